What follows belongs to an exercise in optimizing a design on an open flow for small area, a short achievable clock period and few clock cycles; a production flow would make more cautious choices. RTL that was checked went through simulation tests only; none was proved equivalent to the original. The runs stand in the order in which they began. Some may have run side by side, so a run need not build on the results above it, and the first need not be the original design. Some runs may be left out. An edit can pass the tests and still lose a function that they never use. For runs 3 to 10, only the layout was checked, not whether the RTL still works. Power is estimated from default activity; no workload was simulated.

$ cat flow/config.mk
export PLATFORM = sky130hd
export DESIGN_NAME = calendar_clock_with_keypad_setup_unit
export DESIGN_NICKNAME = calendar_clock_with_keypad_setup_unit
export VERILOG_FILES = /design/flow/design.v
export SDC_FILE = /design/flow/constraint.sdc
export NUM_CORES = 4
export LEC_CHECK = 0
export CAP_MARGIN = 20
export CORE_MARGIN = 2
export CORE_UTILIZATION = 40
export SLEW_MARGIN = 20
$ cat flow/constraint.sdc
create_clock -name core_clock -period 14.0 [get_ports {clock}]
set_input_delay 2.8000 -clock core_clock [delete_from_list [all_inputs] [get_ports {clock}]]
set_output_delay 2.8000 -clock core_clock [all_outputs]
set_load 0.01 [all_outputs]
$ cat flow/design.v
`timescale 1ns / 1ps
`default_nettype none
package ccks_pkg;
   localparam int YEAR_W   = 14;
   localparam int MONTH_W  = 8;
   localparam int DAY_W    = 8;
   localparam int HMS_W    = 7;
   localparam int COL_W    = 4;
   localparam int KEY_W    = 5;
   localparam int REQ_DATA_W = 8;
   localparam int RSP_DATA_W = 64;
   localparam logic OP_TICK = 1'b0;
   localparam logic OP_KEY  = 1'b1;
   localparam logic [KEY_W-1:0] KEY_ROW_TOGGLE = 5'd4;
   localparam logic [KEY_W-1:0] KEY_RIGHT      = 5'd12;
   localparam logic [KEY_W-1:0] KEY_LEFT       = 5'd13;
   localparam logic [KEY_W-1:0] KEY_RUN        = 5'd15;
   localparam logic [KEY_W-1:0] KEY_SETUP      = 5'd16;
   localparam logic [YEAR_W-1:0] YEAR_LAST = 14'd9999;
   typedef struct packed {
      logic [YEAR_W-1:0]  year;
      logic [MONTH_W-1:0] month;
      logic [DAY_W-1:0]   day;
      logic [HMS_W-1:0]   hour;
      logic [HMS_W-1:0]   minute;
      logic [HMS_W-1:0]   second;
      logic               cursor_row;
      logic [COL_W-1:0]   cursor_col;
      logic               running;
   } cal_state_type;
   localparam cal_state_type CAL_RESET = {
      14'd2001, 8'd2, 8'd28, 7'd23, 7'd59, 7'd57, 1'b0, 4'd15, 1'b0
   };
endpackage
`default_nettype wire
`timescale 1ns / 1ps
`default_nettype none
module ccks_tick (
   input  ccks_pkg::cal_state_type cur,
   output ccks_pkg::cal_state_type nxt
);
   logic leap;
   function automatic logic long_month(input logic [ccks_pkg::MONTH_W-1:0] m);
      long_month = m == 8'd1 || m == 8'd3 || m == 8'd5 || m == 8'd7 || m == 8'd8 || m == 8'd10;
   endfunction
   function automatic logic short_month(input logic [ccks_pkg::MONTH_W-1:0] m);
      short_month = m == 8'd4 || m == 8'd6 || m == 8'd9 || m == 8'd11;
   endfunction
   function automatic logic [ccks_pkg::YEAR_W-1:0] bump_year(input logic [ccks_pkg::YEAR_W-1:0] y);
      bump_year = (y >= ccks_pkg::YEAR_LAST) ? '0 : y + 14'd1;
   endfunction
   always_comb begin
      nxt  = cur;
      leap = (cur.year[1:0] == 2'd0);
      if (nxt.hour > 7'd23) begin
         nxt.hour   = 7'd23;
         nxt.minute = '0;
         nxt.day    = nxt.day + 8'd1;
      end
      if (nxt.month > 8'd12) begin
         if (nxt.day > 8'd31) begin
            nxt.day = 8'd1;
         end
         nxt.month = 8'd1;
         nxt.year  = bump_year(nxt.year);
         leap      = (nxt.year[1:0] == 2'd0);
      end
      if (long_month(nxt.month)) begin
         if (nxt.day > 8'd31) begin
            nxt.day   = 8'd1;
            nxt.month = nxt.month + 8'd1;
         end
      end else if (short_month(nxt.month)) begin
         if (nxt.day > 8'd30) begin
            nxt.day   = 8'd1;
            nxt.month = nxt.month + 8'd1;
         end
      end else if (nxt.month == 8'd2) begin
         if (nxt.day > (leap ? 8'd29 : 8'd28)) begin
            nxt.day   = 8'd1;
            nxt.month = nxt.month + 8'd1;
         end
      end
      leap       = (nxt.year[1:0] == 2'd0);
      nxt.second = nxt.second + 7'd1;
      if (nxt.second > 7'd59) begin
         nxt.second = '0;
         nxt.minute = nxt.minute + 7'd1;
      end
      if (nxt.minute > 7'd59) begin
         nxt.minute = '0;
         nxt.hour   = nxt.hour + 7'd1;
      end
      if (nxt.hour > 7'd23) begin
         nxt.hour = '0;
         nxt.day  = nxt.day + 8'd1;
      end
      if (long_month(nxt.month) && nxt.day == 8'd32) begin
         nxt.day   = 8'd1;
         nxt.month = nxt.month + 8'd1;
      end else if (short_month(nxt.month) && nxt.day == 8'd31) begin
         nxt.day   = 8'd1;
         nxt.month = nxt.month + 8'd1;
      end else if (nxt.month == 8'd2 && nxt.day == (leap ? 8'd30 : 8'd29)) begin
         nxt.day   = 8'd1;
         nxt.month = nxt.month + 8'd1;
      end
      if (nxt.month == 8'd12 && nxt.day == 8'd32) begin
         nxt.day   = 8'd1;
         nxt.month = 8'd1;
         nxt.year  = bump_year(nxt.year);
      end
   end
endmodule
`default_nettype wire
`timescale 1ns / 1ps
`default_nettype none
module ccks_key (
   input  ccks_pkg::cal_state_type          cur,
   input  logic [ccks_pkg::KEY_W-1:0]       key,
   output ccks_pkg::cal_state_type          nxt
);
   localparam logic [ccks_pkg::COL_W-1:0] COL_YEAR_3  = 4'd6;
   localparam logic [ccks_pkg::COL_W-1:0] COL_YEAR_2  = 4'd7;
   localparam logic [ccks_pkg::COL_W-1:0] COL_YEAR_1  = 4'd8;
   localparam logic [ccks_pkg::COL_W-1:0] COL_YEAR_0  = 4'd9;
   localparam logic [ccks_pkg::COL_W-1:0] COL_MONTH_1 = 4'd11;
   localparam logic [ccks_pkg::COL_W-1:0] COL_MONTH_0 = 4'd12;
   localparam logic [ccks_pkg::COL_W-1:0] COL_DAY_1   = 4'd14;
   localparam logic [ccks_pkg::COL_W-1:0] COL_DAY_0   = 4'd15;
   localparam logic [ccks_pkg::COL_W-1:0] COL_HOUR_1  = 4'd6;
   localparam logic [ccks_pkg::COL_W-1:0] COL_HOUR_0  = 4'd7;
   localparam logic [ccks_pkg::COL_W-1:0] COL_MIN_1   = 4'd9;
   localparam logic [ccks_pkg::COL_W-1:0] COL_MIN_0   = 4'd10;
   localparam logic [ccks_pkg::COL_W-1:0] COL_SEC_1   = 4'd12;
   localparam logic [ccks_pkg::COL_W-1:0] COL_SEC_0   = 4'd13;
   logic              is_digit;
   logic [3:0]        digit;
   logic [ccks_pkg::YEAR_W-1:0] d14;
   logic [ccks_pkg::YEAR_W-1:0] y_r1000;
   logic [ccks_pkg::YEAR_W-1:0] y_r100;
   logic [ccks_pkg::YEAR_W-1:0] y_r10;
   function automatic logic [ccks_pkg::YEAR_W-1:0] rem_by(input logic [ccks_pkg::YEAR_W-1:0] v,
                                                input logic [ccks_pkg::YEAR_W-1:0] step);
      logic [ccks_pkg::YEAR_W-1:0] r;
      r = v;
      for (int k = 1; k <= 16; k++) begin
         if (int'(v) >= int'(step) * k) begin
            r = v - ccks_pkg::YEAR_W'(int'(step) * k);
         end
      end
      rem_by = r;
   endfunction
   function automatic logic [ccks_pkg::YEAR_W-1:0] set_tens(input logic [ccks_pkg::YEAR_W-1:0] v,
                                                  input logic [ccks_pkg::YEAR_W-1:0] d);
      logic [ccks_pkg::YEAR_W-1:0] r100;
      logic [ccks_pkg::YEAR_W-1:0] r10;
      r100 = rem_by(v, 14'd100);
      r10  = rem_by(r100, 14'd10);
      set_tens = v - r100 + d * 14'd10 + r10;
   endfunction
   function automatic logic [ccks_pkg::YEAR_W-1:0] set_ones(input logic [ccks_pkg::YEAR_W-1:0] v,
                                                  input logic [ccks_pkg::YEAR_W-1:0] d);
      logic [ccks_pkg::YEAR_W-1:0] r10;
      r10 = rem_by(rem_by(v, 14'd100), 14'd10);
      set_ones = v - r10 + d;
   endfunction
   always_comb begin
      is_digit = 1'b1;
      case (key)
         5'd1, 5'd2, 5'd3:   digit = key[3:0];
         5'd5, 5'd6, 5'd7:   digit = key[3:0] - 4'd1;
         5'd9, 5'd10, 5'd11: digit = key[3:0] - 4'd2;
         5'd14:              digit = 4'd0;
         default: begin
            digit    = 4'd0;
            is_digit = 1'b0;
         end
      endcase
   end
   assign d14     = {{(ccks_pkg::YEAR_W-4){1'b0}}, digit};
   assign y_r1000 = rem_by(cur.year, 14'd1000);
   assign y_r100  = rem_by(y_r1000, 14'd100);
   assign y_r10   = rem_by(y_r100, 14'd10);
   always_comb begin
      nxt = cur;
      if (key == ccks_pkg::KEY_RIGHT) begin
         nxt.cursor_col = cur.cursor_col + 4'd1;
      end else if (key == ccks_pkg::KEY_LEFT) begin
         nxt.cursor_col = cur.cursor_col - 4'd1;
      end else if (key == ccks_pkg::KEY_ROW_TOGGLE) begin
         nxt.cursor_row = ~cur.cursor_row;
      end else if (is_digit) begin
         if (cur.cursor_row == 1'b0) begin
            case (cur.cursor_col)
               COL_YEAR_3:  nxt.year = y_r1000 + d14 * 14'd1000;
               COL_YEAR_2:  nxt.year = cur.year - y_r1000 + d14 * 14'd100 + y_r100;
               COL_YEAR_1:  nxt.year = cur.year - y_r100 + d14 * 14'd10 + y_r10;
               COL_YEAR_0:  nxt.year = cur.year - y_r10 + d14;
               COL_MONTH_1: nxt.month = ccks_pkg::MONTH_W'(set_tens(ccks_pkg::YEAR_W'(cur.month), d14));
               COL_MONTH_0: nxt.month = ccks_pkg::MONTH_W'(set_ones(ccks_pkg::YEAR_W'(cur.month), d14));
               COL_DAY_1:   nxt.day = ccks_pkg::DAY_W'(set_tens(ccks_pkg::YEAR_W'(cur.day), d14));
               COL_DAY_0:   nxt.day = ccks_pkg::DAY_W'(set_ones(ccks_pkg::YEAR_W'(cur.day), d14));
               default:     nxt = cur;
            endcase
         end else begin
            case (cur.cursor_col)
               COL_HOUR_1: nxt.hour = ccks_pkg::HMS_W'(set_tens(ccks_pkg::YEAR_W'(cur.hour), d14));
               COL_HOUR_0: nxt.hour = ccks_pkg::HMS_W'(set_ones(ccks_pkg::YEAR_W'(cur.hour), d14));
               COL_MIN_1:  nxt.minute = ccks_pkg::HMS_W'(set_tens(ccks_pkg::YEAR_W'(cur.minute), d14));
               COL_MIN_0:  nxt.minute = ccks_pkg::HMS_W'(set_ones(ccks_pkg::YEAR_W'(cur.minute), d14));
               COL_SEC_1:  nxt.second = ccks_pkg::HMS_W'(set_tens(ccks_pkg::YEAR_W'(cur.second), d14));
               COL_SEC_0:  nxt.second = ccks_pkg::HMS_W'(set_ones(ccks_pkg::YEAR_W'(cur.second), d14));
               default:    nxt = cur;
            endcase
         end
      end
   end
endmodule
`default_nettype wire
`timescale 1ns / 1ps
`default_nettype none
module calendar_clock_with_keypad_setup_unit (
   input  wire                                clock,
   input  wire                                reset,
   input  wire                                req_tvalid,
   output logic                               req_tready,
   input  wire  [ccks_pkg::REQ_DATA_W-1:0]    req_tdata,   
   input  wire                                req_tuser,   
   output logic                               rsp_tvalid,
   input  wire                                rsp_tready,
   output logic [ccks_pkg::RSP_DATA_W-1:0]    rsp_tdata
);
   logic                  in_valid_ff;
   logic                  in_valid_in;
   logic                  in_op_ff;
   logic [ccks_pkg::KEY_W-1:0]      in_key_ff;
   logic                  rsp_valid_ff;
   logic                  rsp_valid_in;
   logic [ccks_pkg::RSP_DATA_W-1:0] rsp_data_ff;
   logic [ccks_pkg::RSP_DATA_W-1:0] rsp_data_in;
   ccks_pkg::cal_state_type         state_ff;
   ccks_pkg::cal_state_type         state_in;
   ccks_pkg::cal_state_type         tick_next;
   ccks_pkg::cal_state_type         key_next;
   logic                  out_free;
   logic                  fire;
   logic                  take;
   ccks_tick u_tick (
      .cur (state_ff),
      .nxt (tick_next)
   );
   ccks_key u_key (
      .cur (state_ff),
      .key (in_key_ff),
      .nxt (key_next)
   );
   assign out_free   = !rsp_valid_ff || rsp_tready;
   assign fire       = in_valid_ff && out_free;
   assign req_tready = !in_valid_ff || out_free;
   assign take       = req_tvalid && req_tready;
   always_comb begin
      state_in = state_ff;
      if (in_op_ff == ccks_pkg::OP_TICK) begin
         if (state_ff.running) begin
            state_in = tick_next;
         end
      end else if (in_key_ff == ccks_pkg::KEY_RUN) begin
         state_in.running = 1'b1;
      end else if (in_key_ff == ccks_pkg::KEY_SETUP) begin
         state_in.running = 1'b0;
      end else if (!state_ff.running) begin
         state_in = key_next;
      end
   end
   assign in_valid_in  = take ? 1'b1 : (fire ? 1'b0 : in_valid_ff);
   assign rsp_valid_in = fire ? 1'b1 : (rsp_tready ? 1'b0 : rsp_valid_ff);
   assign rsp_data_in  = {7'd0, state_in.running, state_in.cursor_col, state_in.cursor_row,
                          state_in.second, state_in.minute, state_in.hour,
                          state_in.day, state_in.month, state_in.year};
   always_ff @(posedge clock) begin
      if (reset) begin
         in_valid_ff  <= 1'b0;
         rsp_valid_ff <= 1'b0;
         state_ff     <= ccks_pkg::CAL_RESET;
      end else begin
         in_valid_ff  <= in_valid_in;
         rsp_valid_ff <= rsp_valid_in;
         if (fire) begin
            state_ff <= state_in;
         end
      end
   end
   always_ff @(posedge clock) begin
      if (take) begin
         in_op_ff  <= req_tuser;
         in_key_ff <= req_tdata[ccks_pkg::KEY_W-1:0];
      end
      if (fire) begin
         rsp_data_ff <= rsp_data_in;
      end
   end
   assign rsp_tvalid = rsp_valid_ff;
   assign rsp_tdata  = rsp_data_ff;
endmodule
`default_nettype wire
$ cat flow/run.sh
#!/bin/bash
# synth_recipe.tcl (not shown) runs the flow's synth.tcl, then flattens the netlist and writes it again
# the make line also repeats each setting of config.mk as NAME=value (left out here)
make -C /OpenROAD-flow-scripts/flow DESIGN_CONFIG=/design/flow/config.mk WORK_HOME=/design/flow/orfs CLKGATE_MAP_FILE= SYNTH_SCRIPT=/design/flow/synth_recipe.tcl finish
==> impl_metrics.yaml, run 1 <==
power:
  p_per_area_nw_per_um2: 172
  p_leak_nw: 15.6
  netSwitchingFraction_pct: 55.4
  p_int_mw: 2.96
  p_comb_share_pct: 86.0
  ir_worst_vdd_uv: 195
  pwr-share-seq_pct: 6.5
  p_sw_mw: 3.68
  pwr-share-clk_pct: 7.4
clock_network:
  cts-buffers-inserted: 17
  h-tree-depth: 4
  cts_tree: "built"
  path_clk_slew_ns: 0.08
  root_buffer: "clkbuf_16"
  ctsLongestPathBuffers: 2
  worstSkewPairLatency_ns: 0.47
  clkSinkCount: 122
routing:
  remaining_drc_errors: 0
  dr_wl_met2_mm: 62.0
  wl_per_cell_um: 23.7
  viasPerCell: 6.54
  wl_met1_mm: 61.6
  top_layer_used: "met4"
  drt_iter0_drc: 4983
  drt-total-wl_mm: 144
  via_count: 39908
  dr.pass1.iters: 6
  ant_nets: 0
  routed-wl-met3_mm: 15.1
logic_synthesis:
  yosysWarnings: 3
  synth_ff_type: "edfxtp_1"
  synth_edf_count: 63
  async_reset_ff_share_pct: 0
  synth_top_area_share_pct: 14.2
  synth.area.top_cells: "ha_1, fa_1, a21oi_1"
  yosysSeqAreaShare_pct: 8.64
  synth_cells: 4928
  syn_area_um2: 35600
  syn_avg_cell_area_um2: 7.22
  synth_top_area_cell: "ha_1"
  ys_ff_latch: 122
  yosysUniqueCellTypes: 123
outcome:
  run_status: "finished clean"
critical_path:
  cp.arrival_ns: 13.67
  crit_top_cell: "a21oi_1"
  cp_slowest_cell: "o41ai_1"
  cp-start-kind: "flop"
  cp-end-kind: "flop"
  max_stage_delay_ns: 0.63
  crit_type: "flop to flop"
  cp.required_ns: 14.19
  crit_fanout: 16
timing:
  tightest_slew_ns: 1.08
  finalCritPeriodShare_pct: 96.3
  setup_viol_count_final: 0
  rsz0062_at_grt: "false"
  maxSlewViolCount: 0
  relSlewSlack_pct: 27.3
  skew_ns: 0.0290
  finalSetupTns_ns: 0
  fin_crit_ns: 13.48
  fmax_mhz: 74.2
  hold_viol_final: 0
finish:
  design_area_um2: 38700
  n_fill_cell: 9007
  multiInputGateArea_um2: 30200
  nets: 5466
  final_common_cell: "nand2_1"
  final_cell_mix: "nand2_1, a21oi_1, ha_1, nor2_1, inv_1"
  drive_above_1_share_pct: 7.50
  regArea_um2: 3080
  areaGrowthSynthToFinish_pct: 8.75
grt:
  grt.overflow.total: 0
  grt_pass1_wl_mm: 220
  track_usage_pct: 30.5
  grt_antenna_before_repair: 1
  grt_max_degree: 65
  grt_pass1_vias: 36775
die:
  die_h_um: 302
  core_um2: 88200
  chipWidth_um: 302
  rows: 109
  dieArea_um2: 91400
  initial_core_util_pct: 40.3
  ioPinCount: 79
flow_run:
  cap_viol_max_count: 0
placement:
  post_dp_cell_area_um2: 38000
  hpwl_mm: 109
  gp_congestion: 1.03
  portBuffers: 68
hold_path:
  min_path_type: "flop to flop"
==> synthesized netlist by cell type (all sizes together) (48+ instances only) <==
cell and number:
nor3 107, a21o 64, nand3 173, a31oi 95
dfxtp 59, o21bai 53, a211oi 101, o211ai 87
o21ai 324, nand2 468, nor2 388, clkbuf 209
o22ai 67, edfxtp 63, buf 86, xnor2 229
ha 405, fa 127, inv 317, and3 61
nand2b 60, a21oi 454, nand4 48, and2 50
==> worst paths after layout <==
check / start / end / depth (start not counted) / slack (ns)
worst max-delay path: state_ff[50] / rsp_data_ff[13] / 56 / 0.52
worst min-delay path: state_ff[47] / state_ff[47] / 2 / 0.53
worst max register to register: state_ff[50] / rsp_data_ff[13] / 56 / 0.52
worst min register to register: state_ff[47] / state_ff[47] / 2 / 0.53
==> per-stage QoR <==
step / std cells / util, % / total power [mW] / hold WS (ns) / worst slack [ns]
floorplan: 4934 / - / 4.56 / 0.487 / 1.54
global placement: 6061 / 43.0 / 5.94 / 0.512 / 0.656
detailed placement: 6061 / 43.0 / 5.98 / 0.522 / 0.598
CTS: 6093 / 43.7 / 6.52 / 0.537 / 0.520
global route: 6099 / 43.9 / 7.22 / 0.566 / 0.0247
finish: 6100 / 43.9 / 6.64 / 0.532 / 0.517
==> layout make-up <==
cell class	instances	share of cell area [%]
flip-flops and latches	122	7.96
well taps	1165	3.77
clock inverters	15	0.475
inverters	329	3.21
diodes	1	0.00647
multi-input cells	4188	78.0
clock buffers	17	1.10
repair buffers	263	5.53
==> worst max-delay path: cells and delay by family (launching register included) <==
family,cells,cell delay [ns]
XOR/XNOR,5,0.73
buffers and inverters,7,1.52
adder cells (fa/ha/maj),5,1.95
AND/OR/NAND/NOR,10,1.95
flip-flops,1,0.34
AO/OA/AOI/OAI,29,6.67
==> routing by layer <==
| metal | vias to the layer above | global-route usage, % |
|---|---|---|
| met5 | - | 0 |
| met4 | 0 | 10.8 |
| met3 | 357 | 5.83 |
| met2 | 2372 | 46.7 |
| met1 | 18935 | 42.4 |
| li1 | 18244 | - |
==> power groups by stage <==
stage	combinational, mW	clock, mW	sequential [mW]
finish	5.71	0.494	0.433
CTS	5.59	0.499	0.432
detailed placement	5.54	0	0.440
global route	6.27	0.512	0.436
global placement	5.50	0	0.440
floorplan	4.13	0	0.427
==> logic make-up after synthesis <==
group | count (synthesis) | share of synthesized area [%]
muxes | 42 | 1.23
DFF | 122 | 8.64
xor gates and xnor gates | 276 | 6.81
AOI/OAI and AO/OA | 1785 | 34.0
buffers and inverters | 624 | 7.02
adders and majority gates | 532 | 21.4
and+or+nand+nor | 1546 | 21.0
other | 1 | 0.0105
==> sequential cells by signal, summed over array words and instances (netlist names) <==
name	flops
rsp_data_ff	57
state_ff	57
in_key_ff	5
in_op_ff	1
in_valid_ff	1
rsp_valid_ff	1
==> what timing repair did <==
action | CTS | global route
setup endpoints to repair | 0 | 8
hold buffers | 0 | 0
setup buffers | 0 | 5
resized for setup | 0 | 20
Testbench counts, summed over its fixed seeds: cycles 40,016.
==> run 2: changes to the inputs <==
==> flow/design.v (replaced) <==
`timescale 1ns / 1ps
`default_nettype none
package ccks_pkg;
   localparam int REQ_DATA_W = 8;
   localparam int RSP_DATA_W = 64;
endpackage
`default_nettype wire
`timescale 1ns / 1ps
`default_nettype none
module ccks_tick (
   input  wire [6:0] yh,
   input  wire [6:0] yl,
   input  wire [7:0] month,
   input  wire [7:0] day,
   input  wire [6:0] hour,
   input  wire [6:0] minute,
   input  wire [6:0] second,
   output logic [6:0] n_yh,
   output logic [6:0] n_yl,
   output logic [7:0] n_month,
   output logic [7:0] n_day,
   output logic [6:0] n_hour,
   output logic [6:0] n_minute,
   output logic [6:0] n_second
);
   function automatic logic long_month(input logic [7:0] m);
      long_month = m == 8'd1 || m == 8'd3 || m == 8'd5 || m == 8'd7 || m == 8'd8 || m == 8'd10;
   endfunction
   function automatic logic short_month(input logic [7:0] m);
      short_month = m == 8'd4 || m == 8'd6 || m == 8'd9 || m == 8'd11;
   endfunction
   logic [7:0] d1, d2, m2, d3, m3, d4, m4;
   logic [6:0] h1, mi1, s4, mi4, h4;
   logic       h_bad, m_bad, over, s_c, m_c, h_c, end_m, dec, bump, leap;
   always_comb begin
      h_bad = hour > 7'd23;
      h1    = h_bad ? 7'd23 : hour;
      mi1   = h_bad ? 7'd0 : minute;
      d1    = day + {7'd0, h_bad};
      m_bad = month > 8'd12;
      d2    = (m_bad && d1 > 8'd31) ? 8'd1 : d1;
      m2    = m_bad ? 8'd1 : month;
      leap  = yl[1:0] == 2'd0;
      over  = !m_bad && ((long_month(month) && d1 > 8'd31) ||
                         (short_month(month) && d1 > 8'd30) ||
                         (month == 8'd2 && d1 > (leap ? 8'd29 : 8'd28)));
      d3    = over ? 8'd1 : d2;
      m3    = over ? month + 8'd1 : m2;
      s_c   = second >= 7'd59;
      s4    = s_c ? 7'd0 : second + 7'd1;
      mi4   = mi1 + {6'd0, s_c};
      m_c   = mi4 > 7'd59;
      if (m_c) mi4 = 7'd0;
      h4    = h1 + {6'd0, m_c};
      h_c   = h4 > 7'd23;
      if (h_c) h4 = 7'd0;
      d4    = d3 + {7'd0, h_c};
      m4    = m3;
      end_m = (long_month(m3) && d4 == 8'd32) ||
              (short_month(m3) && d4 == 8'd31) ||
              (m3 == 8'd2 && d4 == (leap ? 8'd30 : 8'd29));
      if (end_m) begin
         d4 = 8'd1;
         m4 = m3 + 8'd1;
      end
      dec = m4 == 8'd12 && d4 == 8'd32;
      if (dec) begin
         d4 = 8'd1;
         m4 = 8'd1;
      end
      bump = m_bad || dec;
      n_yl = yl;
      n_yh = yh;
      if (bump) begin
         if (yl == 7'd99) begin
            n_yl = 7'd0;
            n_yh = (yh == 7'd99) ? 7'd0 : yh + 7'd1;
         end else begin
            n_yl = yl + 7'd1;
         end
      end
      n_month  = m4;
      n_day    = d4;
      n_hour   = h4;
      n_minute = mi4;
      n_second = s4;
   end
endmodule
`default_nettype wire
`timescale 1ns / 1ps
`default_nettype none
module ccks_key (
   input  wire [6:0] yh,
   input  wire [6:0] yl,
   input  wire [7:0] month,
   input  wire [7:0] day,
   input  wire [6:0] hour,
   input  wire [6:0] minute,
   input  wire [6:0] second,
   input  wire       row,
   input  wire [3:0] col,
   input  wire [4:0] key,
   output logic [7:0] val,
   output logic       w_yh,
   output logic       w_yl,
   output logic       w_month,
   output logic       w_day,
   output logic       w_hour,
   output logic       w_minute,
   output logic       w_second,
   output logic [3:0] n_col,
   output logic       n_row
);
   logic       is_digit;
   logic [3:0] digit;
   logic       s_yh, s_yl, s_month, s_day, s_hour, s_minute, s_second, tens;
   logic [7:0] v;
   logic [7:0] rest;
   logic [1:0] h;
   logic [3:0] t, o, a, b;
   always_comb begin
      is_digit = 1'b1;
      case (key)
         5'd1, 5'd2, 5'd3:   digit = key[3:0];
         5'd5, 5'd6, 5'd7:   digit = key[3:0] - 4'd1;
         5'd9, 5'd10, 5'd11: digit = key[3:0] - 4'd2;
         5'd14:              digit = 4'd0;
         default: begin
            digit    = 4'd0;
            is_digit = 1'b0;
         end
      endcase
   end
   always_comb begin
      s_yh = 1'b0; s_yl = 1'b0; s_month = 1'b0; s_day = 1'b0;
      s_hour = 1'b0; s_minute = 1'b0; s_second = 1'b0; tens = 1'b0;
      if (!row) begin
         case (col)
            4'd6:  begin s_yh = 1'b1; tens = 1'b1; end
            4'd7:  s_yh = 1'b1;
            4'd8:  begin s_yl = 1'b1; tens = 1'b1; end
            4'd9:  s_yl = 1'b1;
            4'd11: begin s_month = 1'b1; tens = 1'b1; end
            4'd12: s_month = 1'b1;
            4'd14: begin s_day = 1'b1; tens = 1'b1; end
            4'd15: s_day = 1'b1;
            default: ;
         endcase
      end else begin
         case (col)
            4'd6:  begin s_hour = 1'b1; tens = 1'b1; end
            4'd7:  s_hour = 1'b1;
            4'd9:  begin s_minute = 1'b1; tens = 1'b1; end
            4'd10: s_minute = 1'b1;
            4'd12: begin s_second = 1'b1; tens = 1'b1; end
            4'd13: s_second = 1'b1;
            default: ;
         endcase
      end
   end
   always_comb begin
      v = ({8{s_yh}} & {1'b0, yh}) | ({8{s_yl}} & {1'b0, yl}) |
          ({8{s_month}} & month) | ({8{s_day}} & day) |
          ({8{s_hour}} & {1'b0, hour}) | ({8{s_minute}} & {1'b0, minute}) |
          ({8{s_second}} & {1'b0, second});
      h    = (v >= 8'd200) ? 2'd2 : ((v >= 8'd100) ? 2'd1 : 2'd0);
      rest = v - 8'd100 * {6'd0, h};
      t    = 4'(rest / 8'd10);
      o    = 4'(rest % 8'd10);
      a    = tens ? digit : t;
      b    = tens ? o : digit;
      val  = 8'd100 * {6'd0, h} + 8'd10 * {4'd0, a} + {4'd0, b};
   end
   assign w_yh     = is_digit && s_yh;
   assign w_yl     = is_digit && s_yl;
   assign w_month  = is_digit && s_month;
   assign w_day    = is_digit && s_day;
   assign w_hour   = is_digit && s_hour;
   assign w_minute = is_digit && s_minute;
   assign w_second = is_digit && s_second;
   assign n_col = (key == 5'd12) ? col + 4'd1 : ((key == 5'd13) ? col - 4'd1 : col);
   assign n_row = (key == 5'd4) ? ~row : row;
endmodule
`default_nettype wire
`timescale 1ns / 1ps
`default_nettype none
module calendar_clock_with_keypad_setup_unit (
   input  wire                                clock,
   input  wire                                reset,
   input  wire                                req_tvalid,
   output logic                               req_tready,
   input  wire  [ccks_pkg::REQ_DATA_W-1:0]    req_tdata,   
   input  wire                                req_tuser,   
   output logic                               rsp_tvalid,
   input  wire                                rsp_tready,
   output logic [ccks_pkg::RSP_DATA_W-1:0]    rsp_tdata
);
   logic [6:0] yh, yl;
   logic [7:0] month, day;
   logic [6:0] hour, minute, second;
   logic       row;
   logic [3:0] col;
   logic       running;
   logic       rsp_v;
   logic       pend_v;
   logic       pend_op;
   logic [4:0] pend_key;
   logic       out_free, go, op;
   logic [4:0] key;
   logic [6:0] t_yh, t_yl, t_hour, t_minute, t_second;
   logic [7:0] t_month, t_day;
   logic [7:0] k_val;
   logic       w_yh, w_yl, w_month, w_day, w_hour, w_minute, w_second;
   logic [3:0] k_col;
   logic       k_row;
   logic       do_tick, do_key;
   ccks_tick u_tick (
      .yh (yh), .yl (yl), .month (month), .day (day),
      .hour (hour), .minute (minute), .second (second),
      .n_yh (t_yh), .n_yl (t_yl), .n_month (t_month), .n_day (t_day),
      .n_hour (t_hour), .n_minute (t_minute), .n_second (t_second)
   );
   ccks_key u_key (
      .yh (yh), .yl (yl), .month (month), .day (day),
      .hour (hour), .minute (minute), .second (second),
      .row (row), .col (col), .key (key),
      .val (k_val),
      .w_yh (w_yh), .w_yl (w_yl), .w_month (w_month), .w_day (w_day),
      .w_hour (w_hour), .w_minute (w_minute), .w_second (w_second),
      .n_col (k_col), .n_row (k_row)
   );
   assign req_tready = !pend_v;
   assign out_free   = !rsp_v || rsp_tready;
   assign go         = (pend_v || req_tvalid) && out_free;
   assign op         = pend_v ? pend_op : req_tuser;
   assign key        = pend_v ? pend_key : req_tdata[4:0];
   assign do_tick    = go && !op && running;
   assign do_key     = go && op && !running;
   always_ff @(posedge clock) begin
      if (reset) begin
         rsp_v  <= 1'b0;
         pend_v <= 1'b0;
      end else begin
         rsp_v  <= go || (rsp_v && !rsp_tready);
         pend_v <= !go && (pend_v || req_tvalid);
      end
      if (!pend_v) begin
         pend_op  <= req_tuser;
         pend_key <= req_tdata[4:0];
      end
   end
   always_ff @(posedge clock) begin
      if (reset) begin
         yh      <= 7'd20;
         yl      <= 7'd1;
         month   <= 8'd2;
         day     <= 8'd28;
         hour    <= 7'd23;
         minute  <= 7'd59;
         second  <= 7'd57;
         row     <= 1'b0;
         col     <= 4'd15;
         running <= 1'b0;
      end else begin
         if (do_tick) begin
            yh     <= t_yh;
            yl     <= t_yl;
            month  <= t_month;
            day    <= t_day;
            hour   <= t_hour;
            minute <= t_minute;
            second <= t_second;
         end
         if (do_key) begin
            if (w_yh)     yh     <= k_val[6:0];
            if (w_yl)     yl     <= k_val[6:0];
            if (w_month)  month  <= k_val;
            if (w_day)    day    <= k_val;
            if (w_hour)   hour   <= k_val[6:0];
            if (w_minute) minute <= k_val[6:0];
            if (w_second) second <= k_val[6:0];
            row <= k_row;
            col <= k_col;
         end
         if (go && op && key == 5'd15) running <= 1'b1;
         if (go && op && key == 5'd16) running <= 1'b0;
      end
   end
   assign rsp_tvalid = rsp_v;
   assign rsp_tdata  = {7'd0, running, col, row, second, minute, hour, day, month,
                        14'd100 * {7'd0, yh} + {7'd0, yl}};
endmodule
`default_nettype wire
==> run 2 against run 1 <==
Compared with the run above: still clean on timing, DRC and antenna; combinational power shrank 95%; register-to-register slack gained 4.7 ns; synthesized cell count shrank 79%; die area shrank 77%; synthesized area shrank 78%; wire length shrank 84%; clock-buffer cell count shrank 5; sequential power shrank 52%; via count shrank 80%; critical endpoint is now second[6].
==> impl_metrics.yaml, run 2 <==
die:
  die_h_um: 145
  initial_core_util_pct: 40.8
  dieArea_um2: 21100
  core_um2: 19500
  chipWidth_um: 145
  rows: 51
  ioPinCount: 79
clock_network:
  h-tree-depth: 3
  cts_setup_buffers: 0
  clkSinkCount: 70
  ctsLongestPathBuffers: 2
  path_clk_slew_ns: 0.05
  cts-buffers-inserted: 9
  worstSkewPairLatency_ns: 0.34
  root_buffer: "clkbuf_16"
  cts_tree: "built"
  cts.repair.resized: 0
  postCtsHoldBufs: 0
critical_path:
  max_stage_delay_ns: 0.85
  cp-start-kind: "flop"
  crit_type: "flop to flop"
  cp-end-kind: "flop"
  cp.arrival_ns: 9.03
  crit_fanout: 21
  cp_slowest_cell: "dfxtp_1"
  cp.required_ns: 14.20
  ff2ff_path_depth: 32
routing:
  drt_iter0_drc: 649
  ant_nets: 0
  wl_per_cell_um: 16.9
  via_count: 7865
  remaining_drc_errors: 0
  viasPerCell: 5.80
  drt-total-wl_mm: 23.0
  dr.pass1.iters: 7
logic_synthesis:
  yosysSeqAreaShare_pct: 17.6
  synthTopCellsByCount: "nor2_1, nand2_1, ha_1"
  syn_avg_cell_area_um2: 7.54
  ys_ff_latch: 70
  async_reset_ff_share_pct: 0
  synth.area.top_cells: "dfxtp_1, ha_1, nor2_1"
  synth_most_common_cell: "nor2_1"
  syn_area_um2: 7980
  synth_top_area_cell: "dfxtp_1"
  synth_ff_type: "dfxtp_1"
  synth_edf_count: 0
  yosysWarnings: 3
  synth_cells: 1058
  synth_top_area_share_pct: 17.6
  yosysUniqueCellTypes: 93
placement:
  placed_cells: 1341
  gp_congestion: 0.856
  hpwl_mm: 17.0
  place_ws_ns: 5.25
  post_dp_cell_area_um2: 8740
  portBuffers: 68
timing:
  whs_ns: 0.510
  fin_crit_ns: 8.83
  fmax_mhz: 113
  finalSetupTns_ns: 0
  hold_viol_final: 0
  finalCritPeriodShare_pct: 63.1
  setup_viol_count_final: 0
  skew_ns: 0.00539
  rsz0062_at_grt: "false"
  relSlewSlack_pct: 25.2
  tightest_slew_ns: 1.12
  maxSlewViolCount: 0
  setup_ws_ns: 5.17
finish:
  final_cell_mix: "nor2_1, nand2_1, ha_1, dfxtp_1, clkdlybuf4s50_1"
  fin_util_pct: 46.1
  n_antenna_cell: 0
  drive_above_1_share_pct: 4.95
  reg_top3: "day x8, month x8"
  final_common_cell: "nor2_1"
  areaGrowthSynthToFinish_pct: 12.8
  design_area_um2: 8990
  nets: 1188
  n_fill_cell: 2009
  stdcell_count: 1355
power:
  p_per_area_nw_per_um2: 78.4
  p_leak_nw: 3.69
  fin_total_pwr_uw: 705
  ir_worst_vdd_uv: 68.2
grt:
  grt.overflow.total: 0
  grt_antenna_before_repair: 0
  track_usage_pct: 21.2
  grt_max_degree: 63
  grt_pass1_wl_mm: 37.1
  grt_pass1_vias: 7112
hold_path:
  min_path_type: "flop to flop"
  min_path_cells: 2
flow_run:
  cap_viol_max_count: 0
outcome:
  run_status: "finished clean"
## run 2: changes by cell type in the layout (fill, tap and decap cells not counted), sizes merged, moves of 74 or more
cell | previous run | this run
a211oi | 101 | 18
a21oi | 454 | 58
a31oi | 95 | 21
buf | 196 | 7
fa | 127 | 7
ha | 405 | 81
inv | 324 | 63
nand2 | 468 | 87
nand3 | 173 | 35
nor2 | 388 | 108
nor3 | 107 | 29
o211ai | 87 | 13
o21ai | 324 | 52
xnor2 | 229 | 30
## run 2: layout make-up
cell class	instances	area, µm²	area share, %
multi-input combinational	869	6050	67.2
sequential	70	1400	15.6
timing repair buffer	74	721	8.01
tap	265	332	3.69
clock buffer	12	246	2.74
inverter	63	236	2.63
clock inverter	2	10.0	0.111
## run 2: final timing paths
path,startpoint,end,slack (ns)
setup reg to reg,row,second[6],5.17
hold / removal,pend_op,pend_op,0.51
hold reg to reg,pend_op,pend_op,0.51
setup / recovery,row,second[6],5.17
## run 2: power breakdown
| part | total (mW) | internal, mW | switching, mW |
|---|---|---|---|
| logic | 0.292 | 0.0971 | 0.194 |
| clock network | 0.204 | 0.122 | 0.0824 |
| registers | 0.209 | 0.203 | 0.00659 |
| total | 0.705 | 0.422 | 0.283 |
## run 2: kinds of logic (layout without fill, tap and decap cells)
logic type	after synthesis	count (layout)	synth area share, %
AO/OA/AOI/OAI	315	315	28.4
XOR/XNOR	52	52	5.80
adder cells (fa/ha/maj)	88	88	14.5
buffers and inverters	125	151	6.89
flip-flops	70	70	17.6
multiplexers	22	22	2.81
other	1	7	0.0470
AND/OR/NAND/NOR	385	385	24.0
## run 2: worst max-delay path: cells and delay by family, from the launching register on
family                     cells  cell delay, ns
buffers and inverters          4            0.41
AOI/OAI and AO/OA             12            2.37
xor gates and xnor gates       3            1.77
adders and majority gates      5            1.48
DFF                            1            0.85
and+or+nand+nor                8            1.77
## run 2: metal layers
| layer | GRT usage, % | share of wire (%) | vias to the layer above |
|---|---|---|---|
| met5 | 0 | 0 | - |
| met4 | 5.05 | 1.5 | 0 |
| met3 | 3.84 | 5.0 | 26 |
| met2 | 34.7 | 47 | 196 |
| met1 | 29.0 | 47 | 3719 |
| li1 | - | - | 3924 |
Testbench counts for the RTL of run 2, summed over its fixed seeds: cycles 40,008.
==> run 3: changes to the inputs <==
--- a/flow/design.v
+++ b/flow/design.v
@@ -23,52 +23,59 @@
    output logic [6:0] n_minute,
    output logic [6:0] n_second
 );
-   function automatic logic long_month(input logic [7:0] m);
-      long_month = m == 8'd1 || m == 8'd3 || m == 8'd5 || m == 8'd7 || m == 8'd8 || m == 8'd10;
-   endfunction
-   function automatic logic short_month(input logic [7:0] m);
-      short_month = m == 8'd4 || m == 8'd6 || m == 8'd9 || m == 8'd11;
-   endfunction
-   logic [7:0] d1, d2, m2, d3, m3, d4, m4;
-   logic [6:0] h1, mi1, s4, mi4, h4;
-   logic       h_bad, m_bad, over, s_c, m_c, h_c, end_m, dec, bump, leap;
+   logic       h_bad, s_c, m_c, h_c, inc;
+   logic       m_long, m_short, m_feb, m_dec, m_bad, m_valid, leap;
+   logic [7:0] lim, dd;
+   logic       at_lim, past_lim, over, roll, bump;
+   logic [3:0] m_next;
    always_comb begin
       h_bad = hour > 7'd23;
-      h1    = h_bad ? 7'd23 : hour;
-      mi1   = h_bad ? 7'd0 : minute;
-      d1    = day + {7'd0, h_bad};
-      m_bad = month > 8'd12;
-      d2    = (m_bad && d1 > 8'd31) ? 8'd1 : d1;
-      m2    = m_bad ? 8'd1 : month;
-      leap  = yl[1:0] == 2'd0;
-      over  = !m_bad && ((long_month(month) && d1 > 8'd31) ||
-                         (short_month(month) && d1 > 8'd30) ||
-                         (month == 8'd2 && d1 > (leap ? 8'd29 : 8'd28)));
-      d3    = over ? 8'd1 : d2;
-      m3    = over ? month + 8'd1 : m2;
       s_c   = second >= 7'd59;
-      s4    = s_c ? 7'd0 : second + 7'd1;
-      mi4   = mi1 + {6'd0, s_c};
-      m_c   = mi4 > 7'd59;
-      if (m_c) mi4 = 7'd0;
-      h4    = h1 + {6'd0, m_c};
-      h_c   = h4 > 7'd23;
-      if (h_c) h4 = 7'd0;
-      d4    = d3 + {7'd0, h_c};
-      m4    = m3;
-      end_m = (long_month(m3) && d4 == 8'd32) ||
-              (short_month(m3) && d4 == 8'd31) ||
-              (m3 == 8'd2 && d4 == (leap ? 8'd30 : 8'd29));
-      if (end_m) begin
-         d4 = 8'd1;
-         m4 = m3 + 8'd1;
-      end
-      dec = m4 == 8'd12 && d4 == 8'd32;
-      if (dec) begin
-         d4 = 8'd1;
-         m4 = 8'd1;
-      end
-      bump = m_bad || dec;
+      m_c   = !h_bad && (minute > 7'd59 || (minute == 7'd59 && s_c));
+      h_c   = !h_bad && hour == 7'd23 && m_c;
+      inc   = h_bad || h_c;
+      n_second = s_c ? 7'd0 : {1'b0, second[5:0] + 6'd1};
+      if (h_bad)
+         n_minute = {6'd0, s_c};
+      else
+         n_minute = m_c ? 7'd0 : {1'b0, minute[5:0] + {5'd0, s_c}};
+      if (h_bad)
+         n_hour = 7'd23;
+      else
+         n_hour = h_c ? 7'd0 : {2'd0, hour[4:0] + {4'd0, m_c}};
+      m_long  = month == 8'd1 || month == 8'd3 || month == 8'd5 || month == 8'd7 ||
+                month == 8'd8 || month == 8'd10;
+      m_short = month == 8'd4 || month == 8'd6 || month == 8'd9 || month == 8'd11;
+      m_feb   = month == 8'd2;
+      m_dec   = month == 8'd12;
+      m_bad   = month > 8'd12;
+      m_valid = m_long || m_short || m_feb;
+      leap    = yl[1:0] == 2'd0;
+      lim     = (m_long || m_bad) ? 8'd31 : (m_short ? 8'd30 : (leap ? 8'd29 : 8'd28));
+      dd       = day + {7'd0, inc};
+      at_lim   = day == lim;
+      past_lim = day > lim;
+      over     = h_bad ? ((at_lim || past_lim) && day != 8'd255) : past_lim;
+      roll     = h_c && at_lim;
+      m_next   = month[3:0] + 4'd1;
+      n_month = month;
+      n_day   = dd;
+      bump    = m_bad;
+      if (m_valid || m_bad) begin
+         if (over) begin
+            n_day   = {6'd0, h_c, !h_c};
+            n_month = m_bad ? 8'd1 : {4'd0, m_next};
+         end else if (roll) begin
+            n_day   = 8'd1;
+            n_month = m_bad ? 8'd2 : {4'd0, m_next};
+         end else begin
+            n_month = m_bad ? 8'd1 : month;
+         end
+      end else if (m_dec && dd == 8'd32) begin
+         n_day   = 8'd1;
+         n_month = 8'd1;
+         bump    = 1'b1;
+      end
       n_yl = yl;
       n_yh = yh;
       if (bump) begin
@@ -79,11 +86,6 @@
             n_yl = yl + 7'd1;
          end
       end
-      n_month  = m4;
-      n_day    = d4;
-      n_hour   = h4;
-      n_minute = mi4;
-      n_second = s4;
    end
 endmodule
 `default_nettype wire
@@ -115,7 +117,6 @@
    logic [3:0] digit;
    logic       s_yh, s_yl, s_month, s_day, s_hour, s_minute, s_second, tens;
    logic [7:0] v;
-   logic [7:0] rest;
    logic [1:0] h;
    logic [3:0] t, o, a, b;
    always_comb begin
@@ -158,18 +159,25 @@
          endcase
       end
    end
+   function automatic logic [9:0] to_bcd(input logic [7:0] x);
+      logic [9:0] r;
+      r = '0;
+      for (int i = 7; i >= 0; i--) begin
+         if (r[3:0] >= 4'd5) r[3:0] = r[3:0] + 4'd3;
+         if (r[7:4] >= 4'd5) r[7:4] = r[7:4] + 4'd3;
+         r = {r[8:0], x[i]};
+      end
+      to_bcd = r;
+   endfunction
    always_comb begin
       v = ({8{s_yh}} & {1'b0, yh}) | ({8{s_yl}} & {1'b0, yl}) |
           ({8{s_month}} & month) | ({8{s_day}} & day) |
           ({8{s_hour}} & {1'b0, hour}) | ({8{s_minute}} & {1'b0, minute}) |
           ({8{s_second}} & {1'b0, second});
-      h    = (v >= 8'd200) ? 2'd2 : ((v >= 8'd100) ? 2'd1 : 2'd0);
-      rest = v - 8'd100 * {6'd0, h};
-      t    = 4'(rest / 8'd10);
-      o    = 4'(rest % 8'd10);
-      a    = tens ? digit : t;
-      b    = tens ? o : digit;
-      val  = 8'd100 * {6'd0, h} + 8'd10 * {4'd0, a} + {4'd0, b};
+      {h, t, o} = to_bcd(v);
+      a   = tens ? digit : t;
+      b   = tens ? o : digit;
+      val = 8'd100 * {6'd0, h} + 8'd10 * {4'd0, a} + {4'd0, b};
    end
    assign w_yh     = is_digit && s_yh;
    assign w_yl     = is_digit && s_yl;
--- a/flow/config.mk
+++ b/flow/config.mk
@@ -5,7 +5,9 @@
 export SDC_FILE = /design/flow/constraint.sdc
 export NUM_CORES = 4
 export LEC_CHECK = 0
+export ABC_CLOCK_PERIOD_IN_PS = 3000
 export CAP_MARGIN = 20
 export CORE_MARGIN = 2
 export CORE_UTILIZATION = 40
+export SETUP_SLACK_MARGIN = 5
 export SLEW_MARGIN = 20
==> run 3 against run 2 <==
Compared with the run above: core utilization grew 1.4 points; fmax grew 6.1%; register-to-register slack gained 0.50 ns; via count shrank 13%; first-iteration DRC count shrank 31%; wire length shrank 11%; die area shrank 11%; worst setup slack gained 0.50 ns; final area shrank 9.1%; clock power grew 23%.
==> impl_metrics.yaml, run 3 <==
logic_synthesis:
  synth_top_area_cell: "dfxtp_1"
  synthTopCellsByCount: "ha_1, nor2_1, nand2_1"
  yosysSeqAreaShare_pct: 19.9
  synth_ff_type: "dfxtp_1"
  yosysUniqueCellTypes: 74
  syn_avg_cell_area_um2: 7.69
  synth_edf_count: 0
  synth_top_area_share_pct: 19.9
  syn_area_um2: 7050
  async_reset_ff_share_pct: 0
  synth.area.top_cells: "dfxtp_1, ha_1, nor2_1"
  yosysWarnings: 3
  synth_cells: 917
  ys_ff_latch: 70
critical_path:
  ff2ff_path_depth: 40
  cp.required_ns: 14.26
  max_stage_delay_ns: 0.44
  crit_fanout: 15
  cp.arrival_ns: 8.58
  crit_type: "flop to flop"
  cp-end-kind: "flop"
  cp-start-kind: "flop"
  cp_slowest_cell: "dfxtp_1"
  crit_top_cell: "ha_1"
routing:
  remaining_drc_errors: 0
  drt-total-wl_mm: 20.4
  dr.pass1.iters: 5
  wl_per_cell_um: 17.2
  drt_iter0_drc: 449
  ant_nets: 0
  via_count: 6824
  viasPerCell: 5.74
power:
  fin_total_pwr_uw: 891
  pwr-share-seq_pct: 23.7
  p_leak_nw: 3.39
  pwr-share-clk_pct: 28.0
  p_sw_uw: 375
  p_int_uw: 516
  p_per_area_nw_per_um2: 109
  p_comb_share_pct: 48.3
  ir_worst_vdd_uv: 68.8
  netSwitchingFraction_pct: 42.0
hold_path:
  min_path_cells: 2
  min_path_type: "flop to flop"
die:
  rows: 48
  dieArea_um2: 18700
  initial_core_util_pct: 40.9
  core_um2: 17200
  die_h_um: 137
  ioPinCount: 79
  chipWidth_um: 137
finish:
  drive_above_1_share_pct: 5.39
  final_cell_mix: "nor2_1, ha_1, nand2_1, dfxtp_1, clkdlybuf4s50_1"
  n_antenna_cell: 0
  nets: 1064
  areaGrowthSynthToFinish_pct: 15.9
  reg_top3: "day x8, month x8"
placement:
  hpwl_mm: 15.2
  portBuffers: 68
  gp_congestion: 0.850
flow_run:
  cap_viol_max_count: 0
grt:
  grt_antenna_before_repair: 0
  grt.overflow.total: 0
  track_usage_pct: 22.3
  grt_max_degree: 48
  grt_pass1_wl_mm: 32.9
  grt_pass1_vias: 6140
clock_network:
  root_buffer: "clkbuf_16"
  postCtsHoldBufs: 0
  clkSinkCount: 70
  worstSkewPairLatency_ns: 0.34
  h-tree-depth: 3
  path_clk_slew_ns: 0.06
  ctsLongestPathBuffers: 2
  cts-buffers-inserted: 9
  cts_tree: "built"
timing:
  rsz0062_at_grt: "false"
  fin_crit_ns: 8.32
  finalCritPeriodShare_pct: 59.5
  tightest_slew_ns: 1.02
  setup_viol_count_final: 0
  maxSlewViolCount: 0
  finalSetupTns_ns: 0
  skew_ns: 0.00602
  hold_viol_final: 0
  fmax_mhz: 120
  relSlewSlack_pct: 31.7
outcome:
  run_status: "finished clean"
## run 3: worst paths after layout
path | startpoint | endpoint | slack (ns)
worst min register to register | pend_op | pend_op | 0.50
worst min-delay path | pend_op | pend_op | 0.50
worst max-delay path | row | month[7] | 5.68
worst max register to register | row | month[7] | 5.68
## run 3: layer usage
layer / vias up / GRT usage [%] / share of wire (%)
met1: 3206 / 33.0 / 50
met5: - / 0 / 0
met3: 21 / 3.74 / 5.3
met2: 190 / 34.0 / 44
li1: 3407 / - / -
met4: 0 / 4.63 / 1.1
## run 3: critical path: cells and delay by family, from the launching register on
kind                     cells  cell delay, ns
adder cells (fa/ha/maj)     11            2.80
buffers and inverters        5            0.53
flip-flops                   1            0.44
AO/OA/AOI/OAI               14            2.56
AND/OR/NAND/NOR              6            0.94
XOR/XNOR                     4            0.96
## run 3: power by group through the flow
stage,logic [mW],registers (mW),clock network [mW]
2_1_floorplan,0.293,0.211,0
4_1_cts,0.419,0.211,0.251
5_1_grt,0.469,0.212,0.258
3_3_place_gp,0.412,0.215,0
3_5_place_dp,0.416,0.215,0
6_report,0.430,0.211,0.250
## run 3: area by class of cell
class                      instances  area (µm²)
inverter                          67         251
clock inverter                     3        67.6
tap                              225         282
clock buffer                      13         250
multi-input combinational        737        5200
fill                            1721        9060
sequential                        70        1400
timing repair buffer              74         721
## run 3: kinds of logic (layout without fill, tap and decap cells)
logic type	count (synthesis)	count (layout)	synth area share [%]
fa+ha+maj	92	92	17.2
simple gates	299	299	20.9
compound gates	284	284	27.8
mux	12	12	1.76
other cells	1	7	0.0532
xor+xnor	43	43	5.34
buf+inv	116	157	7.10
flops	70	70	19.9
## run 3: timing repair
item / in CTS / in global routing
resized for setup: 0 / 5
setup buffers: 0 / 1
setup endpoints to repair: 0 / 14
## run 3: per-stage QoR
step	area, µm²	utilization [%]	worst slack (ns)	std cells	hold slack, ns
floorplan	7070	-	6.42	923	0.458
global placement	7820	45.4	5.28	1172	0.478
detailed placement	7820	45.4	5.21	1172	0.499
CTS	8140	47.2	5.15	1188	0.513
global route	8170	47.4	5.01	1189	0.540
finish	8170	47.4	5.68	1189	0.502
==> run 4: changes to the inputs <==
--- a/flow/config.mk
+++ b/flow/config.mk
@@ -5,6 +5,7 @@
 export SDC_FILE = /design/flow/constraint.sdc
 export NUM_CORES = 4
 export LEC_CHECK = 0
+export ABC_AREA = 1
 export ABC_CLOCK_PERIOD_IN_PS = 3000
 export CAP_MARGIN = 20
 export CORE_MARGIN = 2
==> run 4 against run 3 <==
Compared with the run above: still clean on timing, DRC and antenna; clock skew increased by 0.0057 ns; synthesized cell count increased by 14%; sequential cell count unchanged.
==> impl_metrics.yaml, run 4 <==
outcome:
  run_status: "finished clean"
critical_path:
  crit_fanout: 6
  crit_top_cell: "ha_1"
  max_stage_delay_ns: 0.54
  cp.arrival_ns: 8.04
  reg2reg_from: "row"
  cp.required_ns: 14.25
  crit_type: "input pin to flop"
  crit_family: "compound AO/OA/AOI/OAI gates"
  cp-end-kind: "flop"
  cp-start-kind: "input pin"
  crit_start: "req_tdata[1]"
  cp_slowest_cell: "o31ai_1"
  crit_buf_inv: 4
  crit_path_cell_trace: "clkdlybuf4s50_1 -> o21ai_0 -> inv_1 -> ha_1 -> o31ai_1 -> inv_1 -> nand3_1 -> o22ai_1 -> a31oi_1 -> o21ai_1 -> ha_1 -> ha_1 -> fa_1 -> xor2_1 -> ha_1 -> ha_1 -> xor2_1 -> inv_1 -> a221oi_1"
placement:
  portBuffers: 68
  hpwl_mm: 15.6
  gp_congestion: 0.878
clock_network:
  h-tree-depth: 3
  worstSkewPairLatency_ns: 0.35
  postCtsHoldBufs: 0
  cts_tree: "built"
  clkSinkCount: 70
  cts-buffers-inserted: 9
  root_buffer: "clkbuf_16"
  ctsLongestPathBuffers: 2
  cts.repair.resized: 0
  cts_setup_buffers: 0
  path_clk_slew_ns: 0.06
routing:
  drt-total-wl_mm: 20.1
  dr.pass1.iters: 5
  wl_per_cell_um: 15.1
  ant_nets: 0
  viasPerCell: 5.26
  remaining_drc_errors: 0
  drt_iter0_drc: 401
  via_count: 7027
timing:
  fin_crit_ns: 7.79
  rsz0062_at_grt: "false"
  setup_viol_count_final: 0
  tightest_slew_ns: 0.961
  fmax_mhz: 128
  skew_ns: 0.0117
  relSlewSlack_pct: 35.9
  maxSlewViolCount: 0
  whs_ns: 0.476
  hold_viol_final: 0
  finalCritPeriodShare_pct: 55.6
  finalSetupTns_ns: 0
power:
  ir_worst_vdd_uv: 72.4
  p_per_area_nw_per_um2: 92.1
  fin_total_pwr_uw: 756
  p_leak_nw: 4.02
finish:
  nets: 1210
  reg_top3: "day x8, month x8"
  final_cell_mix: "inv_1, nand2_1, nor2_1, ha_1, nand3_1"
  final_common_cell: "inv_1"
  n_antenna_cell: 0
  areaGrowthSynthToFinish_pct: 16.4
  drive_above_1_share_pct: 6.49
logic_synthesis:
  synth.area.top_cells: "dfxtp_1, ha_1, inv_1"
  async_reset_ff_share_pct: 0
  syn_avg_cell_area_um2: 6.75
  syn_area_um2: 7050
  synth_most_common_cell: "inv_1"
  synth_cells: 1044
  synth_top_area_cell: "dfxtp_1"
  yosysSeqAreaShare_pct: 19.9
  synth_ff_type: "dfxtp_1"
  synth_edf_count: 0
  yosysUniqueCellTypes: 50
  yosysWarnings: 3
  synthTopCellsByCount: "inv_1, nand2_1, nor2_1"
  synth_top_area_share_pct: 19.9
  ys_ff_latch: 70
hold_path:
  hold_start: "pend_op"
  min_path_type: "flop to flop"
grt:
  grt_max_degree: 37
  grt_antenna_before_repair: 0
  grt.overflow.total: 0
  track_usage_pct: 22.2
  grt_pass1_wl_mm: 32.6
  grt_pass1_vias: 6407
die:
  rows: 48
  initial_core_util_pct: 40.9
  die_h_um: 137
  dieArea_um2: 18700
  chipWidth_um: 137
  ioPinCount: 79
  core_um2: 17200
flow_run:
  cap_viol_max_count: 0
## run 4: changes by cell type after synthesis, sizes merged, moves of 15 or more
cell	change
xor2	+16
nor2b	-16
clkbuf	-22
o21ai	+15
nor2	+17
nand3	+46
xnor2	-15
nand2	+96
inv	+116
a22oi	-16
## run 4: stage by stage
step | util (%) | area, µm² | instances | worst slack [ns]
floorplan | - | 7070 | 1050 | 6.95
global placement | 45.8 | 7900 | 1319 | 5.91
detailed placement | 45.8 | 7900 | 1319 | 5.88
CTS | 47.6 | 8210 | 1335 | 6.24
global route | 47.6 | 8210 | 1335 | 5.72
finish | 47.6 | 8210 | 1335 | 6.21
## run 4: path summary, 6_finish.rpt
path | to | slack, ns | depth (start not counted)
worst max-delay path | yl[6] | 6.21 | 19
worst min-delay path | pend_op | 0.48 | 2
worst max register to register | yl[6] | 6.37 | 45
worst min register to register | pend_op | 0.48 | 2
## run 4: kinds of logic after synthesis
family                   Yosys count  synth area share (%)
flip-flops                        70                  19.9
other                              1                0.0532
AO/OA/AOI/OAI                    222                  19.1
AND/OR/NAND/NOR                  403                  26.2
XOR/XNOR                          44                  5.47
adder cells (fa/ha/maj)           92                  17.2
buffers and inverters            212                  12.1
## run 4: cell type report
cell class                      count  area [µm²]
Tap cell                          225         282
Fill cell                        1764        9030
Clock inverter                      6        70.1
Sequential cell                    70        1400
Multi-Input combinational cell    768        4820
Timing Repair Buffer               71         703
Inverter                          185         694
Clock buffer                       10         239
## run 4: where the power goes
part | internal [mW] | switching [mW]
combinational | 0.0881 | 0.219
clock | 0.144 | 0.0990
sequential | 0.202 | 0.00338
## run 4: layer usage
layer  track usage, %  share of wire [%]  vias to the layer above
met5                0                  0                        -
met4             4.57                1.2                        0
met3             4.07                6.1                       20
met2             35.9                 45                      207
met1             30.8                 47                     3198
li1                 -                  -                     3602
## run 4: worst reg2reg max path, delay by kind of cell, from the launching register on
family / cells / cell delay, ns
fa+ha+maj: 11 / 2.63
simple gates: 21 / 2.51
buf+inv: 7 / 0.79
compound gates: 4 / 0.68
flops: 1 / 0.49
xor+xnor: 2 / 0.45
==> run 5: changes to the inputs <==
==> flow/flow/run.sh (new file) <==
#!/bin/bash
# The standard ORFS layout (standard.sh) with one change to how the
# netlist is made: adders are left to ABC instead of being mapped to full- and
# half-adder cells first. Registers, their names and cell types are those of
# the standard synthesis. make's output goes to flow_make.log; each ORFS step
# keeps its own log under orfs/logs.
set -euo pipefail
bash standard.sh ADDER_MAP_FILE= finish > flow_make.log 2>&1
==> flow/standard.sh (new file) <==
#!/bin/bash
# synth_recipe.tcl (not shown) runs the flow's synth.tcl, then flattens the netlist and writes it again
# the make line also repeats each setting of config.mk as NAME=value (left out here)
make -C /OpenROAD-flow-scripts/flow DESIGN_CONFIG=/design/flow/config.mk WORK_HOME=/design/flow/orfs CLKGATE_MAP_FILE= SYNTH_SCRIPT=/design/flow/synth_recipe.tcl "${@:-finish}"
--- a/flow/config.mk
+++ b/flow/config.mk
@@ -6,9 +6,7 @@
 export NUM_CORES = 4
 export LEC_CHECK = 0
 export ABC_AREA = 1
-export ABC_CLOCK_PERIOD_IN_PS = 3000
 export CAP_MARGIN = 20
 export CORE_MARGIN = 2
 export CORE_UTILIZATION = 40
-export SETUP_SLACK_MARGIN = 5
 export SLEW_MARGIN = 20
removed: flow/run.sh
==> run 5 against run 4 <==
Compared with the run above: total power down 13%; first-iteration DRC count up 51%; fmax grew 18%; die area is 7.5% lower; worst hold slack lost 0.019 ns; sequential cell count stayed put; combinational power is 38% lower; synthesized area shrank 7.7%; register-to-register slack better by 3.2 ns.
==> impl_metrics.yaml, run 5 <==
critical_path:
  ff2ff_setup_slack_ns: 9.53
  crit_type: "flop to output port"
  cp-start-kind: "flop"
  cp.required_ns: 11.20
  cp.arrival_ns: 3.80
  r2r_end: "hour[3]"
  cp-end-kind: "output port"
  crit_fanout: 8
  reg2reg_from: "col[1]"
  ff2ff_path_depth: 31
logic_synthesis:
  synthTopCellsByCount: "nand2_1, inv_1, nor2_1"
  synth_cells: 1112
  synth_top_area_cell: "dfxtp_1"
  ys_ff_latch: 70
  synth_top_area_share_pct: 21.5
  yosysUniqueCellTypes: 58
  syn_avg_cell_area_um2: 5.85
  yosysWarnings: 3
  async_reset_ff_share_pct: 0
  synth_most_common_cell: "nand2_1"
  yosysSeqAreaShare_pct: 21.5
  synth_edf_count: 0
  synth_ff_type: "dfxtp_1"
  syn_area_um2: 6510
  synth.area.top_cells: "dfxtp_1, nand2_1, inv_1"
clock_network:
  cts_setup_buffers: 0
  worstSkewPairLatency_ns: 0.35
  ctsLongestPathBuffers: 2
  path_clk_slew_ns: 0.06
  clkSinkCount: 70
  cts.repair.resized: 0
  cts_tree: "built"
  postCtsHoldBufs: 0
  cts-buffers-inserted: 9
  root_buffer: "clkbuf_16"
  h-tree-depth: 3
die:
  ioPinCount: 79
  dieArea_um2: 17300
  initial_core_util_pct: 41.0
  rows: 46
  die_h_um: 132
  core_um2: 15900
  chipWidth_um: 132
hold_path:
  min_path_cells: 2
  min_to: "pend_op"
  hold_start: "pend_op"
  min_path_type: "flop to flop"
grt:
  track_usage_pct: 23.5
  grt_pass1_wl_mm: 33.0
  grt_pass1_vias: 6348
  grt_max_degree: 31
  grt.overflow.total: 0
  grt_antenna_before_repair: 0
routing:
  ant_nets: 0
  wl_per_cell_um: 14.7
  via_count: 7234
  remaining_drc_errors: 0
  drt_iter0_drc: 605
  dr.pass1.iters: 5
  drt-total-wl_mm: 20.4
  viasPerCell: 5.22
timing:
  relSlewSlack_pct: 27.4
  tightest_slew_ns: 1.09
  maxSlewViolCount: 0
  rsz0062_at_grt: "false"
  setup_viol_count_final: 0
  fmax_mhz: 152
  hold_viol_final: 0
  skew_ns: 0.00591
  fin_crit_ns: 6.60
  finalSetupTns_ns: 0
  finalCritPeriodShare_pct: 47.1
finish:
  areaGrowthSynthToFinish_pct: 17.8
  n_antenna_cell: 0
  final_cell_mix: "nand2_1, inv_1, nor2_1, nand3_1, dfxtp_1"
  design_area_um2: 7660
  n_fill_cell: 1758
  nets: 1179
  drive_above_1_share_pct: 8.20
  final_common_cell: "nand2_1"
  stdcell_count: 1387
  reg_top3: "day x8, month x8"
placement:
  post_dp_cell_area_um2: 7330
  portBuffers: 68
  placed_cells: 1371
  gp_congestion: 0.893
  hpwl_mm: 15.8
power:
  p_leak_nw: 3.60
  p_per_area_nw_per_um2: 85.5
  fin_total_pwr_uw: 655
  ir_worst_vdd_uv: 68.7
outcome:
  run_status: "finished clean"
flow_run:
  cap_viol_max_count: 0
[run 5: how the worst max path moves through the flow]
stage	from	end	slack [ns]
floorplan	yh[1]	rsp_tdata[13]	8.41
detailed placement	req_tdata[0]	hour[3]	7.68
finish	yh[1]	rsp_tdata[13]	7.40
global route	yh[1]	rsp_tdata[13]	7.01
CTS	yh[1]	rsp_tdata[13]	7.34
global placement	req_tdata[0]	hour[3]	7.66
[run 5: power breakdown]
group / total [mW] / internal (mW) / switching, mW
Clock: 0.258 / 0.166 / 0.0926
Combinational: 0.190 / 0.0512 / 0.138
Sequential: 0.208 / 0.203 / 0.00425
[run 5: kinds of logic (layout without fill, tap and decap cells)]
kind of cell    count (synthesis)  after routing  share of synthesized area (%)
xor+xnor                       24             24                           3.23
buf+inv                       241            294                           14.7
simple gates                  566            566                           39.8
compound gates                210            210                           20.7
flops                          70             70                           21.5
other cells                     1              7                         0.0576
[run 5: per-stage QoR]
stage                     utilization (%)  hold WS (ns)  setup WS [ns]
after floorplan                         -         0.422           8.41
after global placement               46.1         0.439           7.66
after detailed placement             46.1         0.440           7.68
after CTS                            48.2         0.456           7.34
after global routing                 48.2         0.483           7.01
final                                48.2         0.456           7.40
[run 5: area by class of cell]
type	instances	area, µm²	area share [%]
sequential	70	1400	18.3
clock inverter	5	81.3	1.06
tap	216	270	3.53
inverter	206	777	10.1
timing repair buffer	72	711	9.28
clock buffer	11	253	3.30
multi-input combinational	807	4170	54.4
[run 5: per-layer routing]
layer | vias to the layer above | GRT usage (%) | share of wire, %
met4 | 0 | 8.03 | 2.2
li1 | 3734 | - | -
met2 | 215 | 36.9 | 44
met3 | 31 | 3.47 | 5.8
met1 | 3254 | 32.8 | 48
met5 | - | 0 | 0
[run 5: worst max-delay path: stages (launching register included)]
cell,delay [ns]
dfxtp_1,0.46
nand2_1,0.17
nor2_1,0.17
inv_1,0.09
nand2_1,0.07
xor2_1,0.20
xor2_1,0.10
or2_2,0.31
nand3_1,0.11
and2_1,0.17
inv_1,0.06
nor3_1,0.29
inv_1,0.09
nor3_1,0.34
inv_1,0.07
o2111ai_1,0.17
clkdlybuf4s50_1,0.56
==> run 6: changes to the inputs <==
==> flow/design.v (replaced) <==
`timescale 1ns / 1ps
`default_nettype none
package ccks_pkg;
   localparam int REQ_DATA_W = 8;
   localparam int RSP_DATA_W = 64;
endpackage
`default_nettype wire
`timescale 1ns / 1ps
`default_nettype none
module ccks_tick (
   input  wire [13:0] y,
   input  wire [15:0] yd,
   input  wire [6:0]  month,
   input  wire [7:0]  day,
   input  wire [6:0]  hour,
   input  wire [6:0]  minute,
   input  wire [6:0]  second,
   output logic [13:0] n_y,
   output logic [15:0] n_yd,
   output logic [6:0]  n_month,
   output logic [7:0]  n_day,
   output logic [6:0]  n_hour,
   output logic [6:0]  n_minute,
   output logic [6:0]  n_second
);
   logic       h_bad, s_c, m_c, h_c, inc;
   logic       m_long, m_short, m_feb, m_dec, m_bad, m_valid, leap;
   logic [7:0] lim, dd;
   logic       at_lim, past_lim, over, roll, bump;
   logic [3:0] m_next;
   logic       c0, c1, c2;
   always_comb begin
      h_bad = hour > 7'd23;
      s_c   = second >= 7'd59;
      m_c   = !h_bad && (minute > 7'd59 || (minute == 7'd59 && s_c));
      h_c   = !h_bad && hour == 7'd23 && m_c;
      inc   = h_bad || h_c;
      n_second = s_c ? 7'd0 : {1'b0, second[5:0] + 6'd1};
      if (h_bad)
         n_minute = {6'd0, s_c};
      else
         n_minute = m_c ? 7'd0 : {1'b0, minute[5:0] + {5'd0, s_c}};
      if (h_bad)
         n_hour = 7'd23;
      else
         n_hour = h_c ? 7'd0 : {2'd0, hour[4:0] + {4'd0, m_c}};
      m_long  = month == 7'd1 || month == 7'd3 || month == 7'd5 || month == 7'd7 ||
                month == 7'd8 || month == 7'd10;
      m_short = month == 7'd4 || month == 7'd6 || month == 7'd9 || month == 7'd11;
      m_feb   = month == 7'd2;
      m_dec   = month == 7'd12;
      m_bad   = month > 7'd12;
      m_valid = m_long || m_short || m_feb;
      leap    = y[1:0] == 2'd0;
      lim     = (m_long || m_bad) ? 8'd31 : (m_short ? 8'd30 : (leap ? 8'd29 : 8'd28));
      dd       = day + {7'd0, inc};
      at_lim   = day == lim;
      past_lim = day > lim;
      over     = h_bad ? ((at_lim || past_lim) && day != 8'd255) : past_lim;
      roll     = h_c && at_lim;
      m_next   = month[3:0] + 4'd1;
      n_month = month;
      n_day   = dd;
      bump    = m_bad;
      if (m_valid || m_bad) begin
         if (over) begin
            n_day   = {6'd0, h_c, !h_c};
            n_month = m_bad ? 7'd1 : {3'd0, m_next};
         end else if (roll) begin
            n_day   = 8'd1;
            n_month = m_bad ? 7'd2 : {3'd0, m_next};
         end else begin
            n_month = m_bad ? 7'd1 : month;
         end
      end else if (m_dec && dd == 8'd32) begin
         n_day   = 8'd1;
         n_month = 7'd1;
         bump    = 1'b1;
      end
      n_y  = y;
      n_yd = yd;
      if (bump) begin
         n_y = (yd == 16'h9999) ? 14'd0 : y + 14'd1;
         c0  = yd[3:0] == 4'd9;
         c1  = c0 && yd[7:4] == 4'd9;
         c2  = c1 && yd[11:8] == 4'd9;
         n_yd[3:0]   = c0 ? 4'd0 : yd[3:0] + 4'd1;
         n_yd[7:4]   = c0 ? (c1 ? 4'd0 : yd[7:4] + 4'd1) : yd[7:4];
         n_yd[11:8]  = c1 ? (c2 ? 4'd0 : yd[11:8] + 4'd1) : yd[11:8];
         n_yd[15:12] = c2 ? ((yd[15:12] == 4'd9) ? 4'd0 : yd[15:12] + 4'd1) : yd[15:12];
      end else begin
         c0 = 1'b0;
         c1 = 1'b0;
         c2 = 1'b0;
      end
   end
endmodule
`default_nettype wire
`timescale 1ns / 1ps
`default_nettype none
module ccks_key (
   input  wire [13:0] y,
   input  wire [15:0] yd,
   input  wire [6:0]  month,
   input  wire [7:0]  day,
   input  wire [6:0]  hour,
   input  wire [6:0]  minute,
   input  wire [6:0]  second,
   input  wire        row,
   input  wire [3:0]  col,
   input  wire [4:0]  key,
   output logic [13:0] n_y,
   output logic [15:0] n_yd,
   output logic [7:0]  val,
   output logic        w_year,
   output logic        w_month,
   output logic        w_day,
   output logic        w_hour,
   output logic        w_minute,
   output logic        w_second,
   output logic [3:0]  n_col,
   output logic        n_row
);
   logic        is_digit;
   logic [3:0]  digit;
   logic        s_year, s_month, s_day, s_hour, s_minute, s_second, tens;
   logic [1:0]  yk;
   logic [3:0]  ynib;
   logic [4:0]  dx;
   logic [13:0] ystep;
   logic [7:0]  v;
   logic [1:0]  h;
   logic [3:0]  t, o, a, b;
   always_comb begin
      is_digit = 1'b1;
      case (key)
         5'd1, 5'd2, 5'd3:   digit = key[3:0];
         5'd5, 5'd6, 5'd7:   digit = key[3:0] - 4'd1;
         5'd9, 5'd10, 5'd11: digit = key[3:0] - 4'd2;
         5'd14:              digit = 4'd0;
         default: begin
            digit    = 4'd0;
            is_digit = 1'b0;
         end
      endcase
   end
   always_comb begin
      s_year = 1'b0; s_month = 1'b0; s_day = 1'b0;
      s_hour = 1'b0; s_minute = 1'b0; s_second = 1'b0; tens = 1'b0;
      yk = 2'd1 - col[1:0];
      if (!row) begin
         case (col)
            4'd6, 4'd7, 4'd8, 4'd9: s_year = 1'b1;
            4'd11: begin s_month = 1'b1; tens = 1'b1; end
            4'd12: s_month = 1'b1;
            4'd14: begin s_day = 1'b1; tens = 1'b1; end
            4'd15: s_day = 1'b1;
            default: ;
         endcase
      end else begin
         case (col)
            4'd6:  begin s_hour = 1'b1; tens = 1'b1; end
            4'd7:  s_hour = 1'b1;
            4'd9:  begin s_minute = 1'b1; tens = 1'b1; end
            4'd10: s_minute = 1'b1;
            4'd12: begin s_second = 1'b1; tens = 1'b1; end
            4'd13: s_second = 1'b1;
            default: ;
         endcase
      end
   end
   always_comb begin
      ynib = yd[4 * yk +: 4];
      dx   = {1'b0, digit} - {1'b0, ynib};
      n_yd = yd;
      n_yd[4 * yk +: 4] = digit;
      case ({yk, dx})
         {2'd0, 5'h17}: ystep = 14'd16375;
         {2'd0, 5'h18}: ystep = 14'd16376;
         {2'd0, 5'h19}: ystep = 14'd16377;
         {2'd0, 5'h1a}: ystep = 14'd16378;
         {2'd0, 5'h1b}: ystep = 14'd16379;
         {2'd0, 5'h1c}: ystep = 14'd16380;
         {2'd0, 5'h1d}: ystep = 14'd16381;
         {2'd0, 5'h1e}: ystep = 14'd16382;
         {2'd0, 5'h1f}: ystep = 14'd16383;
         {2'd0, 5'h00}: ystep = 14'd0;
         {2'd0, 5'h01}: ystep = 14'd1;
         {2'd0, 5'h02}: ystep = 14'd2;
         {2'd0, 5'h03}: ystep = 14'd3;
         {2'd0, 5'h04}: ystep = 14'd4;
         {2'd0, 5'h05}: ystep = 14'd5;
         {2'd0, 5'h06}: ystep = 14'd6;
         {2'd0, 5'h07}: ystep = 14'd7;
         {2'd0, 5'h08}: ystep = 14'd8;
         {2'd0, 5'h09}: ystep = 14'd9;
         {2'd1, 5'h17}: ystep = 14'd16294;
         {2'd1, 5'h18}: ystep = 14'd16304;
         {2'd1, 5'h19}: ystep = 14'd16314;
         {2'd1, 5'h1a}: ystep = 14'd16324;
         {2'd1, 5'h1b}: ystep = 14'd16334;
         {2'd1, 5'h1c}: ystep = 14'd16344;
         {2'd1, 5'h1d}: ystep = 14'd16354;
         {2'd1, 5'h1e}: ystep = 14'd16364;
         {2'd1, 5'h1f}: ystep = 14'd16374;
         {2'd1, 5'h00}: ystep = 14'd0;
         {2'd1, 5'h01}: ystep = 14'd10;
         {2'd1, 5'h02}: ystep = 14'd20;
         {2'd1, 5'h03}: ystep = 14'd30;
         {2'd1, 5'h04}: ystep = 14'd40;
         {2'd1, 5'h05}: ystep = 14'd50;
         {2'd1, 5'h06}: ystep = 14'd60;
         {2'd1, 5'h07}: ystep = 14'd70;
         {2'd1, 5'h08}: ystep = 14'd80;
         {2'd1, 5'h09}: ystep = 14'd90;
         {2'd2, 5'h17}: ystep = 14'd15484;
         {2'd2, 5'h18}: ystep = 14'd15584;
         {2'd2, 5'h19}: ystep = 14'd15684;
         {2'd2, 5'h1a}: ystep = 14'd15784;
         {2'd2, 5'h1b}: ystep = 14'd15884;
         {2'd2, 5'h1c}: ystep = 14'd15984;
         {2'd2, 5'h1d}: ystep = 14'd16084;
         {2'd2, 5'h1e}: ystep = 14'd16184;
         {2'd2, 5'h1f}: ystep = 14'd16284;
         {2'd2, 5'h00}: ystep = 14'd0;
         {2'd2, 5'h01}: ystep = 14'd100;
         {2'd2, 5'h02}: ystep = 14'd200;
         {2'd2, 5'h03}: ystep = 14'd300;
         {2'd2, 5'h04}: ystep = 14'd400;
         {2'd2, 5'h05}: ystep = 14'd500;
         {2'd2, 5'h06}: ystep = 14'd600;
         {2'd2, 5'h07}: ystep = 14'd700;
         {2'd2, 5'h08}: ystep = 14'd800;
         {2'd2, 5'h09}: ystep = 14'd900;
         {2'd3, 5'h17}: ystep = 14'd7384;
         {2'd3, 5'h18}: ystep = 14'd8384;
         {2'd3, 5'h19}: ystep = 14'd9384;
         {2'd3, 5'h1a}: ystep = 14'd10384;
         {2'd3, 5'h1b}: ystep = 14'd11384;
         {2'd3, 5'h1c}: ystep = 14'd12384;
         {2'd3, 5'h1d}: ystep = 14'd13384;
         {2'd3, 5'h1e}: ystep = 14'd14384;
         {2'd3, 5'h1f}: ystep = 14'd15384;
         {2'd3, 5'h00}: ystep = 14'd0;
         {2'd3, 5'h01}: ystep = 14'd1000;
         {2'd3, 5'h02}: ystep = 14'd2000;
         {2'd3, 5'h03}: ystep = 14'd3000;
         {2'd3, 5'h04}: ystep = 14'd4000;
         {2'd3, 5'h05}: ystep = 14'd5000;
         {2'd3, 5'h06}: ystep = 14'd6000;
         {2'd3, 5'h07}: ystep = 14'd7000;
         {2'd3, 5'h08}: ystep = 14'd8000;
         {2'd3, 5'h09}: ystep = 14'd9000;
         default: ystep = 14'd0;
      endcase
      n_y = y + ystep;
   end
   function automatic logic [9:0] to_bcd(input logic [7:0] x);
      logic [9:0] r;
      r = '0;
      for (int i = 7; i >= 0; i--) begin
         if (r[3:0] >= 4'd5) r[3:0] = r[3:0] + 4'd3;
         if (r[7:4] >= 4'd5) r[7:4] = r[7:4] + 4'd3;
         r = {r[8:0], x[i]};
      end
      to_bcd = r;
   endfunction
   always_comb begin
      v = ({8{s_month}} & {1'b0, month}) | ({8{s_day}} & day) |
          ({8{s_hour}} & {1'b0, hour}) | ({8{s_minute}} & {1'b0, minute}) |
          ({8{s_second}} & {1'b0, second});
      {h, t, o} = to_bcd(v);
      a   = tens ? digit : t;
      b   = tens ? o : digit;
      val = 8'd100 * {6'd0, h} + 8'd10 * {4'd0, a} + {4'd0, b};
   end
   assign w_year   = is_digit && s_year;
   assign w_month  = is_digit && s_month;
   assign w_day    = is_digit && s_day;
   assign w_hour   = is_digit && s_hour;
   assign w_minute = is_digit && s_minute;
   assign w_second = is_digit && s_second;
   assign n_col = (key == 5'd12) ? col + 4'd1 : ((key == 5'd13) ? col - 4'd1 : col);
   assign n_row = (key == 5'd4) ? ~row : row;
endmodule
`default_nettype wire
`timescale 1ns / 1ps
`default_nettype none
module calendar_clock_with_keypad_setup_unit (
   input  wire                                clock,
   input  wire                                reset,
   input  wire                                req_tvalid,
   output logic                               req_tready,
   input  wire  [ccks_pkg::REQ_DATA_W-1:0]    req_tdata,   
   input  wire                                req_tuser,   
   output logic                               rsp_tvalid,
   input  wire                                rsp_tready,
   output logic [ccks_pkg::RSP_DATA_W-1:0]    rsp_tdata
);
   logic [13:0] y;
   logic [15:0] yd;
   logic [6:0] month;
   logic [7:0] day;
   logic [6:0] hour, minute, second;
   logic       row;
   logic [3:0] col;
   logic       running;
   logic       rsp_v;
   logic       pend_v;
   logic       pend_op;
   logic [4:0] pend_key;
   logic       out_free, go, op;
   logic [4:0] key;
   logic [13:0] t_y, k_y;
   logic [15:0] t_yd, k_yd;
   logic [6:0] t_month, t_hour, t_minute, t_second;
   logic [7:0] t_day;
   logic [7:0] k_val;
   logic       w_year, w_month, w_day, w_hour, w_minute, w_second;
   logic [3:0] k_col;
   logic       k_row;
   logic       do_tick, do_key;
   ccks_tick u_tick (
      .y (y), .yd (yd), .month (month), .day (day),
      .hour (hour), .minute (minute), .second (second),
      .n_y (t_y), .n_yd (t_yd), .n_month (t_month), .n_day (t_day),
      .n_hour (t_hour), .n_minute (t_minute), .n_second (t_second)
   );
   ccks_key u_key (
      .y (y), .yd (yd), .month (month), .day (day),
      .hour (hour), .minute (minute), .second (second),
      .row (row), .col (col), .key (key),
      .n_y (k_y), .n_yd (k_yd), .val (k_val),
      .w_year (w_year), .w_month (w_month), .w_day (w_day),
      .w_hour (w_hour), .w_minute (w_minute), .w_second (w_second),
      .n_col (k_col), .n_row (k_row)
   );
   assign req_tready = !pend_v;
   assign out_free   = !rsp_v || rsp_tready;
   assign go         = (pend_v || req_tvalid) && out_free;
   assign op         = pend_v ? pend_op : req_tuser;
   assign key        = pend_v ? pend_key : req_tdata[4:0];
   assign do_tick    = go && !op && running;
   assign do_key     = go && op && !running;
   always_ff @(posedge clock) begin
      if (reset) begin
         rsp_v  <= 1'b0;
         pend_v <= 1'b0;
      end else begin
         rsp_v  <= go || (rsp_v && !rsp_tready);
         pend_v <= !go && (pend_v || req_tvalid);
      end
      if (!pend_v) begin
         pend_op  <= req_tuser;
         pend_key <= req_tdata[4:0];
      end
   end
   always_ff @(posedge clock) begin
      if (reset) begin
         y       <= 14'd2001;
         yd      <= 16'h2001;
         month   <= 7'd2;
         day     <= 8'd28;
         hour    <= 7'd23;
         minute  <= 7'd59;
         second  <= 7'd57;
         row     <= 1'b0;
         col     <= 4'd15;
         running <= 1'b0;
      end else begin
         if (do_tick) begin
            y      <= t_y;
            yd     <= t_yd;
            month  <= t_month;
            day    <= t_day;
            hour   <= t_hour;
            minute <= t_minute;
            second <= t_second;
         end
         if (do_key) begin
            if (w_year) begin
               y  <= k_y;
               yd <= k_yd;
            end
            if (w_month)  month  <= k_val[6:0];
            if (w_day)    day    <= k_val;
            if (w_hour)   hour   <= k_val[6:0];
            if (w_minute) minute <= k_val[6:0];
            if (w_second) second <= k_val[6:0];
            row <= k_row;
            col <= k_col;
         end
         if (go && op && key == 5'd15) running <= 1'b1;
         if (go && op && key == 5'd16) running <= 1'b0;
      end
   end
   assign rsp_tvalid = rsp_v;
   assign rsp_tdata  = {7'd0, running, col, row, second, minute, hour, day, 1'b0, month, y};
endmodule
`default_nettype wire
==> run 6 against run 5 <==
Compared with the run above: register-to-register slack lost 0.56 ns; first-iteration DRC count up 22%; wire length is 35% higher; total power rose by 30%; synthesized area up 31%; still clean on timing, DRC and antenna; global-route usage grew 1.2 points; critical path depth is 19 higher; largest power group is now combinational cells; clock-buffer cell count unchanged; clock power shrank 2%; combinational power increased by 85%.
==> impl_metrics.yaml, run 6 <==
logic_synthesis:
  ys_ff_latch: 84
  async_reset_ff_share_pct: 0
  synth_top_area_cell: "dfxtp_1"
  synth_most_common_cell: "nand2_1"
  syn_area_um2: 8540
  yosysWarnings: 3
  synthTopCellsByCount: "nand2_1, inv_1, nor2_1"
  syn_avg_cell_area_um2: 5.83
  synth_edf_count: 0
  synth_cells: 1466
  synth_ff_type: "dfxtp_1"
  synth_top_area_share_pct: 19.7
  synth.area.top_cells: "dfxtp_1, nand2_1, inv_1"
  yosysSeqAreaShare_pct: 19.7
  yosysUniqueCellTypes: 61
critical_path:
  crit_top_cell: "nand2_1"
  crit_type: "input pin to flop"
  cp_slowest_cell: "clkdlybuf4s50_1"
  reg2reg_from: "col[1]"
  cp.required_ns: 14.27
  crit_start: "req_tdata[4]"
  ff2ff_setup_slack_ns: 8.97
  cp-start-kind: "input pin"
  max_stage_delay_ns: 0.43
  endpoint: "y[12]"
  cp.arrival_ns: 7.20
  ff2ff_path_depth: 33
  crit_fanout: 15
  r2r_end: "y[12]"
  cp-end-kind: "flop"
clock_network:
  h-tree-depth: 3
  root_buffer: "clkbuf_16"
  cts.repair.resized: 0
  ctsLongestPathBuffers: 2
  cts_setup_buffers: 0
  path_clk_slew_ns: 0.07
  clkSinkCount: 84
  cts-buffers-inserted: 9
  worstSkewPairLatency_ns: 0.36
  postCtsHoldBufs: 0
  cts_tree: "built"
placement:
  hpwl_mm: 21.2
  placed_cells: 1778
  gp_congestion: 0.919
  portBuffers: 67
  post_dp_cell_area_um2: 9390
  place_ws_ns: 6.80
die:
  initial_core_util_pct: 40.6
  dieArea_um2: 22500
  rows: 53
  ioPinCount: 79
  die_h_um: 150
  core_um2: 21000
  chipWidth_um: 150
power:
  pwr-share-seq_pct: 29.0
  ir_worst_vdd_uv: 50.5
  p_sw_uw: 367
  p_per_area_nw_per_um2: 88.2
  p_comb_share_pct: 41.2
  p_leak_nw: 4.66
  pwr-share-clk_pct: 29.8
  fin_total_pwr_uw: 854
  p_int_uw: 486
  netSwitchingFraction_pct: 43.0
routing:
  ant_nets: 0
  drt_iter0_drc: 741
  drt-total-wl_mm: 27.6
  wl_per_cell_um: 15.4
  via_count: 9609
  dr.pass1.iters: 5
  viasPerCell: 5.36
  remaining_drc_errors: 0
timing:
  relSlewSlack_pct: 25.9
  fin_crit_ns: 6.93
  rsz0062_at_grt: "false"
  hold_viol_final: 0
  setup_viol_count_final: 0
  maxSlewViolCount: 0
  skew_ns: 0.0130
  fmax_mhz: 144
  setup_ws_ns: 7.07
  finalCritPeriodShare_pct: 49.5
  tightest_slew_ns: 1.11
  finalSetupTns_ns: 0
flow_run:
  cap_viol_max_count: 0
outcome:
  run_status: "finished clean"
hold_path:
  min_path_type: "flop to flop"
grt:
  grt_pass1_wl_mm: 44.5
  grt_max_degree: 45
  grt.overflow.total: 0
  grt_pass1_vias: 8735
  track_usage_pct: 24.7
  grt_antenna_before_repair: 0
finish:
  areaGrowthSynthToFinish_pct: 13.4
  regArea_um2: 1680
  multiInputGateArea_um2: 5680
  design_area_um2: 9690
  n_fill_cell: 2291
  stdcell_count: 1794
  final_cell_mix: "nand2_1, inv_1, nor2_1, nand3_1, o21ai_0"
  nets: 1527
  n_antenna_cell: 0
  final_common_cell: "nand2_1"
  regMostFlops: "yd"
  reg_top3: "yd x16, y x14, day x8"
  largest_register_ffs: 16
  drive_above_1_share_pct: 10.8
## run 6: changes by cell type after synthesis, sizes merged, moves of 5 or more
cell    change
nand4       +7
nand2     +123
buf         +8
nand3      +22
o21bai      +5
dfxtp      +14
nor2       +13
inv        +45
nor3        +9
a211oi      +7
o211ai      -6
a21oi      +46
o22ai       +5
o21ai      +56
## run 6: through the flow
stage | hold slack (ns) | util [%]
CTS | 0.477 | 46.0
floorplan | 0.422 | -
global route | 0.541 | 46.1
global placement | 0.450 | 44.6
detailed placement | 0.459 | 44.6
finish | 0.467 | 46.1
## run 6: critical path, delay by kind of cell
kind / cells / cell delay, ns
AND/OR/NAND/NOR: 25 / 2.70
buffers and inverters: 6 / 0.96
AO/OA/AOI/OAI: 4 / 0.74
## run 6: area by class of cell
class / count / share of cell area [%]
Multi-Input combinational cell: 1092 / 58.6
Sequential cell: 84 / 17.4
Inverter: 254 / 10.0
Timing Repair Buffer: 73 / 7.36
Tap cell: 275 / 3.55
Clock buffer: 11 / 2.40
Clock inverter: 5 / 0.633
## run 6: power by group through the flow
stage	registers, mW	clock network, mW	logic, mW
6_report	0.248	0.254	0.352
3_5_place_dp	0.253	0	0.346
3_3_place_gp	0.253	0	0.343
4_1_cts	0.247	0.258	0.347
2_1_floorplan	0.252	0	0.264
5_1_grt	0.248	0.268	0.392
## run 6: routing by layer
layer / wire length (µm) / vias to the layer above / GRT usage (%)
li1: - / 4910 / -
met4: 527 / 0 / 6.42
met3: 1580 / 42 / 3.24
met5: 0 / - / 0
met2: 12200 / 295 / 39.6
met1: 13300 / 4362 / 35.1
## run 6: cell families after synthesis
logic type | count (synthesis) | synth area share (%)
AND/OR/NAND/NOR | 739 | 40.4
AO/OA/AOI/OAI | 324 | 23.1
buffers and inverters | 297 | 14.2
flip-flops | 84 | 19.7
XOR/XNOR | 21 | 2.59
other | 1 | 0.0439
## run 6: worst min-delay path by stage
stage | endpoint | depth (start not counted) | slack, ns | from
after global placement | pend_op | 2 | 0.45 | pend_op
after global routing | pend_key[4] | 2 | 0.54 | pend_key[4]
final | pend_op | 2 | 0.47 | pend_op
after floorplan | pend_op | 2 | 0.42 | pend_op
after detailed placement | pend_op | 2 | 0.46 | pend_op
after CTS | pend_op | 2 | 0.48 | pend_op
==> run 7: changes to the inputs <==
--- a/flow/design.v
+++ b/flow/design.v
@@ -306,10 +306,9 @@
    logic [3:0] col;
    logic       running;
    logic       rsp_v;
-   logic       pend_v;
-   logic       pend_op;
-   logic [4:0] pend_key;
-   logic       out_free, go, op;
+   logic       q0_v, q1_v;
+   logic [5:0] q0, q1;
+   logic       out_free, fire, take, op;
    logic [4:0] key;
    logic [13:0] t_y, k_y;
    logic [15:0] t_yd, k_yd;
@@ -335,25 +334,28 @@
       .w_hour (w_hour), .w_minute (w_minute), .w_second (w_second),
       .n_col (k_col), .n_row (k_row)
    );
-   assign req_tready = !pend_v;
+   assign req_tready = !q1_v;
+   assign take       = req_tvalid && !q1_v;
    assign out_free   = !rsp_v || rsp_tready;
-   assign go         = (pend_v || req_tvalid) && out_free;
-   assign op         = pend_v ? pend_op : req_tuser;
-   assign key        = pend_v ? pend_key : req_tdata[4:0];
-   assign do_tick    = go && !op && running;
-   assign do_key     = go && op && !running;
+   assign fire       = q0_v && out_free;
+   assign op         = q0[5];
+   assign key        = q0[4:0];
+   assign do_tick    = fire && !op && running;
+   assign do_key     = fire && op && !running;
    always_ff @(posedge clock) begin
       if (reset) begin
-         rsp_v  <= 1'b0;
-         pend_v <= 1'b0;
+         rsp_v <= 1'b0;
+         q0_v  <= 1'b0;
+         q1_v  <= 1'b0;
       end else begin
-         rsp_v  <= go || (rsp_v && !rsp_tready);
-         pend_v <= !go && (pend_v || req_tvalid);
-      end
-      if (!pend_v) begin
-         pend_op  <= req_tuser;
-         pend_key <= req_tdata[4:0];
+         rsp_v <= fire || (rsp_v && !rsp_tready);
+         q0_v  <= q1_v || take || (q0_v && !fire);
+         q1_v  <= q0_v && !fire && (q1_v || take);
       end
+      if (!q0_v || fire)
+         q0 <= q1_v ? q1 : {req_tuser, req_tdata[4:0]};
+      if (!q1_v)
+         q1 <= {req_tuser, req_tdata[4:0]};
    end
    always_ff @(posedge clock) begin
       if (reset) begin
@@ -390,8 +392,8 @@
             row <= k_row;
             col <= k_col;
          end
-         if (go && op && key == 5'd15) running <= 1'b1;
-         if (go && op && key == 5'd16) running <= 1'b0;
+         if (fire && op && key == 5'd15) running <= 1'b1;
+         if (fire && op && key == 5'd16) running <= 1'b0;
       end
    end
    assign rsp_tvalid = rsp_v;
==> flow/flow/run.sh (replaced) <==
#!/bin/bash
# The standard ORFS layout (standard.sh) with two changes to how the
# layout is made: adders are left to ABC instead of being mapped to full- and
# half-adder cells first, and ports are buffered with the smallest buffer
# cell; timing repair aims for 9.5 ns of setup slack. Registers, their names and cell types are those of the standard
# synthesis. make's output goes to flow_make.log; each ORFS step keeps its own
# log under orfs/logs.
set -euo pipefail
bash standard.sh ADDER_MAP_FILE= "BUFFER_PORTS_ARGS=-buffer_cell sky130_fd_sc_hd__buf_1" SETUP_SLACK_MARGIN=9.5 finish > flow_make.log 2>&1
==> run 7 against run 6 <==
Compared with the run above: worst hold slack worse by 0.013 ns; register-to-register slack better by 0.83 ns; combinational power is 22% lower; critical path type unchanged; critical endpoint is now day[5]; highest routed layer unchanged.
==> impl_metrics.yaml, run 7 <==
outcome:
  run_status: "finished clean"
finish:
  reg_top3: "yd x16, y x14, day x8"
  nets: 1565
  largest_register_ffs: 16
  final_common_cell: "nand2_1"
  final_cell_mix: "nand2_1, inv_1, nor2_1, nand3_1, o21ai_0"
  regMostFlops: "yd"
  areaGrowthSynthToFinish_pct: 15.0
  n_antenna_cell: 0
  design_area_um2: 9980
  fin_util_pct: 47.2
  drive_above_1_share_pct: 14.5
timing:
  hold_viol_final: 0
  tightest_slew_ns: 1.02
  fmax_mhz: 232
  skew_ns: 0.00825
  maxSlewViolCount: 0
  finalSetupTns_ns: 0
  whs_ns: 0.454
  rsz0062_at_grt: "true"
  fin_crit_ns: 4.30
  finalCritPeriodShare_pct: 30.7
  setup_ws_ns: 9.70
  setup_viol_count_final: 0
  relSlewSlack_pct: 31.4
routing:
  dr.pass1.iters: 5
  wl_per_cell_um: 15.9
  viasPerCell: 5.45
  drt_iter0_drc: 731
  ant_nets: 0
  via_count: 9976
  remaining_drc_errors: 0
  drt-total-wl_mm: 29.2
flow_run:
  cap_viol_max_count: 0
die:
  initial_core_util_pct: 41.0
  dieArea_um2: 22900
  chipWidth_um: 151
  rows: 53
  die_h_um: 151
  ioPinCount: 79
  core_um2: 21200
clock_network:
  root_buffer: "clkbuf_16"
  ctsLongestPathBuffers: 2
  postCtsHoldBufs: 0
  h-tree-depth: 3
  clkSinkCount: 91
  path_clk_slew_ns: 0.08
  worstSkewPairLatency_ns: 0.36
  cts-buffers-inserted: 9
  cts_tree: "built"
placement:
  gp_congestion: 0.932
  post_dp_cell_area_um2: 9110
  hpwl_mm: 21.4
  place_ws_ns: 8.30
  portBuffers: 67
logic_synthesis:
  synth_top_area_cell: "dfxtp_1"
  synth_top_area_share_pct: 19.6
  syn_avg_cell_area_um2: 5.90
  yosysSeqAreaShare_pct: 21.7
  yosysWarnings: 3
  synth.area.top_cells: "dfxtp_1, nand2_1, inv_1"
  synth_edf_count: 6
  synth_ff_type: "dfxtp_1"
  synth_most_common_cell: "nand2_1"
  yosysUniqueCellTypes: 64
  synth_cells: 1470
  synthTopCellsByCount: "nand2_1, inv_1, nor2_1"
  async_reset_ff_share_pct: 0
  syn_area_um2: 8680
  ys_ff_latch: 91
critical_path:
  cp_slowest_cell: "buf_6"
  cp-end-kind: "flop"
  crit_top_cell: "inv_1"
  cp-start-kind: "input pin"
  max_stage_delay_ns: 0.31
  cp.arrival_ns: 4.57
  crit_fanout: 35
  crit_type: "input pin to flop"
  cp.required_ns: 14.26
  crit_path_cell_trace: "buf_1 -> inv_1 -> nand2_1 -> nand4_1 -> buf_6 -> clkinvlp_4 -> buf_8 -> o211ai_1 -> o221ai_1 -> nand3_1 -> inv_1"
power:
  p_int_uw: 475
  p_per_area_nw_per_um2: 80.1
  p_sw_uw: 325
  ir_worst_vdd_uv: 44.7
  netSwitchingFraction_pct: 40.6
  pwr-share-seq_pct: 34.2
  p_comb_share_pct: 34.3
  pwr-share-clk_pct: 31.6
  p_leak_nw: 4.64
hold_path:
  min_path_type: "flop to flop"
grt:
  grt_pass1_wl_mm: 45.8
  grt_pass1_vias: 8743
  track_usage_pct: 25.3
  grt_max_degree: 38
  grt_antenna_before_repair: 0
  grt.overflow.total: 0
==> run 7: timing repair <==
item	4_1_cts	5_1_grt
setup endpoints to repair	52	65
gates cloned	1	1
setup buffers	1	32
resized for setup	15	72
pin swaps	0	13
==> run 7: cell families after synthesis <==
kind of cell	share of synthesized area [%]
AND/OR/NAND/NOR	39.9
AO/OA/AOI/OAI	22.3
buffers and inverters	13.4
flip-flops	21.7
XOR/XNOR	2.70
other	0.0432
==> run 7: power groups by stage <==
stage / clock [mW] / sequential (mW) / combinational, mW
floorplan: 0 / 0.279 / 0.185
global placement: 0 / 0.280 / 0.244
detailed placement: 0 / 0.280 / 0.244
CTS: 0.257 / 0.274 / 0.247
global route: 0.266 / 0.274 / 0.303
finish: 0.253 / 0.273 / 0.274
==> run 7: path summary, 6_finish.rpt <==
| path | startpoint | endpoint | slack (ns) | depth (start not counted) |
|---|---|---|---|---|
| max reg2reg | row | month[4] | 9.80 | 28 |
| min | q1[4] | q1[4] | 0.45 | 2 |
| min reg2reg | q1[4] | q1[4] | 0.45 | 2 |
| max | rsp_tready | day[5] | 9.70 | 11 |
==> run 7: stage by stage <==
stage	instances	power, mW
after floorplan	1477	0.464
after global placement	1781	0.524
after detailed placement	1781	0.524
after CTS	1799	0.778
after global routing	1832	0.844
final	1832	0.800
==> run 7: routing by layer <==
metal	track usage, %	wire length (µm)	up-vias
li1	-	-	5028
met1	34.4	13300	4523
met5	0	0	-
met2	41.0	13200	370
met4	9.72	865	0
met3	2.80	1870	55
==> run 7: final cells by class <==
class | instances | area, µm²
timing repair inverter | 2 | 15.0
multi-input combinational | 1098 | 5900
inverter | 243 | 943
sequential | 91 | 1900
clock buffer | 9 | 225
clock inverter | 7 | 61.3
tap | 275 | 344
fill | 2235 | 11200
timing repair buffer | 107 | 593
==> run 7: critical path, delay by kind of cell <==
| family | cells | cell delay, ns |
|---|---|---|
| AOI/OAI and AO/OA | 2 | 0.46 |
| buffers and inverters | 6 | 0.96 |
| and+or+nand+nor | 3 | 0.31 |
==> run 8: changes to the inputs <==
==> flow/flow/run.sh (replaced) <==
#!/bin/bash
# The standard ORFS layout (standard.sh) with two changes to how the
# layout is made: adders are left to ABC instead of being mapped to full- and
# half-adder cells first, and ports are buffered with the smallest buffer
# cell. Registers, their names and cell types are those of the standard
# synthesis. make's output goes to flow_make.log; each ORFS step keeps its own
# log under orfs/logs.
set -euo pipefail
bash standard.sh ADDER_MAP_FILE= "BUFFER_PORTS_ARGS=-buffer_cell sky130_fd_sc_hd__buf_1" finish > flow_make.log 2>&1
==> run 8 against run 7 <==
Compared with the run above: clock power grew 4%; die area did not move; worst setup slack got worse by 0.97 ns; critical path depth increased by 4; worst hold slack got worse by 0.0043 ns; sequential share of layout area is 0.97 points higher; non-clock buffer count is 32 lower; wire length shrank 1.8%; synthesized cell count did not move; sequential cell count unchanged; critical path type unchanged; largest cell class unchanged; largest power group is now sequential cells; highest routed layer unchanged.
==> impl_metrics.yaml, run 8 <==
power:
  p_leak_nw: 4.45
  p_per_area_nw_per_um2: 83.6
  ir_worst_vdd_uv: 44.3
grt:
  grt_pass1_wl_mm: 45.3
  track_usage_pct: 25.1
  grt_antenna_before_repair: 0
  grt_max_degree: 41
  grt.overflow.total: 0
  grt_pass1_vias: 8616
hold_path:
  min_path_cells: 2
  hold_start: "q1[0]"
  min_path_type: "flop to flop"
  min_to: "q1[0]"
critical_path:
  ff2ff_path_depth: 31
  cp_slowest_cell: "inv_1"
  crit_family: "buffers and inverters"
  crit_type: "input pin to flop"
  crit_fanout: 36
  cp.arrival_ns: 5.52
  cp-end-kind: "flop"
  ff2ff_setup_slack_ns: 9.04
  cp.required_ns: 14.25
  crit_path_cell_trace: "buf_1 -> inv_1 -> nand2_1 -> nand2_1 -> nor2_1 -> inv_1 -> nor2_1 -> nand2_1 -> inv_1 -> nand2_1 -> buf_4 -> inv_1 -> o21ai_0 -> o221ai_1 -> inv_1"
  crit_top_cell: "inv_1"
  r2r_end: "y[11]"
  reg2reg_from: "q0[4]"
  crit_buf_inv: 7
  max_stage_delay_ns: 0.66
  cp-start-kind: "input pin"
timing:
  relSlewSlack_pct: 32.2
  skew_ns: 0.0134
  whs_ns: 0.450
  finalSetupTns_ns: 0
  fin_crit_ns: 5.27
  tightest_slew_ns: 1.01
  fmax_mhz: 190
  hold_viol_final: 0
  maxSlewViolCount: 0
  setup_viol_count_final: 0
  rsz0062_at_grt: "false"
  finalCritPeriodShare_pct: 37.6
logic_synthesis:
  syn_area_um2: 8680
  synthTopCellsByCount: "nand2_1, inv_1, nor2_1"
  synthAdderAreaFrac_pct: 0
  synth_compound_area_share_pct: 22.3
  async_reset_ff_share_pct: 0
  yosys-mux-area-fraction_pct: 0
  yosysWarnings: 3
  synth_comb_area_leader: "simple AND/OR/NAND/NOR gates"
  yosysSeqAreaShare_pct: 21.7
  synth_cells: 1470
  synth_simple_gate_area_share_pct: 39.9
  synth_edf_count: 6
  synthXorXnorAreaFrac_pct: 2.70
  synth_top_area_cell: "dfxtp_1"
  synth_most_common_cell: "nand2_1"
  synth.area.top_cells: "dfxtp_1, nand2_1, inv_1"
  syn_avg_cell_area_um2: 5.90
  yosysUniqueCellTypes: 64
  ys_ff_latch: 91
  synth_top_area_share_pct: 19.6
  synth_ff_type: "dfxtp_1"
routing:
  drt-total-wl_mm: 28.7
  remaining_drc_errors: 0
  ant_nets: 0
  wl_per_cell_um: 16.0
  viasPerCell: 5.48
  via_count: 9846
  drt_iter0_drc: 736
  dr.pass1.iters: 8
placement:
  gp_congestion: 0.921
  portBuffers: 67
  hpwl_mm: 21.4
  placed_cells: 1782
clock_network:
  cts.repair.resized: 0
  path_clk_slew_ns: 0.07
  h-tree-depth: 3
  cts_tree: "built"
  postCtsHoldBufs: 0
  cts_setup_buffers: 0
  clkSinkCount: 91
  ctsLongestPathBuffers: 2
  root_buffer: "clkbuf_16"
  worstSkewPairLatency_ns: 0.36
  cts-buffers-inserted: 9
finish:
  stdcell_count: 1798
  areaGrowthSynthToFinish_pct: 8.49
  reg_top3: "yd x16, y x14, day x8"
  drive_above_1_share_pct: 9.52
  nets: 1531
  final_common_cell: "nand2_1"
  fin_util_pct: 44.5
  largest_register_ffs: 16
  final_cell_mix: "nand2_1, inv_1, nor2_1, nand3_1, o21ai_0"
  regMostFlops: "yd"
  n_antenna_cell: 0
die:
  rows: 53
  dieArea_um2: 22900
  chipWidth_um: 151
  core_um2: 21200
  die_h_um: 151
  ioPinCount: 79
  initial_core_util_pct: 41.0
flow_run:
  cap_viol_max_count: 0
outcome:
  run_status: "finished clean"
==> run 8: tightest hold or removal path, delay by kind of cell (launching register included) <==
family           cells  cell delay, ns
DFF                  1            0.31
and+or+nand+nor      2            0.12
==> run 8: layer usage <==
layer / up-vias / part of all wire [%] / track usage (%)
met1: 4485 / 45 / 34.0
met2: 356 / 45 / 40.4
li1: 4948 / - / -
met5: - / 0 / 0
met3: 57 / 7.2 / 3.70
met4: 0 / 2.9 / 9.49
==> run 8: final cells by class <==
cell class              count  area, µm²
clock buffers               9        225
clock inverters             7       76.3
fillers                  2293      11700
inverters                 243        915
multi-input cells        1098       5660
flip-flops and latches     91       1880
well taps                 275        344
repair buffers             75        313
==> run 8: worst max-delay path by stage <==
stage,from,slack [ns],cells after the start,end
finish,rsp_tready,8.73,15,yd[2]
global route,rsp_tready,8.42,15,yd[12]
CTS,rsp_tready,8.77,15,yd[2]
detailed placement,rsp_tready,8.42,15,yd[14]
global placement,rsp_tready,8.38,15,yd[14]
floorplan,rsp_tready,9.46,14,yd[12]
==> run 8: per-stage QoR <==
| step | instance area [µm²] | power, mW | setup WS, ns |
|---|---|---|---|
| 3_3_place_gp | 9110 | 0.522 | 8.38 |
| 5_1_grt | 9420 | 0.831 | 8.42 |
| 2_1_floorplan | 8710 | 0.464 | 9.46 |
| 3_5_place_dp | 9110 | 0.524 | 8.42 |
| 6_report | 9420 | 0.787 | 8.73 |
| 4_1_cts | 9420 | 0.787 | 8.77 |
==> run 8: power breakdown <==
group          switching, mW  internal (mW)
Clock                  0.123          0.141
Combinational          0.179         0.0701
Sequential           0.00669          0.267
==> run 8: cells by family (layout without fill, tap and decap cells) <==
family,count (synthesis),after routing
buf+inv,288,334
other cells,1,8
simple gates,754,754
flops,91,91
xor+xnor,25,25
compound gates,311,311
==> run 9: changes to the inputs <==
==> flow/design.v (replaced) <==
`timescale 1ns / 1ps
`default_nettype none
package ccks_pkg;
   localparam int REQ_DATA_W = 8;
   localparam int RSP_DATA_W = 64;
endpackage
`default_nettype wire
`timescale 1ns / 1ps
`default_nettype none
module ccks_tick (
   input  wire [6:0] yh,
   input  wire [6:0] yl,
   input  wire [6:0] month,
   input  wire [7:0] day,
   input  wire [6:0] hour,
   input  wire [6:0] minute,
   input  wire [6:0] second,
   output logic [6:0] n_yh,
   output logic [6:0] n_yl,
   output logic [6:0] n_month,
   output logic [7:0] n_day,
   output logic [6:0] n_hour,
   output logic [6:0] n_minute,
   output logic [6:0] n_second,
   output logic       n_bump
);
   logic       h_bad, s_c, m_c, h_c, inc;
   logic       m_long, m_short, m_feb, m_dec, m_bad, m_valid, leap;
   logic [7:0] lim, dd;
   logic       at_lim, past_lim, over, roll, bump;
   logic [3:0] m_next;
   always_comb begin
      h_bad = hour > 7'd23;
      s_c   = second >= 7'd59;
      m_c   = !h_bad && (minute > 7'd59 || (minute == 7'd59 && s_c));
      h_c   = !h_bad && hour == 7'd23 && m_c;
      inc   = h_bad || h_c;
      n_second = s_c ? 7'd0 : {1'b0, second[5:0] + 6'd1};
      if (h_bad)
         n_minute = {6'd0, s_c};
      else
         n_minute = m_c ? 7'd0 : {1'b0, minute[5:0] + {5'd0, s_c}};
      if (h_bad)
         n_hour = 7'd23;
      else
         n_hour = h_c ? 7'd0 : {2'd0, hour[4:0] + {4'd0, m_c}};
      m_long  = month == 7'd1 || month == 7'd3 || month == 7'd5 || month == 7'd7 ||
                month == 7'd8 || month == 7'd10;
      m_short = month == 7'd4 || month == 7'd6 || month == 7'd9 || month == 7'd11;
      m_feb   = month == 7'd2;
      m_dec   = month == 7'd12;
      m_bad   = month > 7'd12;
      m_valid = m_long || m_short || m_feb;
      leap    = yl[1:0] == 2'd0;
      lim     = (m_long || m_bad) ? 8'd31 : (m_short ? 8'd30 : (leap ? 8'd29 : 8'd28));
      dd       = day + {7'd0, inc};
      at_lim   = day == lim;
      past_lim = day > lim;
      over     = h_bad ? ((at_lim || past_lim) && day != 8'd255) : past_lim;
      roll     = h_c && at_lim;
      m_next   = month[3:0] + 4'd1;
      n_month = month;
      n_day   = dd;
      bump    = m_bad;
      if (m_valid || m_bad) begin
         if (over) begin
            n_day   = {6'd0, h_c, !h_c};
            n_month = m_bad ? 7'd1 : {3'd0, m_next};
         end else if (roll) begin
            n_day   = 8'd1;
            n_month = m_bad ? 7'd2 : {3'd0, m_next};
         end else begin
            n_month = m_bad ? 7'd1 : month;
         end
      end else if (m_dec && dd == 8'd32) begin
         n_day   = 8'd1;
         n_month = 7'd1;
         bump    = 1'b1;
      end
      n_bump = bump;
      n_yl = yl;
      n_yh = yh;
      if (bump) begin
         if (yl == 7'd99) begin
            n_yl = 7'd0;
            n_yh = (yh == 7'd99) ? 7'd0 : yh + 7'd1;
         end else begin
            n_yl = yl + 7'd1;
         end
      end
   end
endmodule
`default_nettype wire
`timescale 1ns / 1ps
`default_nettype none
module ccks_key (
   input  wire [6:0] yh,
   input  wire [6:0] yl,
   input  wire [6:0] month,
   input  wire [7:0] day,
   input  wire [6:0] hour,
   input  wire [6:0] minute,
   input  wire [6:0] second,
   input  wire       row,
   input  wire [3:0] col,
   input  wire [4:0] key,
   output logic [7:0] val,
   output logic       w_yh,
   output logic       w_yl,
   output logic       w_month,
   output logic       w_day,
   output logic       w_hour,
   output logic       w_minute,
   output logic       w_second,
   output logic [3:0] n_col,
   output logic       n_row
);
   logic       is_digit;
   logic [3:0] digit;
   logic       s_yh, s_yl, s_month, s_day, s_hour, s_minute, s_second, tens;
   logic [7:0] v;
   logic [1:0] h;
   logic [3:0] t, o, a, b;
   always_comb begin
      is_digit = 1'b1;
      case (key)
         5'd1, 5'd2, 5'd3:   digit = key[3:0];
         5'd5, 5'd6, 5'd7:   digit = key[3:0] - 4'd1;
         5'd9, 5'd10, 5'd11: digit = key[3:0] - 4'd2;
         5'd14:              digit = 4'd0;
         default: begin
            digit    = 4'd0;
            is_digit = 1'b0;
         end
      endcase
   end
   always_comb begin
      s_yh = 1'b0; s_yl = 1'b0; s_month = 1'b0; s_day = 1'b0;
      s_hour = 1'b0; s_minute = 1'b0; s_second = 1'b0; tens = 1'b0;
      if (!row) begin
         case (col)
            4'd6:  begin s_yh = 1'b1; tens = 1'b1; end
            4'd7:  s_yh = 1'b1;
            4'd8:  begin s_yl = 1'b1; tens = 1'b1; end
            4'd9:  s_yl = 1'b1;
            4'd11: begin s_month = 1'b1; tens = 1'b1; end
            4'd12: s_month = 1'b1;
            4'd14: begin s_day = 1'b1; tens = 1'b1; end
            4'd15: s_day = 1'b1;
            default: ;
         endcase
      end else begin
         case (col)
            4'd6:  begin s_hour = 1'b1; tens = 1'b1; end
            4'd7:  s_hour = 1'b1;
            4'd9:  begin s_minute = 1'b1; tens = 1'b1; end
            4'd10: s_minute = 1'b1;
            4'd12: begin s_second = 1'b1; tens = 1'b1; end
            4'd13: s_second = 1'b1;
            default: ;
         endcase
      end
   end
   function automatic logic [9:0] to_bcd(input logic [7:0] x);
      logic [9:0] r;
      r = '0;
      for (int i = 7; i >= 0; i--) begin
         if (r[3:0] >= 4'd5) r[3:0] = r[3:0] + 4'd3;
         if (r[7:4] >= 4'd5) r[7:4] = r[7:4] + 4'd3;
         r = {r[8:0], x[i]};
      end
      to_bcd = r;
   endfunction
   always_comb begin
      v = ({8{s_yh}} & {1'b0, yh}) | ({8{s_yl}} & {1'b0, yl}) |
          ({8{s_month}} & {1'b0, month}) | ({8{s_day}} & day) |
          ({8{s_hour}} & {1'b0, hour}) | ({8{s_minute}} & {1'b0, minute}) |
          ({8{s_second}} & {1'b0, second});
      {h, t, o} = to_bcd(v);
      a   = tens ? digit : t;
      b   = tens ? o : digit;
      val = 8'd100 * {6'd0, h} + 8'd10 * {4'd0, a} + {4'd0, b};
   end
   assign w_yh     = is_digit && s_yh;
   assign w_yl     = is_digit && s_yl;
   assign w_month  = is_digit && s_month;
   assign w_day    = is_digit && s_day;
   assign w_hour   = is_digit && s_hour;
   assign w_minute = is_digit && s_minute;
   assign w_second = is_digit && s_second;
   assign n_col = (key == 5'd12) ? col + 4'd1 : ((key == 5'd13) ? col - 4'd1 : col);
   assign n_row = (key == 5'd4) ? ~row : row;
endmodule
`default_nettype wire
`timescale 1ns / 1ps
`default_nettype none
module calendar_clock_with_keypad_setup_unit (
   input  wire                                clock,
   input  wire                                reset,
   input  wire                                req_tvalid,
   output logic                               req_tready,
   input  wire  [ccks_pkg::REQ_DATA_W-1:0]    req_tdata,   
   input  wire                                req_tuser,   
   output logic                               rsp_tvalid,
   input  wire                                rsp_tready,
   output logic [ccks_pkg::RSP_DATA_W-1:0]    rsp_tdata
);
   logic [6:0] yh, yl;
   logic [6:0] month;
   logic [7:0] day;
   logic [6:0] hour, minute, second;
   logic       row;
   logic [3:0] col;
   logic       running;
   logic [13:0] year;
   logic        ystale;
   logic       rsp_v;
   logic       q0_v, q1_v;
   logic [5:0] q0, q1;
   logic       out_free, fire, take, op, shown;
   logic [4:0] key;
   logic [6:0] t_yh, t_yl, t_month, t_hour, t_minute, t_second;
   logic [7:0] t_day;
   logic       t_bump;
   logic [7:0] k_val;
   logic       w_yh, w_yl, w_month, w_day, w_hour, w_minute, w_second;
   logic [3:0] k_col;
   logic       k_row;
   logic       do_tick, do_key;
   ccks_tick u_tick (
      .yh (yh), .yl (yl), .month (month), .day (day),
      .hour (hour), .minute (minute), .second (second),
      .n_yh (t_yh), .n_yl (t_yl), .n_month (t_month), .n_day (t_day),
      .n_hour (t_hour), .n_minute (t_minute), .n_second (t_second),
      .n_bump (t_bump)
   );
   ccks_key u_key (
      .yh (yh), .yl (yl), .month (month), .day (day),
      .hour (hour), .minute (minute), .second (second),
      .row (row), .col (col), .key (key),
      .val (k_val),
      .w_yh (w_yh), .w_yl (w_yl), .w_month (w_month), .w_day (w_day),
      .w_hour (w_hour), .w_minute (w_minute), .w_second (w_second),
      .n_col (k_col), .n_row (k_row)
   );
   assign req_tready = !q1_v;
   assign take       = req_tvalid && !q1_v;
   assign shown      = rsp_v && !ystale;
   assign out_free   = !rsp_v || (shown && rsp_tready);
   assign fire       = q0_v && out_free;
   assign op         = q0[5];
   assign key        = q0[4:0];
   assign do_tick    = fire && !op && running;
   assign do_key     = fire && op && !running;
   always_ff @(posedge clock) begin
      if (reset) begin
         rsp_v  <= 1'b0;
         ystale <= 1'b1;
         q0_v   <= 1'b0;
         q1_v   <= 1'b0;
      end else begin
         rsp_v  <= fire || (rsp_v && !out_free);
         ystale <= (do_tick && t_bump) || (do_key && (w_yh || w_yl));
         q0_v   <= q1_v || take || (q0_v && !fire);
         q1_v   <= q0_v && !fire && (q1_v || take);
      end
      if (!q0_v || fire)
         q0 <= q1_v ? q1 : {req_tuser, req_tdata[4:0]};
      if (!q1_v)
         q1 <= {req_tuser, req_tdata[4:0]};
      year <= 14'd100 * {7'd0, yh} + {7'd0, yl};
   end
   always_ff @(posedge clock) begin
      if (reset) begin
         yh      <= 7'd20;
         yl      <= 7'd1;
         month   <= 7'd2;
         day     <= 8'd28;
         hour    <= 7'd23;
         minute  <= 7'd59;
         second  <= 7'd57;
         row     <= 1'b0;
         col     <= 4'd15;
         running <= 1'b0;
      end else begin
         if (do_tick) begin
            yh     <= t_yh;
            yl     <= t_yl;
            month  <= t_month;
            day    <= t_day;
            hour   <= t_hour;
            minute <= t_minute;
            second <= t_second;
         end
         if (do_key) begin
            if (w_yh)     yh     <= k_val[6:0];
            if (w_yl)     yl     <= k_val[6:0];
            if (w_month)  month  <= k_val[6:0];
            if (w_day)    day    <= k_val;
            if (w_hour)   hour   <= k_val[6:0];
            if (w_minute) minute <= k_val[6:0];
            if (w_second) second <= k_val[6:0];
            row <= k_row;
            col <= k_col;
         end
         if (fire && op && key == 5'd15) running <= 1'b1;
         if (fire && op && key == 5'd16) running <= 1'b0;
      end
   end
   assign rsp_tvalid = shown;
   assign rsp_tdata  = {7'd0, running, col, row, second, minute, hour, day, 1'b0, month, year};
endmodule
`default_nettype wire
==> run 9 against run 8 <==
Compared with the run above: via count is 26% lower; clock skew is 0.0032 ns lower; critical path depth is 1 lower; first-iteration DRC count is 26% lower; clock-buffer cell count stayed put; final cell count is 21% lower; core utilization is 0.37 points higher.
==> impl_metrics.yaml, run 9 <==
finish:
  reg_top3: "year x14, day x8"
  final_cell_mix: "nand2_1, inv_1, nor2_1, nand3_1, dfxtp_1"
  regMostFlops: "year"
  design_area_um2: 7710
  drive_above_1_share_pct: 8.73
  largest_register_ffs: 14
  areaGrowthSynthToFinish_pct: 10.4
  final_common_cell: "nand2_1"
  nets: 1199
  n_antenna_cell: 0
clock_network:
  cts-buffers-inserted: 9
  clkSinkCount: 91
  cts_tree: "built"
  cts_setup_buffers: 0
  ctsLongestPathBuffers: 2
  cts.repair.resized: 0
  h-tree-depth: 3
  postCtsHoldBufs: 0
  root_buffer: "clkbuf_16"
  path_clk_slew_ns: 0.07
  worstSkewPairLatency_ns: 0.36
hold_path:
  min_path_type: "flop to flop"
grt:
  grt_pass1_vias: 6593
  grt.overflow.total: 0
  track_usage_pct: 23.0
  grt_pass1_wl_mm: 33.6
  grt_max_degree: 32
  grt_antenna_before_repair: 0
timing:
  fmax_mhz: 204
  skew_ns: 0.0102
  rsz0062_at_grt: "false"
  setup_viol_count_final: 0
  tightest_slew_ns: 1.05
  fin_crit_ns: 4.90
  hold_viol_final: 0
  relSlewSlack_pct: 29.1
  maxSlewViolCount: 0
  finalSetupTns_ns: 0
  finalCritPeriodShare_pct: 35.0
die:
  dieArea_um2: 18500
  rows: 48
  initial_core_util_pct: 40.7
  chipWidth_um: 136
  ioPinCount: 79
  die_h_um: 136
  core_um2: 17200
critical_path:
  cp.arrival_ns: 5.14
  cp.required_ns: 14.24
  crit_type: "input pin to flop"
  cp-end-kind: "flop"
  crit_fanout: 9
  cp-start-kind: "input pin"
logic_synthesis:
  ys_ff_latch: 91
  yosysSeqAreaShare_pct: 26.9
  synth_top_area_cell: "dfxtp_1"
  syn_avg_cell_area_um2: 6.18
  synth_cells: 1131
  synth_ff_type: "dfxtp_1"
  synth_edf_count: 6
  async_reset_ff_share_pct: 0
  synth_top_area_share_pct: 24.4
  yosysUniqueCellTypes: 56
  synthTopCellsByCount: "nand2_1, inv_1, nor2_1"
  syn_area_um2: 6990
  synth.area.top_cells: "dfxtp_1, nand2_1, inv_1"
  synth_most_common_cell: "nand2_1"
  yosysWarnings: 3
placement:
  hpwl_mm: 15.9
  gp_congestion: 0.891
  portBuffers: 67
  post_dp_cell_area_um2: 7390
power:
  p_leak_nw: 3.76
  p_per_area_nw_per_um2: 87.8
  ir_worst_vdd_uv: 62.7
routing:
  remaining_drc_errors: 0
  viasPerCell: 5.16
  drt-total-wl_mm: 20.7
  wl_per_cell_um: 14.6
  drt_iter0_drc: 545
  ant_nets: 0
  dr.pass1.iters: 5
  via_count: 7311
flow_run:
  cap_viol_max_count: 0
outcome:
  run_status: "finished clean"
run 9: cell types whose count changed after synthesis, moves of 16 or more:
cell and delta:
o21ai_0 -44, inv_2 -17, inv_1 -31, nand2_1 -90, nor2_1 -40, a31oi_1 -16
run 9: cell type report:
| class | count | area [µm²] |
|---|---|---|
| Clock inverter | 7 | 92.6 |
| Tap cell | 225 | 282 |
| Multi-Input combinational cell | 814 | 4200 |
| Clock buffer | 9 | 225 |
| Timing Repair Buffer | 71 | 282 |
| Inverter | 199 | 749 |
| Fill cell | 1899 | 9470 |
| Sequential cell | 91 | 1880 |
run 9: critical path: stages:
cell and delay, ns:
buf_1 0.08, a21oi_1 0.09, nor2_1 0.14, inv_1 0.05, nor2_1 0.13, inv_1 0.07
nor2_1 0.33, inv_1 0.12, nor2_1 0.10, inv_1 0.16, nor2_1 0.38, clkinv_1 0.35
o211ai_1 0.27, inv_1 0.07
run 9: worst paths after layout:
path / start / end / slack (ns) / cells after the start
max: rsp_tready / month[2] / 9.10 / 14
min: yl[1] / year[1] / 0.40 / 0
max reg2reg: hour[3] / yh[4] / 9.16 / 18
min reg2reg: yl[1] / year[1] / 0.40 / 0
run 9: report_power, final:
| part | switching, mW | leakage, nW | internal, mW |
|---|---|---|---|
| logic | 0.105 | 2.86 | 0.0355 |
| registers | 0.00367 | 0.753 | 0.266 |
| clock network | 0.111 | 0.151 | 0.156 |
run 9: through the flow:
stage / util, % / hold WS [ns] / setup WS, ns / cells / total power, mW
5_1_grt: 44.9 / 0.407 / 8.80 / 1416 / 0.708
3_5_place_dp: 43.0 / 0.389 / 8.81 / 1400 / 0.415
2_1_floorplan: - / 0.364 / 9.47 / 1138 / 0.374
4_1_cts: 44.9 / 0.398 / 9.17 / 1416 / 0.681
6_report: 44.9 / 0.399 / 9.10 / 1416 / 0.677
3_3_place_gp: 43.0 / 0.392 / 8.83 / 1400 / 0.415
run 9: kinds of logic after synthesis:
| kind of cell | Yosys count | share of synthesized area (%) |
|---|---|---|
| AND/OR/NAND/NOR | 573 | 38.1 |
| buffers and inverters | 233 | 13.3 |
| AO/OA/AOI/OAI | 203 | 17.8 |
| flip-flops | 91 | 26.9 |
| XOR/XNOR | 30 | 3.76 |
| other | 1 | 0.0537 |
run 9: metal layers:
layer  vias up  part of all wire (%)  GRT usage, %
li1       3757                     -             -
met5         -                     0             0
met4         0                   2.0          7.47
met3        29                   5.2          4.06
met1      3338                    45          29.5
met2       187                    48          39.3
==> run 10: changes to the inputs <==
==> flow/flow/run.sh (replaced) <==
#!/bin/bash
# The standard ORFS layout (standard.sh) with two changes to how the
# layout is made: adders are left to ABC instead of being mapped to full- and
# half-adder cells first, and ports are buffered with the smallest buffer
# cell; timing repair aims for 9.5 ns of setup slack. Registers, their names and cell types are those of the standard
# synthesis. make's output goes to flow_make.log; each ORFS step keeps its own
# log under orfs/logs.
set -euo pipefail
bash standard.sh ADDER_MAP_FILE= "BUFFER_PORTS_ARGS=-buffer_cell sky130_fd_sc_hd__buf_1" SETUP_SLACK_MARGIN=9.5 finish > flow_make.log 2>&1
==> run 10 against run 9 <==
Compared with the run above: critical endpoint is now day[0]; first-iteration DRC count is 7.5% higher; sequential share of layout area is 0.49 points lower; register-to-register slack better by 0.67 ns; largest power group unchanged; worst setup slack better by 0.53 ns; wire length is 2.4% higher; total power is 1.1% lower; sequential power hardly changed; synthesized cell count stayed put; final cell count is 0.56% higher; critical path type unchanged; highest routed layer unchanged.
==> impl_metrics.yaml, run 10 <==
routing:
  drt-total-wl_mm: 21.2
  remaining_drc_errors: 0
  ant_nets: 0
  drt_iter0_drc: 586
  viasPerCell: 5.23
  via_count: 7451
  wl_per_cell_um: 14.9
  dr.pass1.iters: 5
logic_synthesis:
  synth_ff_type: "dfxtp_1"
  synth_most_common_cell: "nand2_1"
  yosysWarnings: 3
  synth.area.top_cells: "dfxtp_1, nand2_1, inv_1"
  synthTopCellsByCount: "nand2_1, inv_1, nor2_1"
  async_reset_ff_share_pct: 0
  syn_avg_cell_area_um2: 6.18
  ys_ff_latch: 91
  synth_top_area_cell: "dfxtp_1"
  synth_cells: 1131
  syn_area_um2: 6990
  synth_edf_count: 6
  yosysUniqueCellTypes: 56
  synth_top_area_share_pct: 24.4
  yosysSeqAreaShare_pct: 26.9
timing:
  setup_viol_count_final: 0
  skew_ns: 0.0108
  whs_ns: 0.402
  relSlewSlack_pct: 56.4
  hold_viol_final: 0
  tightest_slew_ns: 0.649
  fin_crit_ns: 4.37
  maxSlewViolCount: 0
  fmax_mhz: 229
  finalCritPeriodShare_pct: 31.2
  rsz0062_at_grt: "true"
  finalSetupTns_ns: 0
clock_network:
  cts_tree: "built"
  root_buffer: "clkbuf_16"
  clkSinkCount: 91
  ctsLongestPathBuffers: 2
  h-tree-depth: 3
  path_clk_slew_ns: 0.07
  cts-buffers-inserted: 9
  worstSkewPairLatency_ns: 0.35
grt:
  track_usage_pct: 23.2
  grt_pass1_vias: 6676
  grt_pass1_wl_mm: 33.6
  grt.overflow.total: 0
  grt_max_degree: 29
  grt_antenna_before_repair: 0
finish:
  regMostFlops: "year"
  nets: 1207
  design_area_um2: 7910
  final_cell_mix: "nand2_1, inv_1, nor2_1, nand3_1, dfxtp_1"
  reg_top3: "year x14, day x8"
  final_common_cell: "nand2_1"
  largest_register_ffs: 14
  n_antenna_cell: 0
  fin_util_pct: 46.1
  drive_above_1_share_pct: 12.3
  areaGrowthSynthToFinish_pct: 13.3
hold_path:
  min_to: "year[1]"
  min_path_type: "flop to flop"
  min_path_cells: 0
  hold_start: "yl[1]"
die:
  ioPinCount: 79
  initial_core_util_pct: 40.7
  die_h_um: 136
  dieArea_um2: 18500
  rows: 48
  chipWidth_um: 136
  core_um2: 17200
flow_run:
  cap_viol_max_count: 0
critical_path:
  ff2ff_path_depth: 20
  crit_fanout: 7
  reg2reg_from: "hour[3]"
  r2r_end: "yh[4]"
  cp-end-kind: "flop"
  crit_start: "rsp_tready"
  cp.required_ns: 14.24
  cp-start-kind: "input pin"
  cp.arrival_ns: 4.61
  ff2ff_setup_slack_ns: 9.83
  crit_type: "input pin to flop"
power:
  p_leak_nw: 3.80
  p_per_area_nw_per_um2: 84.5
  ir_worst_vdd_uv: 61.6
placement:
  hpwl_mm: 16.1
  gp_congestion: 0.919
  portBuffers: 67
  post_dp_cell_area_um2: 7400
outcome:
  run_status: "finished clean"
-- run 10: layout make-up --
| cell class | count | area [µm²] |
|---|---|---|
| sequential | 91 | 1890 |
| timing repair buffer | 79 | 345 |
| fill | 1856 | 9260 |
| multi-input combinational | 814 | 4330 |
| tap | 225 | 282 |
| inverter | 199 | 766 |
| clock buffer | 11 | 233 |
| clock inverter | 5 | 62.6 |
-- run 10: where the power goes --
part	total (mW)	switching (mW)	internal, mW
Sequential	0.269	0.00373	0.266
Combinational	0.149	0.110	0.0387
Clock	0.251	0.111	0.140
-- run 10: what timing repair did --
action,CTS,global route
setup buffers,0,8
pin swaps,0,6
gates resized for setup,12,45
hold buffers,0,0
endpoints found under the setup margin,45,51
-- run 10: worst max path at each step --
| stage | endpoint | slack [ns] | cells after the start |
|---|---|---|---|
| floorplan | month[2] | 9.50 | 13 |
| global route | hour[3] | 9.46 | 35 |
| global placement | minute[5] | 8.56 | 13 |
| finish | day[0] | 9.63 | 14 |
| detailed placement | minute[5] | 8.53 | 13 |
| CTS | minute[5] | 9.34 | 13 |
-- run 10: critical path: stages --
cell	delay (ns)
buf_1	0.08
a21oi_1	0.09
nor2_1	0.16
inv_1	0.07
nor2_2	0.10
inv_1	0.08
nor2_4	0.17
inv_2	0.07
nor2_4	0.12
inv_4	0.09
nor2_4	0.17
clkinvlp_4	0.18
buf_4	0.17
o221a_2	0.25
-- run 10: per-layer routing --
layer,share of wire [%],global-route usage (%),up-vias
met5,0,0,-
met4,2.6,7.41,0
met3,6.2,3.62,32
met2,48,39.7,241
met1,44,29.8,3391
li1,-,-,3787
-- run 10: cell families after synthesis --
kind of cell | Yosys count | synth area share [%]
buffers and inverters | 233 | 13.3
AO/OA/AOI/OAI | 203 | 17.8
flip-flops | 91 | 26.9
other | 1 | 0.0537
AND/OR/NAND/NOR | 573 | 38.1
XOR/XNOR | 30 | 3.76
-- run 10: per-stage QoR --
stage | power [mW] | setup WS, ns | std cells
2_1_floorplan | 0.374 | 9.50 | 1138
5_1_grt | 0.697 | 9.46 | 1424
6_report | 0.669 | 9.63 | 1424
3_3_place_gp | 0.415 | 8.56 | 1400
3_5_place_dp | 0.415 | 8.53 | 1400
4_1_cts | 0.668 | 9.34 | 1416
==> run 11: changes to the inputs <==
--- a/flow/design.v
+++ b/flow/design.v
@@ -134,33 +134,15 @@
          end
       endcase
    end
-   always_comb begin
-      s_yh = 1'b0; s_yl = 1'b0; s_month = 1'b0; s_day = 1'b0;
-      s_hour = 1'b0; s_minute = 1'b0; s_second = 1'b0; tens = 1'b0;
-      if (!row) begin
-         case (col)
-            4'd6:  begin s_yh = 1'b1; tens = 1'b1; end
-            4'd7:  s_yh = 1'b1;
-            4'd8:  begin s_yl = 1'b1; tens = 1'b1; end
-            4'd9:  s_yl = 1'b1;
-            4'd11: begin s_month = 1'b1; tens = 1'b1; end
-            4'd12: s_month = 1'b1;
-            4'd14: begin s_day = 1'b1; tens = 1'b1; end
-            4'd15: s_day = 1'b1;
-            default: ;
-         endcase
-      end else begin
-         case (col)
-            4'd6:  begin s_hour = 1'b1; tens = 1'b1; end
-            4'd7:  s_hour = 1'b1;
-            4'd9:  begin s_minute = 1'b1; tens = 1'b1; end
-            4'd10: s_minute = 1'b1;
-            4'd12: begin s_second = 1'b1; tens = 1'b1; end
-            4'd13: s_second = 1'b1;
-            default: ;
-         endcase
-      end
-   end
+   assign s_yh     = !row && (col == 4'd6 || col == 4'd7);
+   assign s_yl     = !row && (col == 4'd8 || col == 4'd9);
+   assign s_month  = !row && (col == 4'd11 || col == 4'd12);
+   assign s_day    = !row && (col == 4'd14 || col == 4'd15);
+   assign s_hour   = row && (col == 4'd6 || col == 4'd7);
+   assign s_minute = row && (col == 4'd9 || col == 4'd10);
+   assign s_second = row && (col == 4'd12 || col == 4'd13);
+   assign tens     = row ? (col == 4'd6 || col == 4'd9 || col == 4'd12)
+                         : (col == 4'd6 || col == 4'd8 || col == 4'd11 || col == 4'd14);
    function automatic logic [9:0] to_bcd(input logic [7:0] x);
       logic [9:0] r;
       r = '0;
==> run 11 against run 10 <==
Compared with the run above: final area grew 0.76%; synthesized cell count shrank 2.2%; highest routed layer unchanged; clock skew grew 0.0023 ns; sequential power shrank 5%; final cell count shrank 1.1%; core utilization grew 2.4 points; wire length is essentially flat; critical path depth shrank 1; non-clock buffer count grew 12; die area shrank 4.4%.
==> impl_metrics.yaml, run 11 <==
logic_synthesis:
  yosysSeqAreaShare_pct: 26.7
  synthTopCellsByCount: "nand2_1, inv_1, nor2_1"
  async_reset_ff_share_pct: 0
  ys_ff_latch: 86
  synth_ff_type: "dfxtp_1"
  syn_avg_cell_area_um2: 6.03
  synth.area.top_cells: "dfxtp_1, nand2_1, inv_1"
  yosysWarnings: 3
  synth_edf_count: 6
  syn_area_um2: 6670
  synth_cells: 1106
  yosysUniqueCellTypes: 49
  synth_top_area_share_pct: 24.0
  synth_most_common_cell: "nand2_1"
  synth_top_area_cell: "dfxtp_1"
placement:
  post_dp_cell_area_um2: 7110
  place_ws_ns: 8.89
  placed_cells: 1373
  portBuffers: 67
  gp_congestion: 0.951
  hpwl_mm: 15.7
power:
  p_sw_uw: 234
  p_per_area_nw_per_um2: 82.2
  p_comb_share_pct: 26.0
  p_leak_nw: 3.74
  pwr-share-seq_pct: 38.8
  p_int_uw: 422
  pwr-share-clk_pct: 35.2
  netSwitchingFraction_pct: 35.6
  ir_worst_vdd_uv: 63.2
timing:
  rsz0062_at_grt: "true"
  relSlewSlack_pct: 29.3
  finalCritPeriodShare_pct: 31.0
  fin_crit_ns: 4.34
  setup_ws_ns: 9.66
  hold_viol_final: 0
  maxSlewViolCount: 0
  fmax_mhz: 231
  skew_ns: 0.0131
  setup_viol_count_final: 0
  tightest_slew_ns: 1.05
  finalSetupTns_ns: 0
critical_path:
  cp_slowest_cell: "inv_1"
  cp-end-kind: "flop"
  cp.arrival_ns: 4.59
  crit_type: "input pin to flop"
  ff2ff_setup_slack_ns: 9.66
  crit_fanout: 7
  max_stage_delay_ns: 0.34
  crit_family: "buffers and inverters"
  cp-start-kind: "input pin"
  cp.required_ns: 14.26
  crit_top_cell: "inv_1"
  crit_buf_inv: 5
  crit_path_cell_trace: "buf_1 -> a21oi_1 -> nor2_1 -> nand2_1 -> nor2_4 -> inv_1 -> nor2_1 -> inv_1 -> nor2_2 -> inv_1 -> o21ai_0 -> o221ai_1 -> inv_1"
clock_network:
  worstSkewPairLatency_ns: 0.36
  cts-buffers-inserted: 9
  clkSinkCount: 86
  cts_tree: "built"
  root_buffer: "clkbuf_16"
  path_clk_slew_ns: 0.07
  ctsLongestPathBuffers: 2
  h-tree-depth: 3
die:
  ioPinCount: 79
  rows: 47
  initial_core_util_pct: 40.5
  chipWidth_um: 133
  die_h_um: 133
  core_um2: 16500
  dieArea_um2: 17700
routing:
  drt_iter0_drc: 694
  ant_nets: 0
  wl_per_cell_um: 15.1
  via_count: 7371
  dr.pass1.iters: 7
  drt-total-wl_mm: 21.2
  viasPerCell: 5.23
  remaining_drc_errors: 0
outcome:
  run_status: "finished clean"
grt:
  grt.overflow.total: 0
  track_usage_pct: 23.2
  grt_pass1_vias: 6353
  grt_max_degree: 37
  grt_pass1_wl_mm: 32.7
  grt_antenna_before_repair: 0
finish:
  final_cell_mix: "nand2_1, inv_1, nor2_1, nand3_1, dfxtp_1"
  final_common_cell: "nand2_1"
  n_antenna_cell: 0
  reg_top3: "year x14, day x8"
  n_fill_cell: 1752
  areaGrowthSynthToFinish_pct: 19.5
  nets: 1197
  design_area_um2: 7970
  regMostFlops: "year"
  largest_register_ffs: 14
  drive_above_1_share_pct: 13.9
  stdcell_count: 1409
hold_path:
  min_path_type: "flop to flop"
flow_run:
  cap_viol_max_count: 0
run 11: changes by cell type after synthesis, moves of 6 or more:
cell,before,now
xor2_1,27,21
o221ai_1,6,12
o22ai_1,16,5
a31oi_1,5,13
nand4_1,11,17
nand3_1,92,84
nand2_1,253,270
a21oi_1,59,42
nand2_2,21,12
run 11: what timing repair did:
item	CTS	global route
setup buffers	4	15
endpoints found under the setup margin	35	46
pin swaps	3	21
gates resized for setup	16	94
gates cloned	0	1
hold buffers	0	0
run 11: power by group through the flow:
stage	registers, mW	clock network (mW)	logic, mW
6_report	0.255	0.231	0.171
3_3_place_gp	0.261	0	0.137
5_1_grt	0.255	0.242	0.186
4_1_cts	0.255	0.232	0.141
3_5_place_dp	0.261	0	0.139
2_1_floorplan	0.260	0	0.102
run 11: cells by family (layout without fill, tap and decap cells):
group | after synthesis | count (layout) | synth area share [%]
AND/OR/NAND/NOR | 562 | 562 | 37.7
XOR/XNOR | 25 | 25 | 3.28
other | 1 | 8 | 0.0562
AO/OA/AOI/OAI | 198 | 198 | 18.4
flip-flops | 86 | 86 | 26.7
buffers and inverters | 234 | 310 | 13.8
run 11: layer usage:
layer / part of all wire [%] / up-vias / track usage [%]
met3: 6.3 / 26 / 3.88
li1: - / 3753 / -
met2: 47 / 255 / 38.4
met5: 0 / - / 0
met4: 1.9 / 0 / 6.50
met1: 45 / 3337 / 31.4
run 11: layout make-up:
cell class / instances / area, µm² / share of cell area (%)
clock buffers: 10 / 229 / 2.87
repair buffers: 91 / 437 / 5.48
multi-input cells: 793 / 4420 / 55.4
clock inverters: 6 / 47.5 / 0.596
inverters: 203 / 768 / 9.63
well taps: 220 / 275 / 3.45
flip-flops and latches: 86 / 1800 / 22.5
run 11: per-stage QoR:
step                total power, mW  util, %  hold slack [ns]
finish                        0.656     48.4            0.447
global route                  0.684     48.4            0.442
CTS                           0.628     45.3            0.431
detailed placement            0.400     43.2            0.413
global placement              0.398     43.2            0.420
floorplan                     0.362        -            0.376
run 11: worst paths after layout:
| check | from | endpoint | depth (start not counted) |
|---|---|---|---|
| worst max register to register | col[3] | day[6] | 36 |
| worst min register to register | yl[0] | year[0] | 0 |
| worst min-delay path | yl[0] | year[0] | 0 |
| worst max-delay path | rsp_tready | minute[2] | 13 |
Testbench counts for the RTL of run 11, summed over its fixed seeds: cycles 40,661.
==> run 12: changes to the inputs <==
==> flow/flow/run.sh (replaced) <==
#!/bin/bash
# The standard ORFS layout (standard.sh) with three changes to how
# the layout is made:
#  - adders are left to ABC instead of being mapped to full- and half-adder
#    cells first (ADDER_MAP_FILE empty);
#  - ports are buffered with the smallest buffer cell;
#  - timing repair aims for 9.7 ns of setup slack at the 14 ns clock, so it
#    keeps working on paths the 14 ns constraint alone would leave as they are.
# Registers, their names and cell types are those of the standard synthesis.
# make's output goes to flow_make.log; each ORFS step keeps its own log under
# orfs/logs.
set -euo pipefail
bash standard.sh ADDER_MAP_FILE= \
  "BUFFER_PORTS_ARGS=-buffer_cell sky130_fd_sc_hd__buf_1" \
  SETUP_SLACK_MARGIN=9.7 finish > flow_make.log 2>&1
--- a/flow/config.mk
+++ b/flow/config.mk
@@ -8,5 +8,8 @@
 export ABC_AREA = 1
 export CAP_MARGIN = 20
 export CORE_MARGIN = 2
-export CORE_UTILIZATION = 40
+export CORE_UTILIZATION = 65
+export CTS_BUF_LIST = sky130_fd_sc_hd__clkbuf_8
+export CTS_CLUSTER_DIAMETER = 100
+export CTS_CLUSTER_SIZE = 40
 export SLEW_MARGIN = 20
==> run 12 against run 11 <==
Compared with the run above: register-to-register slack lost 0.11 ns; non-clock buffer count rose by 20; largest cell class unchanged; synthesized cell count did not move; critical path type is now flop to flop; critical endpoint is now minute[6].
==> impl_metrics.yaml, run 12 <==
routing:
  drt-total-wl_mm: 21.8
  remaining_drc_errors: 0
  viasPerCell: 5.94
  via_count: 7975
  dr.pass1.iters: 11
  ant_nets: 0
  drt_iter0_drc: 1008
  wl_per_cell_um: 16.2
power:
  ir_worst_vdd_uv: 68.1
  p_leak_nw: 3.82
  fin_total_pwr_uw: 624
  p_per_area_nw_per_um2: 77.6
finish:
  final_cell_mix: "nand2_1, inv_1, nor2_1, nand3_1, dfxtp_1"
  drive_above_1_share_pct: 17.5
  fin_util_pct: 81.5
  n_fill_cell: 728
  design_area_um2: 8040
  regMostFlops: "year"
  nets: 1217
  final_common_cell: "nand2_1"
  stdcell_count: 1342
  n_antenna_cell: 0
  areaGrowthSynthToFinish_pct: 20.5
  reg_top3: "year x14, day x8"
  largest_register_ffs: 14
clock_network:
  clkSinkCount: 86
  cts_tree: "built"
  ctsLongestPathBuffers: 2
  cts-buffers-inserted: 9
  h-tree-depth: 3
  worstSkewPairLatency_ns: 0.38
  path_clk_slew_ns: 0.10
  postCtsHoldBufs: 0
  root_buffer: "clkbuf_8"
timing:
  finalSetupTns_ns: 0
  rsz0062_at_grt: "true"
  relSlewSlack_pct: 27.6
  finalCritPeriodShare_pct: 31.8
  tightest_slew_ns: 1.08
  hold_viol_final: 0
  fmax_mhz: 225
  maxSlewViolCount: 0
  setup_ws_ns: 9.55
  skew_ns: 0.0127
  fin_crit_ns: 4.45
  setup_viol_count_final: 0
  whs_ns: 0.430
placement:
  post_dp_cell_area_um2: 7010
  portBuffers: 67
  gp_congestion: 0.990
  placed_cells: 1286
  place_ws_ns: 9.07
  hpwl_mm: 14.6
grt:
  grt_antenna_before_repair: 0
  grt_pass1_vias: 6556
  track_usage_pct: 35.6
  grt_max_degree: 37
  grt.overflow.total: 0
  grt_pass1_wl_mm: 31.7
logic_synthesis:
  yosysUniqueCellTypes: 49
  synth_top_area_share_pct: 24.0
  yosysSeqAreaShare_pct: 26.7
  synth_edf_count: 6
  synthTopCellsByCount: "nand2_1, inv_1, nor2_1"
  synth.area.top_cells: "dfxtp_1, nand2_1, inv_1"
  synth_most_common_cell: "nand2_1"
  async_reset_ff_share_pct: 0
  synthAdderAreaFrac_pct: 0
  synth_top_area_cell: "dfxtp_1"
  ys_ff_latch: 86
  syn_area_um2: 6670
  synth_ff_type: "dfxtp_1"
  synth_cells: 1106
  yosys-mux-area-fraction_pct: 0
  synth_comb_area_leader: "simple AND/OR/NAND/NOR gates"
  yosysWarnings: 3
  synthXorXnorAreaFrac_pct: 3.28
  synth_simple_gate_area_share_pct: 37.7
  synth_compound_area_share_pct: 18.4
  syn_avg_cell_area_um2: 6.03
critical_path:
  ff2ff_setup_slack_ns: 9.55
  reg2reg_from: "col[3]"
  ff2ff_path_depth: 36
  crit_type: "flop to flop"
  cp.required_ns: 14.32
  cp-end-kind: "flop"
  r2r_end: "minute[6]"
  max_stage_delay_ns: 0.41
  cp_slowest_cell: "dfxtp_4"
  cp.arrival_ns: 4.76
  cp-start-kind: "flop"
  crit_fanout: 7
flow_run:
  cap_viol_max_count: 0
outcome:
  run_status: "finished clean"
hold_path:
  min_path_type: "flop to flop"
  hold_start: "yl[0]"
  min_to: "year[0]"
  min_path_cells: 0
die:
  die_h_um: 105
  rows: 36
  chipWidth_um: 105
  core_um2: 9860
  initial_core_util_pct: 67.6
  ioPinCount: 79
  dieArea_um2: 11100
[run 12: cell counts after synthesis]
No cell type changed its count.
[run 12: cells by family (layout without fill, tap and decap cells)]
family / after synthesis / count (layout)
AO/OA/AOI/OAI: 198 / 198
XOR/XNOR: 25 / 25
buffers and inverters: 234 / 330
flip-flops: 86 / 86
other: 1 / 8
AND/OR/NAND/NOR: 562 / 562
[run 12: area by class of cell]
cell class	instances	area [µm²]	area share, %
Clock buffer	9	124	1.54
Sequential cell	86	1800	22.4
Clock inverter	7	60.1	0.747
Tap cell	133	166	2.07
Multi-Input combinational cell	793	4530	56.3
Timing Repair Buffer	111	581	7.22
Inverter	203	779	9.69
[run 12: worst max-delay path, delay by kind of cell (launching register included)]
kind / cells / cell delay (ns)
AO/OA/AOI/OAI: 3 / 0.44
AND/OR/NAND/NOR: 25 / 2.74
flip-flops: 1 / 0.41
buffers and inverters: 8 / 0.76
[run 12: worst max-delay path by stage]
stage / start / end / slack (ns) / cells after the start
after floorplan: rsp_tready / month[2] / 9.71 / 12
after global placement: rsp_tready / minute[5] / 9.12 / 15
after detailed placement: rsp_tready / yh[2] / 9.07 / 12
after CTS: rsp_tready / minute[2] / 9.69 / 13
after global routing: col[1] / minute[6] / 9.33 / 41
final: col[3] / minute[6] / 9.55 / 36
[run 12: metal layers]
metal | GRT usage [%] | part of all wire, %
met2 | 56.5 | 44
met3 | 7.61 | 12
met5 | 0 | 0
met4 | 13.4 | 4.9
met1 | 47.5 | 38
[run 12: power by group]
group / internal (mW) / switching [mW]
Combinational: 0.0613 / 0.133
Sequential: 0.251 / 0.00376
Clock: 0.0687 / 0.106
Total: 0.381 / 0.244
[run 12: timing repair]
action                                  4_1_cts  5_1_grt
pin swaps                                     4       42
setup buffers                                 5       34
resized for setup                            26      121
cloned                                        1        0
endpoints found under the setup margin       46       50
==> run 13: changes to the inputs <==
==> flow/design.v (replaced) <==
`timescale 1ns / 1ps
`default_nettype none
package ccks_pkg;
   localparam int REQ_DATA_W = 8;
   localparam int RSP_DATA_W = 64;
endpackage
`default_nettype wire
`timescale 1ns / 1ps
`default_nettype none
module ccks_upd (
   input  wire  [6:0] yh,
   input  wire  [6:0] yl,
   input  wire  [6:0] month,
   input  wire  [7:0] day,
   input  wire  [6:0] hour,
   input  wire  [6:0] minute,
   input  wire  [6:0] second,
   input  wire        row,
   input  wire  [3:0] col,
   input  wire        running,
   input  wire        op,
   input  wire  [4:0] key,
   output logic       ld_yh,
   output logic       ld_yl,
   output logic       ld_month,
   output logic       ld_day,
   output logic       ld_hour,
   output logic       ld_minute,
   output logic       ld_second,
   output logic       ld_cursor,
   output logic       ld_running,
   output logic [6:0] v_yh,
   output logic [6:0] v_yl,
   output logic [6:0] v_month,
   output logic [7:0] v_day,
   output logic [6:0] v_hour,
   output logic [6:0] v_minute,
   output logic [6:0] v_second,
   output logic       v_row,
   output logic [3:0] v_col,
   output logic       v_running,
   output logic       ychg
);
   logic [6:0] t_yh, t_yl, t_month, t_hour, t_minute, t_second;
   logic [7:0] t_day;
   logic       t_bump;
   logic [7:0] k_val;
   logic       w_yh, w_yl, w_month, w_day, w_hour, w_minute, w_second;
   logic [3:0] k_col;
   logic       k_row;
   logic       do_tick, do_key;
   logic       h_bad, s_c, m_c, h_c, inc;
   logic       m_long, m_short, m_feb, m_dec, m_bad, m_valid, leap;
   logic [7:0] lim, dd;
   logic       at_lim, past_lim, over, roll, bump;
   logic [3:0] m_next;
   always_comb begin
      h_bad = hour > 7'd23;
      s_c   = second >= 7'd59;
      m_c   = !h_bad && (minute > 7'd59 || (minute == 7'd59 && s_c));
      h_c   = !h_bad && hour == 7'd23 && m_c;
      inc   = h_bad || h_c;
      t_second = s_c ? 7'd0 : {1'b0, second[5:0] + 6'd1};
      if (h_bad)
         t_minute = {6'd0, s_c};
      else
         t_minute = m_c ? 7'd0 : {1'b0, minute[5:0] + {5'd0, s_c}};
      if (h_bad)
         t_hour = 7'd23;
      else
         t_hour = h_c ? 7'd0 : {2'd0, hour[4:0] + {4'd0, m_c}};
      m_long  = month == 7'd1 || month == 7'd3 || month == 7'd5 || month == 7'd7 ||
                month == 7'd8 || month == 7'd10;
      m_short = month == 7'd4 || month == 7'd6 || month == 7'd9 || month == 7'd11;
      m_feb   = month == 7'd2;
      m_dec   = month == 7'd12;
      m_bad   = month > 7'd12;
      m_valid = m_long || m_short || m_feb;
      leap    = yl[1:0] == 2'd0;
      lim     = (m_long || m_bad) ? 8'd31 : (m_short ? 8'd30 : (leap ? 8'd29 : 8'd28));
      dd       = day + {7'd0, inc};
      at_lim   = day == lim;
      past_lim = day > lim;
      over     = h_bad ? ((at_lim || past_lim) && day != 8'd255) : past_lim;
      roll     = h_c && at_lim;
      m_next   = month[3:0] + 4'd1;
      t_month = month;
      t_day   = dd;
      bump    = m_bad;
      if (m_valid || m_bad) begin
         if (over) begin
            t_day   = {6'd0, h_c, !h_c};
            t_month = m_bad ? 7'd1 : {3'd0, m_next};
         end else if (roll) begin
            t_day   = 8'd1;
            t_month = m_bad ? 7'd2 : {3'd0, m_next};
         end else begin
            t_month = m_bad ? 7'd1 : month;
         end
      end else if (m_dec && dd == 8'd32) begin
         t_day   = 8'd1;
         t_month = 7'd1;
         bump    = 1'b1;
      end
      t_bump = bump;
      t_yl = yl;
      t_yh = yh;
      if (bump) begin
         if (yl == 7'd99) begin
            t_yl = 7'd0;
            t_yh = (yh == 7'd99) ? 7'd0 : yh + 7'd1;
         end else begin
            t_yl = yl + 7'd1;
         end
      end
   end
   logic       is_digit;
   logic [3:0] digit;
   logic       s_yh, s_yl, s_month, s_day, s_hour, s_minute, s_second, tens;
   logic [7:0] v;
   logic [1:0] h;
   logic [3:0] t, o, a, b;
   always_comb begin
      is_digit = 1'b1;
      case (key)
         5'd1, 5'd2, 5'd3:   digit = key[3:0];
         5'd5, 5'd6, 5'd7:   digit = key[3:0] - 4'd1;
         5'd9, 5'd10, 5'd11: digit = key[3:0] - 4'd2;
         5'd14:              digit = 4'd0;
         default: begin
            digit    = 4'd0;
            is_digit = 1'b0;
         end
      endcase
   end
   assign s_yh     = !row && (col == 4'd6 || col == 4'd7);
   assign s_yl     = !row && (col == 4'd8 || col == 4'd9);
   assign s_month  = !row && (col == 4'd11 || col == 4'd12);
   assign s_day    = !row && (col == 4'd14 || col == 4'd15);
   assign s_hour   = row && (col == 4'd6 || col == 4'd7);
   assign s_minute = row && (col == 4'd9 || col == 4'd10);
   assign s_second = row && (col == 4'd12 || col == 4'd13);
   assign tens     = row ? (col == 4'd6 || col == 4'd9 || col == 4'd12)
                         : (col == 4'd6 || col == 4'd8 || col == 4'd11 || col == 4'd14);
   function automatic logic [9:0] to_bcd(input logic [7:0] x);
      logic [9:0] r;
      r = '0;
      for (int i = 7; i >= 0; i--) begin
         if (r[3:0] >= 4'd5) r[3:0] = r[3:0] + 4'd3;
         if (r[7:4] >= 4'd5) r[7:4] = r[7:4] + 4'd3;
         r = {r[8:0], x[i]};
      end
      to_bcd = r;
   endfunction
   always_comb begin
      v = ({8{s_yh}} & {1'b0, yh}) | ({8{s_yl}} & {1'b0, yl}) |
          ({8{s_month}} & {1'b0, month}) | ({8{s_day}} & day) |
          ({8{s_hour}} & {1'b0, hour}) | ({8{s_minute}} & {1'b0, minute}) |
          ({8{s_second}} & {1'b0, second});
      {h, t, o} = to_bcd(v);
      a   = tens ? digit : t;
      b   = tens ? o : digit;
      k_val = 8'd100 * {6'd0, h} + 8'd10 * {4'd0, a} + {4'd0, b};
   end
   assign w_yh     = is_digit && s_yh;
   assign w_yl     = is_digit && s_yl;
   assign w_month  = is_digit && s_month;
   assign w_day    = is_digit && s_day;
   assign w_hour   = is_digit && s_hour;
   assign w_minute = is_digit && s_minute;
   assign w_second = is_digit && s_second;
   assign k_col = (key == 5'd12) ? col + 4'd1 : ((key == 5'd13) ? col - 4'd1 : col);
   assign k_row = (key == 5'd4) ? ~row : row;
   assign do_tick = !op && running;
   assign do_key  = op && !running;
   always_comb begin
      ld_yh      = do_tick || (do_key && w_yh);
      ld_yl      = do_tick || (do_key && w_yl);
      ld_month   = do_tick || (do_key && w_month);
      ld_day     = do_tick || (do_key && w_day);
      ld_hour    = do_tick || (do_key && w_hour);
      ld_minute  = do_tick || (do_key && w_minute);
      ld_second  = do_tick || (do_key && w_second);
      ld_cursor  = do_key;
      ld_running = op && (key == 5'd15 || key == 5'd16);
      v_yh       = do_tick ? t_yh : k_val[6:0];
      v_yl       = do_tick ? t_yl : k_val[6:0];
      v_month    = do_tick ? t_month : k_val[6:0];
      v_day      = do_tick ? t_day : k_val;
      v_hour     = do_tick ? t_hour : k_val[6:0];
      v_minute   = do_tick ? t_minute : k_val[6:0];
      v_second   = do_tick ? t_second : k_val[6:0];
      v_row      = k_row;
      v_col      = k_col;
      v_running  = key == 5'd15;
      ychg       = (do_tick && t_bump) || (do_key && (w_yh || w_yl));
   end
endmodule
`default_nettype wire
`timescale 1ns / 1ps
`timescale 1ns / 1ps
`default_nettype none
module calendar_clock_with_keypad_setup_unit (
   input  wire                                clock,
   input  wire                                reset,
   input  wire                                req_tvalid,
   output logic                               req_tready,
   input  wire  [ccks_pkg::REQ_DATA_W-1:0]    req_tdata,   
   input  wire                                req_tuser,   
   output logic                               rsp_tvalid,
   input  wire                                rsp_tready,
   output logic [ccks_pkg::RSP_DATA_W-1:0]    rsp_tdata
);
   logic [6:0] yh, yl;
   logic [6:0] month;
   logic [7:0] day;
   logic [6:0] hour, minute, second;
   logic       row;
   logic [3:0] col;
   logic       running;
   logic [13:2] year;
   logic [13:0] year_sum;
   logic        ystale;
   logic       rsp_v;
   logic       q0_v, q1_v;
   logic [4:0] q0, q1, in_code;
   logic       out_free, fire, take, op, shown;
   logic [4:0] key;
   logic       ld_yh, ld_yl, ld_month, ld_day, ld_hour, ld_minute, ld_second;
   logic       ld_cursor, ld_running, ychg;
   logic [6:0] v_yh, v_yl, v_month, v_hour, v_minute, v_second;
   logic [7:0] v_day;
   logic       v_row, v_running;
   logic [3:0] v_col;
   ccks_upd u_upd (
      .yh (yh), .yl (yl), .month (month), .day (day),
      .hour (hour), .minute (minute), .second (second),
      .row (row), .col (col), .running (running), .op (op), .key (key),
      .ld_yh (ld_yh), .ld_yl (ld_yl), .ld_month (ld_month), .ld_day (ld_day),
      .ld_hour (ld_hour), .ld_minute (ld_minute), .ld_second (ld_second),
      .ld_cursor (ld_cursor), .ld_running (ld_running),
      .v_yh (v_yh), .v_yl (v_yl), .v_month (v_month), .v_day (v_day),
      .v_hour (v_hour), .v_minute (v_minute), .v_second (v_second),
      .v_row (v_row), .v_col (v_col), .v_running (v_running), .ychg (ychg)
   );
   assign req_tready = !q1_v;
   assign take       = req_tvalid && !q1_v;
   assign shown      = rsp_v && !ystale;
   assign out_free   = !rsp_v || (shown && rsp_tready);
   assign fire       = q0_v && out_free;
   assign in_code    = !req_tuser ? 5'd0 : (req_tdata[4:0] == 5'd0 ? 5'd8 : req_tdata[4:0]);
   assign op         = q0 != 5'd0;
   assign key        = q0;
   always_ff @(posedge clock) begin
      if (reset) begin
         rsp_v  <= 1'b0;
         ystale <= 1'b1;
         q0_v   <= 1'b0;
         q1_v   <= 1'b0;
      end else begin
         if (fire || out_free)
            rsp_v <= fire;
         ystale <= fire && ychg;
         q0_v   <= q1_v || take || (q0_v && !fire);
         q1_v   <= q0_v && !fire && (q1_v || take);
      end
      if (!q0_v || fire)
         q0 <= q1_v ? q1 : in_code;
      if (!q1_v)
         q1 <= in_code;
      year <= year_sum[13:2];
   end
   always_ff @(posedge clock) begin
      if (reset) begin
         yh      <= 7'd20;
         yl      <= 7'd1;
         month   <= 7'd2;
         day     <= 8'd28;
         hour    <= 7'd23;
         minute  <= 7'd59;
         second  <= 7'd57;
         row     <= 1'b0;
         col     <= 4'd15;
         running <= 1'b0;
      end else if (fire) begin
         if (ld_yh)      yh      <= v_yh;
         if (ld_yl)      yl      <= v_yl;
         if (ld_month)   month   <= v_month;
         if (ld_day)     day     <= v_day;
         if (ld_hour)    hour    <= v_hour;
         if (ld_minute)  minute  <= v_minute;
         if (ld_second)  second  <= v_second;
         if (ld_cursor) begin
            row <= v_row;
            col <= v_col;
         end
         if (ld_running) running <= v_running;
      end
   end
   assign year_sum   = 14'd100 * {7'd0, yh} + {7'd0, yl};
   assign rsp_tvalid = shown;
   assign rsp_tdata  = {7'd0, running, col, row, second, minute, hour, day, 1'b0, month, year, yl[1:0]};
endmodule
`default_nettype wire
==> flow/flow/run.sh (replaced) <==
#!/bin/bash
# The standard ORFS layout (standard.sh) with three changes to how
# the layout is made:
#  - adders are left to ABC instead of being mapped to full- and half-adder
#    cells first (ADDER_MAP_FILE empty);
#  - ports are buffered with the smallest buffer cell;
#  - timing repair aims for 9.3 ns of setup slack at the 14 ns clock, so it
#    keeps working on paths the 14 ns constraint alone would leave as they are.
# Registers, their names and cell types are those of the standard synthesis.
# make's output goes to flow_make.log; each ORFS step keeps its own log under
# orfs/logs.
set -euo pipefail
bash standard.sh ADDER_MAP_FILE= \
  "BUFFER_PORTS_ARGS=-buffer_cell sky130_fd_sc_hd__buf_1" \
  SETUP_SLACK_MARGIN=9.3 finish > flow_make.log 2>&1
--- a/flow/config.mk
+++ b/flow/config.mk
@@ -8,7 +8,7 @@
 export ABC_AREA = 1
 export CAP_MARGIN = 20
 export CORE_MARGIN = 2
-export CORE_UTILIZATION = 65
+export CORE_UTILIZATION = 50
 export CTS_BUF_LIST = sky130_fd_sc_hd__clkbuf_8
 export CTS_CLUSTER_DIAMETER = 100
 export CTS_CLUSTER_SIZE = 40
==> run 13 against run 12 <==
Compared with the run above: fmax is 0.45% lower; combinational power up 32%; core utilization fell by 23 points; first-iteration DRC count shrank 46%; largest power group is now combinational cells; non-clock buffer count shrank 29; global-route usage down 7.4 points; synthesized cell count decreased by 3.8%; clock-buffer cell count did not move; still clean on timing, DRC and antenna; register-to-register slack better by 0.08 ns; critical endpoint is now col[3]; highest routed layer unchanged; critical path depth down 27; worst hold slack improved by 0.048 ns.
==> impl_metrics.yaml, run 13 <==
outcome:
  run_status: "finished clean"
critical_path:
  cp.arrival_ns: 4.76
  cp.required_ns: 14.30
  reg2reg_from: "row"
  cp-end-kind: "flop"
  crit_path_cell_trace: "buf_1 -> a21oi_1 -> nor2_1 -> inv_2 -> nor4_2 -> inv_1 -> a2111oi_0 -> o21ai_0 -> a21o_1"
  crit_type: "input pin to flop"
  crit_fanout: 8
  cp_slowest_cell: "a2111oi_0"
  cp-start-kind: "input pin"
  max_stage_delay_ns: 0.42
  crit_start: "rsp_tready"
logic_synthesis:
  synth_most_common_cell: "nand2_1"
  synth_cells: 1064
  synth_top_area_cell: "dfxtp_1"
  syn_avg_cell_area_um2: 6.11
  async_reset_ff_share_pct: 0
  synthTopCellsByCount: "nand2_1, inv_1, nor2_1"
  yosysUniqueCellTypes: 54
  yosysSeqAreaShare_pct: 26.0
  synth_edf_count: 5
  synth.area.top_cells: "dfxtp_1, nand2_1, inv_1"
  yosysWarnings: 2
  synth_top_area_share_pct: 23.7
  synth_ff_type: "dfxtp_1"
  ys_ff_latch: 82
  syn_area_um2: 6500
timing:
  finalSetupTns_ns: 0
  relSlewSlack_pct: 26.5
  finalCritPeriodShare_pct: 31.9
  hold_viol_final: 0
  tightest_slew_ns: 1.10
  setup_viol_count_final: 0
  skew_ns: 0.0167
  fin_crit_ns: 4.47
  rsz0062_at_grt: "false"
  fmax_mhz: 224
  maxSlewViolCount: 0
clock_network:
  path_clk_slew_ns: 0.10
  cts_tree: "built"
  worstSkewPairLatency_ns: 0.39
  h-tree-depth: 3
  clkSinkCount: 82
  root_buffer: "clkbuf_8"
  cts-buffers-inserted: 9
  ctsLongestPathBuffers: 2
placement:
  portBuffers: 67
  gp_congestion: 0.954
  post_dp_cell_area_um2: 6830
  hpwl_mm: 14.7
  placed_cells: 1278
die:
  chipWidth_um: 118
  core_um2: 12700
  initial_core_util_pct: 51.3
  rows: 41
  die_h_um: 118
  dieArea_um2: 13900
  ioPinCount: 79
routing:
  wl_per_cell_um: 15.1
  remaining_drc_errors: 0
  viasPerCell: 5.40
  drt-total-wl_mm: 19.7
  drt_iter0_drc: 546
  dr.pass1.iters: 5
  via_count: 7049
  ant_nets: 0
grt:
  grt_antenna_before_repair: 0
  track_usage_pct: 28.2
  grt_pass1_vias: 6148
  grt_pass1_wl_mm: 31.5
  grt.overflow.total: 0
  grt_max_degree: 34
hold_path:
  min_path_type: "flop to flop"
  hold_start: "q1[3]"
finish:
  regMostFlops: "year"
  nets: 1142
  stdcell_count: 1306
  drive_above_1_share_pct: 12.0
  reg_top3: "year x12, day x8"
  final_common_cell: "nand2_1"
  final_cell_mix: "nand2_1, inv_1, nor2_1, o21ai_0, dfxtp_1"
  areaGrowthSynthToFinish_pct: 13.6
  n_antenna_cell: 0
  largest_register_ffs: 12
  design_area_um2: 7380
  n_fill_cell: 1381
power:
  pwr-share-seq_pct: 33.4
  ir_worst_vdd_uv: 56.2
  p_per_area_nw_per_um2: 99.8
  pwr-share-clk_pct: 31.7
  p_comb_share_pct: 34.9
  p_int_uw: 453
  netSwitchingFraction_pct: 38.5
  fin_total_pwr_uw: 737
  p_leak_nw: 3.33
  p_sw_uw: 284
flow_run:
  cap_viol_max_count: 0
-- run 13: changes by cell type after synthesis, sizes merged, moves of 3 or more --
| cell | previous run | this run |
|---|---|---|
| xnor2 | 4 | 9 |
| nor2 | 124 | 115 |
| o31ai | 6 | 3 |
| inv | 196 | 159 |
| o211ai | 27 | 8 |
| o21ai | 71 | 100 |
| dfxtp | 80 | 77 |
| clkinv | 7 | 3 |
| buf | 13 | 16 |
| nand3 | 96 | 73 |
| a21oi | 45 | 71 |
| o221ai | 12 | 2 |
| a221oi | 0 | 6 |
| a31oi | 13 | 19 |
-- run 13: cell families (layout without fill, tap and decap cells) --
family                    after synthesis  in the layout  synth area share (%)
buffers and inverters                 197            260                  12.2
AOI/OAI and AO/OA                     225            225                  20.2
xor gates and xnor gates               31             31                  4.18
other                                   1              8                0.0577
DFF                                    82             82                  26.0
and+or+nand+nor                       528            528                  37.3
-- run 13: final timing paths --
| check | to | slack, ns | cells after the start |
|---|---|---|---|
| worst min-delay path | q1[3] | 0.48 | 2 |
| worst max-delay path | col[3] | 9.53 | 9 |
| worst min register to register | q1[3] | 0.48 | 2 |
| worst max register to register | yh[1] | 9.63 | 27 |
-- run 13: repair_timing --
item | CTS | global route
hold buffers | 0 | 0
setup buffers | 0 | 12
endpoints found under the hold margin | 0 | 0
pin swaps | 0 | 12
gates resized for setup | 2 | 50
setup endpoints to repair | 3 | 50
-- run 13: power by group through the flow --
stage / sequential (mW) / clock, mW / combinational [mW]
finish: 0.246 / 0.234 / 0.257
global placement: 0.252 / 0 / 0.229
floorplan: 0.250 / 0 / 0.164
detailed placement: 0.252 / 0 / 0.230
CTS: 0.246 / 0.238 / 0.231
global route: 0.247 / 0.246 / 0.284
-- run 13: area by class of cell --
cell class	count	area, µm²	share of cell area (%)
flip-flops and latches	82	1710	23.1
clock inverters	7	141	1.92
repair buffers	82	374	5.07
multi-input cells	792	4200	56.9
clock buffers	9	124	1.68
inverters	162	618	8.37
well taps	172	215	2.92
-- run 13: stage by stage --
stage	hold WS (ns)	utilization (%)	setup slack [ns]
floorplan	0.427	-	9.46
global placement	0.451	53.9	8.79
detailed placement	0.462	53.9	8.80
CTS	0.485	56.1	9.34
global route	0.523	58.3	9.23
finish	0.477	58.3	9.53
-- run 13: layer usage --
| layer | share of wire [%] | vias up | track usage (%) |
|---|---|---|---|
| met5 | 0 | - | 0 |
| li1 | - | 3591 | - |
| met3 | 5.9 | 34 | 3.59 |
| met1 | 48 | 3194 | 39.8 |
| met4 | 2.5 | 0 | 10.6 |
| met2 | 44 | 230 | 43.8 |
-- run 13: worst max-delay path, delay by kind of cell --
| kind | cells | cell delay, ns |
|---|---|---|
| AOI/OAI and AO/OA | 4 | 0.86 |
| and+or+nand+nor | 2 | 0.67 |
| buffers and inverters | 3 | 0.43 |
Testbench counts for the RTL of run 13, summed over its fixed seeds: cycles 40,661.
==> run 14: changes to the inputs <==
==> flow/flow/run.sh (replaced) <==
#!/bin/bash
# The standard ORFS layout (standard.sh) with three changes to how
# the layout is made:
#  - adders are left to ABC instead of being mapped to full- and half-adder
#    cells first (ADDER_MAP_FILE empty);
#  - ports are buffered with the smallest buffer cell;
#  - timing repair aims for 9.5 ns of setup slack at the 14 ns clock, so it
#    keeps working on paths the 14 ns constraint alone would leave as they are.
# Registers, their names and cell types are those of the standard synthesis.
# make's output goes to flow_make.log; each ORFS step keeps its own log under
# orfs/logs.
set -euo pipefail
bash standard.sh ADDER_MAP_FILE= \
  "BUFFER_PORTS_ARGS=-buffer_cell sky130_fd_sc_hd__buf_1" \
  SETUP_SLACK_MARGIN=9.5 finish > flow_make.log 2>&1
==> run 14 against run 13 <==
Compared with the run above: final cell count rose by 0.92%; synthesized cell count unchanged; die area did not move; global-route usage fell by 0.52 points; worst setup slack gained 0.14 ns; total power shrank 3.9%; fmax up 3.2%; sequential power barely moved; non-clock buffer count rose by 12; clock skew fell by 0.0013 ns; critical path type unchanged.
==> impl_metrics.yaml, run 14 <==
routing:
  viasPerCell: 5.34
  drt-total-wl_mm: 19.6
  via_count: 7037
  dr.pass1.iters: 5
  ant_nets: 0
  remaining_drc_errors: 0
  wl_per_cell_um: 14.9
  drt_iter0_drc: 486
hold_path:
  min_path_cells: 2
  min_to: "q1[4]"
  min_path_type: "flop to flop"
  hold_start: "q1[4]"
logic_synthesis:
  synth.area.top_cells: "dfxtp_1, nand2_1, inv_1"
  synth_top_area_cell: "dfxtp_1"
  async_reset_ff_share_pct: 0
  yosysUniqueCellTypes: 54
  synth_ff_type: "dfxtp_1"
  synthTopCellsByCount: "nand2_1, inv_1, nor2_1"
  synth_top_area_share_pct: 23.7
  synth_edf_count: 5
  syn_area_um2: 6500
  yosysWarnings: 2
  ys_ff_latch: 82
  yosysSeqAreaShare_pct: 26.0
  synth_cells: 1064
  syn_avg_cell_area_um2: 6.11
  synth_most_common_cell: "nand2_1"
power:
  p_comb_share_pct: 36.7
  p_leak_nw: 3.39
  pwr-share-seq_pct: 34.7
  fin_total_pwr_uw: 708
  p_int_uw: 421
  netSwitchingFraction_pct: 40.5
  ir_worst_vdd_uv: 63.5
  p_sw_uw: 287
  p_per_area_nw_per_um2: 93.9
  pwr-share-clk_pct: 28.6
critical_path:
  crit_type: "input pin to flop"
  ff2ff_path_depth: 40
  ff2ff_setup_slack_ns: 9.83
  r2r_end: "second[5]"
  reg2reg_from: "col[2]"
  cp-start-kind: "input pin"
  cp.required_ns: 14.27
  cp-end-kind: "flop"
  cp_slowest_cell: "nor2_1"
  max_stage_delay_ns: 0.75
  cp.arrival_ns: 4.60
  crit_path_cell_trace: "buf_1 -> a21oi_1 -> nor2_2 -> clkinv_2 -> nor2_1 -> o21ai_0 -> inv_1 -> a21oi_2"
  crit_fanout: 16
clock_network:
  worstSkewPairLatency_ns: 0.39
  path_clk_slew_ns: 0.09
  root_buffer: "clkbuf_8"
  cts-buffers-inserted: 9
  postCtsHoldBufs: 0
  ctsLongestPathBuffers: 2
  h-tree-depth: 3
  cts_tree: "built"
  clkSinkCount: 82
grt:
  grt_max_degree: 34
  grt_antenna_before_repair: 0
  grt.overflow.total: 0
  grt_pass1_vias: 6133
  track_usage_pct: 27.7
  grt_pass1_wl_mm: 30.9
outcome:
  run_status: "finished clean"
timing:
  tightest_slew_ns: 1.11
  rsz0062_at_grt: "true"
  setup_viol_count_final: 0
  finalSetupTns_ns: 0
  fmax_mhz: 231
  maxSlewViolCount: 0
  fin_crit_ns: 4.32
  relSlewSlack_pct: 25.8
  finalCritPeriodShare_pct: 30.9
  skew_ns: 0.0154
  hold_viol_final: 0
finish:
  design_area_um2: 7540
  largest_register_ffs: 12
  areaGrowthSynthToFinish_pct: 16.1
  final_common_cell: "nand2_1"
  drive_above_1_share_pct: 14.9
  regArea_um2: 1710
  regMostFlops: "year"
  reg_top3: "year x12, day x8"
  final_cell_mix: "nand2_1, inv_1, nor2_1, o21ai_0, dfxtp_1"
  nets: 1154
  multiInputGateArea_um2: 4300
  n_antenna_cell: 0
  n_fill_cell: 1352
placement:
  post_dp_cell_area_um2: 6840
  portBuffers: 67
  hpwl_mm: 14.6
  gp_congestion: 0.945
die:
  chipWidth_um: 118
  initial_core_util_pct: 51.3
  ioPinCount: 79
  die_h_um: 118
  dieArea_um2: 13900
  rows: 41
  core_um2: 12700
flow_run:
  cap_viol_max_count: 0
[run 14: cell types whose count changed in the layout (fill, tap and decap cells not counted), sizes merged]
cell and delta:
clkinvlp +3, clkbuf +1, bufinv -2, buf +11, clkinv -1
[run 14: worst max-delay path, delay by kind of cell]
family | cells | cell delay (ns)
buffers and inverters | 3 | 0.40
and+or+nand+nor | 2 | 0.99
AOI/OAI and AO/OA | 3 | 0.40
[run 14: cells by family after synthesis]
kind of cell	count (synthesis)	share of synthesized area (%)
other	1	0.0577
buffers and inverters	197	12.2
flip-flops	82	26.0
AND/OR/NAND/NOR	528	37.3
XOR/XNOR	31	4.18
AO/OA/AOI/OAI	225	20.2
[run 14: worst max-delay path by stage]
stage,start,endpoint,slack (ns)
2_1_floorplan,rsp_tready,col[3],9.54
4_1_cts,col[2],day[4],9.50
5_1_grt,second[0],yl[2],9.45
6_report,rsp_tready,day[6],9.68
3_5_place_dp,rsp_tready,col[3],8.91
3_3_place_gp,rsp_tready,col[3],8.96
[run 14: final cells by class]
| type | instances | area share (%) |
|---|---|---|
| Inverter | 162 | 8.38 |
| Multi-Input combinational cell | 792 | 57.0 |
| Clock inverter | 7 | 1.43 |
| Sequential cell | 82 | 22.7 |
| Timing Repair Buffer | 94 | 5.99 |
| Clock buffer | 9 | 1.64 |
| Tap cell | 172 | 2.85 |
[run 14: layer usage]
layer | global-route usage [%] | vias to the layer above | share of wire, % | routed length (µm)
met4 | 11.6 | 0 | 3.2 | 631
met5 | 0 | - | 0 | 0
met3 | 5.91 | 42 | 6.9 | 1340
li1 | - | 3620 | - | -
met1 | 37.4 | 3129 | 46 | 9010
met2 | 42.7 | 246 | 44 | 8610
[run 14: per-stage QoR]
step                      util [%]  worst slack [ns]  hold slack, ns  instances
after detailed placement      54.0              8.91           0.462       1278
after global routing          59.5              9.45           0.504       1318
final                         59.5              9.68           0.477       1318
after global placement        54.0              8.96           0.453       1278
after CTS                     55.9              9.50           0.485       1294
after floorplan                  -              9.54           0.427       1071
[run 14: repair_timing]
| item | 4_1_cts | 5_1_grt |
|---|---|---|
| resized for setup | 8 | 76 |
| setup endpoints to repair | 40 | 46 |
| setup buffers | 0 | 24 |
| pin swaps | 0 | 24 |
[run 14: power groups by stage]
stage,logic (mW),clock network [mW],registers (mW)
final,0.260,0.202,0.246
after global placement,0.229,0,0.252
after CTS,0.232,0.208,0.246
after global routing,0.284,0.217,0.247
after floorplan,0.164,0,0.250
after detailed placement,0.228,0,0.252
==> run 15: changes to the inputs <==
==> flow/flow/run.sh (replaced) <==
#!/bin/bash
# The standard ORFS layout (standard.sh) with three changes to how
# the layout is made:
#  - adders are left to ABC instead of being mapped to full- and half-adder
#    cells first (ADDER_MAP_FILE empty);
#  - ports are buffered with the smallest buffer cell;
#  - timing repair aims for 9.6 ns of setup slack at the 14 ns clock, so it
#    keeps working on paths the 14 ns constraint alone would leave as they are.
# Registers, their names and cell types are those of the standard synthesis.
# make's output goes to flow_make.log; each ORFS step keeps its own log under
# orfs/logs.
set -euo pipefail
bash standard.sh ADDER_MAP_FILE= \
  "BUFFER_PORTS_ARGS=-buffer_cell sky130_fd_sc_hd__buf_1" \
  SETUP_SLACK_MARGIN=9.6 finish > flow_make.log 2>&1
==> run 15 against run 14 <==
Compared with the run above: clock power shrank 5%; final area is 3.1% higher; clock-buffer cell count is 2 higher; fmax increased by 2.0%; worst setup slack gained 0.085 ns; die area is the same; sequential share of layout area down 0.67 points; highest routed layer unchanged.
==> impl_metrics.yaml, run 15 <==
outcome:
  run_status: "finished clean"
routing:
  drt-total-wl_mm: 20.5
  remaining_drc_errors: 0
  ant_nets: 0
  wl_per_cell_um: 15.4
  via_count: 7206
  dr.pass1.iters: 6
  viasPerCell: 5.43
  drt_iter0_drc: 634
timing:
  skew_ns: 0.0105
  relSlewSlack_pct: 28.3
  finalSetupTns_ns: 0
  finalCritPeriodShare_pct: 30.3
  fmax_mhz: 236
  maxSlewViolCount: 0
  hold_viol_final: 0
  whs_ns: 0.490
  fin_crit_ns: 4.24
  rsz0062_at_grt: "true"
  tightest_slew_ns: 1.07
  setup_viol_count_final: 0
hold_path:
  min_path_type: "flop to flop"
finish:
  nets: 1164
  n_antenna_cell: 0
  final_common_cell: "nand2_1"
  design_area_um2: 7770
  final_cell_mix: "nand2_1, inv_1, nor2_1, o21ai_0, dfxtp_1"
  n_fill_cell: 1286
  largest_register_ffs: 12
  areaGrowthSynthToFinish_pct: 19.6
  reg_top3: "year x12, day x8"
  drive_above_1_share_pct: 18.2
  regMostFlops: "year"
grt:
  track_usage_pct: 28.7
  grt_pass1_wl_mm: 31.9
  grt_pass1_vias: 6167
  grt_antenna_before_repair: 0
  grt_max_degree: 34
  grt.overflow.total: 0
logic_synthesis:
  synth_top_area_share_pct: 23.7
  yosysWarnings: 2
  synthTopCellsByCount: "nand2_1, inv_1, nor2_1"
  async_reset_ff_share_pct: 0
  syn_avg_cell_area_um2: 6.11
  synth_edf_count: 5
  synth_most_common_cell: "nand2_1"
  yosysSeqAreaShare_pct: 26.0
  synth_top_area_cell: "dfxtp_1"
  synth.area.top_cells: "dfxtp_1, nand2_1, inv_1"
  synth_cells: 1064
  yosysUniqueCellTypes: 54
  ys_ff_latch: 82
  syn_area_um2: 6500
  synth_ff_type: "dfxtp_1"
die:
  dieArea_um2: 13900
  chipWidth_um: 118
  die_h_um: 118
  ioPinCount: 79
  rows: 41
  core_um2: 12700
  initial_core_util_pct: 51.3
flow_run:
  cap_viol_max_count: 0
power:
  p_per_area_nw_per_um2: 95.2
  p_sw_uw: 310
  netSwitchingFraction_pct: 41.9
  fin_total_pwr_uw: 740
  p_leak_nw: 3.47
  p_comb_share_pct: 41.0
  pwr-share-seq_pct: 33.2
  ir_worst_vdd_uv: 58.4
  pwr-share-clk_pct: 25.8
  p_int_uw: 430
clock_network:
  h-tree-depth: 3
  clkSinkCount: 82
  path_clk_slew_ns: 0.09
  ctsLongestPathBuffers: 2
  worstSkewPairLatency_ns: 0.39
  cts_tree: "built"
  root_buffer: "clkbuf_8"
  cts-buffers-inserted: 9
placement:
  portBuffers: 67
  hpwl_mm: 14.8
  gp_congestion: 0.951
  post_dp_cell_area_um2: 6840
critical_path:
  crit_fanout: 7
  cp-start-kind: "flop"
  crit_type: "flop to flop"
  crit_top_cell: "nand2_2"
  cp.arrival_ns: 4.56
  cp-end-kind: "flop"
  cp.required_ns: 14.32
  max_stage_delay_ns: 0.44
  cp_slowest_cell: "dfxtp_4"
## run 15: cell counts after synthesis
No cell type changed its count.
## run 15: kinds of logic (layout without fill, tap and decap cells)
kind of cell           Yosys count  count (layout)  share of synthesized area [%]
AO/OA/AOI/OAI                  225             225                           20.2
other                            1               8                         0.0577
buffers and inverters          197             282                           12.2
flip-flops                      82              82                           26.0
XOR/XNOR                        31              31                           4.18
AND/OR/NAND/NOR                528             528                           37.3
## run 15: cell type report
| cell class | count | area [µm²] | share of cell area [%] |
|---|---|---|---|
| Clock buffer | 11 | 151 | 1.95 |
| Clock inverter | 5 | 60.1 | 0.773 |
| Inverter | 162 | 623 | 8.02 |
| Tap cell | 172 | 215 | 2.77 |
| Sequential cell | 82 | 1710 | 22.0 |
| Timing Repair Buffer | 104 | 538 | 6.92 |
| Multi-Input combinational cell | 792 | 4470 | 57.6 |
## run 15: stage by stage
step / std cells / worst slack (ns) / util (%)
3_3_place_gp: 1278 / 9.00 / 54.0
3_5_place_dp: 1278 / 9.03 / 54.0
5_1_grt: 1328 / 9.42 / 61.3
4_1_cts: 1297 / 9.61 / 56.4
2_1_floorplan: 1071 / 9.63 / -
6_report: 1328 / 9.76 / 61.3
## run 15: power groups by stage
stage | combinational (mW) | clock, mW | sequential, mW
3_3_place_gp | 0.228 | 0 | 0.252
2_1_floorplan | 0.164 | 0 | 0.250
6_report | 0.303 | 0.191 | 0.246
3_5_place_dp | 0.228 | 0 | 0.252
4_1_cts | 0.240 | 0.195 | 0.246
5_1_grt | 0.328 | 0.204 | 0.247
## run 15: worst max-delay path, delay by kind of cell, from the launching register on
kind | cells | cell delay [ns]
buf+inv | 4 | 0.41
flops | 1 | 0.44
simple gates | 36 | 3.30
## run 15: path summary, 6_finish.rpt
path         startpoint        end  slack, ns  cells past startpoint
max              col[2]  second[5]       9.76                     40
max reg2reg      col[2]  second[5]       9.76                     40
min               q1[0]      q1[0]       0.49                      2
min reg2reg       q1[0]      q1[0]       0.49                      2
## run 15: metal layers
metal | part of all wire, % | track usage (%) | vias up
met4 | 3.0 | 9.41 | 0
met3 | 7.0 | 5.77 | 42
met1 | 46 | 39.9 | 3278
met2 | 45 | 44.3 | 256
li1 | - | - | 3630
met5 | 0 | 0 | -
## run 15: timing repair
| action | 4_1_cts | 5_1_grt |
|---|---|---|
| setup buffers | 3 | 31 |
| resized for setup | 21 | 106 |
| cloned | 0 | 0 |
| hold buffers | 0 | 0 |
| pin swaps | 4 | 48 |
| setup endpoints to repair | 47 | 47 |
==> run 16: changes to the inputs <==
==> flow/flow/run.sh (replaced) <==
#!/bin/bash
# The standard ORFS layout (standard.sh) with three changes to how
# the layout is made:
#  - adders are left to ABC instead of being mapped to full- and half-adder
#    cells first (ADDER_MAP_FILE empty);
#  - ports are buffered with the smallest buffer cell;
#  - timing repair aims for 9.5 ns of setup slack at the 14 ns clock, so it
#    keeps working on paths the 14 ns constraint alone would leave as they are.
# Registers, their names and cell types are those of the standard synthesis.
# make's output goes to flow_make.log; each ORFS step keeps its own log under
# orfs/logs.
set -euo pipefail
bash standard.sh ADDER_MAP_FILE= \
  "BUFFER_PORTS_ARGS=-buffer_cell sky130_fd_sc_hd__buf_1" \
  SETUP_SLACK_MARGIN=9.5 finish > flow_make.log 2>&1
--- a/flow/config.mk
+++ b/flow/config.mk
@@ -8,7 +8,7 @@
 export ABC_AREA = 1
 export CAP_MARGIN = 20
 export CORE_MARGIN = 2
-export CORE_UTILIZATION = 50
+export CORE_UTILIZATION = 40
 export CTS_BUF_LIST = sky130_fd_sc_hd__clkbuf_8
 export CTS_CLUSTER_DIAMETER = 100
 export CTS_CLUSTER_SIZE = 40
==> run 16 against run 15 <==
Compared with the run above: still clean; die area up 24%; first-iteration DRC count down 26%; wire length is 0.88% lower; register-to-register slack better by 0.05 ns; via count is 2.3% lower; total power shrank 6.7%; fmax rose by 0.12%; largest power group unchanged.
==> impl_metrics.yaml, run 16 <==
finish:
  final_common_cell: "nand2_1"
  reg_top3: "year x12, day x8"
  final_cell_mix: "nand2_1, inv_1, nor2_1, o21ai_0, dfxtp_1"
  design_area_um2: 7510
  areaGrowthSynthToFinish_pct: 15.6
  regMostFlops: "year"
  nets: 1153
  largest_register_ffs: 12
  drive_above_1_share_pct: 13.7
  n_antenna_cell: 0
timing:
  relSlewSlack_pct: 27.3
  fin_crit_ns: 4.23
  finalSetupTns_ns: 0
  finalCritPeriodShare_pct: 30.2
  hold_viol_final: 0
  rsz0062_at_grt: "false"
  fmax_mhz: 236
  setup_viol_count_final: 0
  skew_ns: 0.0155
  tightest_slew_ns: 1.09
  maxSlewViolCount: 0
power:
  ir_worst_vdd_uv: 59.7
  p_leak_nw: 3.35
  p_per_area_nw_per_um2: 92.0
logic_synthesis:
  syn_area_um2: 6500
  synth_ff_type: "dfxtp_1"
  yosysWarnings: 2
  async_reset_ff_share_pct: 0
  yosysSeqAreaShare_pct: 26.0
  synth_most_common_cell: "nand2_1"
  syn_avg_cell_area_um2: 6.11
  synth.area.top_cells: "dfxtp_1, nand2_1, inv_1"
  synth_top_area_cell: "dfxtp_1"
  synthTopCellsByCount: "nand2_1, inv_1, nor2_1"
  ys_ff_latch: 82
  synth_top_area_share_pct: 23.7
  synth_cells: 1064
  synth_edf_count: 5
  yosysUniqueCellTypes: 54
placement:
  gp_congestion: 0.906
  post_dp_cell_area_um2: 6900
  hpwl_mm: 15.0
  portBuffers: 67
die:
  core_um2: 15900
  chipWidth_um: 131
  ioPinCount: 79
  die_h_um: 131
  dieArea_um2: 17300
  initial_core_util_pct: 40.9
  rows: 46
routing:
  dr.pass1.iters: 5
  drt_iter0_drc: 467
  remaining_drc_errors: 0
  wl_per_cell_um: 14.9
  ant_nets: 0
  via_count: 7042
  viasPerCell: 5.17
  drt-total-wl_mm: 20.3
grt:
  grt.overflow.total: 0
  grt_antenna_before_repair: 0
  track_usage_pct: 23.0
  grt_pass1_wl_mm: 32.2
  grt_max_degree: 34
  grt_pass1_vias: 6120
hold_path:
  min_path_type: "flop to flop"
  hold_start: "q1[0]"
clock_network:
  cts_tree: "built"
  h-tree-depth: 3
  clkSinkCount: 82
  worstSkewPairLatency_ns: 0.39
  cts-buffers-inserted: 9
  postCtsHoldBufs: 0
  path_clk_slew_ns: 0.09
  root_buffer: "clkbuf_8"
  ctsLongestPathBuffers: 2
critical_path:
  reg2reg_from: "col[2]"
  crit_fanout: 8
  crit_type: "input pin to flop"
  cp-end-kind: "flop"
  r2r_end: "second[5]"
  cp-start-kind: "input pin"
  cp.arrival_ns: 4.52
  endpoint: "col[3]"
  cp.required_ns: 14.29
  ff2ff_setup_slack_ns: 9.81
  crit_start: "rsp_tready"
  ff2ff_path_depth: 40
outcome:
  run_status: "finished clean"
flow_run:
  cap_viol_max_count: 0
[run 16: logic make-up (layout without fill, tap and decap cells)]
logic type / Yosys count / after routing / synth area share, %
buf+inv: 197 / 271 / 12.2
xor+xnor: 31 / 31 / 4.18
flops: 82 / 82 / 26.0
simple gates: 528 / 528 / 37.3
other cells: 1 / 8 / 0.0577
compound gates: 225 / 225 / 20.2
[run 16: how the worst min path moves through the flow]
stage          endpoint  cells after the start  slack [ns]
2_1_floorplan     q1[3]                      2        0.43
3_3_place_gp      q1[0]                      2        0.46
3_5_place_dp      q1[3]                      2        0.48
4_1_cts           q1[0]                      2        0.50
5_1_grt           q1[3]                      2        0.53
6_report          q1[0]                      2        0.49
[run 16: cell type report]
cell class / instances / area (µm²)
Fill cell: 1748 / 8380
Multi-Input combinational cell: 792 / 4270
Sequential cell: 82 / 1710
Inverter: 162 / 621
Timing Repair Buffer: 93 / 444
Tap cell: 216 / 270
Clock buffer: 9 / 124
Clock inverter: 7 / 68.8
[run 16: critical path: stages]
cell,delay [ns]
buf_1,0.07
a21oi_1,0.12
nor2_4,0.20
clkinv_2,0.20
nor4_2,0.34
inv_1,0.17
a2111oi_2,0.28
o21ai_0,0.13
a21o_1,0.21
[run 16: power by group]
part           internal, mW  switching [mW]
sequential            0.240         0.00576
combinational        0.0783           0.187
clock                0.0821          0.0982
total                 0.400           0.291
[run 16: what timing repair did]
action                                  CTS  global route
setup buffers                             0            22
pin swaps                                 0            19
resized for setup                         6            63
endpoints found under the setup margin   34            48
[run 16: stage by stage]
| stage | worst slack [ns] | power [mW] | utilization (%) | cells | hold slack [ns] |
|---|---|---|---|---|---|
| 5_1_grt | 9.42 | 0.731 | 47.3 | 1361 | 0.531 |
| 4_1_cts | 9.51 | 0.663 | 44.7 | 1339 | 0.497 |
| 3_3_place_gp | 8.85 | 0.481 | 43.4 | 1323 | 0.458 |
| 6_report | 9.77 | 0.691 | 47.3 | 1361 | 0.490 |
| 3_5_place_dp | 8.78 | 0.481 | 43.4 | 1323 | 0.475 |
| 2_1_floorplan | 9.54 | 0.415 | - | 1071 | 0.427 |
[run 16: metal layers]
| metal | global-route usage [%] | routed length, µm | up-vias |
|---|---|---|---|
| li1 | - | - | 3634 |
| met4 | 7.25 | 424 | 0 |
| met1 | 32.3 | 9590 | 3164 |
| met5 | 0 | 0 | - |
| met2 | 36.1 | 9030 | 213 |
| met3 | 3.78 | 1260 | 31 |

==> port drivers added, routing unchanged <==
Ports are ideal in the flow. The routed layouts listed here were re-timed in OpenROAD. Step 1: set_driving_cell puts a clkbuf_16 on clock and a buf_2 on each other input, an assumption about the parent block. Step 2 also shifts input and output timing later by t, the mid clock arrival at the registers, as if the neighbouring blocks saw the same clock. Slacks: no drivers / after step 1 / after step 2; pairs: no drivers / after step 1.
run | t (ns) | setup WS [ns] | worst setup path after step 2
run 1 | 0.504 | 0.517 / 0.517 / 0.517 | register to register
run 2 | 0.379 | 5.173 / 5.173 / 5.173 | register to register
run 3 | 0.379 | 5.677 / 5.677 / 5.677 | register to register
run 4 | 0.384 | 6.215 / 6.234 / 5.850 | input to register
run 5 | 0.387 | 7.405 / 7.361 / 7.631 | input to register
run 6 | 0.404 | 7.071 / 7.098 / 6.693 | input to register
run 7 | 0.401 | 9.696 / 9.720 / 9.319 | input to register
run 8 | 0.402 | 8.729 / 8.754 / 8.352 | input to register
run 9 | 0.394 | 9.101 / 9.117 / 8.723 | input to register
run 10 | 0.393 | 9.634 / 9.652 / 9.260 | input to register
run 11 | 0.398 | 9.663 / 9.663 / 9.292 | input to register
run 12 | 0.410 | 9.555 / 9.555 / 9.381 | input to register
run 13 | 0.423 | 9.535 / 9.555 / 9.131 | input to register
run 14 | 0.415 | 9.675 / 9.686 / 9.270 | input to register
run 15 | 0.423 | 9.761 / 9.761 / 9.359 | input to register
run 16 | 0.418 | 9.766 / 9.779 / 9.360 | input to register
After both steps every run listed still meets setup and hold. The setup slack of run 16, which loses most, moves by +0.013 ns with the drivers and by -0.406 ns with both steps.
